What follows belongs to an exercise in optimizing a design on an open flow for small area and a short achievable clock period; a production flow would make more cautious choices.
RTL that was checked went through simulation tests only; none was proved equivalent to the original.
Runs are listed by start time; runs that overlapped did not see each other's results, and the first one shown may already differ from the original design.
Not every run is shown, and edits may drop behaviour that the tests do not exercise.
Function not checked in runs 2 to 9 and 11: the RTL went through the layout flow alone.
Power and IR drop assume default switching activity.

**design.v**
```verilog
`default_nettype none
package mem_pkg;
  localparam int XLEN            = 64;
  localparam int STRB_W          = XLEN / 8;    
  localparam int PMP_NAPOT_BYTES = 4096;        
  localparam logic [1:0] PRIV_M  = 2'd3;
  typedef enum logic [1:0] {
    SIZE_B = 2'd0,
    SIZE_H = 2'd1,
    SIZE_W = 2'd2,
    SIZE_D = 2'd3
  } mem_size_t;
  typedef enum logic [3:0] {
    AMO_SWAP = 4'd0,
    AMO_ADD  = 4'd1,
    AMO_XOR  = 4'd2,
    AMO_AND  = 4'd3,
    AMO_OR   = 4'd4,
    AMO_MIN  = 4'd5,
    AMO_MAX  = 4'd6,
    AMO_MINU = 4'd7,
    AMO_MAXU = 4'd8
  } amo_op_t;
  typedef enum logic [1:0] {
    PMP_OFF   = 2'd0,
    PMP_TOR   = 2'd1,
    PMP_NA4   = 2'd2,
    PMP_NAPOT = 2'd3
  } pmp_mode_t;
  typedef enum logic [2:0] {
    ST_IDLE      = 3'd0,
    ST_ACCESS    = 3'd1,   
    ST_AMO_READ  = 3'd2,
    ST_AMO_WRITE = 3'd3,
    ST_DONE      = 3'd4
  } ctrl_state_t;
endpackage
`default_nettype wire
`timescale 1ns/1ps
`default_nettype none
import mem_pkg::*;
module pmp_checker (
  input  logic [mem_pkg::XLEN-1:0] addr,
  input  logic                     is_write,    
  input  logic [7:0]               pmpcfg0,
  input  logic [mem_pkg::XLEN-1:0] pmpaddr0,
  input  logic [1:0]               priv_mode,
  output logic                     access_fault
);
  mem_pkg::pmp_mode_t       mode;
  logic [XLEN-1:0] tor_top;
  logic [XLEN-1:0] na4_base;
  logic [XLEN-1:0] napot_base;
  logic            match;
  logic            perm_ok;
  assign mode = mem_pkg::pmp_mode_t'(pmpcfg0[4:3]);
  assign tor_top    = {8'b0, pmpaddr0[53:0], 2'b00};
  assign na4_base   = tor_top;
  assign napot_base = {10'b0, pmpaddr0[53:12], 12'b0};   
  always_comb begin
    unique case (mode)
      PMP_TOR:   match = addr < tor_top;    
      PMP_NA4:   match = (addr >= na4_base) && (addr < na4_base + XLEN'(4));
      PMP_NAPOT: match = (addr >= napot_base) &&
                         (addr < napot_base + XLEN'(PMP_NAPOT_BYTES));
      default:   match = 1'b0;
    endcase
  end
  assign perm_ok = is_write ? pmpcfg0[1] : pmpcfg0[0];
  always_comb begin
    if (match) begin
      access_fault = !perm_ok;
    end else begin
      access_fault = (priv_mode != PRIV_M);
    end
  end
endmodule
`default_nettype wire
`timescale 1ns/1ps
`default_nettype none
import mem_pkg::*;
module lane_align (
  input  logic [mem_pkg::XLEN-1:0]   addr,
  input  mem_pkg::mem_size_t         size,
  input  logic [mem_pkg::XLEN-1:0]   wdata,
  input  logic [mem_pkg::XLEN-1:0]   rdata,
  input  logic                       unsigned_load,
  output logic [mem_pkg::STRB_W-1:0] store_strobe,
  output logic [mem_pkg::XLEN-1:0]   store_data,
  output logic [mem_pkg::XLEN-1:0]   load_value
);
  logic [2:0]        offset;
  logic [STRB_W-1:0] size_mask;
  logic [XLEN-1:0]   shifted;
  assign offset = addr[2:0];
  always_comb begin
    unique case (size)
      SIZE_B: begin
        size_mask  = 8'h01;
        store_data = {8{wdata[7:0]}};
      end
      SIZE_H: begin
        size_mask  = 8'h03;
        store_data = {4{wdata[15:0]}};
      end
      SIZE_W: begin
        size_mask  = 8'h0f;
        store_data = {2{wdata[31:0]}};
      end
      default: begin
        size_mask  = 8'hff;
        store_data = wdata;
      end
    endcase
  end
  assign store_strobe = size_mask << offset;   
  assign shifted = rdata >> {offset, 3'b000};
  always_comb begin
    unique case (size)
      SIZE_B:  load_value = unsigned_load ? {56'b0, shifted[7:0]}
                                          : {{56{shifted[7]}}, shifted[7:0]};
      SIZE_H:  load_value = unsigned_load ? {48'b0, shifted[15:0]}
                                          : {{48{shifted[15]}}, shifted[15:0]};
      SIZE_W:  load_value = unsigned_load ? {32'b0, shifted[31:0]}
                                          : {{32{shifted[31]}}, shifted[31:0]};
      default: load_value = shifted;
    endcase
  end
endmodule
`default_nettype wire
`timescale 1ns/1ps
`default_nettype none
import mem_pkg::*;
module amo_alu (
  input  mem_pkg::amo_op_t         op,
  input  logic [mem_pkg::XLEN-1:0] old_word,
  input  logic [mem_pkg::XLEN-1:0] operand,
  output logic [31:0]              amo_new
);
  logic [31:0] a;
  logic [31:0] b;
  logic        lt_s;
  logic        lt_u;
  assign a = old_word[31:0];
  assign b = operand[31:0];
  assign lt_s = $signed(a) < $signed(b);
  assign lt_u = a < b;
  always_comb begin
    unique case (op)
      AMO_SWAP: amo_new = b;
      AMO_ADD:  amo_new = a + b;
      AMO_XOR:  amo_new = a ^ b;
      AMO_AND:  amo_new = a & b;
      AMO_OR:   amo_new = a | b;
      AMO_MIN:  amo_new = lt_s ? a : b;
      AMO_MAX:  amo_new = lt_s ? b : a;
      AMO_MINU: amo_new = lt_u ? a : b;
      AMO_MAXU: amo_new = lt_u ? b : a;
      default:  amo_new = a;   
    endcase
  end
endmodule
`default_nettype wire
`timescale 1ns/1ps
`default_nettype none
import mem_pkg::*;
module mem_access_ctrl (
  input  logic                       clk,
  input  logic                       reset,
  input  logic                       start,
  input  logic                       is_load,
  input  logic                       is_store,
  input  logic                       is_amo,
  input  mem_pkg::mem_size_t         size,
  input  logic                       unsigned_load,
  input  mem_pkg::amo_op_t           amo_op,
  input  logic [mem_pkg::XLEN-1:0]   addr,
  input  logic [mem_pkg::XLEN-1:0]   wdata,
  input  logic                       access_fault,
  input  logic [mem_pkg::STRB_W-1:0] store_strobe,
  input  logic [mem_pkg::XLEN-1:0]   store_data,
  input  logic [mem_pkg::XLEN-1:0]   load_value,
  input  logic [31:0]                amo_new,
  output logic [mem_pkg::XLEN-1:0]   saved_addr,
  output mem_pkg::mem_size_t         saved_size,
  output logic                       saved_unsigned,
  output mem_pkg::amo_op_t           saved_op,
  output logic [mem_pkg::XLEN-1:0]   saved_wdata,
  output logic [mem_pkg::XLEN-1:0]   old_word,
  output logic                       bus_valid,
  output logic [mem_pkg::XLEN-1:0]   bus_addr,
  output logic [mem_pkg::STRB_W-1:0] bus_strobe,
  output logic [mem_pkg::XLEN-1:0]   bus_wdata,
  output mem_pkg::mem_size_t         bus_size,
  input  logic                       bus_data_ok,
  output logic                       done,
  output logic                       fault,
  output logic [mem_pkg::XLEN-1:0]   result
);
  mem_pkg::ctrl_state_t state;
  logic        accept;
  logic        is_mem;
  logic        saved_store;
  assign is_mem = is_load || is_store || is_amo;
  assign accept = start && (state == ST_IDLE);   
  always_ff @(posedge clk or posedge reset) begin
    if (reset) begin
      state <= ST_IDLE;
      fault <= 1'b0;
    end else begin
      fault <= accept && is_mem && access_fault;   
      unique case (state)
        ST_IDLE: begin
          if (accept) begin
            if (!is_mem || access_fault) begin
              state <= ST_DONE;
            end else if (is_amo) begin
              state <= ST_AMO_READ;
            end else begin
              state <= ST_ACCESS;
            end
          end
        end
        ST_ACCESS: begin
          if (bus_data_ok) state <= ST_DONE;
        end
        ST_AMO_READ: begin
          if (bus_data_ok) state <= ST_AMO_WRITE;
        end
        ST_AMO_WRITE: begin
          if (bus_data_ok) state <= ST_DONE;
        end
        ST_DONE: state <= ST_IDLE;
        default: state <= ST_IDLE;
      endcase
    end
  end
  always_ff @(posedge clk) begin
    if (accept) begin
      saved_addr     <= addr;
      saved_size     <= is_amo ? SIZE_W : size;          
      saved_unsigned <= is_amo ? 1'b0 : unsigned_load;   
      saved_op       <= amo_op;
      saved_wdata    <= wdata;
      saved_store    <= is_store && !is_amo;
      result         <= addr;    
    end
    if (state == ST_ACCESS && bus_data_ok && !saved_store) begin
      result <= load_value;
    end
    if (state == ST_AMO_READ && bus_data_ok) begin
      old_word <= load_value;
    end
    if (state == ST_AMO_WRITE && bus_data_ok) begin
      result <= old_word;
    end
  end
  assign done = (state == ST_DONE);
  assign bus_valid = (state == ST_ACCESS) || (state == ST_AMO_READ) ||
                     (state == ST_AMO_WRITE);
  assign bus_addr  = saved_addr;
  assign bus_size  = saved_size;
  always_comb begin
    if ((state == ST_ACCESS && saved_store) || state == ST_AMO_WRITE) begin
      bus_strobe = store_strobe;
    end else begin
      bus_strobe = '0;    
    end
  end
  assign bus_wdata = (state == ST_AMO_WRITE) ? {2{amo_new}} : store_data;
endmodule
`default_nettype wire
`timescale 1ns/1ps
`default_nettype none
import mem_pkg::*;
module mem_stage (
  input  logic                       clk,
  input  logic                       reset,
  input  logic                       start,
  input  logic                       is_load,
  input  logic                       is_store,
  input  logic                       is_amo,
  input  logic                       unsigned_load,
  input  mem_pkg::mem_size_t         size,
  input  mem_pkg::amo_op_t           amo_op,
  input  logic [mem_pkg::XLEN-1:0]   addr,
  input  logic [mem_pkg::XLEN-1:0]   wdata,
  input  logic [mem_pkg::XLEN-1:0]   pmpaddr0,
  input  logic [7:0]                 pmpcfg0,
  input  logic [1:0]                 priv_mode,
  output logic                       done,
  output logic                       fault,
  output logic [mem_pkg::XLEN-1:0]   result,
  output logic                       dbus_valid,
  output logic [mem_pkg::XLEN-1:0]   dbus_addr,
  output logic [mem_pkg::XLEN-1:0]   dbus_wdata,
  output logic [mem_pkg::STRB_W-1:0] dbus_strobe,
  output mem_pkg::mem_size_t         dbus_size,
  input  logic                       dbus_data_ok,
  input  logic [mem_pkg::XLEN-1:0]   dbus_rdata
);
  logic              access_fault;
  logic [STRB_W-1:0] store_strobe;
  logic [XLEN-1:0]   store_data;
  logic [XLEN-1:0]   load_value;
  logic [31:0]       amo_new;
  logic [XLEN-1:0]   saved_addr;
  mem_pkg::mem_size_t         saved_size;
  logic              saved_unsigned;
  mem_pkg::amo_op_t           saved_op;
  logic [XLEN-1:0]   saved_wdata;
  logic [XLEN-1:0]   old_word;
  logic              bus_valid;
  logic [XLEN-1:0]   bus_addr;
  logic [STRB_W-1:0] bus_strobe;
  logic [XLEN-1:0]   bus_wdata;
  mem_pkg::mem_size_t         bus_size;
  logic              bus_data_ok;
  logic [XLEN-1:0]   bus_rdata;
  mem_access_ctrl u_ctrl (
    .clk            (clk),
    .reset          (reset),
    .start          (start),
    .is_load        (is_load),
    .is_store       (is_store),
    .is_amo         (is_amo),
    .size           (size),
    .unsigned_load  (unsigned_load),
    .amo_op         (amo_op),
    .addr           (addr),
    .wdata          (wdata),
    .access_fault   (access_fault),
    .store_strobe   (store_strobe),
    .store_data     (store_data),
    .load_value     (load_value),
    .amo_new        (amo_new),
    .saved_addr     (saved_addr),
    .saved_size     (saved_size),
    .saved_unsigned (saved_unsigned),
    .saved_op       (saved_op),
    .saved_wdata    (saved_wdata),
    .old_word       (old_word),
    .bus_valid      (bus_valid),
    .bus_addr       (bus_addr),
    .bus_strobe     (bus_strobe),
    .bus_wdata      (bus_wdata),
    .bus_size       (bus_size),
    .bus_data_ok    (bus_data_ok),
    .done           (done),
    .fault          (fault),
    .result         (result)
  );
  pmp_checker u_pmp (
    .addr         (addr),
    .is_write     (is_store || is_amo),
    .pmpcfg0      (pmpcfg0),
    .pmpaddr0     (pmpaddr0),
    .priv_mode    (priv_mode),
    .access_fault (access_fault)
  );
  lane_align u_lane (
    .addr          (saved_addr),
    .size          (saved_size),
    .wdata         (saved_wdata),
    .rdata         (bus_rdata),
    .unsigned_load (saved_unsigned),
    .store_strobe  (store_strobe),
    .store_data    (store_data),
    .load_value    (load_value)
  );
  amo_alu u_amo (
    .op       (saved_op),
    .old_word (old_word),
    .operand  (saved_wdata),
    .amo_new  (amo_new)
  );
  assign dbus_valid   = bus_valid;
  assign dbus_addr    = bus_addr;
  assign dbus_wdata   = bus_wdata;
  assign dbus_strobe  = bus_strobe;
  assign dbus_size    = bus_size;
  assign bus_data_ok  = dbus_data_ok;
  assign bus_rdata    = dbus_rdata;
endmodule
`default_nettype wire
```
**run.sh**
```bash
#!/bin/bash
# synth_recipe.tcl (not shown) runs the flow's synth.tcl, then flattens the netlist and writes it again
# the make line also repeats each setting of config.mk as NAME=value (left out here)
make -C /OpenROAD-flow-scripts/flow DESIGN_CONFIG=/design/flow/config.mk WORK_HOME=/design/flow/orfs CLKGATE_MAP_FILE= SYNTH_SCRIPT=/design/flow/synth_recipe.tcl finish
```
**config.mk**
```make
export PLATFORM = sky130hd
export DESIGN_NAME = mem_stage
export DESIGN_NICKNAME = mem_stage
export VERILOG_FILES = /design/flow/design.v
export SDC_FILE = /design/flow/constraint.sdc
export NUM_CORES = 4
export LEC_CHECK = 0
export CAP_MARGIN = 20
export CORE_MARGIN = 2
export CORE_UTILIZATION = 40
export PLACE_DENSITY = 0.6
export SLEW_MARGIN = 20
```
**constraint.sdc**
```tcl
create_clock -name core_clock -period 8.0 [get_ports {clk}]
set_input_delay 1.6000 -clock core_clock [delete_from_list [all_inputs] [get_ports {clk}]]
set_output_delay 1.6000 -clock core_clock [all_outputs]
set_load 0.01 [all_outputs]
```
==> results of run 1 <==
-- flip-flops by register name, summed over array words and instances, names as in the netlist --
register and count:
u_ctrl.saved_store 1, u_ctrl.old_word 64, u_ctrl.saved_unsigned 1, u_ctrl.saved_op 4, u_ctrl.saved_size 2, u_ctrl.saved_wdata 64, u_ctrl.fault 1, u_ctrl.state 3
u_ctrl.result 64, u_ctrl.saved_addr 64
-- power by group --
group / total, mW / switching [mW] / internal (mW)
clock: 1.58 / 0.674 / 0.906
sequential: 2.41 / 0.316 / 2.10
combinational: 3.93 / 2.34 / 1.58
-- worst max-delay path by stage --
stage | startpoint | to | slack (ps) | cells after the start
6_report | u_ctrl.old_word[28] | dbus_wdata[8] | 410 | 12
5_1_grt | u_ctrl.old_word[28] | dbus_wdata[3] | 280 | 13
4_1_cts | u_ctrl.old_word[28] | dbus_wdata[3] | 530 | 13
3_5_place_dp | pmpaddr0[12] | u_ctrl.state[1] | 540 | 22
3_3_place_gp | pmpaddr0[12] | u_ctrl.state[1] | 610 | 22
2_1_floorplan | start | u_ctrl.result[0] | 1040 | 2
-- worst max-delay path, cell delays in order (launching register included) --
cell             delay [ps]
edfxtp_1                590
inv_1                    80
ha_1                    390
nor4_2                  550
nand4_1                 270
or4_1                   620
a31o_2                  360
and2_1                  370
mux2i_2                 490
buf_4                   350
a221o_1                 240
a21boi_0                450
clkdlybuf4s50_1         630
-- per-stage QoR --
step	cells	total power [mW]	setup slack [ps]	util	area, µm²
3_3_place_gp	3701	6.27	613	0.501	29000
6_report	3763	7.92	408	0.520	30100
3_5_place_dp	3701	6.31	545	0.501	29000
2_1_floorplan	2553	4.42	1040	-	23400
4_1_cts	3761	7.92	533	0.520	30100
5_1_grt	3763	8.30	282	0.520	30100
-- cell type report --
type	count	area, µm²
Timing Repair Buffer	518	5060
Fill cell	5439	27700
Sequential cell	268	8030
Multi-Input combinational cell	1998	14400
Antenna cell	2	5.00
Clock buffer	43	948
Clock inverter	17	144
Tap cell	765	957
Inverter	152	571
-- kinds of logic (layout without fill, tap and decap cells) --
logic type | Yosys count | after routing | share of synthesized area
AO/OA/AOI/OAI | 788 | 788 | 0.224
other | 0 | 2 | 0
buffers and inverters | 287 | 730 | 0.0467
XOR/XNOR | 107 | 107 | 0.0400
flip-flops | 268 | 268 | 0.343
adder cells (fa/ha/maj) | 293 | 293 | 0.157
multiplexers | 100 | 100 | 0.0469
AND/OR/NAND/NOR | 710 | 710 | 0.142
-- layer usage --
layer  track usage  vias up  part of all wire
met5             0        -                 0
met4         0.135        0             0.044
met3        0.0512      191             0.073
met2         0.575     1033              0.48
met1         0.437    11287              0.40
li1              -    10421                 -
-- cells in the final DEF, fill, tap and decap left out, types with 9 or more instances in the layout --
cell type | synthesis | final
a221o_1 | 38 | 38
a22oi_1 | 30 | 30
clkdlybuf4s50_1 | 0 | 470
o21ai_0 | 153 | 153
nand3_1 | 47 | 47
xnor2_1 | 105 | 105
buf_4 | 0 | 48
ha_1 | 292 | 292
a221oi_1 | 15 | 15
o211ai_1 | 31 | 31
a22o_1 | 32 | 32
o21a_1 | 16 | 16
nor4_1 | 25 | 25
and2_1 | 11 | 11
nand4_1 | 49 | 49
a21boi_0 | 22 | 22
a211oi_1 | 42 | 42
nor3_1 | 43 | 40
and3_1 | 19 | 16
or3_1 | 11 | 9
nor2_1 | 155 | 154
o21bai_1 | 12 | 11
nor2b_1 | 22 | 22
a21oi_1 | 221 | 221
a21o_1 | 78 | 78
mux2_2 | 28 | 28
mux2i_1 | 67 | 66
inv_1 | 151 | 151
edfxtp_1 | 264 | 264
o22ai_1 | 11 | 11
clkbuf_16 | 0 | 37
a2111oi_0 | 10 | 10
nand2_1 | 282 | 281
nand2b_1 | 13 | 13
==> out/metrics.yaml, run 1 <==
htreeDepth: 2
netlist_instances: 2553
worstMarginPinSlew_ps: 961
io_pins: 485
grtUsageTotal: 0.341
synth.top_cell.area_share: 0.339
core_area_mm2: 0.0578
cts_buffers: 35
status: "complete, no violations"
drive_gt1_frac: 0.0574
rsz0062_at_grt: "false"
cp-end-kind: "output port"
area.growth.synth_to_final_pct: 28.4
drv_cap: 0
reg2reg_depth: 11
io_buffers: 470
grt_pass1_wl_um: 150000
tns_ps: 0
hold_depth: 1
synth_flop_cell: "edfxtp_1"
r2r-end: "u_ctrl.result[47]"
grt_remaining_overflow: 0
post-cts-setup-buffers: 0
row_count: 88
powerDensity_mw_per_mm2: 263
die_h_um: 246
fmax_ghz: 0.132
yosysMostFrequentCell: "ha_1"
nNetsFinal: 3546
rrSetupSlack_ps: 3670
grt_pass1_vias: 22319
ys_ff_latch: 268
hold_viol: 0
r2r_start: "u_ctrl.saved_addr[0]"
worstPathMaxFanout: 16
grt_max_degree: 92
ant_nets: 0
async_reset_ff_frac: 0.0149
ir_worst_vdd_uv: 215
routedWlPerCell_um: 28.1
cts-hold-fix-buffers: 0
firstDrtPassIters: 5
finClkSkew_ps: 17.4
yosysTopAreaCell: "edfxtp_1"
viasPerCell: 6.09
syn_area_mm2: 0.0234
worstPathArrival_ps: 5990
synth_fp_nets: 3126
final.period_utilization: 0.949
maxSlewViolCount: 0
hold_class: "reg2reg"
antenna_found_initial: 5
totalWireLength_um: 106000
ys_top_cells_by_count: "292 x ha_1, 282 x nand2_1, 264 x edfxtp_1"
critPathLaunchType: "register"
synth_area_per_cell_um2: 9.17
drcViolationCount: 0
die_area_mm2: 0.0605
worstHoldEndpoint: "u_ctrl.result[56]"
min_from: "u_ctrl.old_word[56]"
fp.dieW_um: 246
vias: 22932
clock_latency_ps: 560
setup_violations: 0
hold_ws_ps: 548
seq_area_frac_synth: 0.343
leakagePower_nw: 12.1
synth_edf_count: 264
gp_congestion: 0.973
hpwl_um: 83000
critPathRequiredTime_ps: 6400
clk_path_buf_depth: 3
min_period_ps: 7590
cts-root-buf: "clkbuf_16"
drt_iter0_markers: 2033
criticalPathCategory: "reg2out"
initial_core_util: 0.405
clkSlewWorstSetupHoldPaths_ps: 70
cts.sinks: 268
synth.distinct_cells: 80
relSlewSlack: 0.359
synthTopCellsByArea: "edfxtp_1 34%, ha_1 16%, a21oi_1 4.7%"
cts_tree: "built"
ys_warn_count: 4
cts_resized: 0
==> run 2, diff against run 1 <==
==> design.v (replaced) <==
`default_nettype none
package mem_pkg;
  localparam int XLEN   = 64;
  localparam int STRB_W = XLEN / 8;
endpackage
`default_nettype wire
`timescale 1ns/1ps
`default_nettype none
module pmp_checker (
  input  logic [63:0] addr,
  input  logic        is_write,
  input  logic [7:0]  pmpcfg0,
  input  logic [63:0] pmpaddr0,
  input  logic [1:0]  priv_mode,
  output logic        access_fault
);
  logic hi8_zero, hi10_zero;
  logic tor_lt, na4_eq, napot_eq;
  logic match, perm_ok;
  assign hi8_zero  = ~|addr[63:56];
  assign hi10_zero = hi8_zero & ~|addr[55:54];
  assign tor_lt    = addr[55:2] < pmpaddr0[53:0];
  assign na4_eq    = addr[55:2] == pmpaddr0[53:0];
  assign napot_eq  = addr[53:12] == pmpaddr0[53:12];
  always_comb begin
    case (pmpcfg0[4:3])
      2'd1:    match = hi8_zero & tor_lt;
      2'd2:    match = hi8_zero & na4_eq;
      2'd3:    match = hi10_zero & napot_eq;
      default: match = 1'b0;
    endcase
  end
  assign perm_ok      = is_write ? pmpcfg0[1] : pmpcfg0[0];
  assign access_fault = match ? !perm_ok : (priv_mode != 2'd3);
endmodule
`default_nettype wire
`timescale 1ns/1ps
`default_nettype none
module lane_align (
  input  logic [2:0]  offset,
  input  logic [1:0]  size,
  input  logic        unsigned_load,
  input  logic [63:0] rdata,
  output logic [63:0] load_value
);
  logic [63:0] shifted;
  logic        sign;
  assign shifted = rdata >> {offset, 3'b000};
  always_comb begin
    case (size)
      2'd0:    sign = shifted[7];
      2'd1:    sign = shifted[15];
      default: sign = shifted[31];
    endcase
    sign = sign & !unsigned_load;
    case (size)
      2'd0:    load_value = {{56{sign}}, shifted[7:0]};
      2'd1:    load_value = {{48{sign}}, shifted[15:0]};
      2'd2:    load_value = {{32{sign}}, shifted[31:0]};
      default: load_value = shifted;
    endcase
  end
endmodule
`default_nettype wire
`timescale 1ns/1ps
`default_nettype none
module amo_alu (
  input  logic [3:0]  op,
  input  logic [31:0] a,
  input  logic [31:0] b,
  output logic [31:0] amo_new
);
  logic        sub;
  logic [32:0] sum;
  logic        lt_u, lt_s, pick_a;
  assign sub  = op[3] | (op[2] & (op[1] | op[0]));    
  assign sum  = {1'b0, a} + {1'b0, b ^ {32{sub}}} + {32'b0, sub};
  assign lt_u = !sum[32];
  assign lt_s = (a[31] ^ b[31]) ? a[31] : sum[31];
  always_comb begin
    case (op)
      4'd5:    pick_a = lt_s;
      4'd6:    pick_a = !lt_s;
      4'd7:    pick_a = lt_u;
      4'd8:    pick_a = !lt_u;
      default: pick_a = 1'b1;
    endcase
    case (op)
      4'd0:    amo_new = b;
      4'd1:    amo_new = sum[31:0];
      4'd2:    amo_new = a ^ b;
      4'd3:    amo_new = a & b;
      4'd4:    amo_new = a | b;
      default: amo_new = pick_a ? a : b;
    endcase
  end
endmodule
`default_nettype wire
`timescale 1ns/1ps
`default_nettype none
module mem_stage (
  input  logic        clk,
  input  logic        reset,
  input  logic        start,
  input  logic        is_load,
  input  logic        is_store,
  input  logic        is_amo,
  input  logic        unsigned_load,
  input  logic [1:0]  size,
  input  logic [3:0]  amo_op,
  input  logic [63:0] addr,
  input  logic [63:0] wdata,
  input  logic [63:0] pmpaddr0,
  input  logic [7:0]  pmpcfg0,
  input  logic [1:0]  priv_mode,
  output logic        done,
  output logic        fault,
  output logic [63:0] result,
  output logic        dbus_valid,
  output logic [63:0] dbus_addr,
  output logic [63:0] dbus_wdata,
  output logic [7:0]  dbus_strobe,
  output logic [1:0]  dbus_size,
  input  logic        dbus_data_ok,
  input  logic [63:0] dbus_rdata
);
  logic        valid_q;     
  logic        done_q;
  logic        fault_q;
  logic        wr_q;        
  logic        amo_q;
  logic        ra_q;        
  logic        uns_q;
  logic [1:0]  size_q;
  logic [3:0]  op_q;
  logic [63:0] addr_q;
  logic [63:0] data_q;
  logic        idle, accept, is_mem, access_fault, last, cap;
  logic [1:0]  size_in;
  logic [63:0] store_data;
  logic [63:0] load_value;
  logic [31:0] amo_new;
  logic [7:0]  size_mask;
  assign idle    = !valid_q && !done_q;
  assign accept  = start && idle;
  assign is_mem  = is_load || is_store || is_amo;
  assign size_in = is_amo ? 2'd2 : size;
  assign last    = !amo_q || wr_q;
  assign cap     = valid_q && dbus_data_ok && !wr_q;    
  pmp_checker u_pmp (
    .addr         (addr),
    .is_write     (is_store || is_amo),
    .pmpcfg0      (pmpcfg0),
    .pmpaddr0     (pmpaddr0),
    .priv_mode    (priv_mode),
    .access_fault (access_fault)
  );
  always_ff @(posedge clk or posedge reset) begin
    if (reset) begin
      valid_q <= 1'b0;
      done_q  <= 1'b0;
      fault_q <= 1'b0;
    end else begin
      valid_q <= accept ? (is_mem && !access_fault)
                        : (valid_q && !(dbus_data_ok && last));
      done_q  <= accept ? (!is_mem || access_fault)
                        : (valid_q && dbus_data_ok && last);
      fault_q <= accept && is_mem && access_fault;
    end
  end
  always_comb begin
    case (size_in)
      2'd0:    store_data = {8{wdata[7:0]}};
      2'd1:    store_data = {4{wdata[15:0]}};
      2'd2:    store_data = {2{wdata[31:0]}};
      default: store_data = wdata;
    endcase
  end
  lane_align u_lane (
    .offset        (addr_q[2:0]),
    .size          (size_q),
    .unsigned_load (uns_q),
    .rdata         (dbus_rdata),
    .load_value    (load_value)
  );
  always_ff @(posedge clk) begin
    if (accept) begin
      wr_q   <= 1'b0;
      amo_q  <= is_amo;
      ra_q   <= !is_amo && (is_store || !is_load);
      uns_q  <= !is_amo && unsigned_load;
      size_q <= size_in;
      op_q   <= amo_op;
      addr_q <= addr;
    end else if (cap && amo_q) begin
      wr_q   <= 1'b1;
    end
    if (accept) data_q[31:0] <= store_data[31:0];
    else if (cap) data_q[31:0] <= load_value[31:0];
    if (accept) data_q[63:32] <= store_data[63:32];
    else if (cap && !amo_q) data_q[63:32] <= load_value[63:32];
  end
  amo_alu u_amo (
    .op      (op_q),
    .a       (data_q[31:0]),
    .b       (data_q[63:32]),
    .amo_new (amo_new)
  );
  assign done        = done_q;
  assign fault       = fault_q;
  assign dbus_valid  = valid_q;
  assign dbus_addr   = addr_q;
  assign dbus_size   = size_q;
  always_comb begin
    case (size_q)
      2'd0:    size_mask = 8'h01;
      2'd1:    size_mask = 8'h03;
      2'd2:    size_mask = 8'h0f;
      default: size_mask = 8'hff;
    endcase
  end
  assign dbus_strobe = (ra_q || wr_q) ? size_mask << addr_q[2:0] : 8'd0;
  assign dbus_wdata  = wr_q ? {2{amo_new}} : data_q;
  assign result      = (ra_q || fault_q) ? addr_q
                     : {amo_q ? {32{data_q[31]}} : data_q[63:32], data_q[31:0]};
endmodule
`default_nettype wire
==> run 2 against run 1 <==
Effect of this change: still clean; cell count shrank 25%; critical path depth grew 5; total power shrank 0.33%; non-clock buffer count grew 2; fmax grew 1.2%; clock-buffer cell count shrank 25; sequential cell count shrank 127; largest power group unchanged.
==> out/metrics.yaml, run 2 <==
yosysTopAreaCell: "edfxtp_1"
hold_class: "reg2reg"
status: "complete, no violations"
grt_remaining_overflow: 0  # unchanged
tns_ps: 0  # unchanged
clk_path_buf_depth: 2  # -1
cp_cell_sequence: "o21a_1 > nor2_4 > buf_12 > buf_4 > xnor2_1 > ha_1 > a21oi_2 > o21ai_0 > a2111oi_2 > nor2_1 > a221o_1 > or4b_4 > a311oi_4 > buf_12 > nor2_1 > a311oi_1 > clkdlybuf4s50_1"
rsz0062_at_grt: "false"
finClkSkew_ps: 18.2  # +0.799 ps
synth_fp_nets: 2312  # -26%
die_h_um: 201  # -18%
cp-end-kind: "output port"
antenna_found_initial: 7  # +2
syn_area_mm2: 0.0156  # -34%
yosysMostFrequentCell: "a21oi_1"
vias: 17118  # -25%
cpPeakStageDelay_ps: 610  # -20 ps
setup_violations: 0  # unchanged
row_count: 72  # -18%
ir_worst_vdd_uv: 209  # -2.7%
synth_edf_count: 137  # -48%
ys_warn_count: 4  # unchanged
reg2reg_depth: 10  # -1
synth_area_per_cell_um2: 8.28  # -9.7%
multiInputGateArea_mm2: 0.0105  # -27%
hold_viol: 0  # unchanged
drcViolationCount: 0  # unchanged
fin_util: 0.560  # +0.0399
cts-hold-fix-buffers: 0  # unchanged
worstPathMaxFanout: 35  # +19
hpwl_um: 60900  # -27%
cts_buffers: 17  # -51%
die_area_mm2: 0.0405  # -33%
grtUsageTotal: 0.367  # +0.0257
total_power_mw: 7.89  # -0.33%
rrSetupSlack_ps: 4330  # +660 ps
drive_gt1_frac: 0.0769  # +0.0195
cts_tree: "built"
grt_pass1_wl_um: 110000  # -27%
finalWorstSetupSlack_ps: 499  # +90.9 ps
nNetsFinal: 2736  # -23%
r2r-end: "data_q[29]"
reg_top3: "addr_q (64), data_q (64), op_q (4)"
drt_iter0_markers: 1771  # -13%
initial_core_util: 0.403  # -0.00149
critPathRequiredTime_ps: 6400  # about the same
ys_top_cells_by_count: "216 x a21oi_1, 204 x nand2_1, 153 x ha_1"
clock_latency_ps: 450  # -110 ps
grt_pass1_vias: 16782  # -25%
seq_area_frac_synth: 0.271  # -0.0724
leakagePower_nw: 8.60  # -29%
ys_ff_latch: 141  # -47%
totalWireLength_um: 76400  # -28%
relSlewSlack: 0.292  # -0.0676
worstPathArrival_ps: 5900  # -90 ps
viasPerCell: 6.03  # -0.99%
fp.dieW_um: 201  # -18%
synth_flop_cell: "edfxtp_1"
cts-root-buf: "clkbuf_16"
htreeDepth: 4  # +2
powerDensity_mw_per_mm2: 365  # +39%
netlist_instances: 1878  # -26%
cts.sinks: 141  # -47%
ant_nets: 0  # unchanged
worstMarginPinSlew_ps: 1060  # +96.5 ps
dp_cells: 2792  # -25%
final.period_utilization: 0.938  # -0.0114
most-common-layout-cells: "470 x clkdlybuf4s50_1, 216 x a21oi_1, 204 x nand2_1"
routedWlPerCell_um: 26.9  # -4.2%
io_buffers: 470  # unchanged
fmax_ghz: 0.133  # +1.2%
drv_cap: 0  # unchanged
grt_max_degree: 89  # -3.3%
ff_latch_area_mm2: 0.00421  # -48%
hold_depth: 1  # unchanged
io_pins: 485  # unchanged
min_from: "valid_q"
gp_congestion: 0.969  # -0.34%
clkSlewWorstSetupHoldPaths_ps: 70  # about the same
worstHoldEndpoint: "valid_q"
fillCellCount: 3660  # -33%
synth.top_cell.area_share: 0.264  # -0.0742
area.growth.synth_to_final_pct: 38.8
core_area_mm2: 0.0386  # -33%
critPathLaunchType: "register"
maxSlewViolCount: 0  # unchanged
min_period_ps: 7500  # -90.9 ps
worst_path_max_delay_cell: "clkdlybuf4s50_1"
criticalPathCategory: "reg2out"
final_common_cell: "clkdlybuf4s50_1"
synthTopCellsByArea: "edfxtp_1 26%, ha_1 12%, a21oi_1 6.9%"
firstDrtPassIters: 6  # +1
dp_slack_ps: 623  # +78.6 ps
synth.distinct_cells: 79  # -1.3%
r2r_start: "addr_q[0]"
final_cells: 2837  # -25%
async_reset_ff_frac: 0.0213  # +0.00635
-- run 2: worst max path at each step --
stage / endpoint / start / slack, ps
detailed placement: dbus_wdata[60] / op_q[0] / 620
global route: dbus_wdata[60] / op_q[0] / 240
finish: dbus_wdata[45] / op_q[0] / 500
floorplan: dbus_wdata[55] / op_q[1] / 1790
CTS: dbus_wdata[60] / op_q[0] / 120
global placement: dbus_wdata[55] / op_q[0] / 640
-- run 2: kinds of logic (layout without fill, tap and decap cells) --
family | count (synthesis) | in the layout | share of synthesized area
flops | 141 | 141 | 0.271
compound gates | 605 | 605 | 0.258
xor+xnor | 95 | 95 | 0.0535
other cells | 0 | 4 | 0
mux | 122 | 122 | 0.0836
buf+inv | 250 | 687 | 0.0621
simple gates | 511 | 511 | 0.148
fa+ha+maj | 154 | 154 | 0.124
-- run 2: power by group --
| part | leakage (nW) | switching (mW) | internal [mW] |
|---|---|---|---|
| logic | 6.97 | 3.00 | 2.35 |
| clock network | 0.290 | 0.375 | 0.472 |
| registers | 1.34 | 0.540 | 1.15 |
| total | 8.60 | 3.92 | 3.97 |
-- run 2: what timing repair did --
item | in CTS | in global routing
gates resized for setup | 0 | 0
setup buffers | 0 | 8
setup endpoints to repair | 0 | 24
-- run 2: cell type report --
type / instances / share of cell area
multi-input combinational: 1487 / 0.484
clock inverter: 14 / 0.00811
timing repair buffer: 520 / 0.239
antenna: 4 / 0.000464
clock buffer: 18 / 0.0199
sequential: 141 / 0.195
inverter: 135 / 0.0236
tap: 518 / 0.0300
-- run 2: critical path: cells and delay by family, from the launching register on --
kind,cells,cell delay (ps)
adder cells (fa/ha/maj),1,400
AND/OR/NAND/NOR,4,890
buffers and inverters,4,1180
AO/OA/AOI/OAI,7,2330
XOR/XNOR,1,70
flip-flops,1,530
-- run 2: per-stage QoR --
stage | cell area (µm²) | hold slack [ps]
3_5_place_dp | 20900 | 633
6_report | 21600 | 664
4_1_cts | 21500 | 657
3_3_place_gp | 20900 | 606
5_1_grt | 21600 | 698
2_1_floorplan | 15600 | 627
-- run 2: metal layers --
layer,part of all wire,wire length (µm),GRT usage
met2,0.48,36500,0.622
met5,0,0,0
met3,0.084,6440,0.0727
met4,0.045,3400,0.157
met1,0.39,30000,0.453
==> run 3, diff against run 2 <==
==> flow/run.sh (new file) <==
#!/bin/bash
# The standard layout (standard.sh: the ORFS synthesis and flow, unchanged) with one
# difference: the port buffers that global placement inserts are buf_1 cells instead of the
# cell buffer_ports picks by itself (a slow clkdlybuf4s50_1).
set -euo pipefail
export BUFFER_PORTS_ARGS="-buffer_cell sky130_fd_sc_hd__buf_1"
bash standard.sh > make_finish.log 2>&1
==> standard.sh (new file) <==
#!/bin/bash
# synth_recipe.tcl (not shown) runs the flow's synth.tcl, then flattens the netlist and writes it again
# the make line also repeats each setting of config.mk as NAME=value (left out here)
make -C /OpenROAD-flow-scripts/flow DESIGN_CONFIG=/design/flow/config.mk WORK_HOME=/design/flow/orfs CLKGATE_MAP_FILE= SYNTH_SCRIPT=/design/flow/synth_recipe.tcl "${@:-finish}"
--- a/config.mk
+++ b/config.mk
@@ -5,6 +5,7 @@
 export SDC_FILE = /design/flow/constraint.sdc
 export NUM_CORES = 4
 export LEC_CHECK = 0
+export ABC_CLOCK_PERIOD_IN_PS = 3000
 export CAP_MARGIN = 20
 export CORE_MARGIN = 2
 export CORE_UTILIZATION = 40
removed: run.sh
==> run 3 against run 2 <==
Effect of this change: clock-buffer cell count rose by 2; wire length fell by 6.0%; critical endpoint is now dbus_wdata[16]; setup slack got worse by 110 ps; total power fell by 11%; hold slack got worse by 30 ps; combinational power fell by 14%; largest cell class unchanged; still clean; highest routed layer is now met5; non-clock buffer count fell by 24; sequential power barely moved.
==> out/metrics.yaml, run 3 <==
cpPeakStageDelay_ps: 910  # +300 ps
cp_common_cell: "a21oi_1"
crit_family: "compound AO/OA/AOI/OAI gates"
clock_latency_ps: 440  # about the same
hold_viol: 0  # unchanged
cts_resized: 0  # unchanged
cp-end-kind: "output port"
final.period_utilization: 0.951  # +0.0134
comb_power_share: 0.652  # -0.026
cts-hold-fix-buffers: 0  # unchanged
p_clk_frac: 0.107  # about the same
grt_remaining_overflow: 0  # unchanged
multiInputGateArea_mm2: 0.0105  # about the same
cts_tree: "built"
drive_gt1_frac: 0.0668  # -0.0101
hold_ws_ps: 634  # -29.9 ps
r2r-end: "data_q[55]"
drt_iter0_markers: 1966  # +11%
post-cts-setup-buffers: 0  # unchanged
fin_util: 0.476  # -0.0840
seqPwrFrac: 0.241  # +0.027
leakagePower_nw: 7.15  # -17%
ff_latch_area_mm2: 0.00421  # unchanged
hpwl_um: 57200  # -5.9%
grtUsageTotal: 0.345  # -0.0219
min_period_ps: 7610  # +107 ps
p_sw_mw: 3.83  # -2.3%
hold_class: "reg2reg"
rrSetupSlack_ps: 4400  # +70 ps
gp_congestion: 0.998  # +3.0%
ys_top_cells_by_count: "216 x a21oi_1, 204 x nand2_1, 153 x ha_1"
worstPathArrival_ps: 6010  # +110 ps
switching_share: 0.546  # +0.0490
ys_ff_latch: 141  # unchanged
p_int_mw: 3.19  # -20%
area.growth.synth_to_final_pct: 18.0
worstPathMaxFanout: 20  # -43%
grt_max_degree: 93  # +4.5%
drcViolationCount: 0  # unchanged
cp_cell_sequence: "o21a_1 > nor2_4 > buf_12 > xnor2_1 > ha_1 > a21oi_1 > nor2_1 > a211oi_1 > a2111o_1 > a21oi_1 > nor4b_1 > a31o_2 > nand2_1 > o221ai_1 > buf_1"
maxSlewViolCount: 0  # unchanged
r2r_start: "addr_q[1]"
ant_nets: 0  # unchanged
cts-root-buf: "clkbuf_16"
firstDrtPassIters: 8  # +2
worst_path_max_delay_cell: "nor4b_1"
io_buffers: 470  # unchanged
viasPerCell: 6.06  # +0.51%
clkSlewWorstSetupHoldPaths_ps: 60  # about the same
ys_warn_count: 4  # unchanged
synth_area_per_cell_um2: 8.28  # unchanged
synth_edf_count: 137  # unchanged
fillCellCount: 3893  # +6.4%
final_common_cell: "buf_1"
synth_fp_nets: 2312  # unchanged
grt_pass1_vias: 16275  # -3.0%
core_area_mm2: 0.0386  # unchanged
htreeDepth: 4  # unchanged
synthTopCellsByArea: "edfxtp_1 26%, ha_1 12%, a21oi_1 6.9%"
row_count: 72  # unchanged
antenna_found_initial: 7  # unchanged
yosysMostFrequentCell: "a21oi_1"
reg2reg_depth: 10  # unchanged
powerDensity_mw_per_mm2: 382  # +4.6%
criticalPathCategory: "reg2out"
finClkSkew_ps: 8.14  # -10.0 ps
cts_buffers: 17  # unchanged
cts.sinks: 141  # unchanged
setup_violations: 0  # unchanged
rsz0062_at_grt: "false"
die_area_mm2: 0.0405  # unchanged
critPathRequiredTime_ps: 6400  # about the same
yosysTopAreaCell: "edfxtp_1"
worstMarginPinSlew_ps: 1190  # +134 ps
nNetsFinal: 2712  # -0.88%
vias: 17065  # -0.31%
status: "complete, no violations"
seq_area_frac_synth: 0.271  # unchanged
netlist_instances: 1878  # unchanged
reg_top3: "addr_q (64), data_q (64), op_q (4)"
total_power_mw: 7.02  # -11%
grt_pass1_wl_um: 105000  # -4.9%
clk_path_buf_depth: 2  # unchanged
fp.dieW_um: 201  # unchanged
synth.top_cell.area_share: 0.264  # unchanged
dp_cells: 2777  # -0.54%
final_cells: 2814  # -0.81%
async_reset_ff_frac: 0.0213  # unchanged
initial_core_util: 0.403  # unchanged
ir_worst_vdd_uv: 208  # -0.53%
drv_cap: 0  # unchanged
routedWlPerCell_um: 25.5  # -5.2%
relSlewSlack: 0.200  # -0.0921
totalWireLength_um: 71800  # -6.0%
fmax_ghz: 0.131  # -1.4%
die_h_um: 201  # unchanged
syn_area_mm2: 0.0156  # unchanged
synth.distinct_cells: 79  # unchanged
most-common-layout-cells: "470 x buf_1, 216 x a21oi_1, 204 x nand2_1"
critical_path_buf_inv_count: 2  # -2
tns_ps: 0  # unchanged
critPathLaunch: "op_q[1]"
critPathLaunchType: "register"
io_pins: 485  # unchanged
min_from: "valid_q"
cp_num_cells: 15  # -2
crit_path_end: "dbus_wdata[16]"
synth_flop_cell: "edfxtp_1"
[run 3: cell counts after synthesis]
No cell type changed its count.
[run 3: per-layer routing]
layer,wire length (µm),global-route usage
met3,6330,0.0615
met4,2840,0.136
met2,33600,0.568
met1,29000,0.448
met5,12,0
[run 3: worst min-delay path by stage]
stage               to  slack (ps)  cells past startpoint
3_5_place_dp   valid_q         600                      1
4_1_cts        valid_q         630                      1
5_1_grt        valid_q         670                      1
2_1_floorplan  valid_q         630                      1
6_report       valid_q         630                      1
3_3_place_gp   valid_q         600                      1
[run 3: power by group through the flow]
stage / Sequential, mW / Clock (mW) / Combinational (mW)
6_report: 1.69 / 0.748 / 4.58
5_1_grt: 1.70 / 0.784 / 4.96
4_1_cts: 1.67 / 0.758 / 4.51
3_5_place_dp: 1.68 / 0 / 4.49
3_3_place_gp: 1.68 / 0 / 4.46
2_1_floorplan: 1.40 / 0 / 3.04
[run 3: area by class of cell]
type | count | share of cell area
Clock inverter | 12 | 0.00498
Inverter | 135 | 0.0277
Multi-Input combinational cell | 1487 | 0.570
Clock buffer | 20 | 0.0243
Sequential cell | 141 | 0.229
Tap cell | 518 | 0.0353
Antenna cell | 5 | 0.000682
Timing Repair Buffer | 496 | 0.107
[run 3: cells by family (layout without fill, tap and decap cells)]
family          Yosys count  in the layout  share of synthesized area
mux                     122            122                     0.0836
flops                   141            141                      0.271
buf+inv                 250            663                     0.0621
xor+xnor                 95             95                     0.0535
other cells               0              5                          0
simple gates            511            511                      0.148
compound gates          605            605                      0.258
fa+ha+maj               154            154                      0.124
[run 3: stage by stage]
step                      worst slack (ps)  instance area, µm²
after floorplan                       1790               15600
after global placement                1070               17800
after detailed placement               979               17800
after CTS                              469               18300
after global routing                  39.4               18300
final                                  391               18400
==> run 4, diff against run 3 <==
==> run.sh (new file) <==
#!/bin/bash
# synth_recipe.tcl (not shown) runs the flow's synth.tcl, then flattens the netlist and writes it again
# the make line also repeats each setting of config.mk as NAME=value (left out here)
make -C /OpenROAD-flow-scripts/flow DESIGN_CONFIG=/design/flow/config.mk WORK_HOME=/design/flow/orfs CLKGATE_MAP_FILE= SYNTH_SCRIPT=/design/flow/synth_recipe.tcl finish
removed: flow/run.sh
removed: standard.sh
==> run 4 against run 3 <==
Effect of this change: via count rose by 0.31%; clock power rose by 13%; fmax rose by 1.4%; hold slack better by 30 ps; critical path type unchanged; clock skew is 10 ps higher; combinational power is 17% higher; critical endpoint is now dbus_wdata[45]; die area unchanged; total power up 12%.
==> out/metrics.yaml, run 4 <==
status: "complete, no violations"
drt_iter0_markers: 1771  # -9.9%
clock_latency_ps: 450  # about the same
reg2reg_depth: 10  # unchanged
synth.distinct_cells: 79  # unchanged
reg_top3: "addr_q (64), data_q (64), op_q (4)"
fin_util: 0.560  # +0.0840
met2_usage: 0.622  # +0.0539
critPathRequiredTime_ps: 6400  # about the same
grt_pass1_vias: 16782  # +3.1%
clkSlewWorstSetupHoldPaths_ps: 70  # about the same
htreeDepth: 4  # unchanged
totalWireLength_um: 76400  # +6.3%
p_sw_mw: 3.92  # +2.4%
setup_violations: 0  # unchanged
initial_core_util: 0.403  # unchanged
yosysTopAreaCell: "edfxtp_1"
rrSetupSlack_ps: 4330  # -70 ps
synth_flop_cell: "edfxtp_1"
hpwl_um: 60900  # +6.3%
worstPathMaxFanout: 35  # +75%
synthTopCellsByArea: "edfxtp_1 26%, ha_1 12%, a21oi_1 6.9%"
vias: 17118  # +0.31%
cts-root-buf: "clkbuf_16"
drv_cap: 0  # unchanged
core_area_mm2: 0.0386  # unchanged
criticalPathCategory: "reg2out"
rsz0062_at_grt: "false"
cts_tree: "built"
min_from: "valid_q"
async_reset_ff_frac: 0.0213  # unchanged
worstHoldEndpoint: "valid_q"
use_met1: 0.453  # +0.00470
area.growth.synth_to_final_pct: 38.8
fillCellCount: 3660  # -6.0%
grt_remaining_overflow: 0  # unchanged
comb_power_share: 0.678  # +0.026
final_common_cell: "clkdlybuf4s50_1"
grt_max_degree: 89  # -4.3%
seqPwrFrac: 0.214  # -0.027
switching_share: 0.497  # -0.0490
hold_ws_ps: 664  # +29.9 ps
maxSlewViolCount: 0  # unchanged
synth_edf_count: 137  # unchanged
hold_class: "reg2reg"
grt.busiest_layer: "met2"
synth_fp_nets: 2312  # unchanged
p_int_mw: 3.97  # +25%
worstMarginPinSlew_ps: 1060  # -134 ps
ys_ff_latch: 141  # unchanged
powerDensity_mw_per_mm2: 365  # -4.4%
critPathLaunchType: "register"
antenna_found_initial: 7  # unchanged
viasPerCell: 6.03  # -0.50%
cts-hold-fix-buffers: 0  # unchanged
io_pins: 485  # unchanged
routedWlPerCell_um: 26.9  # +5.5%
die_h_um: 201  # unchanged
gp_congestion: 0.969  # -2.9%
r2r_start: "addr_q[0]"
cts_buffers: 17  # unchanged
leakagePower_nw: 8.60  # +20%
firstDrtPassIters: 6  # -2
final.period_utilization: 0.938  # -0.0134
ir_worst_vdd_uv: 209  # +0.53%
io_buffers: 470  # unchanged
die_area_mm2: 0.0405  # unchanged
synth.top_cell.area_share: 0.264  # unchanged
row_count: 72  # unchanged
cts_resized: 0  # unchanged
synth_area_per_cell_um2: 8.28  # unchanged
nNetsFinal: 2736  # +0.88%
ant_nets: 0  # unchanged
cts.sinks: 141  # unchanged
min_period_ps: 7500  # -107 ps
most-common-layout-cells: "470 x clkdlybuf4s50_1, 216 x a21oi_1, 204 x nand2_1"
hold_viol: 0  # unchanged
hold_depth: 1  # unchanged
fp.dieW_um: 201  # unchanged
netlist_instances: 1878  # unchanged
relSlewSlack: 0.292  # +0.0921
r2r-end: "data_q[29]"
use_met3: 0.0727  # +0.0112
grtUsageTotal: 0.367  # +0.0219
p_clk_frac: 0.107  # about the same
syn_area_mm2: 0.0156  # unchanged
drcViolationCount: 0  # unchanged
tns_ps: 0  # unchanged
cp-end-kind: "output port"
grt_pass1_wl_um: 110000  # +5.1%
post-cts-setup-buffers: 0  # unchanged
worstPathArrival_ps: 5900  # -110 ps
ys_warn_count: 4  # unchanged
ys_top_cells_by_count: "216 x a21oi_1, 204 x nand2_1, 153 x ha_1"
clk_path_buf_depth: 2  # unchanged
total_power_mw: 7.89  # +12%
seq_area_frac_synth: 0.271  # unchanged
drive_gt1_frac: 0.0769  # +0.0101
yosysMostFrequentCell: "a21oi_1"
finClkSkew_ps: 18.2  # +10.0 ps
fmax_ghz: 0.133  # +1.4%
## run 4: routing by layer
metal  vias up  part of all wire
li1       7801                 -
met4         0             0.045
met2       914              0.48
met3       167             0.084
met5         -                 0
met1      8236              0.39
## run 4: worst max path at each step
| stage | from | end | slack [ps] |
|---|---|---|---|
| CTS | op_q[0] | dbus_wdata[60] | 120 |
| detailed placement | op_q[0] | dbus_wdata[60] | 620 |
| global route | op_q[0] | dbus_wdata[60] | 240 |
| finish | op_q[0] | dbus_wdata[45] | 500 |
| global placement | op_q[0] | dbus_wdata[55] | 640 |
| floorplan | op_q[1] | dbus_wdata[55] | 1790 |
## run 4: final cells by class
cell class | count | area, µm² | share of cell area
antenna | 4 | 10.0 | 0.000464
clock buffer | 18 | 429 | 0.0199
tap | 518 | 648 | 0.0300
timing repair buffer | 520 | 5150 | 0.239
sequential | 141 | 4210 | 0.195
clock inverter | 14 | 175 | 0.00811
inverter | 135 | 509 | 0.0236
multi-input combinational | 1487 | 10500 | 0.484
## run 4: metrics by stage
stage / instance area (µm²) / instances / setup slack, ps
2_1_floorplan: 15600 / 1878 / 1790
3_3_place_gp: 20900 / 2792 / 640
3_5_place_dp: 20900 / 2792 / 623
4_1_cts: 21500 / 2824 / 122
5_1_grt: 21600 / 2836 / 241
6_report: 21600 / 2837 / 499
## run 4: critical path, stage by stage, from the launching register on
cell and delay (ps):
edfxtp_1 530, o21a_1 280, nor2_4 130, buf_12 160, buf_4 160, xnor2_1 70, ha_1 400, a21oi_2 290
o21ai_0 160, a2111oi_2 550, nor2_1 160, a221o_1 340, or4b_4 540, a311oi_4 430, buf_12 250, nor2_1 60
a311oi_1 280, clkdlybuf4s50_1 610
## run 4: kinds of logic after synthesis
kind of cell	share of synthesized area
flops	0.271
mux	0.0836
fa+ha+maj	0.124
buf+inv	0.0621
simple gates	0.148
compound gates	0.258
xor+xnor	0.0535
## run 4: power by group through the flow
stage,clock (mW),sequential [mW],combinational [mW]
2_1_floorplan,0,1.40,3.04
3_3_place_gp,0,1.67,5.21
3_5_place_dp,0,1.68,5.26
4_1_cts,0.853,1.66,5.29
5_1_grt,0.878,1.70,5.75
6_report,0.847,1.69,5.35
==> run 5, diff against run 4 <==
--- a/design.v
+++ b/design.v
@@ -6,6 +6,33 @@
 `default_nettype wire
 `timescale 1ns/1ps
 `default_nettype none
+module cmp_tree #(
+  parameter int N = 32
+) (
+  input  logic [N-1:0] a,
+  input  logic [N-1:0] b,
+  output logic         lt,
+  output logic         eq
+);
+  localparam int M = 1 << $clog2(N);
+  function automatic logic [1:0] fold(input logic [N-1:0] x, input logic [N-1:0] y);
+    logic [M-1:0] l, e;
+    l = '0;
+    e = '1;
+    for (int i = 0; i < N; i++) begin
+      l[i] = !x[i] && y[i];
+      e[i] = !(x[i] ^ y[i]);
+    end
+    for (int w = M / 2; w >= 1; w = w / 2) begin
+      for (int j = 0; j < w; j++) begin
+        l[j] = l[2*j+1] || (e[2*j+1] && l[2*j]);
+        e[j] = e[2*j+1] && e[2*j];
+      end
+    end
+    fold = {l[0], e[0]};
+  endfunction
+  assign {lt, eq} = fold(a, b);
+endmodule
 module pmp_checker (
   input  logic [63:0] addr,
   input  logic        is_write,
@@ -19,9 +46,13 @@
   logic match, perm_ok;
   assign hi8_zero  = ~|addr[63:56];
   assign hi10_zero = hi8_zero & ~|addr[55:54];
-  assign tor_lt    = addr[55:2] < pmpaddr0[53:0];
-  assign na4_eq    = addr[55:2] == pmpaddr0[53:0];
   assign napot_eq  = addr[53:12] == pmpaddr0[53:12];
+  cmp_tree #(.N(54)) u_cmp (
+    .a  (addr[55:2]),
+    .b  (pmpaddr0[53:0]),
+    .lt (tor_lt),
+    .eq (na4_eq)
+  );
   always_comb begin
     case (pmpcfg0[4:3])
       2'd1:    match = hi8_zero & tor_lt;
@@ -70,13 +101,35 @@
   input  logic [31:0] b,
   output logic [31:0] amo_new
 );
-  logic        sub;
-  logic [32:0] sum;
-  logic        lt_u, lt_s, pick_a;
-  assign sub  = op[3] | (op[2] & (op[1] | op[0]));    
-  assign sum  = {1'b0, a} + {1'b0, b ^ {32{sub}}} + {32'b0, sub};
-  assign lt_u = !sum[32];
-  assign lt_s = (a[31] ^ b[31]) ? a[31] : sum[31];
+  logic [31:0] p, g, sum;
+  logic [31:0] gg;    
+  logic        lt31, eq31, lt_u, lt_s, pick_a;
+  assign p = a ^ b;
+  assign g = a & b;
+  function automatic logic [31:0] prefix_g(input logic [31:0] gi, input logic [31:0] pi);
+    logic [31:0] gx, px;
+    gx = gi;
+    px = pi;
+    for (int k = 0; k < 5; k++) begin
+      for (int i = 0; i < 32; i++) begin
+        if (i & (1 << k)) begin
+          gx[i] = gx[i] | (px[i] & gx[((i >> k) << k) - 1]);
+          px[i] = px[i] & px[((i >> k) << k) - 1];
+        end
+      end
+    end
+    prefix_g = gx;
+  endfunction
+  assign gg = prefix_g(g, p);
+  assign sum = p ^ {gg[30:0], 1'b0};
+  cmp_tree #(.N(31)) u_cmp (
+    .a  (a[30:0]),
+    .b  (b[30:0]),
+    .lt (lt31),
+    .eq (eq31)
+  );
+  assign lt_u = (a[31] ^ b[31]) ? b[31] : lt31;
+  assign lt_s = (a[31] ^ b[31]) ? a[31] : lt31;
   always_comb begin
     case (op)
       4'd5:    pick_a = lt_s;
@@ -87,10 +140,10 @@
     endcase
     case (op)
       4'd0:    amo_new = b;
-      4'd1:    amo_new = sum[31:0];
-      4'd2:    amo_new = a ^ b;
-      4'd3:    amo_new = a & b;
-      4'd4:    amo_new = a | b;
+      4'd1:    amo_new = sum;
+      4'd2:    amo_new = p;
+      4'd3:    amo_new = g;
+      4'd4:    amo_new = p | g;
       default: amo_new = pick_a ? a : b;
     endcase
   end
@@ -198,11 +251,11 @@
     if (accept) data_q[31:0] <= store_data[31:0];
     else if (cap) data_q[31:0] <= load_value[31:0];
     if (accept) data_q[63:32] <= store_data[63:32];
-    else if (cap && !amo_q) data_q[63:32] <= load_value[63:32];
+    else if (cap) data_q[63:32] <= amo_q ? amo_new : load_value[63:32];
   end
   amo_alu u_amo (
     .op      (op_q),
-    .a       (data_q[31:0]),
+    .a       (load_value[31:0]),
     .b       (data_q[63:32]),
     .amo_new (amo_new)
   );
@@ -220,7 +273,7 @@
     endcase
   end
   assign dbus_strobe = (ra_q || wr_q) ? size_mask << addr_q[2:0] : 8'd0;
-  assign dbus_wdata  = wr_q ? {2{amo_new}} : data_q;
+  assign dbus_wdata  = {data_q[63:32], wr_q ? data_q[63:32] : data_q[31:0]};
   assign result      = (ra_q || fault_q) ? addr_q
                      : {amo_q ? {32{data_q[31]}} : data_q[63:32], data_q[31:0]};
 endmodule
==> flow/run.sh (new file) <==
#!/bin/bash
# The standard layout (standard.sh: the ORFS synthesis and flow, unchanged) with one
# difference: the port buffers that global placement inserts are buf_1 cells instead of the
# cell buffer_ports picks by itself (a slow clkdlybuf4s50_1).
set -euo pipefail
export BUFFER_PORTS_ARGS="-buffer_cell sky130_fd_sc_hd__buf_1"
bash standard.sh > make_finish.log 2>&1
==> standard.sh (new file) <==
#!/bin/bash
# synth_recipe.tcl (not shown) runs the flow's synth.tcl, then flattens the netlist and writes it again
# the make line also repeats each setting of config.mk as NAME=value (left out here)
make -C /OpenROAD-flow-scripts/flow DESIGN_CONFIG=/design/flow/config.mk WORK_HOME=/design/flow/orfs CLKGATE_MAP_FILE= SYNTH_SCRIPT=/design/flow/synth_recipe.tcl "${@:-finish}"
--- a/config.mk
+++ b/config.mk
@@ -5,9 +5,9 @@
 export SDC_FILE = /design/flow/constraint.sdc
 export NUM_CORES = 4
 export LEC_CHECK = 0
-export ABC_CLOCK_PERIOD_IN_PS = 3000
 export CAP_MARGIN = 20
 export CORE_MARGIN = 2
 export CORE_UTILIZATION = 40
 export PLACE_DENSITY = 0.6
+export SETUP_SLACK_MARGIN = 4.5
 export SLEW_MARGIN = 20
removed: run.sh
==> run 5 against run 4 <==
Effect of this change: clock power decreased by 0.7%; wire length up 2.2%; critical path type is now in2reg; clock-buffer cell count is the same; largest cell class unchanged; sequential power about the same; critical endpoint is now data_q[41].
==> out/metrics.yaml, run 5 <==
clk_path_buf_depth: 2  # unchanged
min_period_ps: 5500  # -2000 ps
relSlewSlack: 0.329  # +0.0371
io_buffers: 470  # unchanged
initial_core_util: 0.407  # +0.00380
synthTopCellsByArea: "edfxtp_1 27%, ha_1 12%, a21oi_1 6.5%"
yosysMostFrequentCell: "a21oi_1"
drcViolationCount: 0  # unchanged
synth_flop_cell: "edfxtp_1"
final_common_cell: "buf_1"
ant_nets: 0  # unchanged
hpwl_um: 57700  # -5.3%
ys_ff_latch: 141  # unchanged
async_reset_ff_frac: 0.0213  # unchanged
worstMarginPinSlew_ps: 1010  # -50.9 ps
firstDrtPassIters: 5  # -1
hold_viol: 0  # unchanged
grt_max_degree: 76  # -15%
final_cells: 2781  # -2.0%
vias: 17123  # +0.029%
cp-end-kind: "register"
rsz0062_at_grt: "true"
fin_util: 0.552  # -0.00839
htreeDepth: 4  # unchanged
drive_gt1_frac: 0.236  # +0.159
antenna_found_initial: 1  # -6
seq_area_frac_synth: 0.274  # +0.00317
synth.top_cell.area_share: 0.268  # +0.00310
ys_top_cells_by_count: "201 x a21oi_1, 152 x ha_1, 151 x inv_1"
setup_violations: 0  # unchanged
row_count: 71  # -1.4%
critPathRequiredTime_ps: 8180  # +1780 ps
drv_cap: 0  # unchanged
gp_congestion: 1.01  # +4.1%
hold_class: "reg2reg"
totalWireLength_um: 78000  # +2.2%
criticalPathCategory: "in2reg"
synth_area_per_cell_um2: 8.67  # +4.6%
core_area_mm2: 0.0378  # -2.1%
cts-hold-fix-buffers: 0  # unchanged
fp.dieW_um: 200  # -0.57%
cts.sinks: 141  # unchanged
critPathLaunchType: "primary input"
die_area_mm2: 0.0400  # -1.1%
placed_area_mm2: 0.0177  # -15%
synth_fp_nets: 2211  # -4.4%
viasPerCell: 6.16  # +2.0%
reg_top3: "addr_q (64), data_q (64), op_q (4)"
routedWlPerCell_um: 28.0  # +4.2%
cts-root-buf: "clkbuf_16"
status: "complete, no violations"
syn_area_mm2: 0.0154  # -1.2%
worstPathMaxFanout: 7  # -80%
clkSlewWorstSetupHoldPaths_ps: 60  # about the same
grtUsageTotal: 0.372  # +0.00570
leakagePower_nw: 8.48  # -1.5%
final_area_mm2: 0.0208  # -3.5%
grt_pass1_vias: 15788  # -5.9%
ys_warn_count: 6  # +2
fillCellCount: 3613  # -1.3%
final.period_utilization: 0.687  # -0.250
maxSlewViolCount: 0  # unchanged
area.growth.synth_to_final_pct: 35.4
dp_cells: 2643  # -5.3%
cts_buffers: 17  # unchanged
tns_ps: 0  # unchanged
cts_tree: "built"
hold_ws_ps: 630  # -33.5 ps
clock_latency_ps: 470  # +20 ps
grt_remaining_overflow: 0  # unchanged
yosysTopAreaCell: "edfxtp_1"
fmax_ghz: 0.182  # +36%
drt_iter0_markers: 1691  # -4.5%
nNetsFinal: 2693  # -1.6%
finClkSkew_ps: 13.7  # -4.46 ps
synth_edf_count: 137  # unchanged
netlist_instances: 1774  # -5.5%
io_pins: 485  # unchanged
worstPathArrival_ps: 5680  # -220 ps
most-common-layout-cells: "377 x buf_1, 178 x a21oi_1, 137 x inv_1, 137 x edfxtp_1, 135 x nand2_1"
synth.distinct_cells: 87  # +10%
powerDensity_mw_per_mm2: 385  # +5.2%
die_h_um: 200  # -0.57%
ir_worst_vdd_uv: 184  # -12%
grt_pass1_wl_um: 106000  # -3.8%
==> run 5: worst max-delay path: stages <==
cell and delay (ps):
buf_1 90, mux2i_2 90, mux4_2 570, o32ai_4 470, buf_4 200, a21o_4 100, inv_4 40, ha_4 210
or4_4 550, nor4_4 260, o211ai_1 170, a2bb2oi_2 200, a21oi_2 250, o22ai_2 110, mux2i_1 130, o211ai_1 190
buf_4 200, buf_12 120, buf_16 110
==> run 5: layout make-up <==
type / count / area, µm² / share of cell area
Timing Repair Buffer: 601 / 3760 / 0.181
Tap cell: 511 / 639 / 0.0307
Multi-Input combinational cell: 1335 / 11000 / 0.528
Clock buffer: 18 / 429 / 0.0206
Clock inverter: 14 / 145 / 0.00697
Antenna cell: 1 / 2.50 / 0.000120
Sequential cell: 141 / 4210 / 0.202
Inverter: 160 / 634 / 0.0305
==> run 5: cell families (layout without fill, tap and decap cells) <==
kind of cell    count (synthesis)  in the layout  synth area share
mux                           166            166             0.130
simple gates                  396            397             0.116
compound gates                563            563             0.237
fa+ha+maj                     157            157             0.130
other cells                     0              1                 0
flops                         141            141             0.274
xor+xnor                       52             52            0.0296
buf+inv                       299            793            0.0838
==> run 5: report_power, final <==
part           internal, mW  switching (mW)
clock                 0.459           0.383
combinational          2.37            3.13
sequential             1.22           0.451
total                  4.05            3.96
==> run 5: metrics by stage <==
step / total power, mW / worst slack [ps]
5_1_grt: 8.39 / 2370
3_3_place_gp: 5.82 / 1340
2_1_floorplan: 4.41 / 1360
4_1_cts: 7.48 / 2480
3_5_place_dp: 5.84 / 1230
6_report: 8.01 / 2500
==> run 5: path summary, 6_finish.rpt <==
check	startpoint	to	slack, ps	depth (start not counted)
worst max-delay path	dbus_rdata[15]	data_q[41]	2500	19
worst min-delay path	valid_q	done_q	630	2
worst max register to register	addr_q[1]	data_q[41]	2800	20
worst min register to register	valid_q	done_q	630	2
max in group asynchronous	reset	fault_q	6870	2
min in group asynchronous	reset	valid_q	980	2
==> run 5: timing repair <==
| item | 4_1_cts | 5_1_grt |
|---|---|---|
| hold endpoints to repair | 0 | 0 |
| setup buffers | 59 | 27 |
| gates cloned | 11 | 8 |
| resized for setup | 232 | 183 |
| endpoints found under the setup margin | 245 | 130 |
| pin swaps | 56 | 43 |
==> run 5: routing by layer <==
| metal | track usage | part of all wire | wire (µm) |
|---|---|---|---|
| met5 | 0 | 0 | 0 |
| met4 | 0.187 | 0.056 | 4370 |
| met3 | 0.0749 | 0.090 | 6990 |
| met2 | 0.605 | 0.46 | 36300 |
| met1 | 0.471 | 0.39 | 30400 |
==> run 6, diff against run 5 <==
--- a/config.mk
+++ b/config.mk
@@ -9,5 +9,5 @@
 export CORE_MARGIN = 2
 export CORE_UTILIZATION = 40
 export PLACE_DENSITY = 0.6
-export SETUP_SLACK_MARGIN = 4.5
+export SETUP_SLACK_MARGIN = 3.5
 export SLEW_MARGIN = 20
==> run 6 against run 5 <==
Effect of this change: sequential share of layout area is 1.4 points higher; fmax is 0.13% higher; still clean; clock power shrank 5.1%.
==> out/metrics.yaml, run 6 <==
status: "complete, no violations"
io_buffers: 470  # unchanged
ir_worst_vdd_uv: 192  # +4.4%
fp.dieW_um: 200  # unchanged
area.growth.synth_to_final_pct: 26.6
synthXorXnorAreaFrac: 0.0296  # unchanged
firstDrtPassIters: 6  # +1
most-common-layout-cells: "459 x buf_1, 190 x a21oi_1, 147 x inv_1"
cp_cell_sequence: "buf_1 > mux2i_2 > mux4_2 > o32ai_4 > buf_6 > a21o_1 > inv_1 > ha_4 > or4_4 > nor4_4 > o211ai_1 > a2bb2oi_2 > a21oi_2 > o22ai_2 > mux2i_1 > o211ai_1 > buf_4 > buf_6 > buf_12"
ys_warn_count: 6  # unchanged
synth-compound-area-share: 0.237  # unchanged
synth_flop_cell: "edfxtp_1"
antenna_found_initial: 5  # +4
syn_area_mm2: 0.0154  # unchanged
htreeDepth: 4  # unchanged
met2_usage: 0.579  # -0.0258
reg2reg_depth: 19  # -5.0%
grtUsageTotal: 0.358  # -0.0137
drcViolationCount: 0  # unchanged
async_reset_ff_frac: 0.0213  # unchanged
synthTopCellsByArea: "edfxtp_1 27%, ha_1 12%, a21oi_1 6.5%"
synth_fp_nets: 2211  # unchanged
drt_iter0_markers: 1623  # -4.0%
final_area_mm2: 0.0195  # -6.5%
seq_area_frac_synth: 0.274  # unchanged
hold_depth: 1  # -1
grt_max_degree: 76  # unchanged
rrSetupSlack_ps: 2600  # -200 ps
fillCellCount: 3649  # +1.0%
tns_ps: 0  # unchanged
synth-simple-area-share: 0.116  # unchanged
routedWlPerCell_um: 26.8  # -4.5%
dp_slack_ps: 829  # -397 ps
cts_tree: "built"
yosysMostFrequentCell: "a21oi_1"
clock_latency_ps: 460  # about the same
fmax_ghz: 0.182  # +0.13%
synth_edf_count: 137  # unchanged
io_pins: 485  # unchanged
placed_area_mm2: 0.0176  # -0.56%
clk_path_buf_depth: 2  # unchanged
die_area_mm2: 0.0400  # unchanged
leakagePower_nw: 7.65  # -9.7%
synth.distinct_cells: 87  # unchanged
drv_cap: 0  # unchanged
hpwl_um: 57200  # -0.83%
hold_class: "reg2reg"
gp_congestion: 0.999  # -1.0%
grt_pass1_wl_um: 103000  # -2.5%
cts-root-buf: "clkbuf_16"
totalWireLength_um: 73600  # -5.6%
critPathRequiredTime_ps: 8160  # -20 ps
reg_top3: "addr_q (64), data_q (64), op_q (4)"
relSlewSlack: 0.233  # -0.0958
vias: 16733  # -2.3%
min_from: "valid_q"
total_power_mw: 7.54  # -5.8%
use_met1: 0.450  # -0.0206
finalWorstSetupSlack_ps: 2510  # +7.19 ps
setup_violations: 0  # unchanged
worstPathArrival_ps: 5650  # -30 ps
cp-end-kind: "register"
grt_remaining_overflow: 0  # unchanged
viasPerCell: 6.09  # -1.1%
worstHoldEndpoint: "valid_q"
criticalPathCategory: "in2reg"
synth_area_per_cell_um2: 8.67  # unchanged
cpPeakStageDelay_ps: 560  # about the same
synth_comb_area_leader: "compound AO/OA/AOI/OAI gates"
fin_util: 0.516  # -0.0360
maxSlewViolCount: 0  # unchanged
drive_gt1_frac: 0.172  # -0.0642
netlist_instances: 1774  # unchanged
critPathLaunchType: "primary input"
synth.top_cell.area_share: 0.268  # unchanged
synth_mux_area_frac: 0.130  # unchanged
grt.busiest_layer: "met2"
row_count: 71  # unchanged
worstPathMaxFanout: 10  # +3
powerDensity_mw_per_mm2: 387  # +0.74%
use_met3: 0.0724  # -0.00252
final_cells: 2748  # -1.2%
hold_ws_ps: 631  # +0.725 ps
synth_adder_area_share: 0.130  # unchanged
worstMarginPinSlew_ps: 1150  # +144 ps
rsz0062_at_grt: "true"
worst_path_max_delay_cell: "mux4_2"
dp_cells: 2641  # -0.076%
grt_pass1_vias: 15964  # +1.1%
core_area_mm2: 0.0378  # unchanged
r2r-end: "data_q[45]"
nNetsFinal: 2656  # -1.4%
die_h_um: 200  # unchanged
initial_core_util: 0.407  # unchanged
ant_nets: 0  # unchanged
ys_ff_latch: 141  # unchanged
hold_viol: 0  # unchanged
r2r_start: "addr_q[1]"
min_period_ps: 5490  # -7.19 ps
clkSlewWorstSetupHoldPaths_ps: 60  # about the same
cts_buffers: 17  # unchanged
final.period_utilization: 0.686  # -0.000899
yosysTopAreaCell: "edfxtp_1"
ys_top_cells_by_count: "201 x a21oi_1, 152 x ha_1, 151 x inv_1"
finClkSkew_ps: 15.8  # +2.12 ps
final_common_cell: "buf_1"
cts.sinks: 141  # unchanged
[run 6: worst max-delay path, delay by kind of cell]
family | cells | cell delay, ps
compound gates | 7 | 1460
mux | 3 | 770
simple gates | 2 | 720
fa+ha+maj | 1 | 270
buf+inv | 6 | 820
[run 6: worst max path at each step]
stage	start	to	slack, ps	depth (start not counted)
final	dbus_rdata[15]	data_q[45]	2510	19
after floorplan	dbus_rdata[63]	data_q[32]	1360	16
after global placement	dbus_rdata[63]	data_q[39]	840	16
after global routing	dbus_rdata[7]	data_q[43]	2380	20
after CTS	dbus_rdata[31]	data_q[56]	2560	19
after detailed placement	dbus_rdata[63]	data_q[42]	830	16
[run 6: layout make-up]
class / instances / area [µm²] / share of cell area
diodes: 5 / 12.5 / 0.000643
clock buffers: 18 / 429 / 0.0220
clock inverters: 14 / 120 / 0.00617
inverters: 160 / 608 / 0.0312
multi-input cells: 1336 / 10700 / 0.550
flip-flops and latches: 141 / 4210 / 0.216
well taps: 511 / 639 / 0.0328
repair buffers: 563 / 2740 / 0.141
[run 6: per-layer routing]
layer	wire length, µm	vias up
met5	0	-
met4	4250	0
met3	6940	179
met2	33700	1022
met1	28800	8124
li1	-	7408
[run 6: what timing repair did]
| action | CTS | global route |
|---|---|---|
| setup buffers | 46 | 18 |
| pin swaps | 48 | 52 |
| hold buffers | 0 | 0 |
| setup endpoints to repair | 87 | 73 |
| gates cloned | 5 | 1 |
| resized for setup | 91 | 73 |
[run 6: power breakdown]
part / internal, mW / total [mW] / switching (mW) / leakage, nW
clock: 0.428 / 0.798 / 0.370 / 0.264
combinational: 2.06 / 5.08 / 3.02 / 6.03
sequential: 1.22 / 1.67 / 0.447 / 1.36
[run 6: cell families (layout without fill, tap and decap cells)]
logic type | Yosys count | in the layout
AND/OR/NAND/NOR | 396 | 398
multiplexers | 166 | 166
AO/OA/AOI/OAI | 563 | 563
buffers and inverters | 299 | 755
other | 0 | 5
XOR/XNOR | 52 | 52
adder cells (fa/ha/maj) | 157 | 157
flip-flops | 141 | 141
==> run 7, diff against run 6 <==
--- a/design.v
+++ b/design.v
@@ -72,11 +72,22 @@
   input  logic [1:0]  size,
   input  logic        unsigned_load,
   input  logic [63:0] rdata,
+  output logic [63:0] shifted,
   output logic [63:0] load_value
 );
-  logic [63:0] shifted;
-  logic        sign;
-  assign shifted = rdata >> {offset, 3'b000};
+  logic [7:0] sel;
+  logic       sign;
+  always_comb begin
+    for (int k = 0; k < 8; k++) sel[k] = (offset == 3'(k));
+  end
+  always_comb begin
+    shifted = '0;
+    for (int j = 0; j < 8; j++) begin
+      for (int k = 0; j + k < 8; k++) begin
+        shifted[8*j +: 8] = shifted[8*j +: 8] | ({8{sel[k]}} & rdata[8*(j+k) +: 8]);
+      end
+    end
+  end
   always_comb begin
     case (size)
       2'd0:    sign = shifted[7];
@@ -96,14 +107,14 @@
 `timescale 1ns/1ps
 `default_nettype none
 module amo_alu (
-  input  logic [3:0]  op,
   input  logic [31:0] a,
   input  logic [31:0] b,
-  output logic [31:0] amo_new
-);
-  logic [31:0] p, g, sum;
-  logic [31:0] gg;    
-  logic        lt31, eq31, lt_u, lt_s, pick_a;
+  output logic [31:0] sum,
+  output logic        lt_s,
+  output logic        lt_u
+);
+  logic [31:0] p, g, gg;
+  logic        lt31, eq31;
   assign p = a ^ b;
   assign g = a & b;
   function automatic logic [31:0] prefix_g(input logic [31:0] gi, input logic [31:0] pi);
@@ -120,7 +131,7 @@
     end
     prefix_g = gx;
   endfunction
-  assign gg = prefix_g(g, p);
+  assign gg  = prefix_g(g, p);
   assign sum = p ^ {gg[30:0], 1'b0};
   cmp_tree #(.N(31)) u_cmp (
     .a  (a[30:0]),
@@ -130,23 +141,6 @@
   );
   assign lt_u = (a[31] ^ b[31]) ? b[31] : lt31;
   assign lt_s = (a[31] ^ b[31]) ? a[31] : lt31;
-  always_comb begin
-    case (op)
-      4'd5:    pick_a = lt_s;
-      4'd6:    pick_a = !lt_s;
-      4'd7:    pick_a = lt_u;
-      4'd8:    pick_a = !lt_u;
-      default: pick_a = 1'b1;
-    endcase
-    case (op)
-      4'd0:    amo_new = b;
-      4'd1:    amo_new = sum;
-      4'd2:    amo_new = p;
-      4'd3:    amo_new = g;
-      4'd4:    amo_new = p | g;
-      default: amo_new = pick_a ? a : b;
-    endcase
-  end
 endmodule
 `default_nettype wire
 `timescale 1ns/1ps
@@ -177,6 +171,11 @@
   input  logic        dbus_data_ok,
   input  logic [63:0] dbus_rdata
 );
+  localparam logic [3:0] PASS_LO = 4'b1100;
+  localparam logic [3:0] PASS_HI = 4'b1010;
+  localparam logic [3:0] F_XOR   = 4'b0110;
+  localparam logic [3:0] F_AND   = 4'b1000;
+  localparam logic [3:0] F_OR    = 4'b1110;
   logic        valid_q;     
   logic        done_q;
   logic        fault_q;
@@ -188,11 +187,15 @@
   logic [3:0]  op_q;
   logic [63:0] addr_q;
   logic [63:0] data_q;
+  logic [3:0]  fn_lo_q, fn_hi_q;
   logic        idle, accept, is_mem, access_fault, last, cap;
   logic [1:0]  size_in;
   logic [63:0] store_data;
+  logic [63:0] shifted;
   logic [63:0] load_value;
-  logic [31:0] amo_new;
+  logic [31:0] sum;
+  logic        lt_s, lt_u;
+  logic [3:0]  fn_amo;
   logic [7:0]  size_mask;
   assign idle    = !valid_q && !done_q;
   assign accept  = start && idle;
@@ -234,31 +237,57 @@
     .size          (size_q),
     .unsigned_load (uns_q),
     .rdata         (dbus_rdata),
+    .shifted       (shifted),
     .load_value    (load_value)
   );
+  amo_alu u_amo (
+    .a    (shifted[31:0]),
+    .b    (data_q[63:32]),
+    .sum  (sum),
+    .lt_s (lt_s),
+    .lt_u (lt_u)
+  );
+  always_comb begin
+    case (op_q)
+      4'd0, 4'd1: fn_amo = PASS_HI;    
+      4'd2:       fn_amo = F_XOR;
+      4'd3:       fn_amo = F_AND;
+      4'd4:       fn_amo = F_OR;
+      4'd5:       fn_amo = lt_s ? PASS_LO : PASS_HI;
+      4'd6:       fn_amo = lt_s ? PASS_HI : PASS_LO;
+      4'd7:       fn_amo = lt_u ? PASS_LO : PASS_HI;
+      4'd8:       fn_amo = lt_u ? PASS_HI : PASS_LO;
+      default:    fn_amo = PASS_LO;    
+    endcase
+  end
   always_ff @(posedge clk) begin
     if (accept) begin
-      wr_q   <= 1'b0;
-      amo_q  <= is_amo;
-      ra_q   <= !is_amo && (is_store || !is_load);
-      uns_q  <= !is_amo && unsigned_load;
-      size_q <= size_in;
-      op_q   <= amo_op;
-      addr_q <= addr;
+      wr_q    <= 1'b0;
+      amo_q   <= is_amo;
+      ra_q    <= !is_amo && (is_store || !is_load);
+      uns_q   <= !is_amo && unsigned_load;
+      size_q  <= size_in;
+      op_q    <= amo_op;
+      addr_q  <= addr;
+      fn_lo_q <= PASS_LO;
+      fn_hi_q <= PASS_HI;
     end else if (cap && amo_q) begin
-      wr_q   <= 1'b1;
+      wr_q    <= 1'b1;
+      fn_lo_q <= fn_amo;
+      fn_hi_q <= fn_amo;
     end
     if (accept) data_q[31:0] <= store_data[31:0];
     else if (cap) data_q[31:0] <= load_value[31:0];
     if (accept) data_q[63:32] <= store_data[63:32];
-    else if (cap) data_q[63:32] <= amo_q ? amo_new : load_value[63:32];
-  end
-  amo_alu u_amo (
-    .op      (op_q),
-    .a       (load_value[31:0]),
-    .b       (data_q[63:32]),
-    .amo_new (amo_new)
-  );
+    else if (cap && !amo_q) data_q[63:32] <= load_value[63:32];
+    else if (cap && op_q == 4'd1) data_q[63:32] <= sum;
+  end
+  always_comb begin
+    for (int i = 0; i < 32; i++) begin
+      dbus_wdata[i]    = fn_lo_q[{data_q[i], data_q[32+i]}];
+      dbus_wdata[32+i] = fn_hi_q[{data_q[i], data_q[32+i]}];
+    end
+  end
   assign done        = done_q;
   assign fault       = fault_q;
   assign dbus_valid  = valid_q;
@@ -273,7 +302,6 @@
     endcase
   end
   assign dbus_strobe = (ra_q || wr_q) ? size_mask << addr_q[2:0] : 8'd0;
-  assign dbus_wdata  = {data_q[63:32], wr_q ? data_q[63:32] : data_q[31:0]};
   assign result      = (ra_q || fault_q) ? addr_q
                      : {amo_q ? {32{data_q[31]}} : data_q[63:32], data_q[31:0]};
 endmodule
--- a/config.mk
+++ b/config.mk
@@ -9,5 +9,5 @@
 export CORE_MARGIN = 2
 export CORE_UTILIZATION = 40
 export PLACE_DENSITY = 0.6
-export SETUP_SLACK_MARGIN = 3.5
+export SETUP_SLACK_MARGIN = 4
 export SLEW_MARGIN = 20
==> run 7 against run 6 <==
Effect of this change: critical path depth decreased by 3; synthesized area decreased by 4.0%; non-clock buffer count increased by 5; largest cell class unchanged; still clean.
==> out/metrics.yaml, run 7 <==
status: "complete, no violations"
worstHoldEndpoint: "valid_q"
ir_worst_vdd_uv: 284  # +48%
cp-end-kind: "register"
htreeDepth: 4  # unchanged
clkSlewWorstSetupHoldPaths_ps: 70  # about the same
cts-root-buf: "clkbuf_16"
ant_nets: 0  # unchanged
clock_latency_ps: 450  # about the same
leakagePower_nw: 7.46  # -2.4%
rsz0062_at_grt: "true"
setup_violations: 0  # unchanged
firstDrtPassIters: 6  # unchanged
min_from: "valid_q"
drt_iter0_markers: 1940  # +20%
most-common-layout-cells: "446 x buf_1, 210 x a21oi_1, 158 x nand2_1"
ys_top_cells_by_count: "225 x a21oi_1, 161 x nand2_1, 137 x edfxtp_1"
rrSetupSlack_ps: 3400  # +800 ps
synth_area_per_cell_um2: 8.32  # -4.1%
cpPeakStageDelay_ps: 430  # -130 ps
synth.top_cell.area_share: 0.279  # +0.0110
final.period_utilization: 0.585  # -0.101
critPathLaunchType: "primary input"
syn_area_mm2: 0.0148  # -4.0%
area.growth.synth_to_final_pct: 31.1
nNetsFinal: 2666  # +0.38%
yosysTopAreaCell: "edfxtp_1"
dp_slack_ps: 2420  # +1590 ps
crit_family: "compound AO/OA/AOI/OAI gates"
cts_tree: "built"
core_area_mm2: 0.0365  # -3.3%
synthTopCellsByArea: "edfxtp_1 28%, ha_1 10%, a21oi_1 7.6%"
die_h_um: 196  # -2.0%
cp_cell_sequence: "buf_2 > mux2_2 > a21oi_2 > o22ai_2 > a31oi_4 > ha_4 > nor2_4 > a221o_1 > or3_4 > buf_6 > nor2_4 > o31ai_4 > buf_6 > a2111oi_4 > a211o_1 > a31oi_1"
grtUsageTotal: 0.361  # +0.00215
netlist_instances: 1776  # +0.11%
r2r_start: "addr_q[2]"
antenna_found_initial: 4  # -1
grt_remaining_overflow: 0  # unchanged
grt_pass1_wl_um: 102000  # -1.3%
fp.dieW_um: 196  # -2.0%
seq_area_frac_synth: 0.292  # +0.0181
maxSlewViolCount: 0  # unchanged
cts.sinks: 146  # +3.5%
io_buffers: 470  # unchanged
viasPerCell: 6.10  # +0.16%
synth_edf_count: 137  # unchanged
finalWorstSetupSlack_ps: 3320  # +810 ps
fmax_ghz: 0.214  # +17%
cts_buffers: 17  # unchanged
finClkSkew_ps: 15.3  # -0.475 ps
drv_cap: 0  # unchanged
row_count: 70  # -1.4%
reg_top3: "addr_q (64), data_q (64), op_q (4)"
routedWlPerCell_um: 26.1  # -2.5%
drcViolationCount: 0  # unchanged
worstMarginPinSlew_ps: 980  # -171 ps
initial_core_util: 0.404  # -0.00294
criticalPathCategory: "in2reg"
ys_ff_latch: 146  # +3.5%
synth_fp_nets: 2180  # -1.4%
r2r-end: "data_q[55]"
grt_max_degree: 87  # +14%
worst_path_max_delay_cell: "or3_4"
totalWireLength_um: 71700  # -2.5%
grt_pass1_vias: 15600  # -2.3%
vias: 16754  # +0.13%
hold_depth: 1  # unchanged
final_common_cell: "buf_1"
hold_class: "reg2reg"
hpwl_um: 56500  # -1.3%
cts-hold-fix-buffers: 0  # unchanged
tns_ps: 0  # unchanged
async_reset_ff_frac: 0.0205  # -0.000729
relSlewSlack: 0.346  # +0.113
min_period_ps: 4680  # -810 ps
gp_congestion: 1.06  # +5.7%
ys_warn_count: 6  # unchanged
critPathRequiredTime_ps: 8190  # +30 ps
fillCellCount: 3513  # -3.7%
worstPathMaxFanout: 5  # -5
yosysMostFrequentCell: "a21oi_1"
synth.distinct_cells: 80  # -8.0%
reg2reg_depth: 17  # -2
die_area_mm2: 0.0385  # -3.9%
synth_flop_cell: "edfxtp_1"
io_pins: 485  # unchanged
powerDensity_mw_per_mm2: 322  # -17%
drive_gt1_frac: 0.162  # -0.00985
hold_viol: 0  # unchanged
critical_path_buf_inv_count: 3  # -3
worstPathArrival_ps: 4870  # -780 ps
clk_path_buf_depth: 2  # unchanged
==> run 7: changes by cell type in the layout (fill, tap and decap cells not counted), sizes merged, moves of 15 or more <==
cell / change
mux2: -39
a21oi: +25
a22oi: -15
ha: -33
nand2: +26
a21o: -21
nor2b: +37
mux2i: -16
a22o: +55
a211oi: +15
inv: -41
o21ai: +35
==> run 7: cell type report <==
cell class | instances | area, µm² | share of cell area
Inverter | 122 | 473 | 0.0244
Multi-Input combinational cell | 1406 | 10600 | 0.548
Timing Repair Buffer | 568 | 2780 | 0.143
Tap cell | 468 | 586 | 0.0302
Antenna cell | 4 | 10.0 | 0.000517
Timing Repair inverter | 1 | 7.51 | 0.000388
Sequential cell | 146 | 4310 | 0.223
Clock inverter | 12 | 158 | 0.00814
Clock buffer | 20 | 437 | 0.0225
==> run 7: worst max path at each step <==
stage,start,end,slack [ps],cells past startpoint
floorplan,dbus_rdata[47],data_q[63],3320,13
global placement,dbus_rdata[48],data_q[63],2450,15
detailed placement,dbus_rdata[48],data_q[63],2420,15
CTS,dbus_rdata[41],data_q[63],3420,13
global route,dbus_rdata[22],data_q[55],3250,17
finish,dbus_rdata[57],data_q[55],3320,16
==> run 7: metal layers <==
metal	share of wire	wire, µm	global-route usage
met1	0.41	29500	0.490
met2	0.45	32600	0.566
met3	0.096	6870	0.0724
met4	0.038	2700	0.137
met5	0	0	0
==> run 7: metrics by stage <==
stage / area, µm² / power [mW] / std cells / hold WS, ps / utilization
after floorplan: 14900 / 3.52 / 1776 / 525 / -
after global placement: 17100 / 4.67 / 2637 / 558 / 0.468
after detailed placement: 17100 / 4.71 / 2637 / 573 / 0.468
after CTS: 18700 / 5.92 / 2716 / 589 / 0.512
after global routing: 19400 / 6.55 / 2746 / 633 / 0.530
final: 19400 / 6.24 / 2747 / 591 / 0.530
==> run 7: power breakdown <==
part | internal, mW | switching (mW) | total [mW]
combinational | 1.57 | 2.28 | 3.84
sequential | 1.16 | 0.365 | 1.53
clock | 0.493 | 0.373 | 0.866
total | 3.22 | 3.01 | 6.24
==> run 7: what timing repair did <==
action / 4_1_cts / 5_1_grt
pin swaps: 41 / 62
setup buffers: 47 / 26
setup endpoints to repair: 96 / 51
resized for setup: 168 / 89
cloned: 0 / 1
endpoints found under the hold margin: 0 / 0
==> run 7: cell families after synthesis <==
family,Yosys count,synth area share
compound gates,633,0.270
xor+xnor,63,0.0374
fa+ha+maj,124,0.108
buf+inv,224,0.0581
flops,146,0.292
mux,102,0.0806
simple gates,484,0.154
==> run 8, diff against run 7 <==
--- a/config.mk
+++ b/config.mk
@@ -9,5 +9,5 @@
 export CORE_MARGIN = 2
 export CORE_UTILIZATION = 40
 export PLACE_DENSITY = 0.6
-export SETUP_SLACK_MARGIN = 4
+export SETUP_SLACK_MARGIN = 0
 export SLEW_MARGIN = 20
==> run 8 against run 7 <==
Effect of this change: still clean; combinational power fell by 17%; die area did not move; hold slack got worse by 110 ps; non-clock buffer count fell by 71; critical endpoint is now data_q[48]; largest cell class unchanged; highest routed layer is now met5.
==> out/metrics.yaml, run 8 <==
tns_ps: 0  # unchanged
synth_fp_nets: 2180  # unchanged
ff_latch_area_mm2: 0.00431  # unchanged
synth_flop_cell: "edfxtp_1"
hold_viol: 0  # unchanged
seqPwrFrac: 0.273  # +0.028
hpwl_um: 56500  # about the same
yosysMostFrequentCell: "a21oi_1"
ir_worst_vdd_uv: 260  # -8.3%
critPathRequiredTime_ps: 8180  # about the same
relSlewSlack: 0.246  # -0.100
cts_buffers: 17  # unchanged
grt_remaining_overflow: 0  # unchanged
comb_power_share: 0.579  # -0.037
ys_top_cells_by_count: "225 x a21oi_1, 161 x nand2_1, 137 x edfxtp_1"
hold_ws_ps: 480  # -111 ps
setup_violations: 0  # unchanged
switching_share: 0.503  # +0.0196
htreeDepth: 4  # unchanged
worstPathMaxFanout: 52  # +47
totalWireLength_um: 69900  # -2.6%
p_clk_frac: 0.147  # +0.008
grt_pass1_wl_um: 99400  # -2.6%
cts_tree: "built"
io_pins: 485  # unchanged
area.growth.synth_to_final_pct: 18.9
r2r_start: "addr_q[0]"
p_sw_mw: 2.78  # -7.9%
synthTopCellsByArea: "edfxtp_1 28%, ha_1 10%, a21oi_1 7.6%"
gp_congestion: 1.01  # -4.6%
hold_class: "reg2reg"
finClkSkew_ps: 15.8  # +0.488 ps
critPathLaunch: "addr_q[0]"
die_h_um: 196  # unchanged
grt_pass1_vias: 15100  # -3.2%
cp-end-kind: "register"
cts-hold-fix-buffers: 0  # unchanged
async_reset_ff_frac: 0.0205  # unchanged
synth.top_cell.area_share: 0.279  # unchanged
criticalPathCategory: "reg2reg"
grtUsageTotal: 0.351  # -0.00930
synth_edf_count: 137  # unchanged
seq_area_frac_synth: 0.292  # unchanged
ys_warn_count: 6  # unchanged
finalWorstSetupSlack_ps: 2010  # -1310 ps
powerDensity_mw_per_mm2: 315  # -2.3%
min_from: "fn_lo_q[2]"
netlist_instances: 1776  # unchanged
ant_nets: 0  # unchanged
syn_area_mm2: 0.0148  # unchanged
multiInputGateArea_mm2: 0.00964  # -9.2%
cts-root-buf: "clkbuf_16"
clock_latency_ps: 460  # about the same
worstPathArrival_ps: 6170  # +1300 ps
status: "complete, no violations"
worst_path_max_delay_cell: "o31ai_1"
yosysTopAreaCell: "edfxtp_1"
rrSetupSlack_ps: 2010  # -1390 ps
io_buffers: 470  # unchanged
cp_cell_sequence: "buf_4 > buf_4 > and3_1 > a31oi_1 > o221ai_1 > ha_1 > inv_1 > fa_1 > nor2b_1 > o211ai_1 > a21oi_1 > nor2_2 > o31ai_1 > inv_1 > fa_1 > a21oi_1 > o21ai_0 > o21ai_0"
fmax_ghz: 0.167  # -22%
nNetsFinal: 2594  # -2.7%
viasPerCell: 6.14  # +0.71%
drive_gt1_frac: 0.0613  # -0.101
rsz0062_at_grt: "false"
initial_core_util: 0.404  # unchanged
worstMarginPinSlew_ps: 1130  # +150 ps
drv_cap: 0  # unchanged
maxSlewViolCount: 0  # unchanged
total_power_mw: 5.52  # -11%
min_period_ps: 5990  # +1310 ps
clkSlewWorstSetupHoldPaths_ps: 70  # about the same
cts.sinks: 146  # unchanged
cts_resized: 0  # -100%
final_common_cell: "buf_1"
drt_iter0_markers: 1927  # -0.67%
row_count: 70  # unchanged
antenna_found_initial: 3  # -1
fp.dieW_um: 196  # unchanged
most-common-layout-cells: "470 x buf_1, 225 x a21oi_1, 160 x nand2_1"
p_int_mw: 2.75  # -15%
routedWlPerCell_um: 26.1  # about the same
final.period_utilization: 0.749  # +0.163
core_area_mm2: 0.0365  # unchanged
fillCellCount: 3665  # +4.3%
dp_slack_ps: 1730  # -685 ps
synth_area_per_cell_um2: 8.32  # unchanged
cpPeakStageDelay_ps: 910  # +480 ps
die_area_mm2: 0.0385  # unchanged
synth.distinct_cells: 80  # unchanged
critPathLaunchType: "register"
drcViolationCount: 0  # unchanged
firstDrtPassIters: 8  # +2
reg_top3: "addr_q (64), data_q (64), op_q (4)"
vias: 16425  # -2.0%
post-cts-setup-buffers: 0  # -100%
leakagePower_nw: 6.79  # -9.0%
grt_max_degree: 72  # -17%
clk_path_buf_depth: 2  # unchanged
ys_ff_latch: 146  # unchanged
==> run 8: cell counts after synthesis <==
No cell type changed its count.
==> run 8: worst max-delay path, delay by kind of cell (launching register included) <==
kind / cells / cell delay, ps
AO/OA/AOI/OAI: 8 / 2360
adder cells (fa/ha/maj): 3 / 1250
buffers and inverters: 4 / 1180
AND/OR/NAND/NOR: 3 / 520
flip-flops: 1 / 350
==> run 8: final timing paths <==
| kind | end | depth (start not counted) |
|---|---|---|
| setup reg to reg | data_q[48] | 18 |
| min in group asynchronous | done_q | 2 |
| setup / recovery | data_q[48] | 18 |
| hold reg to reg | fn_lo_q[2] | 2 |
| hold / removal | fn_lo_q[2] | 2 |
| max in group asynchronous | fault_q | 2 |
==> run 8: final cells by class <==
class,instances,area share
inverters,122,0.0262
repair buffers,497,0.113
diodes,3,0.000428
multi-input cells,1406,0.549
clock buffers,17,0.0242
flip-flops and latches,146,0.245
clock inverters,15,0.00813
well taps,468,0.0334
==> run 8: through the flow <==
step,utilization,cell area [µm²],std cells
floorplan,-,14800,1776
global placement,0.464,17000,2638
detailed placement,0.464,17000,2638
CTS,0.480,17500,2670
global route,0.481,17600,2673
finish,0.481,17600,2674
==> run 8: power by group through the flow <==
stage               sequential [mW]  clock [mW]  combinational, mW
floorplan                      1.38           0               2.07
global placement               1.51           0               3.10
detailed placement             1.52           0               3.12
CTS                            1.50       0.816               3.14
global route                   1.53       0.843               3.47
finish                         1.51       0.813               3.20
==> run 8: cells by family (layout without fill, tap and decap cells) <==
group / after synthesis / count (layout) / share of synthesized area
compound gates: 633 / 633 / 0.270
simple gates: 484 / 484 / 0.154
buf+inv: 224 / 651 / 0.0581
flops: 146 / 146 / 0.292
fa+ha+maj: 124 / 124 / 0.108
mux: 102 / 102 / 0.0806
xor+xnor: 63 / 63 / 0.0374
other cells: 0 / 3 / 0
==> run 8: layer usage <==
layer	up-vias	GRT usage	share of wire
met5	-	0	0.00016
met1	7896	0.478	0.41
li1	7435	-	-
met3	120	0.0703	0.098
met2	972	0.566	0.46
met4	2	0.101	0.029
==> run 9, diff against run 8 <==
--- a/design.v
+++ b/design.v
@@ -68,18 +68,13 @@
 `timescale 1ns/1ps
 `default_nettype none
 module lane_align (
-  input  logic [2:0]  offset,
+  input  logic [7:0]  sel,       
   input  logic [1:0]  size,
   input  logic        unsigned_load,
   input  logic [63:0] rdata,
   output logic [63:0] shifted,
-  output logic [63:0] load_value
+  output logic        sign
 );
-  logic [7:0] sel;
-  logic       sign;
-  always_comb begin
-    for (int k = 0; k < 8; k++) sel[k] = (offset == 3'(k));
-  end
   always_comb begin
     shifted = '0;
     for (int j = 0; j < 8; j++) begin
@@ -95,12 +90,6 @@
       default: sign = shifted[31];
     endcase
     sign = sign & !unsigned_load;
-    case (size)
-      2'd0:    load_value = {{56{sign}}, shifted[7:0]};
-      2'd1:    load_value = {{48{sign}}, shifted[15:0]};
-      2'd2:    load_value = {{32{sign}}, shifted[31:0]};
-      default: load_value = shifted;
-    endcase
   end
 endmodule
 `default_nettype wire
@@ -188,11 +177,14 @@
   logic [63:0] addr_q;
   logic [63:0] data_q;
   logic [3:0]  fn_lo_q, fn_hi_q;
+  logic        sign_q;      
+  logic [7:0]  osel_q;      
   logic        idle, accept, is_mem, access_fault, last, cap;
   logic [1:0]  size_in;
   logic [63:0] store_data;
   logic [63:0] shifted;
-  logic [63:0] load_value;
+  logic        sign;
+  logic [7:0]  from_data;       
   logic [31:0] sum;
   logic        lt_s, lt_u;
   logic [3:0]  fn_amo;
@@ -233,12 +225,12 @@
     endcase
   end
   lane_align u_lane (
-    .offset        (addr_q[2:0]),
+    .sel           (osel_q),
     .size          (size_q),
     .unsigned_load (uns_q),
     .rdata         (dbus_rdata),
     .shifted       (shifted),
-    .load_value    (load_value)
+    .sign          (sign)
   );
   amo_alu u_amo (
     .a    (shifted[31:0]),
@@ -269,6 +261,7 @@
       size_q  <= size_in;
       op_q    <= amo_op;
       addr_q  <= addr;
+      for (int k = 0; k < 8; k++) osel_q[k] <= (addr[2:0] == 3'(k));
       fn_lo_q <= PASS_LO;
       fn_hi_q <= PASS_HI;
     end else if (cap && amo_q) begin
@@ -276,10 +269,11 @@
       fn_lo_q <= fn_amo;
       fn_hi_q <= fn_amo;
     end
+    if (cap) sign_q <= sign;
     if (accept) data_q[31:0] <= store_data[31:0];
-    else if (cap) data_q[31:0] <= load_value[31:0];
+    else if (cap) data_q[31:0] <= shifted[31:0];
     if (accept) data_q[63:32] <= store_data[63:32];
-    else if (cap && !amo_q) data_q[63:32] <= load_value[63:32];
+    else if (cap && !amo_q) data_q[63:32] <= shifted[63:32];
     else if (cap && op_q == 4'd1) data_q[63:32] <= sum;
   end
   always_comb begin
@@ -302,7 +296,13 @@
     endcase
   end
   assign dbus_strobe = (ra_q || wr_q) ? size_mask << addr_q[2:0] : 8'd0;
-  assign result      = (ra_q || fault_q) ? addr_q
-                     : {amo_q ? {32{data_q[31]}} : data_q[63:32], data_q[31:0]};
+  assign from_data = {{4{size_q == 2'd3}}, {2{size_q[1]}}, size_q != 2'd0, 1'b1};
+  always_comb begin
+    for (int k = 0; k < 8; k++) begin
+      if (ra_q || fault_q)  result[8*k +: 8] = addr_q[8*k +: 8];
+      else if (from_data[k])    result[8*k +: 8] = data_q[8*k +: 8];
+      else                  result[8*k +: 8] = {8{sign_q}};
+    end
+  end
 endmodule
 `default_nettype wire
==> flow/run.sh (replaced) <==
#!/bin/bash
# The standard layout (standard.sh: the ORFS synthesis and flow, unchanged) with one
# differences: the port buffers that global placement inserts are buf_1 cells instead of the
# cell buffer_ports picks by itself (a slow clkdlybuf4s50_1).
set -euo pipefail
export BUFFER_PORTS_ARGS="-buffer_cell sky130_fd_sc_hd__buf_1"
# no full- and half-adder cells: leave the adders to ABC
export ADDER_MAP_FILE=
bash standard.sh > make_finish.log 2>&1
--- a/config.mk
+++ b/config.mk
@@ -9,5 +9,5 @@
 export CORE_MARGIN = 2
 export CORE_UTILIZATION = 40
 export PLACE_DENSITY = 0.6
-export SETUP_SLACK_MARGIN = 0
+export SETUP_SLACK_MARGIN = 4
 export SLEW_MARGIN = 20
==> run 9 against run 8 <==
Effect of this change: cell area increased by 2.1%; clock-buffer cell count up 2; wire length is 2.1% higher; via count up 2.4%; hold slack better by 46 ps; register-to-register slack gained 1400 ps; clock skew is 3.1 ps lower; critical path type is now in2reg.
==> out/metrics.yaml, run 9 <==
wl_met1_um: 28300  # -1.8%
clk_path_buf_depth: 2  # unchanged
die_area_mm2: 0.0374  # -2.7%
drt_iter0_markers: 2435  # +26%
finClkSkew_ps: 12.7  # -3.11 ps
viasPerCell: 6.35  # +3.3%
drv_cap: 0  # unchanged
fillCellCount: 3502  # -4.4%
cp_cell_sequence: "buf_8 > a222oi_1 > nand4_1 > buf_4 > maj3_2 > maj3_2 > maj3_2 > a21oi_4 > nand2_2 > maj3_2 > maj3_2 > maj3_2 > xor2_1 > a221oi_2"
maxSlewViolCount: 0  # unchanged
hold_depth: 2  # unchanged
setup_violations: 0  # unchanged
fp.dieW_um: 194  # -1.3%
grt_max_degree: 70  # -2.8%
critPathLaunch: "dbus_rdata[25]"
totalWireLength_um: 71300  # +2.1%
core_area_mm2: 0.0355  # -2.8%
async_reset_ff_frac: 0.0194  # -0.00119
fmax_ghz: 0.209  # +25%
cts-root-buf: "clkbuf_16"
vias: 16816  # +2.4%
ys_warn_count: 6  # unchanged
synth_area_per_cell_um2: 8.18  # -1.7%
drive_gt1_frac: 0.117  # +0.0562
clkSlewWorstSetupHoldPaths_ps: 80  # about the same
io_buffers: 470  # unchanged
syn_area_mm2: 0.0144  # -2.7%
routedWlPerCell_um: 26.9  # +3.0%
criticalPathCategory: "in2reg"
min_period_ps: 4780  # -1210 ps
powerDensity_mw_per_mm2: 305  # -2.9%
worstPathArrival_ps: 5060  # -1110 ps
io_pins: 485  # unchanged
reg_top3: "addr_q (64), data_q (64), osel_q (8)"
r2r_start: "osel_q[1]"
tns_ps: 0  # unchanged
dp_slack_ps: 2430  # +699 ps
firstDrtPassIters: 13  # +5
drcViolationCount: 0  # unchanged
ir_worst_vdd_uv: 188  # -28%
synthTopCellsByArea: "edfxtp_1 31%, o21ai_0 5.8%, a22oi_1 5.3%"
final_common_cell: "buf_1"
cts_buffers: 17  # unchanged
ys_ff_latch: 155  # +6.2%
synth_fp_nets: 2037  # -6.6%
wl_met2_um: 32500  # +1.1%
area.growth.synth_to_final_pct: 24.8
hold_viol: 0  # unchanged
cts_tree: "built"
seq_area_frac_synth: 0.319  # +0.0270
grt_remaining_overflow: 0  # unchanged
synth_flop_cell: "edfxtp_1"
clock_latency_ps: 460  # about the same
gp_congestion: 0.982  # -2.5%
synth.top_cell.area_share: 0.305  # +0.0266
grt_pass1_vias: 15355  # +1.7%
antenna_found_initial: 4  # +1
rsz0062_at_grt: "true"
yosysMostFrequentCell: "nand2_1"
initial_core_util: 0.405  # +0.000529
row_count: 69  # -1.4%
ant_nets: 0  # unchanged
worstPathMaxFanout: 3  # -94%
htreeDepth: 4  # unchanged
total_power_mw: 5.47  # -0.87%
final.period_utilization: 0.597  # -0.152
synth.distinct_cells: 74  # -7.5%
cts-hold-fix-buffers: 0  # unchanged
reg2reg_depth: 14  # -4
cp_common_cell: "maj3_2"
leakagePower_nw: 6.33  # -6.8%
nNetsFinal: 2455  # -5.4%
netlist_instances: 1757  # -1.1%
grtUsageTotal: 0.362  # +0.0108
relSlewSlack: 0.356  # +0.110
synth_edf_count: 146  # +6.6%
grt_pass1_wl_um: 102000  # +2.5%
die_h_um: 194  # -1.3%
hpwl_um: 55000  # -2.7%
wl_met3_um: 7800  # +14%
min_from: "fn_hi_q[3]"
top_layer: "met5"
cts.sinks: 155  # +6.2%
worst_path_max_delay_cell: "a222oi_1"
most-common-layout-cells: "447 x buf_1, 172 x nand2_1, 151 x o21ai_0"
yosysTopAreaCell: "edfxtp_1"
hold_class: "reg2reg"
finalWorstSetupSlack_ps: 3220  # +1210 ps
critPathLaunchType: "primary input"
ys_top_cells_by_count: "177 x nand2_1, 166 x o21ai_0, 146 x edfxtp_1"
status: "complete, no violations"
critPathRequiredTime_ps: 8290  # +110 ps
cpPeakStageDelay_ps: 380  # -530 ps
cp-end-kind: "register"
worstMarginPinSlew_ps: 965  # -165 ps
==> run 9: cell types whose count changed in the layout (fill, tap and decap cells not counted), moves of 40 or more <==
cell,before,now
ha_1,119,0
nor2_1,134,93
a21oi_1,225,111
inv_1,119,74
buf_4,26,66
a22oi_1,12,96
==> run 9: metal layers <==
layer,vias up,global-route usage
met4,2,0.121
met5,-,0
met3,156,0.0694
met2,1099,0.575
li1,7509,-
met1,8050,0.495
==> run 9: kinds of logic after synthesis <==
| group | synth area share |
|---|---|
| and+or+nand+nor | 0.169 |
| adders and majority gates | 0.0363 |
| xor gates and xnor gates | 0.0799 |
| buffers and inverters | 0.0614 |
| muxes | 0.0211 |
| DFF | 0.319 |
| AOI/OAI and AO/OA | 0.314 |
==> run 9: final timing paths <==
| check | end | slack [ps] |
|---|---|---|
| min in group asynchronous | fault_q | 980 |
| max in group asynchronous | valid_q | 6880 |
| min reg2reg | fn_hi_q[3] | 530 |
| min | fn_hi_q[3] | 530 |
| max reg2reg | data_q[51] | 3430 |
| max | data_q[51] | 3220 |
==> run 9: power breakdown <==
part | switching, mW | internal [mW] | leakage [nW] | total (mW)
logic | 1.88 | 1.17 | 4.60 | 3.05
clock network | 0.383 | 0.462 | 0.270 | 0.845
registers | 0.392 | 1.19 | 1.45 | 1.58
total | 2.65 | 2.82 | 6.33 | 5.47
==> run 9: per-stage QoR <==
step / instance area, µm² / utilization / std cells / hold WS [ps]
2_1_floorplan: 14500 / - / 1757 / 503
6_report: 17900 / 0.505 / 2650 / 526
5_1_grt: 17900 / 0.505 / 2650 / 552
3_3_place_gp: 16400 / 0.463 / 2569 / 509
3_5_place_dp: 16400 / 0.463 / 2569 / 509
4_1_cts: 17600 / 0.496 / 2639 / 525
==> run 9: area by class of cell <==
| cell class | count | area [µm²] | share of cell area |
|---|---|---|---|
| Clock inverter | 13 | 144 | 0.00803 |
| Timing Repair Buffer | 543 | 2430 | 0.135 |
| Sequential cell | 155 | 4580 | 0.255 |
| Clock buffer | 19 | 433 | 0.0241 |
| Inverter | 75 | 284 | 0.0158 |
| Tap cell | 461 | 577 | 0.0322 |
| Antenna cell | 1 | 2.50 | 0.000140 |
| Multi-Input combinational cell | 1383 | 9480 | 0.529 |
==> run 9: worst max-delay path: cells and delay by family <==
family                     cells  cell delay [ps]
AOI/OAI and AO/OA              3              890
xor gates and xnor gates       1              160
adders and majority gates      6             1910
buffers and inverters          2              290
and+or+nand+nor                2              220
==> run 9: repair_timing <==
| action | CTS | global route |
|---|---|---|
| setup endpoints to repair | 83 | 83 |
| endpoints found under the hold margin | 0 | 0 |
| pin swaps | 52 | 37 |
| gates resized for setup | 80 | 54 |
| setup buffers | 38 | 9 |
| gates cloned | 0 | 1 |
==> run 10, diff against run 9 <==
--- a/design.v
+++ b/design.v
@@ -7,14 +7,14 @@
 `timescale 1ns/1ps
 `default_nettype none
 module cmp_tree #(
-  parameter int N = 32
+  parameter int N = 32,
+  parameter int M = 32     
 ) (
   input  logic [N-1:0] a,
   input  logic [N-1:0] b,
   output logic         lt,
   output logic         eq
 );
-  localparam int M = 1 << $clog2(N);
   function automatic logic [1:0] fold(input logic [N-1:0] x, input logic [N-1:0] y);
     logic [M-1:0] l, e;
     l = '0;
@@ -47,7 +47,7 @@
   assign hi8_zero  = ~|addr[63:56];
   assign hi10_zero = hi8_zero & ~|addr[55:54];
   assign napot_eq  = addr[53:12] == pmpaddr0[53:12];
-  cmp_tree #(.N(54)) u_cmp (
+  cmp_tree #(.N(54), .M(64)) u_cmp (
     .a  (addr[55:2]),
     .b  (pmpaddr0[53:0]),
     .lt (tor_lt),
@@ -122,7 +122,7 @@
   endfunction
   assign gg  = prefix_g(g, p);
   assign sum = p ^ {gg[30:0], 1'b0};
-  cmp_tree #(.N(31)) u_cmp (
+  cmp_tree #(.N(31), .M(32)) u_cmp (
     .a  (a[30:0]),
     .b  (b[30:0]),
     .lt (lt31),
==> flow/run.sh (replaced) <==
#!/bin/bash
# The standard layout (standard.sh: the ORFS flow with the standard flow's synthesis script), run with
# two settings changed through the environment:
#  - the port buffers that global placement inserts are buf_1 cells (buffer_ports otherwise
#    picks the slow clkdlybuf4s50_1); every port still gets its buffer;
#  - no full/half-adder cell extraction in synthesis (ADDER_MAP_FILE empty), so ABC maps the
#    adders and compare trees as plain logic. Registers and their names are unchanged.
# The make output goes to make_finish.log; each ORFS step keeps its own log under orfs/logs.
set -euo pipefail
export BUFFER_PORTS_ARGS="-buffer_cell sky130_fd_sc_hd__buf_1"
export ADDER_MAP_FILE=
bash standard.sh > make_finish.log 2>&1
==> run 10 against run 9 <==
Effect of this change: still clean on timing, DRC and antenna; via count unchanged; synthesized area unchanged; wire length unchanged; core utilization unchanged; non-clock buffer count unchanged; critical path type unchanged.
==> out/metrics.yaml, run 10 <==
status: "complete, no violations"
ir_worst_vdd_uv: 188  # unchanged
nNetsFinal: 2455  # unchanged
leakagePower_nw: 6.33  # unchanged
clock_latency_ps: 460  # about the same
yosysTopAreaCell: "edfxtp_1"
reg_top3: "addr_q (64), data_q (64), osel_q (8)"
cp_cell_sequence: "buf_8 > a222oi_1 > nand4_1 > buf_4 > maj3_2 > maj3_2 > maj3_2 > a21oi_4 > nand2_2 > maj3_2 > maj3_2 > maj3_2 > xor2_1 > a221oi_2"
min_period_ps: 4780  # unchanged
core_area_mm2: 0.0355  # unchanged
drcViolationCount: 0  # unchanged
seq_area_frac_synth: 0.319  # unchanged
io_buffers: 470  # unchanged
grtUsageTotal: 0.362  # unchanged
synth_fp_nets: 2037  # unchanged
routedWlPerCell_um: 26.9  # unchanged
synth-simple-area-share: 0.169  # unchanged
grt_pass1_wl_um: 102000  # unchanged
finClkSkew_ps: 12.7  # unchanged
cts.sinks: 155  # unchanged
maxSlewViolCount: 0  # unchanged
synth-compound-area-share: 0.314  # unchanged
ys_top_cells_by_count: "177 x nand2_1, 166 x o21ai_0, 146 x edfxtp_1"
most-common-layout-cells: "447 x buf_1, 172 x nand2_1, 151 x o21ai_0"
final.period_utilization: 0.597  # unchanged
cts_buffers: 17  # unchanged
critical_path_buf_inv_count: 2  # unchanged
drt_iter0_markers: 2435  # unchanged
clk_path_buf_depth: 2  # unchanged
relSlewSlack: 0.356  # unchanged
firstDrtPassIters: 13  # unchanged
synthTopCellsByArea: "edfxtp_1 31%, o21ai_0 5.8%, a22oi_1 5.3%"
totalWireLength_um: 71300  # unchanged
htreeDepth: 4  # unchanged
ff_latch_area_mm2: 0.00458  # unchanged
cts-hold-fix-buffers: 0  # unchanged
hold_viol: 0  # unchanged
synth.top_cell.area_share: 0.305  # unchanged
worst_path_max_delay_cell: "a222oi_1"
cpPeakStageDelay_ps: 380  # about the same
hpwl_um: 55000  # unchanged
syn_area_mm2: 0.0144  # unchanged
die_h_um: 194  # unchanged
synth_adder_area_share: 0.0363  # unchanged
viasPerCell: 6.35  # unchanged
clkSlewWorstSetupHoldPaths_ps: 80  # about the same
fillCellCount: 3502  # unchanged
fp.dieW_um: 194  # unchanged
grt_max_degree: 70  # unchanged
synth_edf_count: 146  # unchanged
vias: 16816  # unchanged
worstPathArrival_ps: 5060  # about the same
drive_gt1_frac: 0.117  # unchanged
hold_class: "reg2reg"
synth_comb_area_leader: "compound AO/OA/AOI/OAI gates"
final_cells: 2650  # unchanged
grt_pass1_vias: 15355  # unchanged
ant_nets: 0  # unchanged
gp_congestion: 0.982  # unchanged
powerDensity_mw_per_mm2: 305  # unchanged
synthXorXnorAreaFrac: 0.0799  # unchanged
synth_flop_cell: "edfxtp_1"
final_common_cell: "buf_1"
cp_common_cell: "maj3_2"
multiInputGateArea_mm2: 0.00948  # unchanged
fmax_ghz: 0.209  # unchanged
cp-end-kind: "register"
io_pins: 485  # unchanged
initial_core_util: 0.405  # unchanged
async_reset_ff_frac: 0.0194  # unchanged
die_area_mm2: 0.0374  # unchanged
cts_tree: "built"
crit_family: "adder cells"
setup_violations: 0  # unchanged
netlist_instances: 1757  # unchanged
area.growth.synth_to_final_pct: 24.8  # unchanged
dp_cells: 2569  # unchanged
synth_mux_area_frac: 0.0211  # unchanged
worstMarginPinSlew_ps: 965  # unchanged
yosysMostFrequentCell: "nand2_1"
ys_ff_latch: 155  # unchanged
cts-root-buf: "clkbuf_16"
critPathRequiredTime_ps: 8290  # about the same
criticalPathCategory: "in2reg"
synth.distinct_cells: 74  # unchanged
ys_warn_count: 6  # unchanged
antenna_found_initial: 4  # unchanged
critPathLaunchType: "primary input"
rsz0062_at_grt: "true"
grt_remaining_overflow: 0  # unchanged
synth_area_per_cell_um2: 8.18  # unchanged
tns_ps: 0  # unchanged
drv_cap: 0  # unchanged
worstPathMaxFanout: 3  # unchanged
row_count: 69  # unchanged
==> run 10: worst paths after layout <==
kind | slack (ps) | cells past startpoint | end | startpoint
setup / recovery | 3220 | 14 | data_q[51] | dbus_rdata[25]
hold / removal | 530 | 2 | fn_hi_q[3] | fn_hi_q[3]
setup reg to reg | 3430 | 14 | data_q[51] | osel_q[1]
hold reg to reg | 530 | 2 | fn_hi_q[3] | fn_hi_q[3]
max in group asynchronous | 6880 | 2 | valid_q | reset
min in group asynchronous | 980 | 2 | fault_q | reset
==> run 10: layout make-up <==
type,count,share of cell area
multi-input cells,1383,0.529
flip-flops and latches,155,0.255
repair buffers,543,0.135
well taps,461,0.0322
clock buffers,19,0.0241
inverters,75,0.0158
clock inverters,13,0.00803
diodes,1,0.000140
==> run 10: stage by stage <==
stage	hold WS, ps	worst slack (ps)	total power, mW	utilization	cell area [µm²]
6_report	526	3220	5.47	0.505	17900
5_1_grt	552	3140	5.75	0.505	17900
4_1_cts	525	3320	5.31	0.496	17600
3_5_place_dp	509	2430	4.32	0.463	16400
3_3_place_gp	509	2500	4.29	0.463	16400
2_1_floorplan	503	3240	3.28	-	14500
==> run 10: layer usage <==
layer / routed length [µm] / vias up / GRT usage
met2: 32500 / 1099 / 0.575
met3: 7800 / 156 / 0.0694
met1: 28300 / 8050 / 0.495
met5: 15 / - / 0
met4: 2640 / 2 / 0.121
li1: - / 7509 / -
==> run 10: worst min-delay path, stage by stage (launching register included) <==
cell and delay, ps:
dfxtp_1 340, o22ai_1 100, nand2_1 60
==> run 10: logic make-up (layout without fill, tap and decap cells) <==
logic type,Yosys count,in the layout
AO/OA/AOI/OAI,667,667
AND/OR/NAND/NOR,504,505
buffers and inverters,220,650
flip-flops,155,155
XOR/XNOR,131,131
adder cells (fa/ha/maj),51,51
multiplexers,29,29
other,0,1
==> run 10: where the power goes <==
group | total (mW) | internal (mW) | switching, mW
clock | 0.845 | 0.462 | 0.383
sequential | 1.58 | 1.19 | 0.392
combinational | 3.05 | 1.17 | 1.88
total | 5.47 | 2.82 | 2.65
==> run 10: timing repair <==
action,in CTS,in global routing
endpoints found under the setup margin,83,83
setup buffers,38,9
cloned,0,1
gates resized for setup,80,54
pin swaps,52,37
endpoints found under the hold margin,0,0
==> run 11, diff against run 10 <==
--- a/design.v
+++ b/design.v
@@ -179,6 +179,9 @@
   logic [3:0]  fn_lo_q, fn_hi_q;
   logic        sign_q;      
   logic [7:0]  osel_q;      
+  logic [7:0]  strb_q;      
+  logic        res_addr_q;  
+  logic [2:0]  ext_q;       
   logic        idle, accept, is_mem, access_fault, last, cap;
   logic [1:0]  size_in;
   logic [63:0] store_data;
@@ -262,6 +265,9 @@
       op_q    <= amo_op;
       addr_q  <= addr;
       for (int k = 0; k < 8; k++) osel_q[k] <= (addr[2:0] == 3'(k));
+      strb_q  <= size_mask << addr[2:0];
+      res_addr_q <= (!is_amo && (is_store || !is_load)) || access_fault;
+      ext_q   <= {size_in != 2'd3, !size_in[1], size_in == 2'd0};
       fn_lo_q <= PASS_LO;
       fn_hi_q <= PASS_HI;
     end else if (cap && amo_q) begin
@@ -288,18 +294,18 @@
   assign dbus_addr   = addr_q;
   assign dbus_size   = size_q;
   always_comb begin
-    case (size_q)
+    case (size_in)
       2'd0:    size_mask = 8'h01;
       2'd1:    size_mask = 8'h03;
       2'd2:    size_mask = 8'h0f;
       default: size_mask = 8'hff;
     endcase
   end
-  assign dbus_strobe = (ra_q || wr_q) ? size_mask << addr_q[2:0] : 8'd0;
-  assign from_data = {{4{size_q == 2'd3}}, {2{size_q[1]}}, size_q != 2'd0, 1'b1};
+  assign dbus_strobe = (ra_q || wr_q) ? strb_q : 8'd0;
+  assign from_data = {{4{!ext_q[2]}}, {2{!ext_q[1]}}, !ext_q[0], 1'b1};
   always_comb begin
     for (int k = 0; k < 8; k++) begin
-      if (ra_q || fault_q)  result[8*k +: 8] = addr_q[8*k +: 8];
+      if (res_addr_q)       result[8*k +: 8] = addr_q[8*k +: 8];
       else if (from_data[k])    result[8*k +: 8] = data_q[8*k +: 8];
       else                  result[8*k +: 8] = {8{sign_q}};
     end
--- a/config.mk
+++ b/config.mk
@@ -9,5 +9,5 @@
 export CORE_MARGIN = 2
 export CORE_UTILIZATION = 40
 export PLACE_DENSITY = 0.6
-export SETUP_SLACK_MARGIN = 4
+export SETUP_SLACK_MARGIN = 5
 export SLEW_MARGIN = 20
==> run 11 against run 10 <==
Effect of this change: still clean on timing, DRC and antenna; non-clock buffer count grew 150; sequential share of layout area shrank 3.0 points; first-iteration DRC count grew 5.6%; combinational power grew 24%; register-to-register slack gained 540 ps; core utilization grew 9.7 points; synthesized area grew 3.1%; cell area grew 23%; clock-buffer cell count shrank 2; sequential power is essentially flat.
==> out/metrics.yaml, run 11 <==
die_area_mm2: 0.0386  # +3.0%
rsz0062_at_grt: "true"
status: "complete, no violations"
synth-simple-area-share: 0.172  # +0.00345
synth.distinct_cells: 78  # +5.4%
cts.sinks: 167  # +7.7%
leakagePower_nw: 8.43  # +33%
cp_cell_sequence: "buf_1 > a222oi_1 > nand3_2 > xnor2_1 > or4_1 > a211oi_4 > buf_4 > a211oi_4 > o211ai_1 > nand4_1 > a21oi_2 > o211ai_1"
area.growth.synth_to_final_pct: 48.6
final.period_utilization: 0.536  # -0.0606
ff_latch_area_mm2: 0.00496  # +8.3%
synth_mux_area_frac: 0.0234  # +0.00232
hold_viol: 0  # unchanged
htreeDepth: 4  # unchanged
worstPathMaxFanout: 7  # +4
cts_tree: "built"
synth-compound-area-share: 0.298  # -0.0153
finClkSkew_ps: 12.0  # -0.669 ps
synth_edf_count: 158  # +8.2%
synthXorXnorAreaFrac: 0.0781  # -0.00181
worst_path_max_delay_cell: "or4_1"
min_period_ps: 4290  # -485 ps
async_reset_ff_frac: 0.0180  # -0.00139
fmax_ghz: 0.233  # +11%
total_power_mw: 6.26  # +14%
nNetsFinal: 2659  # +8.3%
ir_worst_vdd_uv: 306  # +62%
totalWireLength_um: 80000  # +12%
cp-end-kind: "register"
netlist_instances: 1795  # +2.2%
synth_flop_cell: "edfxtp_1"
clk_path_buf_depth: 2  # unchanged
cpPeakStageDelay_ps: 610  # +230 ps
critPathLaunchType: "primary input"
ant_nets: 0  # unchanged
seq_area_frac_synth: 0.334  # +0.0147
viasPerCell: 6.36  # +0.22%
core_area_mm2: 0.0365  # +2.9%
dp_cells: 2612  # +1.7%
drive_gt1_frac: 0.330  # +0.213
ys_warn_count: 6  # unchanged
yosysMostFrequentCell: "nand2_1"
criticalPathCategory: "in2reg"
maxSlewViolCount: 0  # unchanged
grtUsageTotal: 0.393  # +0.0311
reg_top3: "addr_q (64), data_q (64)"
synth_comb_area_leader: "compound AO/OA/AOI/OAI gates"
cts-root-buf: "clkbuf_16"
grt_pass1_wl_um: 111000  # +9.0%
fillCellCount: 3252  # -7.1%
synth_fp_nets: 2075  # +1.9%
most-common-layout-cells: "287 x buf_1, 168 x nand2_1, 159 x buf_4"
syn_area_mm2: 0.0148  # +3.1%
critPathRequiredTime_ps: 8280  # about the same
synth.top_cell.area_share: 0.320  # +0.0152
final_common_cell: "buf_1"
die_h_um: 196  # +1.5%
tns_ps: 0  # unchanged
synth_area_per_cell_um2: 8.25  # +0.92%
antenna_found_initial: 2  # -2
hpwl_um: 56400  # +2.5%
worstPathArrival_ps: 4570  # -490 ps
critical_path_buf_inv_count: 2  # unchanged
worstMarginPinSlew_ps: 1240  # +272 ps
antennaDiodeCount: 0  # -1
drv_cap: 0  # unchanged
grt_pass1_vias: 16711  # +8.8%
crit_family: "compound AO/OA/AOI/OAI gates"
hold_class: "reg2reg"
synth_adder_area_share: 0.0373  # +0.000935
ys_top_cells_by_count: "173 x nand2_1, 165 x o21ai_0, 158 x edfxtp_1"
grt_max_degree: 86  # +23%
powerDensity_mw_per_mm2: 284  # -6.8%
drt_iter0_markers: 2571  # +5.6%
clock_latency_ps: 460  # about the same
io_pins: 485  # unchanged
cts_buffers: 17  # unchanged
final_cells: 2859  # +7.9%
firstDrtPassIters: 11  # -2
row_count: 70  # +1.4%
relSlewSlack: 0.173  # -0.184
fin_util: 0.603  # +0.0973
gp_congestion: 0.965  # -1.7%
routedWlPerCell_um: 28.0  # +4.0%
yosysTopAreaCell: "edfxtp_1"
initial_core_util: 0.406  # +0.000670
fp.dieW_um: 196  # +1.5%
ys_ff_latch: 167  # +7.7%
setup_violations: 0  # unchanged
synthTopCellsByArea: "edfxtp_1 32%, o21ai_0 5.6%, a21oi_1 5.0%"
vias: 18183  # +8.1%
drcViolationCount: 0  # unchanged
clkSlewWorstSetupHoldPaths_ps: 80  # about the same
io_buffers: 470  # unchanged
grt_remaining_overflow: 0  # unchanged
multiInputGateArea_mm2: 0.0109  # +15%
cts-hold-fix-buffers: 0  # unchanged
==> run 11: changes by cell type after synthesis, moves of 12 or more <==
cell | previous run | this run
a21oi_1 | 119 | 148
a31oi_1 | 49 | 24
edfxtp_1 | 146 | 158
nor2_1 | 98 | 116
nor2b_1 | 51 | 66
==> run 11: worst register-to-register path, cell delays in order (launching register included) <==
cell and delay [ps]:
edfxtp_1 670, buf_4 530, a22oi_1 210, nand4_1 340, buf_4 210, nand2_1 60, maj3_1 350, nand3_1 140
o2111ai_4 220, a211oi_4 480, a211o_1 200, nand4_1 150, a21oi_2 190, o211ai_1 110
==> run 11: metrics by stage <==
| stage | instance area (µm²) | hold WS (ps) | setup WS (ps) |
|---|---|---|---|
| finish | 22000 | 514 | 3710 |
| global route | 22000 | 535 | 3670 |
| CTS | 20600 | 514 | 3720 |
| detailed placement | 16900 | 490 | 2920 |
| global placement | 16900 | 482 | 2900 |
| floorplan | 15100 | 463 | 3540 |
==> run 11: timing repair <==
action | 4_1_cts | 5_1_grt
endpoints found under the setup margin | 248 | 178
cloned | 15 | 3
pin swaps | 105 | 127
setup buffers | 153 | 44
gates resized for setup | 608 | 260
==> run 11: worst paths after layout <==
path	from	to	slack, ps	depth (start not counted)
setup reg to reg	osel_q[1]	fn_hi_q[1]	3970	13
hold reg to reg	uns_q	sign_q	510	1
hold / removal	uns_q	sign_q	510	1
setup / recovery	dbus_rdata[55]	fn_hi_q[1]	3710	12
min in group asynchronous	reset	valid_q	980	2
max in group asynchronous	reset	done_q	6890	2
==> run 11: cell type report <==
cell class,count,share of cell area
clock buffer,17,0.0193
clock inverter,14,0.00779
inverter,79,0.0156
multi-input combinational,1418,0.494
sequential,167,0.225
tap,468,0.0266
timing repair buffer,693,0.210
timing repair inverter,3,0.00102
==> run 11: power by group <==
part	internal, mW	switching (mW)
clock	0.494	0.413
sequential	1.25	0.308
combinational	1.67	2.12
total	3.42	2.84
==> run 11: routing by layer <==
layer / up-vias / track usage / share of wire
li1: 7959 / - / -
met1: 8810 / 0.539 / 0.40
met2: 1222 / 0.621 / 0.45
met3: 188 / 0.0726 / 0.11
met4: 4 / 0.143 / 0.043
met5: - / 0 / 0.00029
==> run 11: cells by family after synthesis <==
| logic type | count (synthesis) |
|---|---|
| fa+ha+maj | 54 |
| compound gates | 662 |
| simple gates | 530 |
| buf+inv | 217 |
| xor+xnor | 132 |
| mux | 33 |
| flops | 167 |
==> run 12, diff against run 11 <==
--- a/design.v
+++ b/design.v
@@ -256,7 +256,7 @@
     endcase
   end
   always_ff @(posedge clk) begin
-    if (accept) begin
+    if (idle) begin
       wr_q    <= 1'b0;
       amo_q   <= is_amo;
       ra_q    <= !is_amo && (is_store || !is_load);
@@ -276,9 +276,9 @@
       fn_hi_q <= fn_amo;
     end
     if (cap) sign_q <= sign;
-    if (accept) data_q[31:0] <= store_data[31:0];
+    if (idle) data_q[31:0] <= store_data[31:0];
     else if (cap) data_q[31:0] <= shifted[31:0];
-    if (accept) data_q[63:32] <= store_data[63:32];
+    if (idle) data_q[63:32] <= store_data[63:32];
     else if (cap && !amo_q) data_q[63:32] <= shifted[63:32];
     else if (cap && op_q == 4'd1) data_q[63:32] <= sum;
   end
--- a/config.mk
+++ b/config.mk
@@ -5,9 +5,10 @@
 export SDC_FILE = /design/flow/constraint.sdc
 export NUM_CORES = 4
 export LEC_CHECK = 0
+export ABC_AREA = 1
 export CAP_MARGIN = 20
 export CORE_MARGIN = 2
 export CORE_UTILIZATION = 40
 export PLACE_DENSITY = 0.6
-export SETUP_SLACK_MARGIN = 5
+export SETUP_SLACK_MARGIN = 4
 export SLEW_MARGIN = 20
==> run 12 against run 11 <==
Effect of this change: synthesized area rose by 5.7%; critical endpoint is now dbus_wdata[13]; largest power group unchanged; highest routed layer is now met4; via count rose by 6.5%; setup slack improved by 280 ps; sequential cell count did not move; core utilization fell by 13 points; cell area fell by 17%; critical path depth fell by 8; critical path type is now reg2out; die area rose by 5.6%.
==> out/metrics.yaml, run 12 <==
drt_iter0_markers: 2226  # -13%
hold_class: "reg2reg"
gp_congestion: 1.01  # +4.5%
ys_ff_latch: 167  # unchanged
io_pins: 485  # unchanged
io_buffers: 470  # unchanged
netlist_instances: 2465  # +37%
cp-end-kind: "output port"
fmax_ghz: 0.249  # +6.9%
grtUsageTotal: 0.374  # -0.0192
final.period_utilization: 0.502  # -0.0348
synth_area_per_cell_um2: 6.35  # -23%
yosysMostFrequentCell: "nand2_1"
critPathRequiredTime_ps: 6400  # -1880 ps
core_area_mm2: 0.0386  # +5.8%
clk_path_buf_depth: 2  # unchanged
row_count: 72  # +2.9%
worstPathArrival_ps: 2410  # -2160 ps
setup_violations: 0  # unchanged
syn_area_mm2: 0.0157  # +5.7%
hold_viol: 0  # unchanged
final_area_mm2: 0.0184  # -17%
finalWorstSetupSlack_ps: 3990  # +278 ps
seqPwrFrac: 0.259  # +0.010
area.growth.synth_to_final_pct: 17.4
criticalPathCategory: "reg2out"
final_common_cell: "nand2_1"
seq_area_frac_synth: 0.316  # -0.0179
synthTopCellsByArea: "edfxtp_1 30%, nand2_1 19%, inv_1 7.9%"
leakagePower_nw: 8.38  # -0.67%
cts-hold-fix-buffers: 0  # unchanged
placed_area_mm2: 0.0177  # +4.8%
p_sw_mw: 4.06  # +43%
grt_remaining_overflow: 0  # unchanged
relSlewSlack: 0.270  # +0.0976
comb_power_share: 0.622  # +0.016
cts-root-buf: "clkbuf_16"
p_int_mw: 3.20  # -6.6%
totalWireLength_um: 78500  # -1.9%
grt_pass1_wl_um: 113000  # +1.5%
maxSlewViolCount: 0  # unchanged
routedWlPerCell_um: 23.0  # -18%
dp_slack_ps: 3530  # +619 ps
grt_max_degree: 72  # -16%
rsz0062_at_grt: "false"
ir_worst_vdd_uv: 395  # +29%
powerDensity_mw_per_mm2: 395  # +39%
status: "complete, no violations"
drcViolationCount: 0  # unchanged
clkSlewWorstSetupHoldPaths_ps: 80  # about the same
clock_latency_ps: 470  # about the same
synth_flop_cell: "edfxtp_1"
die_h_um: 202  # +2.7%
cts_buffers: 17  # unchanged
fin_util: 0.475  # -0.127
worstPathMaxFanout: 18  # +11
vias: 19361  # +6.5%
fp.dieW_um: 202  # +2.7%
hpwl_um: 63900  # +13%
antenna_found_initial: 2  # unchanged
synth.top_cell.area_share: 0.303  # -0.0172
finClkSkew_ps: 11.0  # -1.09 ps
ant_nets: 0  # unchanged
synth_edf_count: 158  # unchanged
synth_fp_nets: 2745  # +32%
initial_core_util: 0.405  # -0.000571
tns_ps: 0  # unchanged
most-common-layout-cells: "812 x nand2_1, 468 x buf_1, 330 x inv_1"
synth.distinct_cells: 60  # -23%
critPathLaunchType: "register"
grt_pass1_vias: 17598  # +5.3%
drv_cap: 0  # unchanged
min_period_ps: 4010  # -278 ps
switching_share: 0.559  # +0.106
drive_gt1_frac: 0.0626  # -0.267
nNetsFinal: 3159  # +19%
firstDrtPassIters: 8  # -3
cts_tree: "built"
async_reset_ff_frac: 0.0180  # unchanged
cts.sinks: 167  # unchanged
ys_top_cells_by_count: "812 x nand2_1, 331 x inv_1, 234 x a21oi_1"
viasPerCell: 5.67  # -11%
yosysTopAreaCell: "edfxtp_1"
ys_warn_count: 6  # unchanged
htreeDepth: 4  # unchanged
reg_top3: "addr_q (64), data_q (64)"
worstMarginPinSlew_ps: 1090  # -142 ps
die_area_mm2: 0.0407  # +5.6%
p_clk_frac: 0.119  # -0.026
[run 12: cell types whose count changed after synthesis, sizes merged, moves of 61 or more]
| cell | delta |
|---|---|
| a21oi | +92 |
| a22o | -70 |
| inv | +279 |
| nand2 | +679 |
| nand3 | +61 |
| nor2 | +96 |
| nor2b | -66 |
| xnor2 | -72 |
[run 12: kinds of logic (layout without fill, tap and decap cells)]
| logic type | Yosys count | after routing | share of synthesized area |
|---|---|---|---|
| flip-flops | 167 | 167 | 0.316 |
| other | 0 | 2 | 0 |
| buffers and inverters | 458 | 885 | 0.119 |
| AO/OA/AOI/OAI | 592 | 592 | 0.223 |
| XOR/XNOR | 28 | 28 | 0.0157 |
| AND/OR/NAND/NOR | 1220 | 1220 | 0.326 |
[run 12: what timing repair did]
item / CTS / global route
endpoints found under the setup margin: 26 / 37
resized for setup: 4 / 11
setup buffers: 0 / 0
[run 12: area by class of cell]
class / instances / area (µm²)
fillers: 4172 / 20300
multi-input cells: 1840 / 8900
flip-flops and latches: 167 / 4940
repair buffers: 493 / 1950
inverters: 360 / 1360
well taps: 518 / 648
clock buffers: 21 / 460
clock inverters: 11 / 115
diodes: 2 / 5.00
[run 12: through the flow]
step	hold slack [ps]	total power, mW	instances
floorplan	492	4.65	2465
detailed placement	487	6.28	3378
global route	532	7.72	3411
global placement	474	6.23	3378
CTS	506	7.15	3410
finish	511	7.25	3412
[run 12: per-layer routing]
layer	track usage	share of wire	vias up	wire length, µm
met3	0.0648	0.094	121	7360
met1	0.511	0.41	9196	32400
met2	0.599	0.46	1072	36100
met5	0	0	-	0
met4	0.125	0.033	0	2560
li1	-	-	8972	-
[run 12: final timing paths]
check / end / slack, ps / depth (start not counted) / start
setup reg to reg: data_q[56] / 4560 / 17 / osel_q[0]
min in group asynchronous: fault_q / 970 / 2 / reset
setup / recovery: dbus_wdata[13] / 3990 / 4 / fn_lo_q[2]
max in group asynchronous: valid_q / 6900 / 2 / reset
hold reg to reg: fn_hi_q[1] / 510 / 2 / fn_hi_q[1]
hold / removal: fn_hi_q[1] / 510 / 2 / fn_hi_q[1]
[run 12: critical path: stages (launching register included)]
cell and delay, ps:
dfxtp_1 760, buf_4 370, a21oi_1 100, o21ai_0 390, buf_1 310
[run 12: power groups by stage]
stage / Sequential (mW) / Combinational (mW) / Clock (mW)
finish: 1.88 / 4.51 / 0.862
global route: 1.92 / 4.90 / 0.898
CTS: 1.87 / 4.42 / 0.864
detailed placement: 1.88 / 4.40 / 0
global placement: 1.87 / 4.36 / 0
floorplan: 1.76 / 2.89 / 0
==> run 13, diff against run 12 <==
--- a/config.mk
+++ b/config.mk
@@ -10,5 +10,5 @@
 export CORE_MARGIN = 2
 export CORE_UTILIZATION = 40
 export PLACE_DENSITY = 0.6
-export SETUP_SLACK_MARGIN = 4
+export SETUP_SLACK_MARGIN = 3
 export SLEW_MARGIN = 20
==> run 13 against run 12 <==
Effect of this change: still clean; critical path depth is 6 higher; setup slack lost 450 ps; synthesized area stayed put; clock-buffer cell count fell by 2; non-clock buffer count stayed put; core utilization fell by 0.087 points; critical path type is now in2reg; largest power group unchanged.
==> out/metrics.yaml, run 13 <==
status: "complete, no violations"
clkSlewWorstSetupHoldPaths_ps: 70  # about the same
reg_top3: "addr_q (64), data_q (64)"
fin_util: 0.474  # -0.000875
cts_resized: 0  # -4
rsz0062_at_grt: "false"
ys_ff_latch: 167  # unchanged
grt_max_degree: 75  # +4.2%
hpwl_um: 64500  # +1.0%
grt_pass1_wl_um: 115000  # +1.8%
min_period_ps: 4460  # +448 ps
viasPerCell: 5.65  # -0.38%
gp_congestion: 0.990  # -1.8%
dp_cells: 3377  # -0.030%
vias: 19299  # -0.32%
drv_cap: 0  # unchanged
p_int_mw: 3.20  # +0.17%
leakagePower_nw: 8.37  # about the same
comb_power_share: 0.618  # -0.004
switching_share: 0.560  # +0.000988
finClkSkew_ps: 12.4  # +1.49 ps
most-common-layout-cells: "812 x nand2_1, 470 x buf_1, 331 x inv_1"
cts_buffers: 17  # unchanged
drt_iter0_markers: 2049  # -8.0%
ir_worst_vdd_uv: 251  # -37%
critPathLaunchType: "primary input"
final_cells: 3414  # +0.059%
yosysMostFrequentCell: "nand2_1"
seqPwrFrac: 0.260  # about the same
hold_class: "reg2reg"
cpPeakStageDelay_ps: 800  # +40 ps
die_h_um: 202  # unchanged
seq_area_frac_synth: 0.316  # unchanged
synth_edf_count: 158  # unchanged
p_sw_mw: 4.08  # +0.58%
routedWlPerCell_um: 23.3  # +1.4%
post-cts-setup-buffers: 0  # unchanged
io_pins: 485  # unchanged
synth.top_cell.area_share: 0.303  # unchanged
synthTopCellsByArea: "edfxtp_1 30%, nand2_1 19%, inv_1 7.9%"
cts_tree: "built"
maxSlewViolCount: 0  # unchanged
row_count: 72  # unchanged
ys_top_cells_by_count: "812 x nand2_1, 331 x inv_1, 234 x a21oi_1"
clock_latency_ps: 470  # about the same
cp_cell_sequence: "buf_1 > nor2_1 > inv_1 > nor2_1 > inv_1 > nor2_1 > inv_1 > o211ai_1 > a21oi_1 > o21ai_0"
yosysTopAreaCell: "edfxtp_1"
netlist_instances: 2465  # unchanged
hold_ws_ps: 553  # +41.3 ps
nNetsFinal: 3159  # unchanged
htreeDepth: 4  # unchanged
p_clk_frac: 0.121  # +0.002
firstDrtPassIters: 8  # unchanged
fmax_ghz: 0.224  # -10%
antenna_found_initial: 2  # unchanged
drive_gt1_frac: 0.0591  # -0.00346
final.period_utilization: 0.558  # +0.0561
cp-end-kind: "register"
dp_slack_ps: 3290  # -242 ps
finalWorstSetupSlack_ps: 3540  # -448 ps
criticalPathCategory: "in2reg"
drcViolationCount: 0  # unchanged
synth_area_per_cell_um2: 6.35  # unchanged
synth.distinct_cells: 60  # unchanged
io_buffers: 470  # unchanged
grt_remaining_overflow: 0  # unchanged
cts.sinks: 167  # unchanged
clk_path_buf_depth: 2  # unchanged
ys_warn_count: 6  # unchanged
relSlewSlack: 0.296  # +0.0257
tns_ps: 0  # unchanged
syn_area_mm2: 0.0157  # unchanged
synth_fp_nets: 2745  # unchanged
setup_violations: 0  # unchanged
totalWireLength_um: 79600  # +1.5%
cts-hold-fix-buffers: 0  # unchanged
synth_flop_cell: "edfxtp_1"
final_common_cell: "nand2_1"
cts-root-buf: "clkbuf_16"
grt_pass1_vias: 17726  # +0.73%
ant_nets: 0  # unchanged
worst_path_max_delay_cell: "nor2_1"
critPathRequiredTime_ps: 8230  # +1830 ps
initial_core_util: 0.405  # unchanged
grtUsageTotal: 0.381  # +0.00651
worstPathMaxFanout: 14  # -4
powerDensity_mw_per_mm2: 397  # +0.58%
async_reset_ff_frac: 0.0180  # unchanged
hold_viol: 0  # unchanged
core_area_mm2: 0.0386  # unchanged
fp.dieW_um: 202  # unchanged
worstMarginPinSlew_ps: 1060  # -38.4 ps
worstPathArrival_ps: 4690  # +2280 ps
die_area_mm2: 0.0407  # unchanged
area.growth.synth_to_final_pct: 17.2
-- run 13: cell counts after synthesis --
No cell type changed its count.
-- run 13: area by class of cell --
type / count / area [µm²]
antenna: 4 / 10.0
clock buffer: 19 / 433
clock inverter: 13 / 148
fill: 4241 / 20300
inverter: 360 / 1350
multi-input combinational: 1840 / 8860
sequential: 167 / 4940
tap: 518 / 648
timing repair buffer: 493 / 1940
-- run 13: worst paths after layout --
path	from	to	slack (ps)	cells after the start
worst max-delay path	is_amo	data_q[26]	3540	10
worst min-delay path	wr_q	wr_q	550	2
worst max register to register	osel_q[5]	fn_lo_q[1]	4450	22
worst min register to register	wr_q	wr_q	550	2
max in group asynchronous	reset	done_q	6910	2
min in group asynchronous	reset	fault_q	970	2
-- run 13: logic make-up (layout without fill, tap and decap cells) --
logic type | Yosys count | after routing | share of synthesized area
flip-flops | 167 | 167 | 0.316
XOR/XNOR | 28 | 28 | 0.0157
other | 0 | 4 | 0
buffers and inverters | 458 | 885 | 0.119
AND/OR/NAND/NOR | 1220 | 1220 | 0.326
AO/OA/AOI/OAI | 592 | 592 | 0.223
-- run 13: metal layers --
| metal | track usage | routed length (µm) | vias to the layer above |
|---|---|---|---|
| met5 | 0 | 0 | - |
| met4 | 0.134 | 2770 | 0 |
| met3 | 0.0589 | 6950 | 156 |
| met2 | 0.620 | 36900 | 1086 |
| met1 | 0.513 | 33100 | 9106 |
| li1 | - | - | 8951 |
-- run 13: power groups by stage --
stage	clock (mW)	combinational [mW]	sequential [mW]
floorplan	0	2.89	1.77
global placement	0	4.38	1.89
detailed placement	0	4.41	1.90
CTS	0.884	4.43	1.89
global route	0.915	4.90	1.93
finish	0.885	4.50	1.90
-- run 13: through the flow --
stage / area (µm²) / power (mW)
after global routing: 18300 / 7.75
after floorplan: 15700 / 4.67
after CTS: 18300 / 7.20
after global placement: 17700 / 6.27
after detailed placement: 17700 / 6.31
final: 18300 / 7.28
-- run 13: worst max-delay path: cells and delay by family --
kind / cells / cell delay, ps
AOI/OAI and AO/OA: 3 / 590
buffers and inverters: 4 / 1140
and+or+nand+nor: 3 / 1340
==> run 14, diff against run 13 <==
==> flow/run.sh (replaced) <==
#!/bin/bash
# The standard layout (standard.sh: the ORFS flow with the standard flow's synthesis script), run with
# a few settings changed through the environment:
#  - the port buffers that global placement inserts are buf_1 cells (buffer_ports otherwise
#    picks the slow clkdlybuf4s50_1); every port still gets its buffer;
#  - no full/half-adder cell extraction in synthesis (ADDER_MAP_FILE empty), so ABC maps the
#    adders and compare trees as plain logic. Registers and their names are unchanged;
#  - clock tree synthesis without dummy loads, with clkbuf_8 buffers (a small tree suffices
#    for about 150 flip-flops).
# The make output goes to make_finish.log; each ORFS step keeps its own log under orfs/logs.
set -euo pipefail
export BUFFER_PORTS_ARGS="-buffer_cell sky130_fd_sc_hd__buf_1"
export ADDER_MAP_FILE=
export CTS_ARGS="-sink_clustering_enable -repair_clock_nets -dont_use_dummy_load -buf_list sky130_fd_sc_hd__clkbuf_8"
bash standard.sh > make_finish.log 2>&1
--- a/config.mk
+++ b/config.mk
@@ -10,5 +10,5 @@
 export CORE_MARGIN = 2
 export CORE_UTILIZATION = 40
 export PLACE_DENSITY = 0.6
-export SETUP_SLACK_MARGIN = 3
+export SETUP_SLACK_MARGIN = 4
 export SLEW_MARGIN = 20
==> run 14 against run 13 <==
Effect of this change: wire length decreased by 1.6%; critical endpoint is now res_addr_q; combinational power about the same; first-iteration DRC count increased by 8.8%; total power decreased by 5.2%; clock power decreased by 42%; still clean; non-clock buffer count unchanged.
==> out/metrics.yaml, run 14 <==
min_period_ps: 3910  # -553 ps
netlist_instances: 2465  # unchanged
row_count: 72  # unchanged
htreeDepth: 4  # unchanged
rsz0062_at_grt: "true"
hpwl_um: 63900  # -0.99%
grtUsageTotal: 0.373  # -0.00774
finClkSkew_ps: 21.9  # +9.43 ps
worstPathArrival_ps: 4180  # -510 ps
worstPathMaxFanout: 4  # -10
drt_iter0_markers: 2230  # +8.8%
seq_area_frac_synth: 0.316  # unchanged
clock_latency_ps: 530  # +60 ps
status: "complete, no violations"
nNetsFinal: 3159  # unchanged
min_from: "fn_hi_q[1]"
cpPeakStageDelay_ps: 460  # -340 ps
maxSlewViolCount: 0  # unchanged
reg_top3: "addr_q (64), data_q (64)"
cts_tree: "built"
grt_pass1_vias: 17498  # -1.3%
r2r_start: "osel_q[0]"
antenna_found_initial: 3  # +1
worstHoldEndpoint: "fn_hi_q[1]"
synth_flop_cell: "edfxtp_1"
synth_fp_nets: 2745  # unchanged
criticalPathCategory: "in2reg"
final.period_utilization: 0.488  # -0.0692
ant_nets: 0  # unchanged
grt_pass1_wl_um: 112000  # -2.1%
cp_common_cell: "nand2_1"
cp-end-kind: "register"
most-common-layout-cells: "812 x nand2_1, 468 x buf_1, 330 x inv_1"
rrSetupSlack_ps: 4590  # +140 ps
yosysTopAreaCell: "edfxtp_1"
worst_path_max_delay_cell: "nor3_1"
yosysMostFrequentCell: "nand2_1"
cts_buffers: 17  # unchanged
dp_slack_ps: 3530  # +242 ps
totalWireLength_um: 78300  # -1.6%
fp.dieW_um: 202  # unchanged
critPathLaunchType: "primary input"
cts-hold-fix-buffers: 0  # unchanged
critPathRequiredTime_ps: 8270  # +40 ps
cp_cell_sequence: "buf_1 > nor2_1 > nor2_1 > nand2_1 > nor3_1 > nand3_1 > nor3_1 > nand2_1 > a21oi_1 > nand2_1 > nand2_1 > nand2_1 > nand2_1 > nand2_1"
drcViolationCount: 0  # unchanged
fmax_ghz: 0.256  # +14%
critical_path_buf_inv_count: 1  # -3
cts.sinks: 167  # unchanged
hold_depth: 2  # unchanged
tns_ps: 0  # unchanged
gp_congestion: 1.01  # +1.8%
io_pins: 485  # unchanged
grt_remaining_overflow: 0  # unchanged
ir_worst_vdd_uv: 391  # +56%
powerDensity_mw_per_mm2: 383  # -3.5%
syn_area_mm2: 0.0157  # unchanged
async_reset_ff_frac: 0.0180  # unchanged
post-cts-setup-buffers: 0  # unchanged
synth_area_per_cell_um2: 6.35  # unchanged
synth.distinct_cells: 60  # unchanged
die_area_mm2: 0.0407  # unchanged
core_area_mm2: 0.0386  # unchanged
r2r-end: "data_q[56]"
cts-root-buf: "clkbuf_8"
vias: 19296  # -0.016%
setup_violations: 0  # unchanged
finalWorstSetupSlack_ps: 4090  # +553 ps
drv_cap: 0  # unchanged
clkSlewWorstSetupHoldPaths_ps: 90  # +20 ps
synthTopCellsByArea: "edfxtp_1 30%, nand2_1 19%, inv_1 7.9%"
final_common_cell: "nand2_1"
io_buffers: 470  # unchanged
dp_cells: 3378  # +0.030%
hold_viol: 0  # unchanged
grt_max_degree: 72  # -4.0%
ys_ff_latch: 167  # unchanged
ys_warn_count: 6  # unchanged
relSlewSlack: 0.284  # -0.0118
die_h_um: 202  # unchanged
crit_family: "simple AND/OR/NAND/NOR gates"
synth_edf_count: 158  # unchanged
synth.top_cell.area_share: 0.303  # unchanged
routedWlPerCell_um: 23.1  # -1.1%
clk_path_buf_depth: 2  # unchanged
firstDrtPassIters: 7  # -1
reg2reg_depth: 17  # -23%
area.growth.synth_to_final_pct: 15.2
leakagePower_nw: 8.21  # -1.9%
hold_class: "reg2reg"
ys_top_cells_by_count: "812 x nand2_1, 331 x inv_1, 234 x a21oi_1"
worstMarginPinSlew_ps: 1070  # +17.5 ps
drive_gt1_frac: 0.0580  # -0.00108
viasPerCell: 5.68  # +0.48%
initial_core_util: 0.405  # unchanged
final_cells: 3397  # -0.50%
==> run 14: changes by cell type in the layout (fill, tap and decap cells not counted), sizes merged <==
cell / before / now
bufinv: 2 / 0
diode: 4 / 2
buf: 493 / 490
clkinvlp: 2 / 1
inv: 363 / 357
clkbuf: 19 / 20
clkinv: 6 / 2
==> run 14: kinds of logic after synthesis <==
family / synth area share
compound gates: 0.223
xor+xnor: 0.0157
buf+inv: 0.119
flops: 0.316
simple gates: 0.326
==> run 14: tightest hold or removal path, cell delays in order, from the launching register on <==
cell and delay, ps:
dfxtp_1 360, a21oi_1 70, nand2_1 60
==> run 14: area by class of cell <==
cell class	count	area (µm²)
fill	4208	20600
multi-input combinational	1840	8890
sequential	167	4940
timing repair buffer	493	1950
inverter	360	1360
tap	518	648
clock buffer	17	234
antenna	2	5.00
==> run 14: per-layer routing <==
layer / vias to the layer above / routed length, µm / part of all wire / GRT usage
met5: - / 0 / 0 / 0
met4: 0 / 2660 / 0.034 / 0.130
met3: 135 / 7160 / 0.091 / 0.0618
met2: 1147 / 35700 / 0.46 / 0.594
met1: 9079 / 32800 / 0.42 / 0.512
li1: 8935 / - / - / -
==> run 14: how the worst max path moves through the flow <==
stage / from / to / depth (start not counted)
floorplan: dbus_data_ok / data_q[32] / 6
global placement: is_amo / data_q[26] / 10
detailed placement: is_amo / data_q[26] / 10
CTS: res_addr_q / result[40] / 5
global route: res_addr_q / result[31] / 4
finish: addr[33] / res_addr_q / 14
==> run 14: where the power goes <==
part,internal (mW),total (mW),switching [mW]
Sequential,1.46,1.88,0.419
Clock,0.188,0.511,0.323
Combinational,1.28,4.51,3.24
==> run 14: stage by stage <==
step                      power [mW]  hold slack (ps)   util  cell area (µm²)
after floorplan                 4.65              492      -            15700
after detailed placement        6.28              487  0.459            17700
after CTS                       6.80              508  0.466            18000
final                           6.91              511  0.466            18000
after global routing            7.36              534  0.466            18000
after global placement          6.23              474  0.459            17700
==> run 14: timing repair <==
| action | 4_1_cts | 5_1_grt |
|---|---|---|
| endpoints found under the setup margin | 37 | 22 |
| resized for setup | 5 | 9 |
| gates cloned | 0 | 0 |
==> run 15, diff against run 14 <==
--- a/config.mk
+++ b/config.mk
@@ -10,5 +10,5 @@
 export CORE_MARGIN = 2
 export CORE_UTILIZATION = 40
 export PLACE_DENSITY = 0.6
-export SETUP_SLACK_MARGIN = 4
+export SETUP_SLACK_MARGIN = 4.5
 export SLEW_MARGIN = 20
==> run 15 against run 14 <==
Effect of this change: synthesized cell count unchanged; wire length up 5.6%; clock power up 3%; combinational power increased by 16%; synthesized area is the same; cell area rose by 9.6%; sequential cell count stayed put; critical path depth is 9 lower; sequential share of layout area decreased by 2.4 points; fmax up 11%.
==> out/metrics.yaml, run 15 <==
dp_cells: 3377  # -0.030%
seqPwrFrac: 0.247  # -0.025
grtUsageTotal: 0.381  # +0.00860
worst_path_max_delay_cell: "edfxtp_1"
fin_util: 0.511  # +0.0446
synth.distinct_cells: 60  # unchanged
fillCellCount: 4050  # -3.8%
rsz0062_at_grt: "true"
synth_comb_area_leader: "simple AND/OR/NAND/NOR gates"
totalWireLength_um: 82700  # +5.6%
synth_flop_cell: "edfxtp_1"
min_from: "fn_hi_q[2]"
routedWlPerCell_um: 23.9  # +3.5%
comb_power_share: 0.684  # +0.030
synth_edf_count: 158  # unchanged
synth-compound-area-share: 0.223  # unchanged
r2r_start: "osel_q[5]"
placed_area_mm2: 0.0177  # unchanged
yosysMostFrequentCell: "nand2_1"
cpPeakStageDelay_ps: 460  # about the same
cp_num_cells: 5  # -9
clk_path_buf_depth: 2  # unchanged
synth_fp_nets: 2745  # unchanged
drive_gt1_frac: 0.161  # +0.103
drcViolationCount: 0  # unchanged
hpwl_um: 64000  # +0.25%
p_sw_mw: 4.31  # +8.3%
reg2reg_depth: 19  # +2
synth_adder_area_share: 0  # unchanged
powerDensity_mw_per_mm2: 387  # +0.90%
grt_max_degree: 90  # +25%
clkSlewWorstSetupHoldPaths_ps: 100  # about the same
p_clk_frac: 0.069  # -0.005
ys_top_cells_by_count: "812 x nand2_1, 331 x inv_1, 234 x a21oi_1"
hold_viol: 0  # unchanged
dp_slack_ps: 3480  # -59.0 ps
fmax_ghz: 0.283  # +11%
gp_congestion: 1.02  # +0.98%
synth_area_per_cell_um2: 6.35  # unchanged
switching_share: 0.564  # -0.0119
finalWorstSetupSlack_ps: 4470  # +375 ps
finClkSkew_ps: 27.8  # +5.97 ps
hold_depth: 2  # unchanged
die_h_um: 202  # unchanged
synth_mux_area_frac: 0  # unchanged
cp_cell_sequence: "buf_4 > buf_6 > buf_4 > o21ai_0 > buf_1"
netlist_instances: 2465  # unchanged
core_area_mm2: 0.0386  # unchanged
ys_warn_count: 6  # unchanged
setup_violations: 0  # unchanged
ys_ff_latch: 167  # unchanged
critPathLaunchType: "register"
leakagePower_nw: 8.98  # +9.3%
firstDrtPassIters: 6  # -1
relSlewSlack: 0.283  # -0.000765
status: "complete, no violations"
most-common-layout-cells: "753 x nand2_1, 387 x buf_1, 324 x inv_1"
maxSlewViolCount: 0  # unchanged
io_buffers: 470  # unchanged
final_cells: 3468  # +2.1%
synth-simple-area-share: 0.326  # unchanged
cts_tree: "built"
grt_remaining_overflow: 0  # unchanged
ir_worst_vdd_uv: 237  # -39%
vias: 19796  # +2.6%
worstHoldEndpoint: "fn_hi_q[2]"
multiInputGateArea_mm2: 0.00970  # +9.0%
p_int_mw: 3.33  # +14%
syn_area_mm2: 0.0157  # unchanged
cp_common_cell: "buf_4"
hold_ws_ps: 553  # +41.1 ps
io_pins: 485  # unchanged
worstMarginPinSlew_ps: 1070  # +1.29 ps
area.growth.synth_to_final_pct: 26.2
cts-root-buf: "clkbuf_8"
final_common_cell: "nand2_1"
yosysTopAreaCell: "edfxtp_1"
seq_area_frac_synth: 0.316  # unchanged
htreeDepth: 4  # unchanged
worstPathMaxFanout: 4  # unchanged
cp-end-kind: "output port"
grt_pass1_vias: 17939  # +2.5%
grt_pass1_wl_um: 115000  # +2.2%
synthTopCellsByArea: "edfxtp_1 30%, nand2_1 19%, inv_1 7.9%"
synthXorXnorAreaFrac: 0.0157  # unchanged
row_count: 72  # unchanged
critical_path_buf_inv_count: 4  # +3
min_period_ps: 3530  # -375 ps
total_power_mw: 7.64  # +11%
crit_family: "buffers and inverters"
worstPathArrival_ps: 1930  # -2250 ps
cts.sinks: 167  # unchanged
initial_core_util: 0.405  # unchanged
synth.top_cell.area_share: 0.303  # unchanged
nNetsFinal: 3230  # +2.2%
drv_cap: 0  # unchanged
clock_latency_ps: 500  # -30 ps
rrSetupSlack_ps: 4730  # +140 ps
reg_top3: "addr_q (64), data_q (64)"
die_area_mm2: 0.0407  # unchanged
final_area_mm2: 0.0198  # +9.6%
viasPerCell: 5.71  # +0.49%
async_reset_ff_frac: 0.0180  # unchanged
antenna_found_initial: 1  # -2
drt_iter0_markers: 2402  # +7.7%
ant_nets: 0  # unchanged
criticalPathCategory: "reg2out"
critPathRequiredTime_ps: 6400  # -1870 ps
ff_latch_area_mm2: 0.00494  # about the same
final.period_utilization: 0.442  # -0.0469
r2r-end: "data_q[50]"
cts_buffers: 17  # unchanged
hold_class: "reg2reg"
tns_ps: 0  # unchanged
fp.dieW_um: 202  # unchanged
## run 15: worst max-delay path by stage
stage / from / endpoint / slack, ps
global placement: is_amo / data_q[28] / 3580
floorplan: dbus_rdata[57] / data_q[54] / 4470
global route: dbus_rdata[52] / data_q[44] / 4420
detailed placement: is_amo / data_q[28] / 3480
CTS: res_addr_q / result[10] / 4430
finish: res_addr_q / result[0] / 4470
## run 15: layout make-up
class | instances | area share
multi-input cells | 1841 | 0.491
flip-flops and latches | 167 | 0.250
repair buffers | 560 | 0.143
inverters | 360 | 0.0693
well taps | 518 | 0.0328
clock buffers | 17 | 0.0118
repair inverters | 3 | 0.00114
diodes | 2 | 0.000253
## run 15: cells by family after synthesis
group                  after synthesis
AO/OA/AOI/OAI                      592
XOR/XNOR                            28
buffers and inverters              458
flip-flops                         167
AND/OR/NAND/NOR                   1220
## run 15: what timing repair did
item / in CTS / in global routing
cloned: 3 / 7
setup buffers: 19 / 43
hold buffers: 0 / 0
setup endpoints to repair: 144 / 115
gates resized for setup: 67 / 285
pin swaps: 6 / 58
## run 15: metal layers
metal  GRT usage  part of all wire
met1       0.513              0.41
met2       0.610              0.45
met3      0.0653             0.097
met4       0.151             0.044
met5           0           0.00016
## run 15: worst reg2reg max path, cell delays in order (launching register included)
cell and delay [ps]:
edfxtp_1 1060, nand2_1 140, nand2_1 110, nor2_1 50
nand2_2 190, inv_2 90, nand2_4 80, nand2_4 60
nand2_2 70, nor2_2 60, nor3_4 270, nor2_4 70
nor2_4 100, buf_12 130, nand2_8 80, buf_4 140
a21oi_1 130, nand2_1 60, nand2_1 70, a21oi_1 60
## run 15: power by group through the flow
stage	Combinational [mW]	Clock [mW]	Sequential (mW)
2_1_floorplan	2.90	0	1.76
3_3_place_gp	4.35	0	1.88
3_5_place_dp	4.40	0	1.89
4_1_cts	4.61	0.527	1.86
5_1_grt	5.61	0.547	1.92
6_report	5.22	0.526	1.89
==> run 16, diff against run 15 <==
--- a/config.mk
+++ b/config.mk
@@ -10,5 +10,5 @@
 export CORE_MARGIN = 2
 export CORE_UTILIZATION = 40
 export PLACE_DENSITY = 0.6
-export SETUP_SLACK_MARGIN = 4.5
+export SETUP_SLACK_MARGIN = 5
 export SLEW_MARGIN = 20
==> run 16 against run 15 <==
Effect of this change: combinational power up 42%; via count up 8.4%; largest power group unchanged; cell count increased by 5.7%; sequential power shrank 2%; hold slack improved by 17 ps.
==> out/metrics.yaml, run 16 <==
status: "complete, no violations"
worst_path_max_delay_cell: "edfxtp_1"
ys_warn_count: 6  # unchanged
yosysTopAreaCell: "edfxtp_1"
row_count: 72  # unchanged
async_reset_ff_frac: 0.0180  # unchanged
reg_top3: "addr_q (64), data_q (64)"
dp_slack_ps: 3390  # -81.1 ps
syn_area_mm2: 0.0157  # unchanged
cp-end-kind: "output port"
synth_adder_area_share: 0  # unchanged
finClkSkew_ps: 38.0  # +10.1 ps
fp.dieW_um: 202  # unchanged
netlist_instances: 2465  # unchanged
cts_tree: "built"
worstPathMaxFanout: 15  # +11
ir_worst_vdd_uv: 281  # +18%
hold_class: "reg2reg"
synth.distinct_cells: 60  # unchanged
finalWorstSetupSlack_ps: 4410  # -52.9 ps
use_met3: 0.0967  # +0.0314
cp_cell_sequence: "buf_6 > a21oi_4 > buf_12 > a22oi_1 > buf_1"
ff_latch_area_mm2: 0.00496  # +0.25%
clock_latency_ps: 580  # +80 ps
synth-compound-area-share: 0.223  # unchanged
powerDensity_mw_per_mm2: 400  # +3.6%
multiInputGateArea_mm2: 0.0117  # +21%
cts.sinks: 167  # unchanged
nNetsFinal: 3428  # +6.1%
clk_path_buf_depth: 2  # unchanged
viasPerCell: 5.85  # +2.5%
final_common_cell: "nand2_1"
routedWlPerCell_um: 25.0  # +4.9%
cpPeakStageDelay_ps: 510  # +50 ps
synth.top_cell.area_share: 0.303  # unchanged
io_buffers: 470  # unchanged
use_met1: 0.551  # +0.0379
initial_core_util: 0.405  # unchanged
seq_area_frac_synth: 0.316  # unchanged
ys_top_cells_by_count: "812 x nand2_1, 331 x inv_1, 234 x a21oi_1"
synthXorXnorAreaFrac: 0.0157  # unchanged
hold_viol: 0  # unchanged
critPathLaunchType: "register"
grtUsageTotal: 0.423  # +0.0419
drv_cap: 0  # unchanged
grt_pass1_wl_um: 126000  # +10%
vias: 21449  # +8.4%
ant_nets: 0  # unchanged
synth_flop_cell: "edfxtp_1"
drive_gt1_frac: 0.376  # +0.215
cts_buffers: 17  # unchanged
core_area_mm2: 0.0386  # unchanged
fillCellCount: 3577  # -12%
synthTopCellsByArea: "edfxtp_1 30%, nand2_1 19%, inv_1 7.9%"
critPathRequiredTime_ps: 6400  # about the same
met2_usage: 0.681  # +0.0703
synth_comb_area_leader: "simple AND/OR/NAND/NOR gates"
io_pins: 485  # unchanged
hpwl_um: 64500  # +0.82%
final.period_utilization: 0.448  # +0.00662
fin_util: 0.631  # +0.120
maxSlewViolCount: 0  # unchanged
clkSlewWorstSetupHoldPaths_ps: 80  # -20 ps
die_h_um: 202  # unchanged
grt_max_degree: 63  # -30%
die_area_mm2: 0.0407  # unchanged
synth-simple-area-share: 0.326  # unchanged
most-common-layout-cells: "638 x nand2_1, 283 x inv_1, 255 x buf_1"
grt_remaining_overflow: 0  # unchanged
rsz0062_at_grt: "true"
gp_congestion: 1.01  # -1.1%
area.growth.synth_to_final_pct: 55.9
yosysMostFrequentCell: "nand2_1"
worstPathArrival_ps: 1990  # +60 ps
totalWireLength_um: 91700  # +11%
synth_fp_nets: 2745  # unchanged
synth_edf_count: 158  # unchanged
tns_ps: 0  # unchanged
synth_mux_area_frac: 0  # unchanged
grt_pass1_vias: 19640  # +9.5%
setup_violations: 0  # unchanged
criticalPathCategory: "reg2out"
drcViolationCount: 0  # unchanged
antenna_found_initial: 3  # +2
ys_ff_latch: 167  # unchanged
synth_area_per_cell_um2: 6.35  # unchanged
leakagePower_nw: 11.2  # +25%
relSlewSlack: 0.393  # +0.110
htreeDepth: 4  # unchanged
grt.busiest_layer: "met2"
drt_iter0_markers: 2638  # +9.8%
cts-hold-fix-buffers: 0  # unchanged
firstDrtPassIters: 7  # +1
fmax_ghz: 0.279  # -1.5%
cts-root-buf: "clkbuf_8"
min_period_ps: 3590  # +52.9 ps
worstMarginPinSlew_ps: 909  # -166 ps
-- run 16: cell counts after synthesis --
Identical to the previous run, type by type.
-- run 16: per-layer routing --
layer / up-vias / wire length (µm)
li1: 9504 / -
met1: 10181 / 35100
met2: 1500 / 41700
met3: 262 / 10600
met4: 2 / 4350
met5: - / 13
-- run 16: cell type report --
type,instances,area share
antenna,1,0.000103
clock buffer,17,0.00959
inverter,360,0.0570
multi-input combinational,1843,0.479
sequential,167,0.203
tap,518,0.0266
timing repair buffer,758,0.224
timing repair inverter,1,0.000308
-- run 16: repair_timing --
item                                   CTS  global route
setup endpoints to repair              261           229
resized for setup                      709           505
gates cloned                            19             4
endpoints found under the hold margin    0             0
setup buffers                          181            67
pin swaps                              158           220
-- run 16: worst paths after layout --
kind | start | cells past startpoint | slack (ps) | to
worst min register to register | wr_q | 2 | 570 | wr_q
worst min-delay path | wr_q | 2 | 570 | wr_q
worst max-delay path | res_addr_q | 5 | 4410 | result[25]
worst max register to register | osel_q[2] | 17 | 4700 | data_q[53]
max in group asynchronous | reset | 2 | 7010 | fault_q
min in group asynchronous | reset | 2 | 860 | done_q
-- run 16: power by group --
| group | switching (mW) | internal, mW | total [mW] |
|---|---|---|---|
| sequential | 0.386 | 1.46 | 1.85 |
| clock | 0.329 | 0.187 | 0.516 |
| combinational | 4.54 | 2.87 | 7.41 |
| total | 5.26 | 4.52 | 9.77 |
-- run 16: kinds of logic after synthesis --
kind of cell / Yosys count
flip-flops: 167
AND/OR/NAND/NOR: 1220
XOR/XNOR: 28
AO/OA/AOI/OAI: 592
buffers and inverters: 458
-- run 16: stage by stage --
step | cells | hold WS [ps] | instance area (µm²) | total power, mW
after floorplan | 2465 | 492 | 15700 | 4.67
after global placement | 3376 | 533 | 17800 | 6.27
after detailed placement | 3376 | 534 | 17800 | 6.31
after CTS | 3593 | 614 | 22100 | 8.44
after global routing | 3664 | 594 | 24400 | 10.2
final | 3665 | 570 | 24400 | 9.77
-- run 16: critical path: cells and delay by family (launching register included) --
kind	cells	cell delay, ps
DFF	1	510
AOI/OAI and AO/OA	2	330
buffers and inverters	3	580
==> run 17, diff against run 16 <==
--- a/design.v
+++ b/design.v
@@ -177,17 +177,15 @@
   logic [63:0] addr_q;
   logic [63:0] data_q;
   logic [3:0]  fn_lo_q, fn_hi_q;
-  logic        sign_q;      
   logic [7:0]  osel_q;      
   logic [7:0]  strb_q;      
-  logic        res_addr_q;  
-  logic [2:0]  ext_q;       
   logic        idle, accept, is_mem, access_fault, last, cap;
   logic [1:0]  size_in;
   logic [63:0] store_data;
   logic [63:0] shifted;
   logic        sign;
   logic [7:0]  from_data;       
+  logic [63:0] load_value;
   logic [31:0] sum;
   logic        lt_s, lt_u;
   logic [3:0]  fn_amo;
@@ -263,11 +261,8 @@
       uns_q   <= !is_amo && unsigned_load;
       size_q  <= size_in;
       op_q    <= amo_op;
-      addr_q  <= addr;
       for (int k = 0; k < 8; k++) osel_q[k] <= (addr[2:0] == 3'(k));
       strb_q  <= size_mask << addr[2:0];
-      res_addr_q <= (!is_amo && (is_store || !is_load)) || access_fault;
-      ext_q   <= {size_in != 2'd3, !size_in[1], size_in == 2'd0};
       fn_lo_q <= PASS_LO;
       fn_hi_q <= PASS_HI;
     end else if (cap && amo_q) begin
@@ -275,12 +270,13 @@
       fn_lo_q <= fn_amo;
       fn_hi_q <= fn_amo;
     end
-    if (cap) sign_q <= sign;
+    if (idle) addr_q <= addr;
+    else if (valid_q && dbus_data_ok && (wr_q || (!ra_q && !amo_q)))
+      addr_q <= wr_q ? {{32{data_q[31]}}, data_q[31:0]} : load_value;
     if (idle) data_q[31:0] <= store_data[31:0];
     else if (cap) data_q[31:0] <= shifted[31:0];
     if (idle) data_q[63:32] <= store_data[63:32];
-    else if (cap && !amo_q) data_q[63:32] <= shifted[63:32];
-    else if (cap && op_q == 4'd1) data_q[63:32] <= sum;
+    else if (cap && amo_q && op_q == 4'd1) data_q[63:32] <= sum;
   end
   always_comb begin
     for (int i = 0; i < 32; i++) begin
@@ -291,7 +287,7 @@
   assign done        = done_q;
   assign fault       = fault_q;
   assign dbus_valid  = valid_q;
-  assign dbus_addr   = addr_q;
+  assign dbus_addr   = addr_q;    
   assign dbus_size   = size_q;
   always_comb begin
     case (size_in)
@@ -302,13 +298,12 @@
     endcase
   end
   assign dbus_strobe = (ra_q || wr_q) ? strb_q : 8'd0;
-  assign from_data = {{4{!ext_q[2]}}, {2{!ext_q[1]}}, !ext_q[0], 1'b1};
+  assign from_data = {{4{size_q == 2'd3}}, {2{size_q[1]}}, size_q != 2'd0, 1'b1};
   always_comb begin
     for (int k = 0; k < 8; k++) begin
-      if (res_addr_q)       result[8*k +: 8] = addr_q[8*k +: 8];
-      else if (from_data[k])    result[8*k +: 8] = data_q[8*k +: 8];
-      else                  result[8*k +: 8] = {8{sign_q}};
+      load_value[8*k +: 8] = from_data[k] ? shifted[8*k +: 8] : {8{sign}};
     end
   end
+  assign result = addr_q;
 endmodule
 `default_nettype wire
--- a/config.mk
+++ b/config.mk
@@ -10,5 +10,5 @@
 export CORE_MARGIN = 2
 export CORE_UTILIZATION = 40
 export PLACE_DENSITY = 0.6
-export SETUP_SLACK_MARGIN = 5
+export SETUP_SLACK_MARGIN = 4.5
 export SLEW_MARGIN = 20
==> run 17 against run 16 <==
Effect of this change: die area is 2.6% higher; non-clock buffer count is 221 lower; sequential cell count is 5 lower; synthesized cell count is 2.2% higher; cell count is 6.2% lower; largest power group unchanged; highest routed layer is now met4.
==> out/metrics.yaml, run 17 <==
synth.distinct_cells: 66  # +10%
hold_viol: 0  # unchanged
clk_path_buf_depth: 2  # unchanged
area.growth.synth_to_final_pct: 18.8
maxSlewViolCount: 0  # unchanged
die_h_um: 204  # +1.3%
fmax_ghz: 0.278  # -0.16%
io_buffers: 470  # unchanged
gp_congestion: 0.999  # -0.87%
finClkSkew_ps: 22.3  # -15.7 ps
status: "complete, no violations"
drt_iter0_markers: 2136  # -19%
totalWireLength_um: 82100  # -10%
ff_latch_area_mm2: 0.00481  # -3.0%
htreeDepth: 4  # unchanged
synth_flop_cell: "edfxtp_1"
hpwl_um: 62800  # -2.7%
drive_gt1_frac: 0.126  # -0.250
final_cells: 3439  # -6.2%
core_area_mm2: 0.0397  # +2.8%
syn_area_mm2: 0.0161  # +2.7%
cts.sinks: 162  # -3.0%
met2_usage: 0.625  # -0.0562
firstDrtPassIters: 6  # -1
dp_cells: 3365  # -0.33%
worstPathMaxFanout: 9  # -6
leakagePower_nw: 8.59  # -23%
initial_core_util: 0.404  # -0.000571
yosysTopAreaCell: "edfxtp_1"
ys_top_cells_by_count: "740 x nand2_1, 311 x inv_1, 239 x nor2_1"
cts-root-buf: "clkbuf_8"
row_count: 73  # +1.4%
clkSlewWorstSetupHoldPaths_ps: 90  # about the same
relSlewSlack: 0.272  # -0.122
yosysMostFrequentCell: "nand2_1"
cts_tree: "built"
final_common_cell: "nand2_1"
drcViolationCount: 0  # unchanged
hold_ws_ps: 605  # +35.0 ps
viasPerCell: 5.66  # -3.3%
final_area_mm2: 0.0191  # -22%
fillCellCount: 4285  # +20%
rsz0062_at_grt: "true"
ant_nets: 0  # unchanged
final.period_utilization: 0.449  # +0.000731
criticalPathCategory: "in2reg"
reg_top3: "addr_q (64), data_q (64)"
powerDensity_mw_per_mm2: 461  # +15%
grt_pass1_vias: 18081  # -7.9%
nNetsFinal: 3195  # -6.8%
grt.busiest_layer: "met2"
fp.dieW_um: 204  # +1.3%
io_pins: 485  # unchanged
worstPathArrival_ps: 3820  # +1830 ps
worstMarginPinSlew_ps: 1090  # +180 ps
setup_violations: 0  # unchanged
multiInputGateArea_mm2: 0.00959  # -18%
synthTopCellsByArea: "edfxtp_1 29%, nand2_1 17%, inv_1 7.3%"
clock_latency_ps: 520  # -60 ps
most-common-layout-cells: "703 x nand2_1, 430 x buf_1, 293 x inv_1"
cts_buffers: 17  # unchanged
synth.top_cell.area_share: 0.286  # -0.0172
min_period_ps: 3590  # +5.85 ps
ys_ff_latch: 162  # -3.0%
placed_area_mm2: 0.0176  # -0.78%
grtUsageTotal: 0.380  # -0.0429
drv_cap: 0  # unchanged
use_met3: 0.0617  # -0.0350
synth_edf_count: 153  # -3.2%
grt_max_degree: 86  # +37%
hold_class: "reg2reg"
use_met1: 0.478  # -0.0723
critPathLaunchType: "primary input"
cp-end-kind: "register"
netlist_instances: 2519  # +2.2%
async_reset_ff_frac: 0.0185  # +0.000554
ir_worst_vdd_uv: 409  # +45%
seq_area_frac_synth: 0.298  # -0.0175
synth_area_per_cell_um2: 6.38  # +0.46%
grt_pass1_wl_um: 116000  # -8.4%
grt_remaining_overflow: 0  # unchanged
die_area_mm2: 0.0418  # +2.6%
routedWlPerCell_um: 23.9  # -4.6%
critPathRequiredTime_ps: 8230  # +1830 ps
synth_fp_nets: 2799  # +2.0%
vias: 19460  # -9.3%
antenna_found_initial: 1  # -2
tns_ps: 0  # unchanged
ys_warn_count: 6  # unchanged
[run 17: cell types whose count changed in the layout (fill, tap and decap cells not counted), sizes merged, moves of 30 or more]
cell   change
buf      -211
nor2      +43
nand2     -78
o21ai     +58
nand3     +30
inv       -34
a21oi     -61
[run 17: through the flow]
| stage | setup slack [ps] | total power [mW] | utilization |
|---|---|---|---|
| 2_1_floorplan | 4530 | 5.82 | - |
| 3_3_place_gp | 3450 | 7.52 | 0.444 |
| 3_5_place_dp | 3400 | 7.58 | 0.444 |
| 4_1_cts | 4440 | 8.28 | 0.459 |
| 5_1_grt | 4430 | 9.42 | 0.481 |
| 6_report | 4410 | 8.81 | 0.481 |
[run 17: power by group]
part | internal [mW] | leakage, nW | switching, mW
combinational | 1.89 | 6.88 | 4.28
sequential | 1.68 | 1.59 | 0.464
clock | 0.187 | 0.122 | 0.307
[run 17: worst paths after layout]
path	startpoint	to	slack (ps)	cells past startpoint
worst min-delay path	data_q[23]	addr_q[23]	600	2
worst min register to register	data_q[23]	addr_q[23]	600	2
max in group asynchronous	reset	valid_q	6960	2
worst max-delay path	size[0]	data_q[19]	4410	8
min in group asynchronous	reset	done_q	910	2
worst max register to register	osel_q[1]	fn_hi_q[2]	4820	18
[run 17: layout make-up]
class                   count  area share
multi-input cells        1868       0.502
flip-flops and latches    162       0.252
repair buffers            537       0.133
inverters                 326      0.0653
well taps                 525      0.0344
clock buffers              17      0.0123
repair inverters            3     0.00105
diodes                      1    0.000131
[run 17: per-layer routing]
layer / vias to the layer above / share of wire
li1: 9089 / -
met1: 9038 / 0.40
met2: 1133 / 0.46
met3: 200 / 0.088
met4: 0 / 0.059
met5: - / 0
[run 17: timing repair]
action,CTS,global route
hold buffers,0,0
setup buffers,18,33
pin swaps,8,43
cloned,1,4
endpoints found under the setup margin,127,85
resized for setup,55,184
[run 17: logic make-up (layout without fill, tap and decap cells)]
kind of cell    after synthesis  count (layout)  synth area share
simple gates               1256            1257             0.333
compound gates              585             585             0.215
buf+inv                     490             883             0.139
flops                       162             162             0.298
xor+xnor                     24              24            0.0135
mux                           2               2           0.00132
other cells                   0               1                 0
[run 17: worst max-delay path, cell delays in order]
cell,delay (ps)
buf_1,150
inv_1,80
nor2_1,390
nor2_2,240
inv_1,360
o22ai_1,140
o21ai_0,660
o21ai_0,190
==> run 18, diff against run 17 <==
==> design.v: back to that of run 12 <==
--- a/config.mk
+++ b/config.mk
@@ -10,5 +10,5 @@
 export CORE_MARGIN = 2
 export CORE_UTILIZATION = 40
 export PLACE_DENSITY = 0.6
-export SETUP_SLACK_MARGIN = 4.5
+export SETUP_SLACK_MARGIN = 4.75
 export SLEW_MARGIN = 20
==> run 18 against run 17 <==
Effect of this change: highest routed layer is now met5; clock-buffer cell count unchanged; synthesized area down 2.6%; critical path type is now reg2out; setup slack better by 47 ps; non-clock buffer count up 161; register-to-register slack worse by 140 ps; core utilization up 12 points; die area down 2.5%; hold slack worse by 20 ps; critical endpoint is now result[45]; synthesized cell count down 2.1%; fmax up 1.3%; combinational power up 11%; largest cell class unchanged.
==> out/metrics.yaml, run 18 <==
status: "complete, no violations"
reg2reg_depth: 16  # -2
min_period_ps: 3540  # -46.9 ps
io_buffers: 470  # unchanged
placed_area_mm2: 0.0177  # +0.62%
seq_area_frac_synth: 0.316  # +0.0175
vias: 21038  # +8.1%
die_h_um: 202  # -1.3%
cp_num_cells: 6  # -2
gp_congestion: 0.982  # -1.7%
p_int_mw: 4.20  # +12%
criticalPathCategory: "reg2out"
worst_path_max_delay_cell: "edfxtp_1"
row_count: 72  # -1.4%
drv_cap: 0  # unchanged
async_reset_ff_frac: 0.0180  # -0.000554
synth_area_per_cell_um2: 6.35  # -0.46%
viasPerCell: 5.84  # +3.1%
hold_class: "reg2reg"
core_area_mm2: 0.0386  # -2.7%
worstPathArrival_ps: 1940  # -1880 ps
area.growth.synth_to_final_pct: 47.4
ys_top_cells_by_count: "812 x nand2_1, 331 x inv_1, 234 x a21oi_1"
synth_fp_nets: 2745  # -1.9%
cp_common_cell: "buf_12"
use_met3: 0.0780  # +0.0163
relSlewSlack: 0.410  # +0.138
synth_edf_count: 158  # +3.3%
critPathRequiredTime_ps: 6400  # -1830 ps
yosysTopAreaCell: "edfxtp_1"
cpPeakStageDelay_ps: 480  # -180 ps
powerDensity_mw_per_mm2: 401  # -13%
final_common_cell: "nand2_1"
cts_tree: "built"
use_met1: 0.546  # +0.0675
ys_ff_latch: 167  # +3.1%
nNetsFinal: 3367  # +5.4%
final_area_mm2: 0.0231  # +21%
final_cells: 3605  # +4.8%
firstDrtPassIters: 6  # unchanged
comb_power_share: 0.743  # +0.042
io_pins: 485  # unchanged
final.period_utilization: 0.443  # -0.00586
cts_buffers: 17  # unchanged
synth_flop_cell: "edfxtp_1"
grt_pass1_vias: 18880  # +4.4%
hold_depth: 2  # unchanged
setup_violations: 0  # unchanged
cp_cell_sequence: "buf_12 > a21oi_4 > buf_12 > clkbuf_16 > a22oi_2 > buf_2"
netlist_instances: 2465  # -2.1%
synth.distinct_cells: 60  # -9.1%
totalWireLength_um: 90100  # +9.7%
grt.busiest_layer: "met2"
synthTopCellsByArea: "edfxtp_1 30%, nand2_1 19%, inv_1 7.9%"
grt_pass1_wl_um: 123000  # +5.9%
htreeDepth: 4  # unchanged
seqPwrFrac: 0.201  # -0.042
grt_max_degree: 139  # +62%
fmax_ghz: 0.282  # +1.3%
leakagePower_nw: 10.6  # +23%
p_clk_frac: 0.056  # about the same
p_sw_mw: 5.04  # -0.29%
hpwl_um: 64700  # +3.0%
crit_family: "buffers and inverters"
worstPathMaxFanout: 8  # -1
antenna_found_initial: 2  # +1
initial_core_util: 0.405  # +0.000571
maxSlewViolCount: 0  # unchanged
clkSlewWorstSetupHoldPaths_ps: 80  # about the same
hold_viol: 0  # unchanged
ir_worst_vdd_uv: 529  # +29%
ant_nets: 0  # unchanged
cts-root-buf: "clkbuf_8"
syn_area_mm2: 0.0157  # -2.6%
routedWlPerCell_um: 25.0  # +4.7%
grt_remaining_overflow: 0  # unchanged
critPathLaunchType: "register"
fp.dieW_um: 202  # -1.3%
drt_iter0_markers: 2583  # +21%
die_area_mm2: 0.0407  # -2.5%
drive_gt1_frac: 0.330  # +0.204
met2_usage: 0.654  # +0.0291
fin_util: 0.597  # +0.116
synth.top_cell.area_share: 0.303  # +0.0172
grtUsageTotal: 0.410  # +0.0298
cp-end-kind: "output port"
switching_share: 0.545  # -0.0283
clock_latency_ps: 570  # +50 ps
tns_ps: 0  # unchanged
yosysMostFrequentCell: "nand2_1"
most-common-layout-cells: "641 x nand2_1, 292 x inv_1, 291 x buf_1"
dp_cells: 3374  # +0.27%
ys_warn_count: 6  # unchanged
drcViolationCount: 0  # unchanged
reg_top3: "addr_q (64), data_q (64)"
cts.sinks: 167  # +3.1%
hold_ws_ps: 585  # -19.9 ps
critical_path_buf_inv_count: 4  # +1
worstMarginPinSlew_ps: 882  # -207 ps
clk_path_buf_depth: 2  # unchanged
finClkSkew_ps: 36.0  # +13.8 ps
rsz0062_at_grt: "true"
## run 18: changes by cell type in the layout (fill, tap and decap cells not counted), moves of 63 or more
cell / delta
nor2_1: -68
buf_2: +103
a21oi_2: +63
nand2_2: +89
buf_1: -139
buf_4: +125
## run 18: cells by family after synthesis
family | Yosys count | synth area share
buffers and inverters | 458 | 0.119
XOR/XNOR | 28 | 0.0157
AND/OR/NAND/NOR | 1220 | 0.326
flip-flops | 167 | 0.316
AO/OA/AOI/OAI | 592 | 0.223
## run 18: timing repair
item,in CTS,in global routing
pin swaps,54,188
gates cloned,12,7
setup buffers,121,72
resized for setup,448,597
hold buffers,0,0
endpoints found under the setup margin,183,182
## run 18: tightest hold or removal path: cells and delay by family, from the launching register on
family                 cells  cell delay, ps
flip-flops                 1             390
AO/OA/AOI/OAI              1             110
buffers and inverters      1              50
## run 18: stage by stage
stage	setup slack, ps	power [mW]
floorplan	4460	4.67
global placement	3370	6.29
detailed placement	3350	6.33
CTS	4450	7.86
global route	4440	9.67
finish	4460	9.24
## run 18: worst paths after layout
kind	slack [ps]	start	end
worst max-delay path	4460	res_addr_q	result[45]
worst min-delay path	580	wr_q	wr_q
worst max register to register	4680	osel_q[5]	data_q[49]
worst min register to register	580	wr_q	wr_q
max in group asynchronous	6990	reset	fault_q
min in group asynchronous	880	reset	valid_q
## run 18: area by class of cell
type	count	area [µm²]
diodes	2	5.00
clock buffers	17	234
fillers	3735	15600
inverters	360	1380
multi-input cells	1841	11200
flip-flops and latches	167	4960
well taps	518	648
repair buffers	698	4610
repair inverters	2	15.0
## run 18: metal layers
layer / wire length [µm] / part of all wire / vias to the layer above
li1: - / - / 9371
met1: 36100 / 0.40 / 10070
met2: 40800 / 0.45 / 1330
met3: 8870 / 0.098 / 265
met4: 4250 / 0.047 / 2
met5: 13 / 0.00014 / -
## run 18: power groups by stage
stage               Combinational, mW  Sequential, mW  Clock (mW)
floorplan                        2.91            1.76           0
global placement                 4.40            1.90           0
detailed placement               4.42            1.91           0
CTS                              5.53            1.81       0.521
global route                     7.24            1.89       0.542
finish                           6.87            1.85       0.516
==> run 19, diff against run 18 <==
--- a/config.mk
+++ b/config.mk
@@ -8,7 +8,7 @@
 export ABC_AREA = 1
 export CAP_MARGIN = 20
 export CORE_MARGIN = 2
-export CORE_UTILIZATION = 40
-export PLACE_DENSITY = 0.6
-export SETUP_SLACK_MARGIN = 4.75
+export CORE_UTILIZATION = 50
+export PLACE_DENSITY = 0.65
+export SETUP_SLACK_MARGIN = 4.5
 export SLEW_MARGIN = 20
==> run 19 against run 18 <==
Effect of this change: fmax rose by 0.23%; sequential power rose by 3%; combinational power fell by 27%; critical path type is now in2reg.
==> out/metrics.yaml, run 19 <==
area.growth.synth_to_final_pct: 21.7
comb_power_share: 0.674  # -0.069
worstMarginPinSlew_ps: 1030  # +147 ps
min_period_ps: 3540  # -8.22 ps
finClkSkew_ps: 40.1  # +4.06 ps
leakagePower_nw: 8.73  # -17%
initial_core_util: 0.510  # +0.105
ir_worst_vdd_uv: 442  # -16%
yosysMostFrequentCell: "nand2_1"
worstHoldEndpoint: "fn_lo_q[1]"
routedWlPerCell_um: 22.3  # -11%
die_h_um: 181  # -10%
rrSetupSlack_ps: 4670  # about the same
setup_violations: 0  # unchanged
powerDensity_mw_per_mm2: 390  # -2.5%
final_area_mm2: 0.0191  # -17%
cts_buffers: 17  # unchanged
critPathRequiredTime_ps: 8170  # +1770 ps
r2r-end: "fn_hi_q[2]"
seqPwrFrac: 0.257  # +0.056
cts_tree: "built"
htreeDepth: 4  # unchanged
drive_gt1_frac: 0.130  # -0.200
io_pins: 485  # unchanged
clock_latency_ps: 480  # -90 ps
met2_usage: 0.689  # +0.0353
p_int_mw: 3.24  # -23%
dp_slack_ps: 3470  # +122 ps
core_area_mm2: 0.0307  # -21%
criticalPathCategory: "in2reg"
critPathLaunchType: "primary input"
rsz0062_at_grt: "true"
reg_top3: "addr_q (64), data_q (64)"
ant_nets: 0  # unchanged
nNetsFinal: 3211  # -4.6%
cp-end-kind: "register"
antenna_found_initial: 1  # -1
seq_area_frac_synth: 0.316  # unchanged
cts.sinks: 167  # unchanged
synth_area_per_cell_um2: 6.35  # unchanged
reg2reg_depth: 21  # +5
grt_pass1_vias: 17916  # -5.1%
grt_max_degree: 133  # -4.3%
r2r_start: "osel_q[5]"
async_reset_ff_frac: 0.0180  # unchanged
finalWorstSetupSlack_ps: 4460  # +8.22 ps
ys_ff_latch: 167  # unchanged
clk_path_buf_depth: 2  # unchanged
total_power_mw: 7.44  # -19%
cts-root-buf: "clkbuf_8"
grt.busiest_layer: "met2"
placed_area_mm2: 0.0176  # -0.93%
cts-hold-fix-buffers: 0  # unchanged
hold_depth: 2  # unchanged
firstDrtPassIters: 10  # +4
use_met1: 0.572  # +0.0264
switching_share: 0.564  # +0.0184
fp.dieW_um: 181  # -10%
most-common-layout-cells: "756 x nand2_1, 426 x buf_1, 323 x inv_1"
totalWireLength_um: 74200  # -18%
final_common_cell: "nand2_1"
drcViolationCount: 0  # unchanged
tns_ps: 0  # unchanged
viasPerCell: 6.00  # +2.8%
hpwl_um: 57600  # -11%
use_met3: 0.0883  # +0.0102
synthTopCellsByArea: "edfxtp_1 30%, nand2_1 19%, inv_1 7.9%"
maxSlewViolCount: 0  # unchanged
grt_remaining_overflow: 0  # unchanged
synth_edf_count: 158  # unchanged
io_buffers: 470  # unchanged
hold_class: "reg2reg"
die_area_mm2: 0.0327  # -20%
grt_pass1_wl_um: 108000  # -12%
netlist_instances: 2465  # unchanged
p_sw_mw: 4.19  # -17%
fin_util: 0.621  # +0.0245
ys_top_cells_by_count: "812 x nand2_1, 331 x inv_1, 234 x a21oi_1"
synth_fp_nets: 2745  # unchanged
drt_iter0_markers: 2778  # +7.5%
yosysTopAreaCell: "edfxtp_1"
final.period_utilization: 0.442  # -0.00103
vias: 19943  # -5.2%
status: "complete, no violations"
antennaDiodeCount: 0  # -2
worstPathMaxFanout: 13  # +5
synth_flop_cell: "edfxtp_1"
fmax_ghz: 0.283  # +0.23%
min_from: "fn_lo_q[1]"
worstPathArrival_ps: 3710  # +1770 ps
row_count: 64  # -11%
syn_area_mm2: 0.0157  # unchanged
synth.distinct_cells: 60  # unchanged
grtUsageTotal: 0.433  # +0.0229
synth.top_cell.area_share: 0.303  # unchanged
relSlewSlack: 0.314  # -0.0962
clkSlewWorstSetupHoldPaths_ps: 90  # about the same
hold_viol: 0  # unchanged
p_clk_frac: 0.069  # +0.013
ys_warn_count: 6  # unchanged
gp_congestion: 1.04  # +5.6%
drv_cap: 0  # unchanged
run 19: cell counts after synthesis:
Identical to the previous run, type by type.
run 19: power by group through the flow:
stage / registers (mW) / clock network [mW] / logic, mW
6_report: 1.91 / 0.511 / 5.02
5_1_grt: 1.94 / 0.532 / 5.40
4_1_cts: 1.87 / 0.501 / 4.53
3_5_place_dp: 1.89 / 0 / 4.30
3_3_place_gp: 1.88 / 0 / 4.23
2_1_floorplan: 1.76 / 0 / 2.90
run 19: final cells by class:
cell class	instances	area, µm²
Timing Repair Buffer	542	2520
Fill cell	3057	11600
Multi-Input combinational cell	1840	9470
Clock buffer	17	234
Tap cell	396	495
Inverter	360	1370
Timing Repair inverter	3	20.0
Sequential cell	167	4950
run 19: metrics by stage:
stage                     hold WS [ps]  std cells
after floorplan                    492       2465
after global placement             518       3253
after detailed placement           567       3253
after CTS                          576       3296
after global routing               594       3325
final                              589       3325
run 19: kinds of logic (layout without fill, tap and decap cells):
group,after synthesis,after routing,share of synthesized area
AO/OA/AOI/OAI,592,592,0.223
XOR/XNOR,28,28,0.0157
buffers and inverters,458,922,0.119
flip-flops,167,167,0.316
AND/OR/NAND/NOR,1220,1220,0.326
run 19: routing by layer:
layer,part of all wire,vias to the layer above
met5,0,-
met3,0.13,245
li1,-,9036
met1,0.37,9125
met2,0.44,1537
met4,0.054,0
run 19: worst max path at each step:
| stage | depth (start not counted) | endpoint | slack [ps] | start |
|---|---|---|---|---|
| 2_1_floorplan | 20 | data_q[54] | 4470 | dbus_rdata[57] |
| 3_3_place_gp | 10 | data_q[26] | 3520 | is_amo |
| 3_5_place_dp | 12 | data_q[46] | 3470 | is_amo |
| 4_1_cts | 4 | dbus_wdata[48] | 4500 | fn_hi_q[1] |
| 5_1_grt | 22 | fn_hi_q[2] | 4370 | dbus_rdata[33] |
| 6_report | 10 | data_q[24] | 4460 | is_amo |
run 19: timing repair:
| item | CTS | global route |
|---|---|---|
| hold endpoints to repair | 0 | 0 |
| gates resized for setup | 73 | 180 |
| setup endpoints to repair | 145 | 109 |
| pin swaps | 15 | 55 |
| gates cloned | 3 | 0 |
| setup buffers | 23 | 29 |
run 19: critical path, cell delays in order:
cell and delay [ps]:
buf_1 340, nor2_2 130, clkinvlp_4 130, nor2_4 80, inv_1 450, nor2_1 80, a221oi_1 230, nand2_1 120
a21oi_1 420, a21oi_1 120
==> run 20, diff against run 19 <==
--- a/config.mk
+++ b/config.mk
@@ -8,7 +8,8 @@
 export ABC_AREA = 1
 export CAP_MARGIN = 20
 export CORE_MARGIN = 2
-export CORE_UTILIZATION = 50
-export PLACE_DENSITY = 0.65
+export CORE_UTILIZATION = 40
+export PLACE_DENSITY = 0.6
 export SETUP_SLACK_MARGIN = 4.5
 export SLEW_MARGIN = 20
+export TNS_END_PERCENT = 10
==> run 20 against run 19 <==
Effect of this change: core utilization decreased by 12 points; global-route usage down 5.5 points; setup slack got worse by 220 ps; die area rose by 24%; clock power shrank 2%; still clean on timing, DRC and antenna; cell area increased by 1.3%; wire length grew 8.7%; critical path type unchanged; total power barely moved.
==> out/metrics.yaml, run 20 <==
routedWlPerCell_um: 23.4  # +4.8%
drt_iter0_markers: 2115  # -24%
synth_area_per_cell_um2: 6.35  # unchanged
grt_pass1_vias: 17759  # -0.88%
io_buffers: 470  # unchanged
cts.sinks: 167  # unchanged
synth.distinct_cells: 60  # unchanged
rrSetupSlack_ps: 4700  # +30 ps
rsz0062_at_grt: "true"
finClkSkew_ps: 46.1  # +5.95 ps
fillCellCount: 4190  # +37%
cts-root-buf: "clkbuf_8"
grt_max_degree: 139  # +4.5%
io_pins: 485  # unchanged
htreeDepth: 4  # unchanged
fmax_ghz: 0.266  # -5.9%
final.period_utilization: 0.469  # +0.0275
ys_ff_latch: 167  # unchanged
die_h_um: 202  # +12%
hold_viol: 0  # unchanged
synth_flop_cell: "edfxtp_1"
drive_gt1_frac: 0.126  # -0.00444
viasPerCell: 5.69  # -5.1%
grtUsageTotal: 0.378  # -0.0548
maxSlewViolCount: 0  # unchanged
initial_core_util: 0.405  # -0.105
cts_buffers: 17  # unchanged
clock_latency_ps: 500  # +20 ps
ys_top_cells_by_count: "812 x nand2_1, 331 x inv_1, 234 x a21oi_1"
netlist_instances: 2465  # unchanged
clk_path_buf_depth: 2  # unchanged
ff_latch_area_mm2: 0.00494  # -0.10%
area.growth.synth_to_final_pct: 23.3
reg2reg_depth: 20  # -4.8%
drcViolationCount: 0  # unchanged
gp_congestion: 1.00  # -3.1%
setup_violations: 0  # unchanged
synthTopCellsByArea: "edfxtp_1 30%, nand2_1 19%, inv_1 7.9%"
drv_cap: 0  # unchanged
die_area_mm2: 0.0407  # +24%
leakagePower_nw: 8.78  # +0.52%
dp_cells: 3375  # +3.8%
met2_usage: 0.608  # -0.0812
use_met1: 0.514  # -0.0581
antenna_found_initial: 2  # +1
most-common-layout-cells: "760 x nand2_1, 430 x buf_1, 324 x inv_1"
synth.top_cell.area_share: 0.303  # unchanged
reg_top3: "addr_q (64), data_q (64)"
core_area_mm2: 0.0386  # +26%
final_common_cell: "nand2_1"
use_met3: 0.0655  # -0.0228
total_power_mw: 7.43  # about the same
synth_edf_count: 158  # unchanged
min_from: "fn_hi_q[3]"
grt.busiest_layer: "met2"
worstPathArrival_ps: 3980  # +270 ps
synth_fp_nets: 2745  # unchanged
powerDensity_mw_per_mm2: 385  # -1.3%
r2r_start: "osel_q[5]"
yosysTopAreaCell: "edfxtp_1"
worstMarginPinSlew_ps: 1040  # +12.1 ps
multiInputGateArea_mm2: 0.00952  # +0.55%
min_period_ps: 3760  # +220 ps
r2r-end: "data_q[54]"
row_count: 72  # +13%
fp.dieW_um: 202  # +12%
hold_class: "reg2reg"
cts_tree: "built"
syn_area_mm2: 0.0157  # unchanged
yosysMostFrequentCell: "nand2_1"
async_reset_ff_frac: 0.0180  # unchanged
criticalPathCategory: "in2reg"
hpwl_um: 63700  # +10%
critPathRequiredTime_ps: 8230  # +60 ps
ys_warn_count: 6  # unchanged
clkSlewWorstSetupHoldPaths_ps: 90  # about the same
ir_worst_vdd_uv: 269  # -39%
relSlewSlack: 0.303  # -0.0106
final_cells: 3448  # +3.7%
vias: 19627  # -1.6%
firstDrtPassIters: 6  # -4
totalWireLength_um: 80600  # +8.7%
hold_depth: 2  # unchanged
grt_pass1_wl_um: 114000  # +5.8%
grt_remaining_overflow: 0  # unchanged
ant_nets: 0  # unchanged
seq_area_frac_synth: 0.316  # unchanged
tns_ps: 0  # unchanged
nNetsFinal: 3211  # unchanged
cp-end-kind: "register"
crit_path_end: "data_q[46]"
critPathLaunch: "dbus_data_ok"
worstPathMaxFanout: 14  # +1
cts-hold-fix-buffers: 0  # unchanged
critPathLaunchType: "primary input"
status: "complete, no violations"
==> run 20: cell counts after synthesis <==
No cell type changed its count.
==> run 20: report_power, final <==
group | leakage, nW | switching (mW) | internal (mW) | total [mW]
clock network | 0.122 | 0.314 | 0.188 | 0.502
logic | 7.00 | 3.45 | 1.58 | 5.03
registers | 1.66 | 0.443 | 1.46 | 1.90
total | 8.78 | 4.21 | 3.23 | 7.43
==> run 20: area by class of cell <==
| class | count | area share |
|---|---|---|
| diodes | 1 | 0.000130 |
| clock buffers | 17 | 0.0121 |
| inverters | 360 | 0.0711 |
| multi-input cells | 1840 | 0.493 |
| flip-flops and latches | 167 | 0.256 |
| well taps | 518 | 0.0336 |
| repair buffers | 542 | 0.133 |
| repair inverters | 3 | 0.00117 |
==> run 20: cells by family (layout without fill, tap and decap cells) <==
family,Yosys count,in the layout,synth area share
XOR/XNOR,28,28,0.0157
buffers and inverters,458,922,0.119
AO/OA/AOI/OAI,592,592,0.223
flip-flops,167,167,0.316
other,0,1,0
AND/OR/NAND/NOR,1220,1220,0.326
==> run 20: how the worst min path moves through the flow <==
stage / endpoint / slack, ps
2_1_floorplan: wr_q / 490
3_3_place_gp: wr_q / 530
3_5_place_dp: wr_q / 540
4_1_cts: wr_q / 570
5_1_grt: wr_q / 610
6_report: fn_hi_q[3] / 590
==> run 20: stage by stage <==
step / setup slack, ps / util / cell area [µm²] / hold slack [ps]
after global routing: 4250 / 0.499 / 19300 / 615
after detailed placement: 3510 / 0.459 / 17700 / 541
after global placement: 3500 / 0.459 / 17700 / 529
after floorplan: 4420 / - / 15700 / 492
after CTS: 4310 / 0.473 / 18300 / 567
final: 4240 / 0.500 / 19300 / 585
==> run 20: worst max-delay path: stages <==
cell and delay, ps:
buf_1 100, nand2_1 100, nor2_1 80, inv_1 180, nor2_4 80, buf_6 170, nor2_1 790, inv_1 360
o21ai_0 370, a21oi_1 140
==> run 20: layer usage <==
layer,share of wire,routed length [µm]
met5,0,0
met4,0.037,3000
met3,0.10,8180
met2,0.46,36900
met1,0.40,32500
==> run 20: repair_timing <==
| item | CTS | global route |
|---|---|---|
| setup endpoints to repair | 182 | 175 |
| resized for setup | 27 | 238 |
| setup buffers | 12 | 37 |
| pin swaps | 1 | 61 |
| gates cloned | 5 | 1 |
==> run 21, diff against run 20 <==
==> design.v: back to that of run 17 <==
--- a/config.mk
+++ b/config.mk
@@ -10,6 +10,5 @@
 export CORE_MARGIN = 2
 export CORE_UTILIZATION = 40
 export PLACE_DENSITY = 0.6
-export SETUP_SLACK_MARGIN = 4.5
+export SETUP_SLACK_MARGIN = 4.4
 export SLEW_MARGIN = 20
-export TNS_END_PERCENT = 10
==> run 21 against run 20 <==
Effect of this change: clock skew is 14 ps lower; synthesized area rose by 2.7%; still clean; fmax grew 5.9%; largest cell class unchanged; setup slack improved by 210 ps; sequential share of layout area increased by 0.14 points; cell count fell by 0.64%; critical path type unchanged; first-iteration DRC count shrank 5.3%.
==> out/metrics.yaml, run 21 <==
criticalPathCategory: "in2reg"
row_count: 73  # +1.4%
reg_top3: "addr_q (64), data_q (64)"
finClkSkew_ps: 32.3  # -13.8 ps
area.growth.synth_to_final_pct: 16.3
core_area_mm2: 0.0397  # +2.8%
switching_share: 0.579  # +0.0130
ant_nets: 0  # unchanged
maxSlewViolCount: 0  # unchanged
routedWlPerCell_um: 23.9  # +2.1%
synth.distinct_cells: 66  # +10%
p_int_mw: 3.62  # +12%
fmax_ghz: 0.282  # +5.9%
relSlewSlack: 0.304  # +0.000709
grtUsageTotal: 0.380  # +0.00158
vias: 19422  # -1.0%
drcViolationCount: 0  # unchanged
initial_core_util: 0.404  # -0.000571
hold_class: "reg2reg"
drv_cap: 0  # unchanged
p_clk_frac: 0.058  # -0.010
gp_congestion: 1.00  # -0.24%
synth.top_cell.area_share: 0.286  # -0.0172
cts_tree: "built"
die_h_um: 204  # +1.3%
synth_fp_nets: 2799  # +2.0%
tns_ps: 0  # unchanged
clkSlewWorstSetupHoldPaths_ps: 100  # about the same
powerDensity_mw_per_mm2: 460  # +20%
fp.dieW_um: 204  # +1.3%
yosysMostFrequentCell: "nand2_1"
nNetsFinal: 3182  # -0.90%
fillCellCount: 4346  # +3.7%
viasPerCell: 5.67  # -0.41%
cts-hold-fix-buffers: 0  # unchanged
grt_remaining_overflow: 0  # unchanged
clk_path_buf_depth: 2  # unchanged
htreeDepth: 4  # unchanged
worstPathMaxFanout: 8  # -6
hpwl_um: 63300  # -0.51%
drt_iter0_markers: 2003  # -5.3%
clock_latency_ps: 540  # +40 ps
seqPwrFrac: 0.253  # -0.003
worstMarginPinSlew_ps: 1040  # -0.900 ps
ys_ff_latch: 162  # -3.0%
netlist_instances: 2519  # +2.2%
antenna_found_initial: 3  # +1
final_area_mm2: 0.0187  # -3.2%
async_reset_ff_frac: 0.0185  # +0.000554
seq_area_frac_synth: 0.298  # -0.0175
cts.sinks: 162  # -3.0%
setup_violations: 0  # unchanged
most-common-layout-cells: "719 x nand2_1, 438 x buf_1, 299 x inv_1"
hold_viol: 0  # unchanged
grt_max_degree: 75  # -46%
worstPathArrival_ps: 3810  # -170 ps
cts_buffers: 17  # unchanged
io_pins: 485  # unchanged
syn_area_mm2: 0.0161  # +2.7%
grt_pass1_vias: 18020  # +1.5%
synthTopCellsByArea: "edfxtp_1 29%, nand2_1 17%, inv_1 7.3%"
firstDrtPassIters: 7  # +1
ys_top_cells_by_count: "740 x nand2_1, 311 x inv_1, 239 x nor2_1"
io_buffers: 470  # unchanged
cp-end-kind: "register"
final_common_cell: "nand2_1"
placed_area_mm2: 0.0176  # -0.56%
min_period_ps: 3550  # -208 ps
ys_warn_count: 6  # unchanged
totalWireLength_um: 81800  # +1.5%
status: "complete, no violations"
cts-root-buf: "clkbuf_8"
synth_area_per_cell_um2: 6.38  # +0.46%
synth_flop_cell: "edfxtp_1"
leakagePower_nw: 8.44  # -3.9%
rsz0062_at_grt: "true"
critPathLaunchType: "primary input"
die_area_mm2: 0.0418  # +2.6%
final.period_utilization: 0.443  # -0.0260
comb_power_share: 0.689  # +0.013
grt_pass1_wl_um: 116000  # +1.4%
critPathRequiredTime_ps: 8270  # +40 ps
ir_worst_vdd_uv: 333  # +23%
synth_edf_count: 153  # -3.2%
yosysTopAreaCell: "edfxtp_1"
p_sw_mw: 4.98  # +18%
drive_gt1_frac: 0.107  # -0.0191
==> run 21: cell count changes after synthesis, sizes merged, moves of 30 or more <==
cell   change
buf       +68
nor2      +45
inv       -33
nand2     -78
nand3     +30
a21oi     -61
o21ai     +58
==> run 21: layout make-up <==
| class | instances | area, µm² | area share |
|---|---|---|---|
| inverters | 326 | 1240 | 0.0665 |
| well taps | 525 | 657 | 0.0351 |
| diodes | 1 | 2.50 | 0.000134 |
| repair buffers | 525 | 2310 | 0.124 |
| multi-input cells | 1868 | 9420 | 0.504 |
| repair inverters | 2 | 15.0 | 0.000803 |
| clock buffers | 17 | 234 | 0.0125 |
| flip-flops and latches | 162 | 4810 | 0.257 |
==> run 21: through the flow <==
stage	std cells	worst slack, ps	power (mW)	hold WS, ps	util
6_report	3426	4450	8.60	607	0.470
5_1_grt	3426	4360	9.19	636	0.470
4_1_cts	3397	4400	8.23	602	0.457
3_5_place_dp	3366	3280	7.59	596	0.444
3_3_place_gp	3366	3330	7.52	596	0.444
2_1_floorplan	2519	4430	5.81	559	-
==> run 21: power by group through the flow <==
stage	sequential, mW	clock, mW	combinational, mW
floorplan	2.02	0	3.79
global placement	2.19	0	5.33
detailed placement	2.20	0	5.39
CTS	2.16	0.504	5.56
global route	2.22	0.527	6.44
finish	2.17	0.501	5.93
==> run 21: metal layers <==
layer  routed length, µm  track usage  part of all wire  vias up
met2               37700        0.619              0.46     1108
met3                7010       0.0513             0.086      173
met1               32600        0.487              0.40     9075
met4                4510        0.208             0.055        2
met5                  15            0           0.00018        -
li1                    -            -                 -     9064
==> run 21: critical path: stages <==
cell and delay, ps:
buf_1 160, nand2_1 120, nand2_1 70, nor2_1 160, nand4_1 150, nand2_1 190, o21ai_0 130, a31oi_2 260
inv_1 140, nand2_2 100, nand3_4 150, a211oi_2 280, nand2_1 90, nand2_1 60, nand2_1 60, nand2_1 60
nand2_1 60
==> run 21: cells by family after synthesis <==
family	after synthesis	synth area share
multiplexers	2	0.00132
XOR/XNOR	24	0.0135
buffers and inverters	490	0.139
AO/OA/AOI/OAI	585	0.215
flip-flops	162	0.298
AND/OR/NAND/NOR	1256	0.333
==> run 21: what timing repair did <==
item                                    4_1_cts  5_1_grt
pin swaps                                     2       27
endpoints found under the setup margin      130       65
setup buffers                                12       27
resized for setup                            41      124
gates cloned                                  2        1
==> run 21: final timing paths <==
check                        endpoint  depth (start not counted)  slack [ps]           start
hold / removal             addr_q[25]                          2         610      data_q[25]
min in group asynchronous     fault_q                          2         890           reset
setup reg to reg           data_q[51]                         22        4800       osel_q[6]
max in group asynchronous      done_q                          2        6980           reset
setup / recovery           data_q[63]                         17        4450  dbus_rdata[19]
hold reg to reg            addr_q[25]                          2         610      data_q[25]
==> run 22, diff against run 21 <==
--- a/config.mk
+++ b/config.mk
@@ -10,5 +10,5 @@
 export CORE_MARGIN = 2
 export CORE_UTILIZATION = 40
 export PLACE_DENSITY = 0.6
-export SETUP_SLACK_MARGIN = 4.4
+export SETUP_SLACK_MARGIN = 4.3
 export SLEW_MARGIN = 20
==> run 22 against run 21 <==
Effect of this change: total power is 1.4% lower; via count is 0.73% lower; sequential power hardly changed; combinational power down 2%; non-clock buffer count down 16; fmax decreased by 3.7%; critical path type unchanged; critical endpoint is now valid_q; cell area is 1.6% lower; clock power hardly changed; global-route usage shrank 0.25 points; core utilization shrank 0.75 points.
==> out/metrics.yaml, run 22 <==
grtUsageTotal: 0.378  # -0.00246
worstMarginPinSlew_ps: 1050  # +8.91 ps
synth-simple-area-share: 0.333  # unchanged
drive_gt1_frac: 0.0843  # -0.0223
synth_edf_count: 153  # unchanged
total_power_mw: 8.48  # -1.4%
reg_top3: "addr_q (64), data_q (64)"
dp_slack_ps: 3280  # unchanged
cp-end-kind: "register"
row_count: 73  # unchanged
leakagePower_nw: 8.31  # -1.6%
drv_cap: 0  # unchanged
routedWlPerCell_um: 23.8  # -0.39%
async_reset_ff_frac: 0.0185  # unchanged
totalWireLength_um: 81100  # -0.86%
cts_buffers: 17  # unchanged
seq_area_frac_synth: 0.298  # unchanged
fmax_ghz: 0.272  # -3.7%
die_area_mm2: 0.0418  # unchanged
yosysTopAreaCell: "edfxtp_1"
ys_warn_count: 6  # unchanged
ys_ff_latch: 162  # unchanged
min_period_ps: 3680  # +134 ps
final_cells: 3410  # -0.47%
final_area_mm2: 0.0184  # -1.6%
critPathLaunchType: "primary input"
status: "complete, no violations"
worstPathMaxFanout: 3  # -5
synth_comb_area_leader: "simple AND/OR/NAND/NOR gates"
placed_area_mm2: 0.0176  # unchanged
cts.sinks: 162  # unchanged
vias: 19281  # -0.73%
io_buffers: 470  # unchanged
io_pins: 485  # unchanged
grt_pass1_vias: 17897  # -0.68%
hold_viol: 0  # unchanged
drcViolationCount: 0  # unchanged
synth_flop_cell: "edfxtp_1"
rrSetupSlack_ps: 4730  # -70 ps
fillCellCount: 4348  # +0.046%
final.period_utilization: 0.460  # +0.0168
grt_max_degree: 75  # unchanged
synth.distinct_cells: 66  # unchanged
setup_violations: 0  # unchanged
hpwl_um: 63300  # unchanged
yosysMostFrequentCell: "nand2_1"
synth_area_per_cell_um2: 6.38  # unchanged
ant_nets: 0  # unchanged
viasPerCell: 5.65  # -0.26%
fp.dieW_um: 204  # unchanged
synth.top_cell.area_share: 0.286  # unchanged
cts-root-buf: "clkbuf_8"
synth_mux_area_frac: 0.00132  # unchanged
clock_latency_ps: 530  # about the same
finalWorstSetupSlack_ps: 4320  # -134 ps
ir_worst_vdd_uv: 324  # -2.6%
synthTopCellsByArea: "edfxtp_1 29%, nand2_1 17%, inv_1 7.3%"
synth-compound-area-share: 0.215  # unchanged
powerDensity_mw_per_mm2: 461  # +0.19%
syn_area_mm2: 0.0161  # unchanged
die_h_um: 204  # unchanged
criticalPathCategory: "in2reg"
synth_fp_nets: 2799  # unchanged
drt_iter0_markers: 2015  # +0.60%
htreeDepth: 4  # unchanged
clkSlewWorstSetupHoldPaths_ps: 100  # about the same
synth_adder_area_share: 0  # unchanged
synthXorXnorAreaFrac: 0.0135  # unchanged
finClkSkew_ps: 29.4  # -2.88 ps
nNetsFinal: 3165  # -0.53%
initial_core_util: 0.404  # unchanged
final_common_cell: "nand2_1"
worstPathArrival_ps: 4100  # +290 ps
critPathRequiredTime_ps: 8420  # +150 ps
area.growth.synth_to_final_pct: 14.5
cts-hold-fix-buffers: 0  # unchanged
core_area_mm2: 0.0397  # unchanged
grt_pass1_wl_um: 115000  # -0.48%
rsz0062_at_grt: "true"
ys_top_cells_by_count: "740 x nand2_1, 311 x inv_1, 239 x nor2_1"
cts_tree: "built"
gp_congestion: 1.00  # unchanged
antenna_found_initial: 2  # -1
most-common-layout-cells: "733 x nand2_1, 450 x buf_1, 302 x inv_1"
grt_remaining_overflow: 0  # unchanged
clk_path_buf_depth: 2  # unchanged
hold_class: "reg2reg"
maxSlewViolCount: 0  # unchanged
tns_ps: 0  # unchanged
netlist_instances: 2519  # unchanged
relSlewSlack: 0.298  # -0.00596
dp_cells: 3366  # unchanged
firstDrtPassIters: 7  # unchanged
==> run 22: cell counts after synthesis <==
Identical to the previous run, type by type.
==> run 22: cell type report <==
| cell class | count | area (µm²) | share of cell area |
|---|---|---|---|
| Multi-Input combinational cell | 1868 | 9280 | 0.505 |
| Tap cell | 525 | 657 | 0.0357 |
| Clock buffer | 17 | 234 | 0.0127 |
| Antenna cell | 2 | 5.00 | 0.000272 |
| Sequential cell | 162 | 4810 | 0.261 |
| Inverter | 326 | 1240 | 0.0676 |
| Timing Repair inverter | 1 | 7.51 | 0.000408 |
| Timing Repair Buffer | 509 | 2160 | 0.117 |
==> run 22: per-stage QoR <==
step | hold WS (ps) | utilization
floorplan | 559 | -
finish | 605 | 0.463
global route | 636 | 0.463
CTS | 602 | 0.453
global placement | 596 | 0.444
detailed placement | 596 | 0.444
==> run 22: cells by family after synthesis <==
| group | count (synthesis) |
|---|---|
| flip-flops | 162 |
| XOR/XNOR | 24 |
| buffers and inverters | 490 |
| AO/OA/AOI/OAI | 585 |
| multiplexers | 2 |
| AND/OR/NAND/NOR | 1256 |
==> run 22: critical path: stages <==
cell     delay (ps)
buf_1            70
inv_1           230
o21ai_0         160
nor4_2          580
nand2_1         100
nand2_1         150
nand2_1          70
nand2_1         110
nand2_1          60
nand3_1         140
nand2_1          70
nand2_1          70
nand2_1          70
nand3_1         270
nand3_1         190
nand2_1         100
nor2_1           40
==> run 22: layer usage <==
layer / global-route usage / part of all wire / vias to the layer above
li1: - / - / 9023
met1: 0.488 / 0.40 / 9045
met2: 0.619 / 0.46 / 1048
met3: 0.0501 / 0.083 / 163
met4: 0.188 / 0.054 / 2
met5: 0 / 0.00017 / -
==> run 22: worst paths after layout <==
| kind | start | end | cells after the start |
|---|---|---|---|
| worst min register to register | data_q[25] | addr_q[25] | 2 |
| worst max-delay path | addr[6] | valid_q | 17 |
| worst max register to register | wr_q | addr_q[12] | 6 |
| worst min-delay path | data_q[25] | addr_q[25] | 2 |
| max in group asynchronous | reset | done_q | 2 |
| min in group asynchronous | reset | fault_q | 2 |
==> run 22: power breakdown <==
group	total, mW	switching (mW)	internal, mW	leakage (nW)
combinational	5.80	4.10	1.70	6.59
sequential	2.18	0.507	1.67	1.59
clock	0.500	0.312	0.187	0.122
==> run 22: timing repair <==
| item | in CTS | in global routing |
|---|---|---|
| setup buffers | 5 | 18 |
| pin swaps | 1 | 15 |
| gates resized for setup | 22 | 71 |
| setup endpoints to repair | 101 | 68 |
| hold endpoints to repair | 0 | 0 |
| cloned | 1 | 1 |
==> run 23, diff against run 22 <==
--- a/config.mk
+++ b/config.mk
@@ -8,7 +8,7 @@
 export ABC_AREA = 1
 export CAP_MARGIN = 20
 export CORE_MARGIN = 2
-export CORE_UTILIZATION = 40
-export PLACE_DENSITY = 0.6
-export SETUP_SLACK_MARGIN = 4.3
+export CORE_UTILIZATION = 50
+export PLACE_DENSITY = 0.65
+export SETUP_SLACK_MARGIN = 4.4
 export SLEW_MARGIN = 20
==> run 23 against run 22 <==
Effect of this change: still clean; combinational power is 2% higher; clock-buffer cell count unchanged; fmax increased by 3.0%; critical path type is now reg2out.
==> out/metrics.yaml, run 23 <==
ir_worst_vdd_uv: 551  # +70%
drcViolationCount: 0  # unchanged
grt_max_degree: 69  # -8.0%
synth_area_per_cell_um2: 6.38  # unchanged
grt_pass1_wl_um: 107000  # -7.4%
hpwl_um: 56400  # -11%
grt_pass1_vias: 17864  # -0.18%
min_from: "data_q[19]"
vias: 19688  # +2.1%
critPathRequiredTime_ps: 6400  # -2020 ps
synth_fp_nets: 2799  # unchanged
io_buffers: 470  # unchanged
firstDrtPassIters: 8  # +1
clkSlewWorstSetupHoldPaths_ps: 80  # -20 ps
io_pins: 485  # unchanged
setup_violations: 0  # unchanged
leakagePower_nw: 8.41  # +1.2%
grt.busiest_layer: "met2"
synth.distinct_cells: 66  # unchanged
rrSetupSlack_ps: 4780  # +50 ps
ant_nets: 0  # unchanged
maxSlewViolCount: 0  # unchanged
synth.top_cell.area_share: 0.286  # unchanged
syn_area_mm2: 0.0161  # unchanged
routedWlPerCell_um: 22.3  # -6.1%
initial_core_util: 0.508  # +0.103
synth_flop_cell: "edfxtp_1"
worstPathMaxFanout: 33  # +30
cts_tree: "built"
async_reset_ff_frac: 0.0185  # unchanged
hold_depth: 2  # unchanged
met2_usage: 0.688  # +0.0689
rsz0062_at_grt: "true"
cts.sinks: 162  # unchanged
ys_top_cells_by_count: "740 x nand2_1, 311 x inv_1, 239 x nor2_1"
finClkSkew_ps: 27.2  # -2.23 ps
worstMarginPinSlew_ps: 1020  # -33.3 ps
synth_edf_count: 153  # unchanged
criticalPathCategory: "reg2out"
die_h_um: 183  # -10%
reg2reg_depth: 16  # +10
row_count: 65  # -11%
viasPerCell: 5.96  # +5.4%
synthTopCellsByArea: "edfxtp_1 29%, nand2_1 17%, inv_1 7.3%"
drive_gt1_frac: 0.101  # +0.0170
final.period_utilization: 0.447  # -0.0133
cts-hold-fix-buffers: 0  # unchanged
reg_top3: "addr_q (64), data_q (64)"
ys_ff_latch: 162  # unchanged
cp-end-kind: "output port"
cts-root-buf: "clkbuf_8"
ys_warn_count: 6  # unchanged
tns_ps: 0  # unchanged
grt_remaining_overflow: 0  # unchanged
fillCellCount: 3292  # -24%
htreeDepth: 4  # unchanged
clock_latency_ps: 520  # about the same
antenna_found_initial: 7  # +5
worstHoldEndpoint: "addr_q[19]"
seq_area_frac_synth: 0.298  # unchanged
clk_path_buf_depth: 2  # unchanged
yosysTopAreaCell: "edfxtp_1"
use_met1: 0.533  # +0.0449
min_period_ps: 3580  # -106 ps
final_common_cell: "nand2_1"
gp_congestion: 1.05  # +5.1%
fmax_ghz: 0.280  # +3.0%
hold_ws_ps: 626  # +20.9 ps
drt_iter0_markers: 2566  # +27%
powerDensity_mw_per_mm2: 460  # -0.18%
fp.dieW_um: 183  # -10%
ff_latch_area_mm2: 0.00480  # -0.16%
r2r_start: "osel_q[0]"
multiInputGateArea_mm2: 0.00941  # +1.4%
die_area_mm2: 0.0336  # -20%
worstPathArrival_ps: 1980  # -2120 ps
grtUsageTotal: 0.426  # +0.0485
totalWireLength_um: 73800  # -9.0%
core_area_mm2: 0.0316  # -20%
yosysMostFrequentCell: "nand2_1"
drv_cap: 0  # unchanged
r2r-end: "fn_hi_q[2]"
hold_viol: 0  # unchanged
status: "complete, no violations"
critPathLaunchType: "register"
relSlewSlack: 0.320  # +0.0223
cts_buffers: 17  # unchanged
most-common-layout-cells: "724 x nand2_1, 442 x buf_1, 297 x inv_1"
use_met3: 0.0743  # +0.0242
nNetsFinal: 3176  # +0.35%
area.growth.synth_to_final_pct: 15.1
netlist_instances: 2519  # unchanged
hold_class: "reg2reg"
-- run 23: layer usage --
layer | vias up | routed length, µm
li1 | 9061 | -
met1 | 8967 | 27000
met2 | 1408 | 33200
met3 | 252 | 8400
met4 | 0 | 5200
met5 | - | 0
-- run 23: worst max-delay path by stage --
stage,endpoint,slack (ps),from
global placement,addr_q[12],3330,dbus_rdata[39]
CTS,dbus_wdata[45],4340,fn_hi_q[2]
finish,dbus_wdata[16],4420,fn_hi_q[3]
detailed placement,addr_q[12],3330,dbus_rdata[39]
floorplan,data_q[0],4430,dbus_data_ok
global route,fn_hi_q[2],4340,dbus_rdata[59]
-- run 23: layout make-up --
class                      instances  area share
tap                              402      0.0272
inverter                         326      0.0673
multi-input combinational       1868       0.509
antenna                            8     0.00108
sequential                       162       0.260
clock buffer                      17      0.0127
timing repair inverter             2    0.000677
timing repair buffer             519       0.123
-- run 23: per-stage QoR --
step                power [mW]   util  cells  setup WS (ps)  instance area (µm²)
floorplan                 5.81      -   2519           4430                16100
global placement          7.35  0.553   3246           3330                17500
detailed placement        7.44  0.553   3246           3330                17500
CTS                       8.01  0.565   3268           4340                17900
global route              9.06  0.584   3302           4340                18500
finish                    8.51  0.585   3304           4420                18500
-- run 23: where the power goes --
part / leakage, nW / total, mW / internal (mW) / switching (mW)
Clock: 0.122 / 0.492 / 0.187 / 0.305
Combinational: 6.69 / 5.90 / 1.78 / 4.12
Sequential: 1.59 / 2.12 / 1.67 / 0.450
Total: 8.41 / 8.51 / 3.63 / 4.88
-- run 23: repair_timing --
action | 4_1_cts | 5_1_grt
gates cloned | 1 | 2
setup endpoints to repair | 71 | 116
gates resized for setup | 30 | 132
pin swaps | 2 | 26
setup buffers | 4 | 26
-- run 23: worst max-delay path: stages (launching register included) --
cell	delay [ps]
dfxtp_1	320
clkbuf_8	330
nand2_1	90
inv_1	80
a21oi_1	40
o21ai_0	380
buf_1	210
-- run 23: cells by family after synthesis --
logic type	after synthesis	synth area share
AO/OA/AOI/OAI	585	0.215
flip-flops	162	0.298
multiplexers	2	0.00132
buffers and inverters	490	0.139
AND/OR/NAND/NOR	1256	0.333
XOR/XNOR	24	0.0135
==> run 24, diff against run 23 <==
--- a/config.mk
+++ b/config.mk
@@ -10,5 +10,5 @@
 export CORE_MARGIN = 2
 export CORE_UTILIZATION = 50
 export PLACE_DENSITY = 0.65
-export SETUP_SLACK_MARGIN = 4.4
+export SETUP_SLACK_MARGIN = 4.5
 export SLEW_MARGIN = 20
==> run 24 against run 23 <==
Effect of this change: sequential cell count is the same; die area is the same; wire length grew 2.9%; sequential power grew 2%; global-route usage grew 0.28 points; synthesized cell count is the same; first-iteration DRC count grew 3.5%; combinational power grew 3%; setup slack gained 35 ps; clock-buffer cell count is the same; non-clock buffer count grew 8; via count grew 1.9%.
==> out/metrics.yaml, run 24 <==
relSlewSlack: 0.295  # -0.0254
die_h_um: 183  # unchanged
min_period_ps: 3540  # -35.3 ps
drcViolationCount: 0  # unchanged
die_area_mm2: 0.0336  # unchanged
powerDensity_mw_per_mm2: 463  # +0.49%
rrSetupSlack_ps: 4680  # -100 ps
netlist_instances: 2519  # unchanged
initial_core_util: 0.508  # unchanged
ir_worst_vdd_uv: 698  # +27%
worstPathMaxFanout: 33  # unchanged
r2r-end: "data_q[53]"
drv_cap: 0  # unchanged
ys_warn_count: 6  # unchanged
final.period_utilization: 0.443  # -0.00441
grt_max_degree: 131  # +90%
area.growth.synth_to_final_pct: 17.6
row_count: 65  # unchanged
totalWireLength_um: 76000  # +2.9%
vias: 20055  # +1.9%
synthTopCellsByArea: "edfxtp_1 29%, nand2_1 17%, inv_1 7.3%"
grt_pass1_wl_um: 107000  # about the same
finClkSkew_ps: 24.5  # -2.70 ps
seq_area_frac_synth: 0.298  # unchanged
routedWlPerCell_um: 23.0  # +2.7%
core_area_mm2: 0.0316  # unchanged
final_area_mm2: 0.0189  # +2.2%
ys_top_cells_by_count: "740 x nand2_1, 311 x inv_1, 239 x nor2_1"
yosysTopAreaCell: "edfxtp_1"
reg2reg_depth: 22  # +6
htreeDepth: 4  # unchanged
cp_cell_sequence: "a21oi_1 > o21ai_0 > buf_1"
critPathRequiredTime_ps: 6400  # about the same
crit_family: "flip-flops"
status: "complete, no violations"
worstHoldEndpoint: "done_q"
drt_iter0_markers: 2657  # +3.5%
synth_fp_nets: 2799  # unchanged
synth.top_cell.area_share: 0.286  # unchanged
grtUsageTotal: 0.429  # +0.00276
synth_edf_count: 153  # unchanged
io_buffers: 470  # unchanged
firstDrtPassIters: 7  # -1
clock_latency_ps: 530  # about the same
clkSlewWorstSetupHoldPaths_ps: 90  # about the same
fillCellCount: 3172  # -3.6%
clk_path_buf_depth: 2  # unchanged
min_from: "amo_q"
gp_congestion: 1.03  # -2.6%
hold_viol: 0  # unchanged
maxSlewViolCount: 0  # unchanged
tns_ps: 0  # unchanged
worstPathArrival_ps: 1940  # -40 ps
fmax_ghz: 0.282  # +1.0%
ys_ff_latch: 162  # unchanged
multiInputGateArea_mm2: 0.00967  # +2.8%
synth.distinct_cells: 66  # unchanged
reg_top3: "addr_q (64), data_q (64)"
syn_area_mm2: 0.0161  # unchanged
grt_pass1_vias: 17866  # +0.011%
worstMarginPinSlew_ps: 1060  # +41.6 ps
drive_gt1_frac: 0.130  # +0.0286
r2r_start: "osel_q[0]"
ff_latch_area_mm2: 0.00480  # about the same
async_reset_ff_frac: 0.0185  # unchanged
hpwl_um: 57000  # +1.0%
leakagePower_nw: 8.57  # +2.0%
antenna_found_initial: 5  # -2
nNetsFinal: 3186  # +0.31%
fp.dieW_um: 183  # unchanged
worst_path_max_delay_cell: "dfxtp_4"
io_pins: 485  # unchanged
cp-end-kind: "output port"
cts-hold-fix-buffers: 0  # unchanged
critical_path_buf_inv_count: 1  # -2
placed_area_mm2: 0.0175  # unchanged
cts-root-buf: "clkbuf_8"
most-common-layout-cells: "689 x nand2_1, 428 x buf_1, 292 x inv_1"
cts_buffers: 17  # unchanged
total_power_mw: 8.74  # +2.7%
final_common_cell: "nand2_1"
critPathLaunchType: "register"
viasPerCell: 6.06  # +1.7%
rsz0062_at_grt: "true"
cts_tree: "built"
synth_area_per_cell_um2: 6.38  # unchanged
yosysMostFrequentCell: "nand2_1"
hold_depth: 3  # +1
cpPeakStageDelay_ps: 710  # +330 ps
cts.sinks: 162  # unchanged
synth_flop_cell: "edfxtp_1"
grt_remaining_overflow: 0  # unchanged
setup_violations: 0  # unchanged
criticalPathCategory: "reg2out"
hold_class: "reg2reg"
hold_ws_ps: 663  # +37.1 ps
ant_nets: 0  # unchanged
[run 24: cell families (layout without fill, tap and decap cells)]
family | count (synthesis) | after routing | share of synthesized area
AND/OR/NAND/NOR | 1256 | 1257 | 0.333
AO/OA/AOI/OAI | 585 | 585 | 0.215
buffers and inverters | 490 | 874 | 0.139
flip-flops | 162 | 162 | 0.298
XOR/XNOR | 24 | 24 | 0.0135
multiplexers | 2 | 2 | 0.00132
other | 0 | 4 | 0
[run 24: through the flow]
step / setup slack, ps / utilization / cells
CTS: 4490 / 0.568 / 3272
global placement: 3480 / 0.553 / 3244
floorplan: 4530 / - / 2519
finish: 4460 / 0.597 / 3310
detailed placement: 3490 / 0.553 / 3244
global route: 4450 / 0.597 / 3310
[run 24: cell type report]
class	instances	share of cell area
inverter	326	0.0661
antenna	4	0.000530
timing repair buffer	527	0.127
sequential	162	0.254
timing repair inverter	4	0.00119
clock buffer	17	0.0124
tap	402	0.0266
multi-input combinational	1868	0.512
[run 24: per-layer routing]
layer	part of all wire	global-route usage	wire (µm)	vias to the layer above
met5	0.00014	0	11	-
met4	0.075	0.286	5720	2
met3	0.11	0.0681	8490	283
met2	0.45	0.693	34200	1536
met1	0.36	0.530	27600	9169
li1	-	-	-	9065
[run 24: repair_timing]
action                                  4_1_cts  5_1_grt
endpoints found under the setup margin      109      117
setup buffers                                10       27
pin swaps                                    11       63
resized for setup                            62      215
hold endpoints to repair                      0        0
cloned                                        1        7
[run 24: power breakdown]
part	switching (mW)	total (mW)	internal [mW]	leakage [nW]
clock	0.304	0.491	0.187	0.122
combinational	4.24	6.08	1.84	6.86
sequential	0.493	2.17	1.67	1.59
total	5.04	8.74	3.70	8.57
[run 24: worst max path at each step]
| stage | startpoint | to | cells past startpoint |
|---|---|---|---|
| floorplan | dbus_rdata[1] | data_q[62] | 21 |
| global placement | dbus_rdata[39] | addr_q[13] | 13 |
| detailed placement | dbus_rdata[39] | addr_q[13] | 13 |
| CTS | fn_hi_q[3] | dbus_wdata[13] | 6 |
| global route | dbus_rdata[34] | fn_hi_q[2] | 23 |
| finish | fn_hi_q[2] | dbus_wdata[36] | 3 |
[run 24: tightest hold or removal path: cells and delay by family (launching register included)]
kind             cells  cell delay, ps
DFF                  1             330
and+or+nand+nor      3             290

[afterwards: timing with drivers on the ports]
The flow's constraints put no driver on any port. The routed layouts listed below were extracted and timed again, unchanged, in two steps. Step 1: set_driving_cell puts a clkbuf_16 on clk and a buf_2 on each other input, an assumption about the parent block. Step 2 also shifts input and output timing later by t, the mid clock arrival at the registers, as if the neighbouring blocks saw the same clock. a / b / c = ideal / step 1 / step 2; a / b = the first two.
run | t, ns | setup WS [ns] | worst setup path at the end | worst register clock-pin slew, ns | pins driven straight from the clock port
run 1 | 0.630 | 0.408 / 0.338 / 0.535 | input to register | 0.07 / 0.07 | 1
run 2 | 0.499 | 0.499 / 0.442 / 0.941 | register to output | 0.07 / 0.07 | 1
run 3 | 0.492 | 0.391 / 0.337 / 0.830 | register to output | 0.07 / 0.07 | 1
run 4 | 0.499 | 0.499 / 0.442 / 0.941 | register to output | 0.07 / 0.07 | 1
run 5 | 0.517 | 2.502 / 2.517 / 2.000 | input to register | 0.07 / 0.07 | 1
run 6 | 0.508 | 2.509 / 2.507 / 1.999 | input to register | 0.08 / 0.08 | 1
run 7 | 0.498 | 3.319 / 3.333 / 2.834 | input to register | 0.08 / 0.08 | 1
run 8 | 0.511 | 2.012 / 2.012 / 1.598 | input to register | 0.08 / 0.08 | 1
run 9 | 0.502 | 3.225 / 3.219 / 2.718 | input to register | 0.08 / 0.08 | 1
run 10 | 0.502 | 3.225 / 3.219 / 2.718 | input to register | 0.08 / 0.08 | 1
run 11 | 0.505 | 3.710 / 3.726 / 3.221 | input to register | 0.08 / 0.08 | 1
run 12 | 0.518 | 3.988 / 3.931 / 3.552 | input to register | 0.08 / 0.08 | 1
run 13 | 0.518 | 3.539 / 3.573 / 3.054 | input to register | 0.08 / 0.08 | 1
run 14 | 0.563 | 4.093 / 4.049 / 3.558 | input to register | 0.11 / 0.11 | 1
run 15 | 0.539 | 4.468 / 4.418 / 4.024 | input to register | 0.11 / 0.11 | 1
run 16 | 0.621 | 4.415 / 4.358 / 3.940 | input to register | 0.11 / 0.11 | 1
run 17 | 0.567 | 4.409 / 4.435 / 3.868 | input to register | 0.10 / 0.10 | 1
run 18 | 0.606 | 4.456 / 4.401 / 3.948 | input to register | 0.10 / 0.10 | 1
run 19 | 0.510 | 4.464 / 4.475 / 3.979 | input to register | 0.12 / 0.12 | 1
run 20 | 0.531 | 4.244 / 4.216 / 3.745 | input to register | 0.11 / 0.11 | 1
run 21 | 0.574 | 4.452 / 4.416 / 3.913 | input to register | 0.11 / 0.11 | 1
run 22 | 0.571 | 4.318 / 4.349 / 3.778 | input to register | 0.10 / 0.10 | 1
run 23 | 0.568 | 4.424 / 4.370 / 3.932 | input to register | 0.10 / 0.10 | 1
run 24 | 0.564 | 4.459 / 4.409 / 3.963 | input to register | 0.10 / 0.10 | 1
After both steps every run listed still meets setup and hold. The setup slack of run 17, which loses most, moves by +0.026 ns with the drivers and by -0.541 ns with both steps.
